This is an optimization exercise on Yosys and OpenROAD, whose aim is small area, a short achievable clock period and few clock cycles per item, not a production implementation.
The RTL was checked by simulation tests, not by an equivalence proof against the original design.
Order is by start time. A run may have started before the one above it ended, and the first run may already hold edits.
Some runs may be left out. An edit can pass the tests and still lose a function that they never use.
Power figures rest on the tool's default switching activity, not on a simulated workload.

### flow/design.v
package segi_pkg;
  localparam int COORD_W        = 16;
  localparam int OUT_W          = 20;
  localparam int CNT_OUT_W      = 9;
  localparam int BOUND_W        = 12;
  localparam int CFG_IDX_W      = 4;
  localparam int CFG_DATA_W     = 12;
  localparam int MAX_POINTS_DEF = 64;
  localparam int FRAC_BITS_DEF  = 4;
  localparam int NEAR_PIXELS    = 15;
  localparam int DIFF_W         = COORD_W + 1;
  localparam int MUL_W          = 19;
  localparam int PROD_W         = 2 * MUL_W;
  localparam int ACC_W          = 36;
  localparam int NUM_W          = 53;
  localparam int LO_SPLIT       = 18;
  localparam int ENTRY_W        = 32;
  localparam logic [BOUND_W-1:0] WIDTH_RST  = 12'd640;
  localparam logic [BOUND_W-1:0] HEIGHT_RST = 12'd480;
  localparam logic [CFG_IDX_W-1:0] REG_WIDTH  = 4'd0;
  localparam logic [CFG_IDX_W-1:0] REG_HEIGHT = 4'd1;
  localparam logic CMD_TEST  = 1'b0;
  localparam logic CMD_CLEAR = 1'b1;
  typedef struct packed {
    logic                      cmd;
    logic signed [COORD_W-1:0] a_start_x;
    logic signed [COORD_W-1:0] a_start_y;
    logic signed [COORD_W-1:0] a_end_x;
    logic signed [COORD_W-1:0] a_end_y;
    logic signed [COORD_W-1:0] b_start_x;
    logic signed [COORD_W-1:0] b_start_y;
    logic signed [COORD_W-1:0] b_end_x;
    logic signed [COORD_W-1:0] b_end_y;
  } in_item_t;
  typedef struct packed {
    logic                    hit;
    logic                    in_bounds;
    logic                    stored;
    logic                    table_full;
    logic signed [OUT_W-1:0] point_x;
    logic signed [OUT_W-1:0] point_y;
    logic [CNT_OUT_W-1:0]    point_count;
  } out_item_t;
endpackage
module segi_mul (
  input  logic                              clk,
  input  logic signed [segi_pkg::MUL_W-1:0] mul_a,
  input  logic signed [segi_pkg::MUL_W-1:0] mul_b,
  output logic signed [segi_pkg::PROD_W-1:0] prod_r
);
  always_ff @(posedge clk) begin
    prod_r <= mul_a * mul_b;
  end
endmodule
module segi_div #(
  parameter int NW = 64,
  parameter int DW = 37
) (
  input  logic          clk,
  input  logic          rst_n,
  input  logic          start,
  input  logic [NW-1:0] num,
  input  logic [DW-1:0] den,
  output logic          done_r,
  output logic [NW-1:0] quo_r
);
  localparam int CW = $clog2(NW + 1);
  logic [DW-1:0] rem_r;
  logic [DW-1:0] den_r;
  logic [CW-1:0] cnt_r;
  logic          busy_r;
  logic [DW:0]   rem_sh;
  logic          ge;
  logic [DW:0]   diff;
  always_comb begin
    rem_sh = {rem_r, quo_r[NW-1]};
    ge     = rem_sh >= {1'b0, den_r};
    diff   = rem_sh - {1'b0, den_r};
  end
  always_ff @(posedge clk) begin
    if (!rst_n) begin
      busy_r <= 1'b0;
      done_r <= 1'b0;
      cnt_r  <= '0;
    end else begin
      done_r <= 1'b0;
      if (start) begin
        busy_r <= 1'b1;
        cnt_r  <= '0;
      end else if (busy_r) begin
        cnt_r <= cnt_r + 1'b1;
        if (cnt_r == CW'(NW - 1)) begin
          busy_r <= 1'b0;
          done_r <= 1'b1;
        end
      end
    end
  end
  always_ff @(posedge clk) begin
    if (start) begin
      quo_r <= num;
      rem_r <= '0;
      den_r <= den;
    end else if (busy_r) begin
      rem_r <= ge ? diff[DW-1:0] : rem_sh[DW-1:0];
      quo_r <= {quo_r[NW-2:0], ge};
    end
  end
endmodule
module segi_ptab #(
  parameter int DEPTH = 256,
  parameter int AW    = 8
) (
  input  logic                             clk,
  input  logic                             we,
  input  logic [AW-1:0]                    waddr,
  input  logic [segi_pkg::ENTRY_W-1:0]     wdata,
  input  logic                             re,
  input  logic [AW-1:0]                    raddr,
  output logic [segi_pkg::ENTRY_W-1:0]     rdata_r
);
  logic [segi_pkg::ENTRY_W-1:0] mem [DEPTH];
  always_ff @(posedge clk) begin
    if (we) begin
      mem[waddr] <= wdata;
    end
    if (re) begin
      rdata_r <= mem[raddr];
    end
  end
endmodule
module segment_intersect_dedup #(
  parameter int MAX_POINTS = segi_pkg::MAX_POINTS_DEF,
  parameter int FRAC_BITS  = segi_pkg::FRAC_BITS_DEF
) (
  input  logic                                clk,
  input  logic                                rst_n,
  input  logic                                in_valid,
  output logic                                in_stall,
  input  logic [128:0]                        in_data,
  output logic                                out_valid,
  input  logic                                out_stall,
  output logic [52:0]                         out_data,
  input  logic                                cfg_valid,
  output logic                                cfg_ready,
  input  logic [segi_pkg::CFG_IDX_W-1:0]      cfg_index,
  input  logic [segi_pkg::CFG_DATA_W-1:0]     cfg_data
);
  segi_pkg::in_item_t  in_s;
  assign in_s = in_data;
  localparam int CNT_W = $clog2(MAX_POINTS + 1);
  localparam int AW    = (MAX_POINTS > 1) ? $clog2(MAX_POINTS) : 1;
  localparam int NW    = segi_pkg::NUM_W + FRAC_BITS + 2;
  localparam int DW    = segi_pkg::ACC_W + 1;
  localparam int PW    = NW + 1;
  localparam int CW    = ((segi_pkg::OUT_W > segi_pkg::BOUND_W + FRAC_BITS) ?
                          segi_pkg::OUT_W : segi_pkg::BOUND_W + FRAC_BITS) + 1;
  localparam int AC    = segi_pkg::ACC_W;
  localparam int NU    = segi_pkg::NUM_W;
  localparam int OW    = segi_pkg::OUT_W;
  localparam int DFW   = segi_pkg::DIFF_W;
  localparam int COW   = segi_pkg::CNT_OUT_W;
  localparam logic signed [PW-1:0] SAT_HI = PW'((2 ** (segi_pkg::OUT_W - 1)) - 1);
  localparam logic signed [PW-1:0] SAT_LO = -SAT_HI - PW'(1);
  localparam logic signed [CW-1:0] NEAR_LIM = CW'(segi_pkg::NEAR_PIXELS * (2 ** FRAC_BITS));
  typedef enum logic [8:0] {
    ST_IDLE  = 9'b000000001,
    ST_MUL   = 9'b000000010,
    ST_TEST  = 9'b000000100,
    ST_DIVX  = 9'b000001000,
    ST_DIVY  = 9'b000010000,
    ST_BOUND = 9'b000100000,
    ST_WALK  = 9'b001000000,
    ST_DONE  = 9'b010000000,
    ST_SPARE = 9'b100000000
  } state_t;
  localparam logic [3:0] STEP_LAST = 4'd11;
  state_t state_r, state_nxt;
  logic [3:0] step_r, step_nxt;
  logic signed [segi_pkg::DIFF_W-1:0]  s1x_r, s1y_r, s2x_r, s2y_r, dx_r, dy_r;
  logic signed [segi_pkg::COORD_W-1:0] a0x_r, a0y_r;
  logic signed [AC-1:0] den_r, den_nxt, sn_r, sn_nxt, tn_r, tn_nxt;
  logic signed [NU-1:0] nx_r, nx_nxt, ny_r, ny_nxt;
  logic hit_r, hit_nxt, inb_r, inb_nxt, sto_r, sto_nxt, full_r, full_nxt;
  logic signed [OW-1:0] px_r, px_nxt, py_r, py_nxt;
  logic [CNT_W-1:0] total_r, total_nxt, idx_r, idx_nxt;
  logic             pend_r, pend_nxt;
  logic [segi_pkg::BOUND_W-1:0] width_r, height_r;
  logic             out_valid_r, out_valid_nxt;
  segi_pkg::out_item_t out_data_r, out_data_nxt;
  logic in_acc;
  logic signed [segi_pkg::MUL_W-1:0]  mul_a, mul_b;
  logic signed [segi_pkg::PROD_W-1:0] prod_r;
  logic signed [AC-1:0] prod_acc;
  logic signed [NU-1:0] prod_num;
  logic          div_start, div_done;
  logic [NW-1:0] div_num, div_quo;
  logic [DW-1:0] div_den;
  logic [AC-1:0] den_abs;
  logic [NU-1:0] nsel_abs;
  logic signed [NU-1:0] nsel;
  logic          tab_we, tab_re;
  logic [segi_pkg::ENTRY_W-1:0] tab_rdata;
  logic signed [CW-1:0] pxe, pye, dqx, dqy, wlim, hlim;
  logic          near, walk_end, is_hit;
  function automatic logic signed [segi_pkg::DIFF_W-1:0] DIFF_EXT(
    input logic signed [segi_pkg::COORD_W-1:0] v);
    DIFF_EXT = v;
  endfunction
  function automatic logic ratio_ok(input logic signed [AC-1:0] num, input logic signed [AC-1:0] den);
    if (den > 0) begin
      ratio_ok = (num >= 0) && (num <= den);
    end else begin
      ratio_ok = (num <= 0) && (num >= den);
    end
  endfunction
  function automatic logic signed [OW-1:0] make_pt(input logic signed [segi_pkg::COORD_W-1:0] a0,
                                                   input logic [NW-1:0] q, input logic neg);
    logic signed [PW-1:0] base;
    logic signed [PW-1:0] qs;
    logic signed [PW-1:0] sum;
    base = PW'(a0) <<< FRAC_BITS;
    qs   = signed'({1'b0, q});
    if (neg) begin
      qs = -qs;
    end
    sum = base + qs;
    if (sum > SAT_HI) begin
      sum = SAT_HI;
    end else if (sum < SAT_LO) begin
      sum = SAT_LO;
    end
    make_pt = sum[OW-1:0];
  endfunction
  assign in_stall  = (state_r != ST_IDLE);
  assign in_acc    = in_valid && !in_stall;
  assign cfg_ready = 1'b1;
  assign out_valid = out_valid_r;
  assign out_data  = out_data_r;
  segi_mul u_mul (
    .clk    (clk),
    .mul_a  (mul_a),
    .mul_b  (mul_b),
    .prod_r (prod_r)
  );
  segi_div #(.NW(NW), .DW(DW)) u_div (
    .clk    (clk),
    .rst_n  (rst_n),
    .start  (div_start),
    .num    (div_num),
    .den    (div_den),
    .done_r (div_done),
    .quo_r  (div_quo)
  );
  segi_ptab #(.DEPTH(MAX_POINTS), .AW(AW)) u_ptab (
    .clk     (clk),
    .we      (tab_we),
    .waddr   (total_r[AW-1:0]),
    .wdata   ({px_r[15:0], py_r[15:0]} == '0 ? '0 : {py_r[15:0], px_r[15:0]}),
    .re      (tab_re),
    .raddr   (idx_r[AW-1:0]),
    .rdata_r (tab_rdata)
  );
  always_comb begin
    mul_a = '0;
    mul_b = '0;
    unique case (step_r)
      4'd0: begin mul_a = 19'(s1x_r); mul_b = 19'(s2y_r); end
      4'd1: begin mul_a = 19'(s2x_r); mul_b = 19'(s1y_r); end
      4'd2: begin mul_a = 19'(s1x_r); mul_b = 19'(dy_r); end
      4'd3: begin mul_a = 19'(s1y_r); mul_b = 19'(dx_r); end
      4'd4: begin mul_a = 19'(s2x_r); mul_b = 19'(dy_r); end
      4'd5: begin mul_a = 19'(s2y_r); mul_b = 19'(dx_r); end
      4'd7: begin mul_a = signed'({1'b0, tn_r[segi_pkg::LO_SPLIT-1:0]});
                  mul_b = 19'(s1x_r); end
      4'd8: begin mul_a = 19'(signed'(tn_r[AC-1:segi_pkg::LO_SPLIT]));
                  mul_b = 19'(s1x_r); end
      4'd9: begin mul_a = signed'({1'b0, tn_r[segi_pkg::LO_SPLIT-1:0]});
                  mul_b = 19'(s1y_r); end
      4'd10: begin mul_a = 19'(signed'(tn_r[AC-1:segi_pkg::LO_SPLIT]));
                   mul_b = 19'(s1y_r); end
      default: begin mul_a = '0; mul_b = '0; end
    endcase
  end
  assign prod_acc = prod_r[AC-1:0];
  assign prod_num = NU'(prod_r);
  assign nsel     = (state_r == ST_TEST) ? nx_r : ny_r;
  assign nsel_abs = nsel[NU-1] ? NU'(-nsel) : NU'(nsel);
  assign den_abs  = den_r[AC-1] ? AC'(-den_r) : AC'(den_r);
  assign div_num  = ((NW'(nsel_abs) << FRAC_BITS) << 1) + NW'(den_abs);
  assign div_den  = {den_abs, 1'b0};
  assign is_hit   = (den_r != '0) && ratio_ok(sn_r, den_r) && ratio_ok(tn_r, den_r);
  assign pxe  = CW'(px_r);
  assign pye  = CW'(py_r);
  assign wlim = signed'(CW'(width_r) << FRAC_BITS);
  assign hlim = signed'(CW'(height_r) << FRAC_BITS);
  assign dqx  = pxe - signed'(CW'(tab_rdata[15:0]));
  assign dqy  = pye - signed'(CW'(tab_rdata[31:16]));
  assign near = (dqx < NEAR_LIM) && (dqx > -NEAR_LIM) &&
                (dqy < NEAR_LIM) && (dqy > -NEAR_LIM);
  assign walk_end = !(pend_r && near) && (idx_r >= total_r);
  always_comb begin
    state_nxt     = state_r;
    step_nxt      = step_r;
    den_nxt       = den_r;
    sn_nxt        = sn_r;
    tn_nxt        = tn_r;
    nx_nxt        = nx_r;
    ny_nxt        = ny_r;
    hit_nxt       = hit_r;
    inb_nxt       = inb_r;
    sto_nxt       = sto_r;
    full_nxt      = full_r;
    px_nxt        = px_r;
    py_nxt        = py_r;
    total_nxt     = total_r;
    idx_nxt       = idx_r;
    pend_nxt      = pend_r;
    out_valid_nxt = out_valid_r && out_stall;
    out_data_nxt  = out_data_r;
    div_start     = 1'b0;
    tab_we        = 1'b0;
    tab_re        = 1'b0;
    unique case (state_r)
      ST_IDLE: begin
        if (in_acc) begin
          hit_nxt  = 1'b0;
          inb_nxt  = 1'b0;
          sto_nxt  = 1'b0;
          full_nxt = 1'b0;
          px_nxt   = '0;
          py_nxt   = '0;
          step_nxt = '0;
          if (in_s.cmd == segi_pkg::CMD_CLEAR) begin
            total_nxt = '0;
            state_nxt = ST_DONE;
          end else begin
            state_nxt = ST_MUL;
          end
        end
      end
      ST_MUL: begin
        unique case (step_r)
          4'd1:  den_nxt = prod_acc;
          4'd2:  den_nxt = den_r - prod_acc;
          4'd3:  sn_nxt  = prod_acc;
          4'd4:  sn_nxt  = sn_r - prod_acc;
          4'd5:  tn_nxt  = prod_acc;
          4'd6:  tn_nxt  = tn_r - prod_acc;
          4'd8:  nx_nxt  = prod_num;
          4'd9:  nx_nxt  = nx_r + (prod_num <<< segi_pkg::LO_SPLIT);
          4'd10: ny_nxt  = prod_num;
          4'd11: ny_nxt  = ny_r + (prod_num <<< segi_pkg::LO_SPLIT);
          default: ;
        endcase
        step_nxt = step_r + 1'b1;
        if (step_r == STEP_LAST) begin
          state_nxt = ST_TEST;
        end
      end
      ST_TEST: begin
        if (is_hit) begin
          hit_nxt   = 1'b1;
          div_start = 1'b1;
          state_nxt = ST_DIVX;
        end else begin
          state_nxt = ST_DONE;
        end
      end
      ST_DIVX: begin
        if (div_done) begin
          px_nxt    = make_pt(a0x_r, div_quo, nx_r[NU-1] ^ den_r[AC-1]);
          div_start = 1'b1;
          state_nxt = ST_DIVY;
        end
      end
      ST_DIVY: begin
        if (div_done) begin
          py_nxt    = make_pt(a0y_r, div_quo, ny_r[NU-1] ^ den_r[AC-1]);
          state_nxt = ST_BOUND;
        end
      end
      ST_BOUND: begin
        idx_nxt  = '0;
        pend_nxt = 1'b0;
        if ((pxe > 0) && (pye > 0) && (pxe <= wlim) && (pye <= hlim)) begin
          inb_nxt   = 1'b1;
          state_nxt = ST_WALK;
        end else begin
          state_nxt = ST_DONE;
        end
      end
      ST_WALK: begin
        if (pend_r && near) begin
          state_nxt = ST_DONE;
        end else if (walk_end) begin
          if (total_r < CNT_W'(MAX_POINTS)) begin
            tab_we    = 1'b1;
            total_nxt = total_r + 1'b1;
            sto_nxt   = 1'b1;
          end else begin
            full_nxt = 1'b1;
          end
          state_nxt = ST_DONE;
        end else begin
          pend_nxt = idx_r < total_r;
          if (idx_r < total_r) begin
            tab_re  = 1'b1;
            idx_nxt = idx_r + 1'b1;
          end
        end
      end
      ST_DONE: begin
        if (!out_valid_r || !out_stall) begin
          out_valid_nxt            = 1'b1;
          out_data_nxt.hit         = hit_r;
          out_data_nxt.in_bounds   = inb_r;
          out_data_nxt.stored      = sto_r;
          out_data_nxt.table_full  = full_r;
          out_data_nxt.point_x     = px_r;
          out_data_nxt.point_y     = py_r;
          out_data_nxt.point_count = total_r;
          state_nxt                = ST_IDLE;
        end
      end
      default: state_nxt = ST_IDLE;
    endcase
  end
  always_ff @(posedge clk) begin
    if (!rst_n) begin
      state_r     <= ST_IDLE;
      step_r      <= '0;
      total_r     <= '0;
      idx_r       <= '0;
      pend_r      <= 1'b0;
      out_valid_r <= 1'b0;
      width_r     <= segi_pkg::WIDTH_RST;
      height_r    <= segi_pkg::HEIGHT_RST;
    end else begin
      state_r     <= state_nxt;
      step_r      <= step_nxt;
      total_r     <= total_nxt;
      idx_r       <= idx_nxt;
      pend_r      <= pend_nxt;
      out_valid_r <= out_valid_nxt;
      if (cfg_valid && cfg_ready) begin
        if (cfg_index == segi_pkg::REG_WIDTH) begin
          width_r <= cfg_data;
        end else if (cfg_index == segi_pkg::REG_HEIGHT) begin
          height_r <= cfg_data;
        end
      end
    end
  end
  always_ff @(posedge clk) begin
    if (in_acc) begin
      s1x_r <= DIFF_EXT(in_s.a_end_x) - DIFF_EXT(in_s.a_start_x);
      s1y_r <= DIFF_EXT(in_s.a_end_y) - DIFF_EXT(in_s.a_start_y);
      s2x_r <= DIFF_EXT(in_s.b_end_x) - DIFF_EXT(in_s.b_start_x);
      s2y_r <= DIFF_EXT(in_s.b_end_y) - DIFF_EXT(in_s.b_start_y);
      dx_r  <= DIFF_EXT(in_s.a_start_x) - DIFF_EXT(in_s.b_start_x);
      dy_r  <= DIFF_EXT(in_s.a_start_y) - DIFF_EXT(in_s.b_start_y);
      a0x_r <= in_s.a_start_x;
      a0y_r <= in_s.a_start_y;
    end
    den_r      <= den_nxt;
    sn_r       <= sn_nxt;
    tn_r       <= tn_nxt;
    nx_r       <= nx_nxt;
    ny_r       <= ny_nxt;
    hit_r      <= hit_nxt;
    inb_r      <= inb_nxt;
    sto_r      <= sto_nxt;
    full_r     <= full_nxt;
    px_r       <= px_nxt;
    py_r       <= py_nxt;
    out_data_r <= out_data_nxt;
  end
endmodule
### flow/run.sh
#!/bin/bash
# synth_recipe.tcl (not shown) runs the flow's synth.tcl, then flattens the netlist and writes it again
# the make line also repeats each setting of config.mk as NAME=value (left out here)
make -C /OpenROAD-flow-scripts/flow DESIGN_CONFIG=/design/flow/config.mk WORK_HOME=/design/flow/orfs CLKGATE_MAP_FILE= SYNTH_SCRIPT=/design/flow/synth_recipe.tcl finish
### flow/config.mk
export PLATFORM = sky130hd
export DESIGN_NAME = segment_intersect_dedup
export DESIGN_NICKNAME = segment_intersect_dedup
export VERILOG_FILES = /design/flow/design.v
export SDC_FILE = /design/flow/constraint.sdc
export NUM_CORES = 4
export LEC_CHECK = 0
export CAP_MARGIN = 20
export CORE_MARGIN = 2
export CORE_UTILIZATION = 40
export SLEW_MARGIN = 20
### flow/constraint.sdc
create_clock -name core_clock -period 11.0 [get_ports {clk}]
set_input_delay 2.2000 -clock core_clock [delete_from_list [all_inputs] [get_ports {clk}]]
set_output_delay 2.2000 -clock core_clock [all_outputs]
set_load 0.01 [all_outputs]
==> flow_metrics.py, run 1 <==
metrics = {
    "setup_path": {
        "path_common_cell": "inv_1",
        "reg2regPathDepth": 35,
        "cp_slowest_stage_delay_ps": 590,
        "cp_slowest_cell": "nand2_1",
        "worstPathRequired_ps": 11750,
        "cp_data_arrival_time_ps": 10920,
        "crit_type": "flip-flop to flip-flop",
        "worstPathMaxFanout": 17,
        "r2r_start": "step_r[2]$_SDFFE_PN0P_",
        "cp-start-kind": "flip-flop",
        "r2r_slack_ps": 830,
        "cp-end-kind": "flip-flop",
        "rr_endpoint": "u_mul.prod_r[35]$_DFF_P_",
    },
    "synth": {
        "syn_area_sq_um": 151000,
        "yosysSeqAreaShare": 0.540,
        "yosysTopAreaCell": "edfxtp_1",
        "syn_inst": 11300,
        "synth_top_area_frac": 0.522,
        "synth-edff-count": 2618,
        "avgSynthCellArea_sq_um": 13.3,
        "async_reset_ff_frac": 0,
        "yosys_warnings": 4,
        "synthFlopType": "edfxtp_1",
        "ys_types": 114,
        "ys_ff_latch": 2753,
        "synth.area.top_cells": "edfxtp_1 (52%), mux4_2 (10%), ha_1 (5.9%)",
    },
    "timing": {
        "clock.fmax_mhz": 98.4,
        "final-max-slew-violation-count": 0,
        "rsz0062_at_grt": "false",
        "worstMarginPinSlew_ps": 1090,
        "setup_viol": 0,
        "hold_viol": 0,
        "fin_crit_sh": 0.924,
        "maxSlewHeadroom": 0.273,
        "post-route-min-period_ps": 10170,
        "timing.setup.tns_ps": 0,
        "clock_skew_ps": 71.7,
    },
    "clock_tree": {
        "tritoncts": "built",
        "numCtsBuffers": 306,
        "cts_root_buffer": "clkbuf_16",
        "clockBufferDepth": 4,
        "postCtsSetupBuffers": 0,
        "clock_latency_ps": 940,
        "clk_pin_slew_worst_paths_ps": 60,
        "cts_htree_levels": 5,
        "clkSinkCount": 2753,
        "hold_buffers": 0,
        "cts_resized": 0,
    },
    "die": {
        "die_w_microns": 618,
        "fp.coreArea_sq_um": 375000,
        "rows": 225,
        "die_h_microns": 618,
        "die_area_sq_um": 381000,
        "io_pins": 206,
        "start_util": 0.401,
    },
    "min_path": {
        "min_to": "out_data_r[52]$_DFFE_PP_",
        "hold_path_class": "flip-flop to flip-flop",
        "min_delay_path_depth": 0,
        "min_from": "hit_r$_DFFE_PP_",
    },
    "drt": {
        "via_count": 98900,
        "routed-wl-met2_microns": 235000,
        "route.top_layer_used": "met5",
        "viasPerCell": 5.86,
        "dr.pass1.iters": 8,
        "wl_met3_microns": 30900,
        "wl_per_cell_microns": 28.9,
        "drc": 0,
        "dr.first_iter.drc_count": 10900,
        "ant_nets": 0,
        "totalWireLength_microns": 488000,
        "wl_met1_microns": 197000,
    },
    "layout": {
        "area_growth_pct": 12.9,
        "final_cell_mix": "edfxtp_1 (2618), nand2_1 (876), inv_1 (855), nor2_1 (732), ha_1 (705)",
        "finalNetCount": 12900,
        "layout_commonest_cell": "edfxtp_1",
        "drive_above_1_share": 0.133,
    },
    "grt": {
        "grt.total_usage": 0.252,
        "grt_overflow": 0,
        "grt_antenna_before_repair": 23,
        "grt_pass1_vias": 97900,
        "grt_max_degree": 120,
        "grt_pass1_wl_microns": 697000,
    },
    "placement": {
        "port-buffer-count": 202,
        "dpl.hpwl_microns": 346000,
        "place_congestion": 0.986,
    },
    "status": {
        "status": "timing/DRC/antenna clean",
    },
    "job": {
        "maxCapViolCount": 0,
    },
}
registers in the layout, summed over array words and instances, names as in the netlist, 20 cells and up:
name,count
u_div.quo_r,59
nx_r,53
u_mul.prod_r,38
den_r,36
u_ptab.rdata_r,32
ny_r,53
px_r,20
u_div.den_r,36
u_div.rem_r,37
out_data_r,51
u_ptab.mem,2048
tn_r,36
py_r,20
sn_r,36
synth_stat cells (48+ instances only):
cell / count
nor2b_1: 85
xor2_1: 243
nand2_1: 880
xnor2_1: 321
or3_1: 78
inv_1: 858
mux4_2: 672
nand3_1: 126
dfxtp_1: 135
a211oi_1: 118
o31ai_1: 92
a21oi_1: 474
nand2b_1: 103
buf_1: 66
edfxtp_1: 2618
clkbuf_1: 350
a21boi_0: 83
and2_1: 53
nand4_1: 97
nor2_1: 799
and3_1: 59
ha_1: 705
nor3_1: 163
a31oi_1: 48
mux2i_1: 104
o211ai_1: 48
fa_1: 384
nor4_1: 87
o21a_1: 75
o21ai_0: 491
a21o_1: 200
layer usage:
layer,vias up,global-route usage
met1,50800,0.332
met3,815,0.0299
met2,3966,0.419
li1,43300,-
met4,8,0.111
met5,-,0
worst max path at each step:
stage / slack (ps) / endpoint / start / cells after the start
2_1_floorplan: 2010 / u_mul.prod_r[37]$_DFF_P_ / step_r[2]$_SDFFE_PN0P_ / 35
3_3_place_gp: 910 / u_mul.prod_r[35]$_DFF_P_ / step_r[2]$_SDFFE_PN0P_ / 35
3_5_place_dp: 860 / u_mul.prod_r[35]$_DFF_P_ / step_r[2]$_SDFFE_PN0P_ / 35
4_1_cts: 790 / u_mul.prod_r[35]$_DFF_P_ / step_r[2]$_SDFFE_PN0P_ / 35
5_1_grt: 160 / u_mul.prod_r[35]$_DFF_P_ / step_r[2]$_SDFFE_PN0P_ / 35
6_report: 830 / u_mul.prod_r[35]$_DFF_P_ / step_r[2]$_SDFFE_PN0P_ / 35
layout make-up:
cell class	instances	area, sq um
Sequential cell	2753	81300
Antenna cell	9	22.5
Clock buffer	373	8110
Inverter	864	3250
Clock inverter	190	2170
Tap cell	4994	6250
Fill cell	33100	205000
Multi-Input combinational cell	7237	64900
Timing Repair Buffer	459	4010
logic make-up after synthesis:
| family | Yosys count | share of synthesized area |
|---|---|---|
| AO/OA/AOI/OAI | 2063 | 0.0899 |
| XOR/XNOR | 564 | 0.0328 |
| adder cells (fa/ha/maj) | 1089 | 0.110 |
| buffers and inverters | 1312 | 0.0332 |
| flip-flops | 2753 | 0.540 |
| multiplexers | 797 | 0.109 |
| other | 2 | 0.0000499 |
| AND/OR/NAND/NOR | 2721 | 0.0854 |
per-stage QoR:
step,worst slack [ps],hold slack [ps],area [sq um],cells,util
2_1_floorplan,2010,400,151000,11300,-
3_3_place_gp,908,403,160000,16300,0.426
3_5_place_dp,855,405,160000,16300,0.426
4_1_cts,795,419,170000,16900,0.453
5_1_grt,161,437,170000,16900,0.453
6_report,834,418,170000,16900,0.453
worst max-delay path: cells and delay by family, from the launching register on:
| family | cells | cell delay (ps) |
|---|---|---|
| DFF | 1 | 480 |
| AOI/OAI and AO/OA | 12 | 3080 |
| and+or+nand+nor | 6 | 2260 |
| buffers and inverters | 7 | 790 |
| xor gates and xnor gates | 1 | 140 |
| adders and majority gates | 9 | 3250 |
Testbench counts, summed over its fixed seeds: cycles 630,351, items 4,800.
Power of run 1 is not shown: the default activity estimate is doubtful for this run.
==> run 2, diff against run 1 <==
==> flow/design.v (replaced) <==
package segi_pkg;
  localparam int COORD_W    = 16;
  localparam int OUT_W      = 20;
  localparam int CNT_OUT_W  = 9;
  localparam int BOUND_W    = 12;
  localparam int CFG_IDX_W  = 4;
  localparam int CFG_DATA_W = 12;
  localparam int MAX_POINTS = 64;
  localparam int NEAR_FIX   = 240;    
  localparam int DIV_U = 3;
  localparam int DIV_M = 21;
  localparam int LANES = 16;
  localparam int ROWS  = MAX_POINTS / LANES;
  localparam logic [BOUND_W-1:0] WIDTH_RST  = 12'd640;
  localparam logic [BOUND_W-1:0] HEIGHT_RST = 12'd480;
endpackage
module segi_macc (
  input  logic signed [16:0] a,
  input  logic signed [16:0] b,
  input  logic signed [16:0] c,
  input  logic signed [16:0] d,
  output logic signed [33:0] p
);
  logic signed [35:0] full;
  assign full = a * b - c * d;
  assign p    = full[33:0];
endmodule
module segi_mul (
  input  logic signed [33:0] a,
  input  logic signed [16:0] b,
  output logic signed [49:0] p
);
  logic signed [50:0] full;
  assign full = a * b;
  assign p    = full[49:0];
endmodule
module segi_div #(
  parameter int PW = 8
) (
  input  logic                        clk,
  input  logic                        rst_n,
  input  logic                        load,
  input  logic [2:0]                  ld_k,
  input  logic [33:0]                 ld_dn,
  input  logic [33:0]                 ld_wx,
  input  logic [33:0]                 ld_wy,
  input  logic [segi_pkg::DIV_M-1:0]  ld_sx,
  input  logic [segi_pkg::DIV_M-1:0]  ld_sy,
  input  logic [PW-1:0]               ld_pay,
  input  logic                        take,
  output logic                        idle,
  output logic                        done,
  output logic [36:0]                 ws_x,
  output logic [36:0]                 wc_x,
  output logic [36:0]                 ws_y,
  output logic [36:0]                 wc_y,
  output logic [segi_pkg::DIV_M-1:0]  qp_x,
  output logic [segi_pkg::DIV_M-1:0]  qn_x,
  output logic [segi_pkg::DIV_M-1:0]  qp_y,
  output logic [segi_pkg::DIV_M-1:0]  qn_y,
  output logic [PW-1:0]               pay
);
  localparam int U = segi_pkg::DIV_U;
  localparam int M = segi_pkg::DIV_M;
  logic [1:0]  st_r;       
  logic [2:0]  cnt_r;
  logic [33:0] dn_r;
  logic [36:0] wsx_r, wcx_r, wsy_r, wcy_r;
  logic [M-1:0] sqx_r, qnx_r, sqy_r, qny_r;
  logic [PW-1:0] pay_r;
  logic [36:0] wsx_n, wcx_n, wsy_n, wcy_n;
  logic [M-1:0] sqx_n, qnx_n, sqy_n, qny_n;
  always_comb begin
    logic [36:0] s, c, ys, yc, dd;
    logic [M-1:0] sq, qn;
    logic [3:0] est;
    logic q1, qm;
    s = wsx_r; c = wcx_r; sq = sqx_r; qn = qnx_r;
    for (int i = 0; i < U; i++) begin
      ys  = {s[35:0], sq[M-1]};
      yc  = {c[35:0], 1'b0};
      est = ys[36:33] + yc[36:33];
      q1  = !est[3];
      qm  = est[3] && (est != 4'b1111);
      dd  = q1 ? ~{3'b000, dn_r} : (qm ? {3'b000, dn_r} : 37'd0);
      s   = ys ^ yc ^ dd;
      c   = {((ys[35:0] & yc[35:0]) | (ys[35:0] & dd[35:0]) | (yc[35:0] & dd[35:0])), q1};
      sq  = {sq[M-2:0], q1};
      qn  = {qn[M-2:0], qm};
    end
    wsx_n = s; wcx_n = c; sqx_n = sq; qnx_n = qn;
    s = wsy_r; c = wcy_r; sq = sqy_r; qn = qny_r;
    for (int i = 0; i < U; i++) begin
      ys  = {s[35:0], sq[M-1]};
      yc  = {c[35:0], 1'b0};
      est = ys[36:33] + yc[36:33];
      q1  = !est[3];
      qm  = est[3] && (est != 4'b1111);
      dd  = q1 ? ~{3'b000, dn_r} : (qm ? {3'b000, dn_r} : 37'd0);
      s   = ys ^ yc ^ dd;
      c   = {((ys[35:0] & yc[35:0]) | (ys[35:0] & dd[35:0]) | (yc[35:0] & dd[35:0])), q1};
      sq  = {sq[M-2:0], q1};
      qn  = {qn[M-2:0], qm};
    end
    wsy_n = s; wcy_n = c; sqy_n = sq; qny_n = qn;
  end
  always_ff @(posedge clk) begin
    if (!rst_n) begin
      st_r <= 2'd0;
    end else if (load) begin
      st_r <= (ld_k == 3'd0) ? 2'd2 : 2'd1;
    end else if (st_r == 2'd1) begin
      if (cnt_r == 3'd1) st_r <= 2'd2;
    end else if (st_r == 2'd2 && take) begin
      st_r <= 2'd0;
    end
  end
  always_ff @(posedge clk) begin
    if (load) begin
      cnt_r <= ld_k;
      dn_r  <= ld_dn;
      wsx_r <= {3'b000, ld_wx};
      wcx_r <= '0;
      wsy_r <= {3'b000, ld_wy};
      wcy_r <= '0;
      sqx_r <= ld_sx;
      sqy_r <= ld_sy;
      qnx_r <= '0;
      qny_r <= '0;
      pay_r <= ld_pay;
    end else if (st_r == 2'd1) begin
      cnt_r <= cnt_r - 3'd1;
      wsx_r <= wsx_n;
      wcx_r <= wcx_n;
      wsy_r <= wsy_n;
      wcy_r <= wcy_n;
      sqx_r <= sqx_n;
      sqy_r <= sqy_n;
      qnx_r <= qnx_n;
      qny_r <= qny_n;
    end
  end
  assign idle = (st_r == 2'd0);
  assign done = (st_r == 2'd2);
  assign ws_x = wsx_r;
  assign wc_x = wcx_r;
  assign ws_y = wsy_r;
  assign wc_y = wcy_r;
  assign qp_x = sqx_r;
  assign qn_x = qnx_r;
  assign qp_y = sqy_r;
  assign qn_y = qny_r;
  assign pay  = pay_r;
endmodule
module segi_ptab (
  input  logic        clk,
  input  logic        rst_n,
  input  logic        scan,       
  input  logic [15:0] px,         
  input  logic [15:0] py,
  input  logic [6:0]  count,      
  output logic        near        
);
  localparam int L  = segi_pkg::LANES;
  localparam int R  = segi_pkg::ROWS;
  localparam int RB = (R > 1) ? $clog2(R) : 1;
  localparam int LB = $clog2(L);
  logic [RB-1:0] ph_r;
  logic [16:0]   lox, hix, loy, hiy;
  logic [2:0]    cq;
  logic [LB-1:0] cr;
  logic          ph_lt, ph_eq, wr_row;
  logic [L-1:0]  hit_l;
  always_ff @(posedge clk) begin
    if (!rst_n) ph_r <= '0;
    else        ph_r <= (ph_r == RB'(R - 1)) ? '0 : ph_r + 1'b1;
  end
  assign lox = {1'b0, px} - 17'd239;
  assign hix = {1'b0, px} + 17'd239;
  assign loy = {1'b0, py} - 17'd239;
  assign hiy = {1'b0, py} + 17'd239;
  assign cq     = count[6:LB];
  assign cr     = count[LB-1:0];
  assign ph_lt  = {1'b0, ph_r} < cq;
  assign ph_eq  = {1'b0, ph_r} == cq;
  assign wr_row = scan && ph_eq && (count < 7'd64);
  for (genvar l = 0; l < L; l++) begin : g_lane
    logic [R*32-1:0] ring_r;
    logic [15:0]     qx, qy;
    logic            valid, wr, nx, ny;
    assign qx    = ring_r[15:0];
    assign qy    = ring_r[31:16];
    assign valid = ph_lt || (ph_eq && (LB'(l) < cr));
    assign wr    = wr_row && (cr == LB'(l));
    assign nx    = (lox[16] || ({1'b0, qx} >= lox)) && ({1'b0, qx} <= hix);
    assign ny    = (loy[16] || ({1'b0, qy} >= loy)) && ({1'b0, qy} <= hiy);
    assign hit_l[l] = valid && nx && ny;
    if (R > 1) begin : g_rot
      always_ff @(posedge clk) ring_r <= {(wr ? {py, px} : ring_r[31:0]), ring_r[R*32-1:32]};
    end else begin : g_one
      always_ff @(posedge clk) ring_r <= wr ? {py, px} : ring_r;
    end
  end
  assign near = |hit_l;
endmodule
module segment_intersect_dedup (
  input  logic                                clk,
  input  logic                                rst_n,
  input  logic                                in_valid,
  output logic                                in_stall,
  input  logic [128:0]                        in_data,
  output logic                                out_valid,
  input  logic                                out_stall,
  output logic [52:0]                         out_data,
  input  logic                                cfg_valid,
  output logic                                cfg_ready,
  input  logic [segi_pkg::CFG_IDX_W-1:0]      cfg_index,
  input  logic [segi_pkg::CFG_DATA_W-1:0]     cfg_data
);
  localparam int U  = segi_pkg::DIV_U;
  localparam int M  = segi_pkg::DIV_M;
  localparam int R  = segi_pkg::ROWS;
  localparam int RB = (R > 1) ? $clog2(R) : 1;
  localparam int PW = 36;    
  logic [11:0] width_r, height_r;
  assign cfg_ready = 1'b1;
  always_ff @(posedge clk) begin
    if (!rst_n) begin
      width_r  <= segi_pkg::WIDTH_RST;
      height_r <= segi_pkg::HEIGHT_RST;
    end else if (cfg_valid) begin
      if (cfg_index == 4'd0) width_r <= cfg_data;
      else if (cfg_index == 4'd1) height_r <= cfg_data;
    end
  end
  logic               s0_full;
  logic [1:0]         s0_ph;
  logic               s0_clr;
  logic signed [16:0] s1x, s1y, s2x, s2y, dx, dy;
  logic signed [15:0] a0x, a0y;
  logic signed [33:0] tn_r;
  logic               in_acc;
  logic               h_valid;
  logic signed [33:0] h_den;      
  logic               h_dsign;
  logic signed [33:0] h_sn;
  logic signed [49:0] h_nx, h_ny;
  logic               h_tnok, h_clr;
  logic signed [15:0] h_a0x, h_a0y;
  logic [2:0]         h_k;
  logic [5:0]         h_ck;
  logic               h_take, h_rr;
  logic signed [16:0] ma, mb, mc, md, yb;
  logic signed [33:0] mp;
  logic signed [49:0] yp;
  assign in_stall = s0_full && (s0_ph != 2'd2);
  assign in_acc   = in_valid && !in_stall;
  always_comb begin
    unique case (s0_ph)
      2'd0:    begin ma = s2x; mb = dy;  mc = s2y; md = dx;  end    
      2'd1:    begin ma = s1x; mb = s2y; mc = s2x; md = s1y; end    
      default: begin ma = s1x; mb = dy;  mc = s1y; md = dx;  end    
    endcase
    yb = (s0_ph == 2'd1) ? s1x : s1y;
  end
  segi_macc u_macc (.a(ma), .b(mb), .c(mc), .d(md), .p(mp));
  segi_mul  u_mul  (.a(tn_r), .b(yb), .p(yp));
  function automatic logic fits(input logic signed [16:0] v, input int b);
    fits = (v < (17'sd1 <<< b)) && (v > -(17'sd1 <<< b));
  endfunction
  logic [2:0] k_new;
  always_comb begin
    if      (fits(s1x, 1)  && fits(s1y, 1))  k_new = 3'd2;
    else if (fits(s1x, 4)  && fits(s1y, 4))  k_new = 3'd3;
    else if (fits(s1x, 7)  && fits(s1y, 7))  k_new = 3'd4;
    else if (fits(s1x, 10) && fits(s1y, 10)) k_new = 3'd5;
    else if (fits(s1x, 13) && fits(s1y, 13)) k_new = 3'd6;
    else                                     k_new = 3'd7;
  end
  function automatic logic in_unit(input logic signed [33:0] num, input logic signed [33:0] den);
    if (den > 0) in_unit = (num >= 0) && (num <= den);
    else         in_unit = (num <= 0) && (num >= den);
  endfunction
  always_ff @(posedge clk) begin
    if (!rst_n) begin
      s0_full <= 1'b0;
      s0_ph   <= 2'd0;
      h_valid <= 1'b0;
    end else begin
      if (h_take) h_valid <= 1'b0;
      if (s0_full) begin
        if (s0_ph == 2'd0) begin
          if (!h_valid || h_take) s0_ph <= 2'd1;
        end else if (s0_ph == 2'd1) begin
          s0_ph <= 2'd2;
        end else begin
          h_valid <= 1'b1;
          s0_ph   <= 2'd0;
          s0_full <= in_acc;
        end
      end else if (in_acc) begin
        s0_full <= 1'b1;
        s0_ph   <= 2'd0;
      end
    end
  end
  always_ff @(posedge clk) begin
    if (in_acc) begin
      s1x    <= 17'(signed'(in_data[95:80]))  - 17'(signed'(in_data[127:112]));
      s1y    <= 17'(signed'(in_data[79:64]))  - 17'(signed'(in_data[111:96]));
      s2x    <= 17'(signed'(in_data[31:16]))  - 17'(signed'(in_data[63:48]));
      s2y    <= 17'(signed'(in_data[15:0]))   - 17'(signed'(in_data[47:32]));
      dx     <= 17'(signed'(in_data[127:112])) - 17'(signed'(in_data[63:48]));
      dy     <= 17'(signed'(in_data[111:96]))  - 17'(signed'(in_data[47:32]));
      a0x    <= in_data[127:112];
      a0y    <= in_data[111:96];
      s0_clr <= in_data[128];
    end
    if (s0_full && s0_ph == 2'd0) tn_r <= mp;
    if (s0_full && s0_ph == 2'd1) begin
      h_den <= mp;
      h_nx  <= yp;
    end
    if (s0_full && s0_ph == 2'd2) begin
      h_sn    <= mp;
      h_ny    <= yp;
      h_den   <= h_den[33] ? -h_den : h_den;
      h_dsign <= h_den[33];
      h_tnok  <= in_unit(tn_r, h_den);
      h_a0x   <= a0x;
      h_a0y   <= a0y;
      h_clr   <= s0_clr;
      h_k     <= k_new;
      h_ck    <= 6'(5 + M) - 6'(U) * {3'd0, k_new};
    end
  end
  logic [5:0]   lz;
  logic [33:0]  d_n;
  logic [48:0]  nxa, nya;
  logic [5:0]   sa;
  logic [M+33:0] yx, yy;
  logic         sn_ok, ld_hit;
  logic [2:0]   ld_k;
  logic [PW-1:0] ld_pay;
  always_comb begin
    lz = 6'd33;
    for (int i = 0; i < 34; i++) if (h_den[i]) lz = 6'(33 - i);
  end
  assign d_n   = 34'(h_den) << lz;
  assign nxa   = h_nx[49] ? 49'(-h_nx) : 49'(h_nx);
  assign nya   = h_ny[49] ? 49'(-h_ny) : 49'(h_ny);
  assign sa    = lz + h_ck;
  assign yx    = (M+34)'({{(M-15){1'b0}}, nxa} << sa);
  assign yy    = (M+34)'({{(M-15){1'b0}}, nya} << sa);
  assign sn_ok = h_dsign ? ((h_sn <= 0) && (h_sn + h_den >= 0)) : ((h_sn >= 0) && (h_sn <= h_den));
  assign ld_hit = !h_clr && (h_den != '0) && h_tnok && sn_ok;
  assign ld_k   = ld_hit ? h_k : 3'd0;
  assign ld_pay = {h_clr, ld_hit, h_nx[49] ^ h_dsign, h_ny[49] ^ h_dsign, h_a0x, h_a0y};
  logic [1:0]  u_idle, u_done, u_load, u_take;
  logic [36:0] u_wsx [2], u_wcx [2], u_wsy [2], u_wcy [2];
  logic [M-1:0] u_qpx [2], u_qnx [2], u_qpy [2], u_qny [2];
  logic [PW-1:0] u_pay [2];
  logic p1_full, p1_take, p1_rr;
  logic p2_full, p2_take;
  logic s2_full, s2_take, s2_leave;
  for (genvar g = 0; g < 2; g++) begin : g_div
    segi_div #(.PW(PW)) u_div (
      .clk    (clk),
      .rst_n  (rst_n),
      .load   (u_load[g]),
      .ld_k   (ld_k),
      .ld_dn  (d_n),
      .ld_wx  (yx[M+33:M]),
      .ld_wy  (yy[M+33:M]),
      .ld_sx  (yx[M-1:0]),
      .ld_sy  (yy[M-1:0]),
      .ld_pay (ld_pay),
      .take   (u_take[g]),
      .idle   (u_idle[g]),
      .done   (u_done[g]),
      .ws_x   (u_wsx[g]),
      .wc_x   (u_wcx[g]),
      .ws_y   (u_wsy[g]),
      .wc_y   (u_wcy[g]),
      .qp_x   (u_qpx[g]),
      .qn_x   (u_qnx[g]),
      .qp_y   (u_qpy[g]),
      .qn_y   (u_qny[g]),
      .pay    (u_pay[g])
    );
    assign u_take[g] = p1_take && (p1_rr == 1'(g));
    assign u_load[g] = h_take && (h_rr == 1'(g));
  end
  assign h_take = h_valid && (u_idle[h_rr] || u_take[h_rr]);
  always_ff @(posedge clk) begin
    if (!rst_n) begin
      h_rr  <= 1'b0;
      p1_rr <= 1'b0;
    end else begin
      if (h_take)  h_rr  <= !h_rr;
      if (p1_take) p1_rr <= !p1_rr;
    end
  end
  logic [36:0] wx, wy;
  logic [M:0]  qx_n, qy_n;
  logic [M-1:0] p1_qx, p1_qy;
  logic [PW-1:0] p1_pay;
  assign p1_take = u_done[p1_rr] && (!p1_full || p2_take);
  assign wx   = u_wsx[p1_rr] + u_wcx[p1_rr];
  assign wy   = u_wsy[p1_rr] + u_wcy[p1_rr];
  assign qx_n = {1'b0, u_qpx[p1_rr]} - {1'b0, u_qnx[p1_rr]} - (M+1)'(wx[36]);
  assign qy_n = {1'b0, u_qpy[p1_rr]} - {1'b0, u_qny[p1_rr]} - (M+1)'(wy[36]);
  always_ff @(posedge clk) begin
    if (!rst_n) p1_full <= 1'b0;
    else if (p1_take) p1_full <= 1'b1;
    else if (p2_take) p1_full <= 1'b0;
  end
  always_ff @(posedge clk) begin
    if (p1_take) begin
      p1_qx  <= qx_n[M-1:0];
      p1_qy  <= qy_n[M-1:0];
      p1_pay <= u_pay[p1_rr];
    end
  end
  logic        p1_clr, p1_hit, p1_negx, p1_negy;
  logic signed [15:0] p1_a0x, p1_a0y;
  assign {p1_clr, p1_hit, p1_negx, p1_negy, p1_a0x, p1_a0y} = p1_pay;
  function automatic logic signed [19:0] make_pt(input logic signed [15:0] a0,
                                                 input logic [M-1:0] q2, input logic neg);
    logic [M:0] q;
    logic signed [22:0] v, base, qs;
    q    = ({1'b0, q2} + 1'b1) >> 1;
    base = {{3{a0[15]}}, a0, 4'b0000};
    qs   = {{(22-M){1'b0}}, q};
    if (neg) qs = -qs;
    v = base + qs;
    if (v > 23'sd524287)       make_pt = 20'sd524287;
    else if (v < -23'sd524288) make_pt = -20'sd524288;
    else                       make_pt = v[19:0];
  endfunction
  logic signed [19:0] ptx, pty;
  logic               inb;
  logic               p2_clr, p2_hit, p2_inb;
  logic signed [19:0] p2_px, p2_py;
  assign ptx = p1_hit ? make_pt(p1_a0x, p1_qx, p1_negx) : 20'sd0;
  assign pty = p1_hit ? make_pt(p1_a0y, p1_qy, p1_negy) : 20'sd0;
  assign inb = p1_hit && (ptx > 0) && (pty > 0) &&
               (ptx <= signed'({4'b0, width_r, 4'b0})) && (pty <= signed'({4'b0, height_r, 4'b0}));
  assign p2_take = p1_full && (!p2_full || s2_take);
  always_ff @(posedge clk) begin
    if (!rst_n) p2_full <= 1'b0;
    else if (p2_take) p2_full <= 1'b1;
    else if (s2_take) p2_full <= 1'b0;
  end
  always_ff @(posedge clk) begin
    if (p2_take) begin
      p2_clr <= p1_clr;
      p2_hit <= p1_hit;
      p2_inb <= inb;
      p2_px  <= ptx;
      p2_py  <= pty;
    end
  end
  logic        s2_clr, s2_hit, s2_inb, s2_near;
  logic signed [19:0] s2_px, s2_py;
  logic [RB-1:0] s2_cnt;
  logic [6:0]  count_r, count_nx;
  logic        near_now, near_all, s2_done, out_ready, stored, full;
  segi_ptab u_ptab (
    .clk   (clk),
    .rst_n (rst_n),
    .scan  (s2_full && s2_inb),
    .px    (s2_px[15:0]),
    .py    (s2_py[15:0]),
    .count (count_r),
    .near  (near_now)
  );
  assign near_all  = s2_near || near_now;
  assign s2_done   = s2_full && (!s2_inb || (s2_cnt == RB'(R - 1)));
  assign out_ready = !out_valid || !out_stall;
  assign s2_leave  = s2_done && out_ready;
  assign s2_take   = p2_full && (!s2_full || s2_leave);
  assign stored    = s2_inb && !near_all && (count_r != 7'd64);
  assign full      = s2_inb && !near_all && (count_r == 7'd64);
  assign count_nx  = s2_clr ? 7'd0 : count_r + 7'(stored);
  always_ff @(posedge clk) begin
    if (!rst_n) begin
      s2_full <= 1'b0;
      count_r <= 7'd0;
    end else begin
      if (s2_leave) count_r <= count_nx;
      if (s2_take) s2_full <= 1'b1;
      else if (s2_leave) s2_full <= 1'b0;
    end
  end
  always_ff @(posedge clk) begin
    if (s2_take) begin
      s2_clr  <= p2_clr;
      s2_hit  <= p2_hit;
      s2_inb  <= p2_inb;
      s2_px   <= p2_px;
      s2_py   <= p2_py;
      s2_cnt  <= '0;
      s2_near <= 1'b0;
    end else begin
      s2_near <= near_all;
      if (s2_cnt != RB'(R - 1)) s2_cnt <= s2_cnt + 1'b1;
    end
  end
  logic        out_valid_r;
  logic [52:0] out_data_r;
  always_ff @(posedge clk) begin
    if (!rst_n) out_valid_r <= 1'b0;
    else if (s2_leave) out_valid_r <= 1'b1;
    else if (!out_stall) out_valid_r <= 1'b0;
  end
  always_ff @(posedge clk) begin
    if (s2_leave) out_data_r <= {s2_hit, s2_inb, stored, full, s2_px, s2_py, 2'b00, count_nx};
  end
  assign out_valid = out_valid_r;
  assign out_data  = out_data_r;
endmodule
==> run 2 against run 1 <==
Against the previous run:
- maximum frequency down 1.6%
- global-route usage rose by 0.18 points
- utilization decreased by 0.57 points
- first-iteration DRC count up 27%
- hold slack got worse by 160 ps
- register-to-register slack lost 160 ps
- critical path depth down 5
- sequential share of layout area down 14 points
- synthesized cell count is 73% higher
- non-clock buffer count increased by 108
==> flow_metrics.py, run 2 <==
metrics = {
    "drt": {
        "dr.first_iter.drc_count": 13800,
        "wl_per_cell_microns": 24.6,
        "viasPerCell": 5.47,
        "drc": 0,
        "totalWireLength_microns": 654000,
        "ant_nets": 0,
        "via_count": 145000,
        "dr.pass1.iters": 8,
    },
    "synth": {
        "syn_inst": 19500,
        "syn_area_sq_um": 201000,
        "synth-edff-count": 960,
        "yosysTopAreaCell": "dfxtp_1",
        "netlist_top_cells_count": "dfxtp_1 (2342), nand2_1 (2264), inv_1 (2025)",
        "yosys_warnings": 12,
        "synth_top_area_frac": 0.233,
        "async_reset_ff_frac": 0,
        "yosysSeqAreaShare": 0.377,
        "synth.most_common_cell": "dfxtp_1",
        "ys_ff_latch": 3302,
        "ys_types": 101,
        "synthFlopType": "dfxtp_1",
        "avgSynthCellArea_sq_um": 10.3,
        "synth.area.top_cells": "dfxtp_1 (23%), fa_1 (16%), edfxtp_1 (14%)",
    },
    "clock_tree": {
        "clkSinkCount": 3302,
        "clockBufferDepth": 4,
        "postCtsSetupBuffers": 0,
        "cts_root_buffer": "clkbuf_16",
        "cts_resized": 0,
        "tritoncts": "built",
        "hold_buffers": 0,
        "clk_pin_slew_worst_paths_ps": 70,
        "clock_latency_ps": 1000,
        "numCtsBuffers": 341,
        "cts_htree_levels": 5,
    },
    "timing": {
        "clock_skew_ps": 89.8,
        "setup_slack_ps": 671,
        "hold_viol": 0,
        "post-route-min-period_ps": 10330,
        "clock.fmax_mhz": 96.8,
        "timing.setup.tns_ps": 0,
        "final-max-slew-violation-count": 0,
        "rsz0062_at_grt": "false",
        "setup_viol": 0,
        "worstMarginPinSlew_ps": 1240,
        "maxSlewHeadroom": 0.171,
        "fin_crit_sh": 0.939,
    },
    "setup_path": {
        "startpoint": "s0_ph[0]$_SDFFE_PN0P_",
        "worstPathRequired_ps": 11700,
        "path_common_cell": "fa_1",
        "cp_slowest_cell": "mux2i_1",
        "cp-start-kind": "flip-flop",
        "worstPathMaxFanout": 22,
        "r2r_start": "s0_ph[0]$_SDFFE_PN0P_",
        "cp_data_arrival_time_ps": 11030,
        "cp_slowest_stage_delay_ps": 770,
        "cp-end-kind": "flip-flop",
        "crit_type": "flip-flop to flip-flop",
    },
    "die": {
        "io_pins": 206,
        "fp.coreArea_sq_um": 501000,
        "die_h_microns": 713,
        "start_util": 0.401,
        "die_area_sq_um": 508000,
        "rows": 260,
        "die_w_microns": 713,
    },
    "status": {
        "status": "timing/DRC/antenna clean",
    },
    "placement": {
        "place_congestion": 0.976,
        "port-buffer-count": 202,
        "dp_slack_ps": 773,
        "dpl.hpwl_microns": 480000,
        "placed_area_sq_um": 212000,
        "placed_cells": 25900,
    },
    "grt": {
        "grt_overflow": 0,
        "grt_pass1_wl_microns": 967000,
        "grt_antenna_before_repair": 50,
        "grt_pass1_vias": 145000,
        "grt.total_usage": 0.253,
        "grt_max_degree": 117,
    },
    "layout": {
        "area_growth_pct": 11.6,
        "drive_above_1_share": 0.100,
        "fin_area_sq_um": 224000,
        "final_cell_mix": "dfxtp_1 (2340), nand2_1 (2259), inv_1 (2020), ha_1 (1730), fa_1 (1629)",
        "finalNetCount": 23100,
        "largest_register": "u_ptab.g_lane.ring_r",
        "largest_register_ffs": 2048,
        "final_cells": 26600,
        "layout_commonest_cell": "dfxtp_1",
    },
    "job": {
        "maxCapViolCount": 0,
    },
    "min_path": {
        "hold_path_class": "flip-flop to flip-flop",
        "min_from": "u_ptab.g_lane[7].ring_r[122]$_DFF_P_",
    },
}
run 2: area by class of cell:
type	instances	area, sq um
antenna	22	55.1
clock buffer	442	9540
clock inverter	188	2270
fill	47000	277000
inverter	2027	7630
multi-input combinational	13300	116000
sequential	3302	75700
tap	6681	8360
timing repair buffer	567	4890
run 2: logic make-up (layout without fill, tap and decap cells):
logic type,after synthesis,in the layout,synth area share
xor+xnor,539,539,0.0235
fa+ha+maj,3361,3361,0.270
compound gates,3288,3288,0.101
mux,1097,1097,0.0602
flops,3302,3302,0.377
buf+inv,2881,3224,0.0542
simple gates,5053,5053,0.114
other cells,2,25,0.0000374
run 2: per-layer routing:
metal  vias to the layer above  GRT usage  wire [microns]
met4                        20      0.107           32200
met5                         -          0             139
li1                      66200          -               -
met3                      1303     0.0400           48400
met2                      5583      0.401          291000
met1                     72100      0.345          282000
run 2: critical path: cells and delay by family (launching register included):
family                   cells  cell delay [ps]
AO/OA/AOI/OAI                6             1530
flip-flops                   1              300
multiplexers                 1              770
adder cells (fa/ha/maj)      9             4470
buffers and inverters        7              620
XOR/XNOR                     1              160
AND/OR/NAND/NOR              6             2250
run 2: per-stage QoR:
stage               hold WS, ps  utilization
finish                      254        0.448
global route                272        0.447
global placement            310        0.424
floorplan                   310            -
detailed placement          312        0.424
CTS                         252        0.447
run 2: final timing paths:
| check | end | slack, ps | depth (start not counted) |
|---|---|---|---|
| setup / recovery | h_den[33]$_DFFE_PP_ | 670 | 30 |
| hold / removal | u_ptab.g_lane[7].ring_r[90]$_DFF_P_ | 250 | 0 |
| setup reg to reg | h_den[33]$_DFFE_PP_ | 670 | 30 |
| hold reg to reg | u_ptab.g_lane[7].ring_r[90]$_DFF_P_ | 250 | 0 |
Testbench counts for the RTL of run 2, summed over its fixed seeds: cycles 14,996, items 4,800.
Power of run 2 is not shown: default switching activity piles up to over one toggle a cycle in this logic, so the estimate is an artifact.
==> run 3, diff against run 2 <==
==> flow/design.v (replaced) <==
package segi_pkg;
  localparam int COORD_W    = 16;
  localparam int OUT_W      = 20;
  localparam int CNT_OUT_W  = 9;
  localparam int BOUND_W    = 12;
  localparam int CFG_IDX_W  = 4;
  localparam int CFG_DATA_W = 12;
  localparam int MAX_POINTS = 64;
  localparam int DIV_U = 2;
  localparam int DIV_M = 22;
  localparam int DIV_N = 3;
  localparam int LANES = 16;
  localparam int ROWS  = MAX_POINTS / LANES;
  localparam logic [BOUND_W-1:0] WIDTH_RST  = 12'd640;
  localparam logic [BOUND_W-1:0] HEIGHT_RST = 12'd480;
endpackage
module segi_macc (
  input  logic signed [16:0] a,
  input  logic signed [16:0] b,
  input  logic signed [16:0] c,
  input  logic signed [16:0] d,
  output logic [35:0]        ps,
  output logic [35:0]        pc
);
  logic [17:0] ab_bx;
  assign ab_bx = {b[16], b};
  logic [2:0] ab_t0; logic ab_n0; logic [18:0] ab_s0, ab_v0;
  assign ab_t0 = {ab_bx[1], ab_bx[0], 1'b0};
  assign ab_n0 = ab_t0[2] & ~(ab_t0[1] & ab_t0[0]);
  assign ab_s0 = ((ab_t0 == 3'b001) || (ab_t0 == 3'b010) || (ab_t0 == 3'b101) || (ab_t0 == 3'b110)) ? {{2{a[16]}}, a} :
                 ((ab_t0 == 3'b011) || (ab_t0 == 3'b100)) ? {a[16], a, 1'b0} : 19'd0;
  assign ab_v0 = ab_s0 ^ {19{ab_n0}};
  logic [35:0] ab_r0;
  assign ab_r0 = (36'({~ab_v0[18], ab_v0[17:0]}) << 0);
  logic [2:0] ab_t1; logic ab_n1; logic [18:0] ab_s1, ab_v1;
  assign ab_t1 = {ab_bx[3], ab_bx[2], ab_bx[1]};
  assign ab_n1 = ab_t1[2] & ~(ab_t1[1] & ab_t1[0]);
  assign ab_s1 = ((ab_t1 == 3'b001) || (ab_t1 == 3'b010) || (ab_t1 == 3'b101) || (ab_t1 == 3'b110)) ? {{2{a[16]}}, a} :
                 ((ab_t1 == 3'b011) || (ab_t1 == 3'b100)) ? {a[16], a, 1'b0} : 19'd0;
  assign ab_v1 = ab_s1 ^ {19{ab_n1}};
  logic [35:0] ab_r1;
  assign ab_r1 = (36'({~ab_v1[18], ab_v1[17:0]}) << 2) | (36'(ab_n0) << 0);
  logic [2:0] ab_t2; logic ab_n2; logic [18:0] ab_s2, ab_v2;
  assign ab_t2 = {ab_bx[5], ab_bx[4], ab_bx[3]};
  assign ab_n2 = ab_t2[2] & ~(ab_t2[1] & ab_t2[0]);
  assign ab_s2 = ((ab_t2 == 3'b001) || (ab_t2 == 3'b010) || (ab_t2 == 3'b101) || (ab_t2 == 3'b110)) ? {{2{a[16]}}, a} :
                 ((ab_t2 == 3'b011) || (ab_t2 == 3'b100)) ? {a[16], a, 1'b0} : 19'd0;
  assign ab_v2 = ab_s2 ^ {19{ab_n2}};
  logic [35:0] ab_r2;
  assign ab_r2 = (36'({~ab_v2[18], ab_v2[17:0]}) << 4) | (36'(ab_n1) << 2);
  logic [2:0] ab_t3; logic ab_n3; logic [18:0] ab_s3, ab_v3;
  assign ab_t3 = {ab_bx[7], ab_bx[6], ab_bx[5]};
  assign ab_n3 = ab_t3[2] & ~(ab_t3[1] & ab_t3[0]);
  assign ab_s3 = ((ab_t3 == 3'b001) || (ab_t3 == 3'b010) || (ab_t3 == 3'b101) || (ab_t3 == 3'b110)) ? {{2{a[16]}}, a} :
                 ((ab_t3 == 3'b011) || (ab_t3 == 3'b100)) ? {a[16], a, 1'b0} : 19'd0;
  assign ab_v3 = ab_s3 ^ {19{ab_n3}};
  logic [35:0] ab_r3;
  assign ab_r3 = (36'({~ab_v3[18], ab_v3[17:0]}) << 6) | (36'(ab_n2) << 4);
  logic [2:0] ab_t4; logic ab_n4; logic [18:0] ab_s4, ab_v4;
  assign ab_t4 = {ab_bx[9], ab_bx[8], ab_bx[7]};
  assign ab_n4 = ab_t4[2] & ~(ab_t4[1] & ab_t4[0]);
  assign ab_s4 = ((ab_t4 == 3'b001) || (ab_t4 == 3'b010) || (ab_t4 == 3'b101) || (ab_t4 == 3'b110)) ? {{2{a[16]}}, a} :
                 ((ab_t4 == 3'b011) || (ab_t4 == 3'b100)) ? {a[16], a, 1'b0} : 19'd0;
  assign ab_v4 = ab_s4 ^ {19{ab_n4}};
  logic [35:0] ab_r4;
  assign ab_r4 = (36'({~ab_v4[18], ab_v4[17:0]}) << 8) | (36'(ab_n3) << 6);
  logic [2:0] ab_t5; logic ab_n5; logic [18:0] ab_s5, ab_v5;
  assign ab_t5 = {ab_bx[11], ab_bx[10], ab_bx[9]};
  assign ab_n5 = ab_t5[2] & ~(ab_t5[1] & ab_t5[0]);
  assign ab_s5 = ((ab_t5 == 3'b001) || (ab_t5 == 3'b010) || (ab_t5 == 3'b101) || (ab_t5 == 3'b110)) ? {{2{a[16]}}, a} :
                 ((ab_t5 == 3'b011) || (ab_t5 == 3'b100)) ? {a[16], a, 1'b0} : 19'd0;
  assign ab_v5 = ab_s5 ^ {19{ab_n5}};
  logic [35:0] ab_r5;
  assign ab_r5 = (36'({~ab_v5[18], ab_v5[17:0]}) << 10) | (36'(ab_n4) << 8);
  logic [2:0] ab_t6; logic ab_n6; logic [18:0] ab_s6, ab_v6;
  assign ab_t6 = {ab_bx[13], ab_bx[12], ab_bx[11]};
  assign ab_n6 = ab_t6[2] & ~(ab_t6[1] & ab_t6[0]);
  assign ab_s6 = ((ab_t6 == 3'b001) || (ab_t6 == 3'b010) || (ab_t6 == 3'b101) || (ab_t6 == 3'b110)) ? {{2{a[16]}}, a} :
                 ((ab_t6 == 3'b011) || (ab_t6 == 3'b100)) ? {a[16], a, 1'b0} : 19'd0;
  assign ab_v6 = ab_s6 ^ {19{ab_n6}};
  logic [35:0] ab_r6;
  assign ab_r6 = (36'({~ab_v6[18], ab_v6[17:0]}) << 12) | (36'(ab_n5) << 10);
  logic [2:0] ab_t7; logic ab_n7; logic [18:0] ab_s7, ab_v7;
  assign ab_t7 = {ab_bx[15], ab_bx[14], ab_bx[13]};
  assign ab_n7 = ab_t7[2] & ~(ab_t7[1] & ab_t7[0]);
  assign ab_s7 = ((ab_t7 == 3'b001) || (ab_t7 == 3'b010) || (ab_t7 == 3'b101) || (ab_t7 == 3'b110)) ? {{2{a[16]}}, a} :
                 ((ab_t7 == 3'b011) || (ab_t7 == 3'b100)) ? {a[16], a, 1'b0} : 19'd0;
  assign ab_v7 = ab_s7 ^ {19{ab_n7}};
  logic [35:0] ab_r7;
  assign ab_r7 = (36'({~ab_v7[18], ab_v7[17:0]}) << 14) | (36'(ab_n6) << 12);
  logic [2:0] ab_t8; logic ab_n8; logic [18:0] ab_s8, ab_v8;
  assign ab_t8 = {ab_bx[17], ab_bx[16], ab_bx[15]};
  assign ab_n8 = ab_t8[2] & ~(ab_t8[1] & ab_t8[0]);
  assign ab_s8 = ((ab_t8 == 3'b001) || (ab_t8 == 3'b010) || (ab_t8 == 3'b101) || (ab_t8 == 3'b110)) ? {{2{a[16]}}, a} :
                 ((ab_t8 == 3'b011) || (ab_t8 == 3'b100)) ? {a[16], a, 1'b0} : 19'd0;
  assign ab_v8 = ab_s8 ^ {19{ab_n8}};
  logic [35:0] ab_r8;
  assign ab_r8 = (36'({~ab_v8[18], ab_v8[17:0]}) << 16) | (36'(ab_n7) << 14);
  logic [17:0] cd_bx;
  assign cd_bx = {d[16], d};
  logic [2:0] cd_t0; logic cd_n0; logic [18:0] cd_s0, cd_v0;
  assign cd_t0 = {cd_bx[1], cd_bx[0], 1'b0};
  assign cd_n0 = ~(cd_t0[2] & ~(cd_t0[1] & cd_t0[0])) & (cd_t0 != 3'b000) & (cd_t0 != 3'b111);
  assign cd_s0 = ((cd_t0 == 3'b001) || (cd_t0 == 3'b010) || (cd_t0 == 3'b101) || (cd_t0 == 3'b110)) ? {{2{c[16]}}, c} :
                 ((cd_t0 == 3'b011) || (cd_t0 == 3'b100)) ? {c[16], c, 1'b0} : 19'd0;
  assign cd_v0 = cd_s0 ^ {19{cd_n0}};
  logic [35:0] cd_r0;
  assign cd_r0 = (36'({~cd_v0[18], cd_v0[17:0]}) << 0);
  logic [2:0] cd_t1; logic cd_n1; logic [18:0] cd_s1, cd_v1;
  assign cd_t1 = {cd_bx[3], cd_bx[2], cd_bx[1]};
  assign cd_n1 = ~(cd_t1[2] & ~(cd_t1[1] & cd_t1[0])) & (cd_t1 != 3'b000) & (cd_t1 != 3'b111);
  assign cd_s1 = ((cd_t1 == 3'b001) || (cd_t1 == 3'b010) || (cd_t1 == 3'b101) || (cd_t1 == 3'b110)) ? {{2{c[16]}}, c} :
                 ((cd_t1 == 3'b011) || (cd_t1 == 3'b100)) ? {c[16], c, 1'b0} : 19'd0;
  assign cd_v1 = cd_s1 ^ {19{cd_n1}};
  logic [35:0] cd_r1;
  assign cd_r1 = (36'({~cd_v1[18], cd_v1[17:0]}) << 2) | (36'(cd_n0) << 0);
  logic [2:0] cd_t2; logic cd_n2; logic [18:0] cd_s2, cd_v2;
  assign cd_t2 = {cd_bx[5], cd_bx[4], cd_bx[3]};
  assign cd_n2 = ~(cd_t2[2] & ~(cd_t2[1] & cd_t2[0])) & (cd_t2 != 3'b000) & (cd_t2 != 3'b111);
  assign cd_s2 = ((cd_t2 == 3'b001) || (cd_t2 == 3'b010) || (cd_t2 == 3'b101) || (cd_t2 == 3'b110)) ? {{2{c[16]}}, c} :
                 ((cd_t2 == 3'b011) || (cd_t2 == 3'b100)) ? {c[16], c, 1'b0} : 19'd0;
  assign cd_v2 = cd_s2 ^ {19{cd_n2}};
  logic [35:0] cd_r2;
  assign cd_r2 = (36'({~cd_v2[18], cd_v2[17:0]}) << 4) | (36'(cd_n1) << 2);
  logic [2:0] cd_t3; logic cd_n3; logic [18:0] cd_s3, cd_v3;
  assign cd_t3 = {cd_bx[7], cd_bx[6], cd_bx[5]};
  assign cd_n3 = ~(cd_t3[2] & ~(cd_t3[1] & cd_t3[0])) & (cd_t3 != 3'b000) & (cd_t3 != 3'b111);
  assign cd_s3 = ((cd_t3 == 3'b001) || (cd_t3 == 3'b010) || (cd_t3 == 3'b101) || (cd_t3 == 3'b110)) ? {{2{c[16]}}, c} :
                 ((cd_t3 == 3'b011) || (cd_t3 == 3'b100)) ? {c[16], c, 1'b0} : 19'd0;
  assign cd_v3 = cd_s3 ^ {19{cd_n3}};
  logic [35:0] cd_r3;
  assign cd_r3 = (36'({~cd_v3[18], cd_v3[17:0]}) << 6) | (36'(cd_n2) << 4);
  logic [2:0] cd_t4; logic cd_n4; logic [18:0] cd_s4, cd_v4;
  assign cd_t4 = {cd_bx[9], cd_bx[8], cd_bx[7]};
  assign cd_n4 = ~(cd_t4[2] & ~(cd_t4[1] & cd_t4[0])) & (cd_t4 != 3'b000) & (cd_t4 != 3'b111);
  assign cd_s4 = ((cd_t4 == 3'b001) || (cd_t4 == 3'b010) || (cd_t4 == 3'b101) || (cd_t4 == 3'b110)) ? {{2{c[16]}}, c} :
                 ((cd_t4 == 3'b011) || (cd_t4 == 3'b100)) ? {c[16], c, 1'b0} : 19'd0;
  assign cd_v4 = cd_s4 ^ {19{cd_n4}};
  logic [35:0] cd_r4;
  assign cd_r4 = (36'({~cd_v4[18], cd_v4[17:0]}) << 8) | (36'(cd_n3) << 6);
  logic [2:0] cd_t5; logic cd_n5; logic [18:0] cd_s5, cd_v5;
  assign cd_t5 = {cd_bx[11], cd_bx[10], cd_bx[9]};
  assign cd_n5 = ~(cd_t5[2] & ~(cd_t5[1] & cd_t5[0])) & (cd_t5 != 3'b000) & (cd_t5 != 3'b111);
  assign cd_s5 = ((cd_t5 == 3'b001) || (cd_t5 == 3'b010) || (cd_t5 == 3'b101) || (cd_t5 == 3'b110)) ? {{2{c[16]}}, c} :
                 ((cd_t5 == 3'b011) || (cd_t5 == 3'b100)) ? {c[16], c, 1'b0} : 19'd0;
  assign cd_v5 = cd_s5 ^ {19{cd_n5}};
  logic [35:0] cd_r5;
  assign cd_r5 = (36'({~cd_v5[18], cd_v5[17:0]}) << 10) | (36'(cd_n4) << 8);
  logic [2:0] cd_t6; logic cd_n6; logic [18:0] cd_s6, cd_v6;
  assign cd_t6 = {cd_bx[13], cd_bx[12], cd_bx[11]};
  assign cd_n6 = ~(cd_t6[2] & ~(cd_t6[1] & cd_t6[0])) & (cd_t6 != 3'b000) & (cd_t6 != 3'b111);
  assign cd_s6 = ((cd_t6 == 3'b001) || (cd_t6 == 3'b010) || (cd_t6 == 3'b101) || (cd_t6 == 3'b110)) ? {{2{c[16]}}, c} :
                 ((cd_t6 == 3'b011) || (cd_t6 == 3'b100)) ? {c[16], c, 1'b0} : 19'd0;
  assign cd_v6 = cd_s6 ^ {19{cd_n6}};
  logic [35:0] cd_r6;
  assign cd_r6 = (36'({~cd_v6[18], cd_v6[17:0]}) << 12) | (36'(cd_n5) << 10);
  logic [2:0] cd_t7; logic cd_n7; logic [18:0] cd_s7, cd_v7;
  assign cd_t7 = {cd_bx[15], cd_bx[14], cd_bx[13]};
  assign cd_n7 = ~(cd_t7[2] & ~(cd_t7[1] & cd_t7[0])) & (cd_t7 != 3'b000) & (cd_t7 != 3'b111);
  assign cd_s7 = ((cd_t7 == 3'b001) || (cd_t7 == 3'b010) || (cd_t7 == 3'b101) || (cd_t7 == 3'b110)) ? {{2{c[16]}}, c} :
                 ((cd_t7 == 3'b011) || (cd_t7 == 3'b100)) ? {c[16], c, 1'b0} : 19'd0;
  assign cd_v7 = cd_s7 ^ {19{cd_n7}};
  logic [35:0] cd_r7;
  assign cd_r7 = (36'({~cd_v7[18], cd_v7[17:0]}) << 14) | (36'(cd_n6) << 12);
  logic [2:0] cd_t8; logic cd_n8; logic [18:0] cd_s8, cd_v8;
  assign cd_t8 = {cd_bx[17], cd_bx[16], cd_bx[15]};
  assign cd_n8 = ~(cd_t8[2] & ~(cd_t8[1] & cd_t8[0])) & (cd_t8 != 3'b000) & (cd_t8 != 3'b111);
  assign cd_s8 = ((cd_t8 == 3'b001) || (cd_t8 == 3'b010) || (cd_t8 == 3'b101) || (cd_t8 == 3'b110)) ? {{2{c[16]}}, c} :
                 ((cd_t8 == 3'b011) || (cd_t8 == 3'b100)) ? {c[16], c, 1'b0} : 19'd0;
  assign cd_v8 = cd_s8 ^ {19{cd_n8}};
  logic [35:0] cd_r8;
  assign cd_r8 = (36'({~cd_v8[18], cd_v8[17:0]}) << 16) | (36'(cd_n7) << 14);
  logic [35:0] kr;
  assign kr = 36'h555580000 | (36'({ab_n8 & cd_n8, ab_n8 ^ cd_n8}) << 16);
  logic [35:0] x_l0_0s, x_l0_0c;
  assign x_l0_0s = ab_r0 ^ ab_r1 ^ ab_r2;
  assign x_l0_0c = {((ab_r0[34:0] & ab_r1[34:0]) | (ab_r0[34:0] & ab_r2[34:0]) | (ab_r1[34:0] & ab_r2[34:0])), 1'b0};
  logic [35:0] x_l0_1s, x_l0_1c;
  assign x_l0_1s = ab_r3 ^ ab_r4 ^ ab_r5;
  assign x_l0_1c = {((ab_r3[34:0] & ab_r4[34:0]) | (ab_r3[34:0] & ab_r5[34:0]) | (ab_r4[34:0] & ab_r5[34:0])), 1'b0};
  logic [35:0] x_l0_2s, x_l0_2c;
  assign x_l0_2s = ab_r6 ^ ab_r7 ^ ab_r8;
  assign x_l0_2c = {((ab_r6[34:0] & ab_r7[34:0]) | (ab_r6[34:0] & ab_r8[34:0]) | (ab_r7[34:0] & ab_r8[34:0])), 1'b0};
  logic [35:0] x_l0_3s, x_l0_3c;
  assign x_l0_3s = cd_r0 ^ cd_r1 ^ cd_r2;
  assign x_l0_3c = {((cd_r0[34:0] & cd_r1[34:0]) | (cd_r0[34:0] & cd_r2[34:0]) | (cd_r1[34:0] & cd_r2[34:0])), 1'b0};
  logic [35:0] x_l0_4s, x_l0_4c;
  assign x_l0_4s = cd_r3 ^ cd_r4 ^ cd_r5;
  assign x_l0_4c = {((cd_r3[34:0] & cd_r4[34:0]) | (cd_r3[34:0] & cd_r5[34:0]) | (cd_r4[34:0] & cd_r5[34:0])), 1'b0};
  logic [35:0] x_l0_5s, x_l0_5c;
  assign x_l0_5s = cd_r6 ^ cd_r7 ^ cd_r8;
  assign x_l0_5c = {((cd_r6[34:0] & cd_r7[34:0]) | (cd_r6[34:0] & cd_r8[34:0]) | (cd_r7[34:0] & cd_r8[34:0])), 1'b0};
  logic [35:0] x_l1_0s, x_l1_0c;
  assign x_l1_0s = x_l0_0s ^ x_l0_0c ^ x_l0_1s;
  assign x_l1_0c = {((x_l0_0s[34:0] & x_l0_0c[34:0]) | (x_l0_0s[34:0] & x_l0_1s[34:0]) | (x_l0_0c[34:0] & x_l0_1s[34:0])), 1'b0};
  logic [35:0] x_l1_1s, x_l1_1c;
  assign x_l1_1s = x_l0_1c ^ x_l0_2s ^ x_l0_2c;
  assign x_l1_1c = {((x_l0_1c[34:0] & x_l0_2s[34:0]) | (x_l0_1c[34:0] & x_l0_2c[34:0]) | (x_l0_2s[34:0] & x_l0_2c[34:0])), 1'b0};
  logic [35:0] x_l1_2s, x_l1_2c;
  assign x_l1_2s = x_l0_3s ^ x_l0_3c ^ x_l0_4s;
  assign x_l1_2c = {((x_l0_3s[34:0] & x_l0_3c[34:0]) | (x_l0_3s[34:0] & x_l0_4s[34:0]) | (x_l0_3c[34:0] & x_l0_4s[34:0])), 1'b0};
  logic [35:0] x_l1_3s, x_l1_3c;
  assign x_l1_3s = x_l0_4c ^ x_l0_5s ^ x_l0_5c;
  assign x_l1_3c = {((x_l0_4c[34:0] & x_l0_5s[34:0]) | (x_l0_4c[34:0] & x_l0_5c[34:0]) | (x_l0_5s[34:0] & x_l0_5c[34:0])), 1'b0};
  logic [35:0] x_l2_0s, x_l2_0c;
  assign x_l2_0s = x_l1_0s ^ x_l1_0c ^ x_l1_1s;
  assign x_l2_0c = {((x_l1_0s[34:0] & x_l1_0c[34:0]) | (x_l1_0s[34:0] & x_l1_1s[34:0]) | (x_l1_0c[34:0] & x_l1_1s[34:0])), 1'b0};
  logic [35:0] x_l2_1s, x_l2_1c;
  assign x_l2_1s = x_l1_1c ^ x_l1_2s ^ x_l1_2c;
  assign x_l2_1c = {((x_l1_1c[34:0] & x_l1_2s[34:0]) | (x_l1_1c[34:0] & x_l1_2c[34:0]) | (x_l1_2s[34:0] & x_l1_2c[34:0])), 1'b0};
  logic [35:0] x_l2_2s, x_l2_2c;
  assign x_l2_2s = x_l1_3s ^ x_l1_3c ^ kr;
  assign x_l2_2c = {((x_l1_3s[34:0] & x_l1_3c[34:0]) | (x_l1_3s[34:0] & kr[34:0]) | (x_l1_3c[34:0] & kr[34:0])), 1'b0};
  logic [35:0] x_l3_0s, x_l3_0c;
  assign x_l3_0s = x_l2_0s ^ x_l2_0c ^ x_l2_1s;
  assign x_l3_0c = {((x_l2_0s[34:0] & x_l2_0c[34:0]) | (x_l2_0s[34:0] & x_l2_1s[34:0]) | (x_l2_0c[34:0] & x_l2_1s[34:0])), 1'b0};
  logic [35:0] x_l3_1s, x_l3_1c;
  assign x_l3_1s = x_l2_1c ^ x_l2_2s ^ x_l2_2c;
  assign x_l3_1c = {((x_l2_1c[34:0] & x_l2_2s[34:0]) | (x_l2_1c[34:0] & x_l2_2c[34:0]) | (x_l2_2s[34:0] & x_l2_2c[34:0])), 1'b0};
  logic [35:0] x_l4_0s, x_l4_0c;
  assign x_l4_0s = x_l3_0s ^ x_l3_0c ^ x_l3_1s;
  assign x_l4_0c = {((x_l3_0s[34:0] & x_l3_0c[34:0]) | (x_l3_0s[34:0] & x_l3_1s[34:0]) | (x_l3_0c[34:0] & x_l3_1s[34:0])), 1'b0};
  logic [35:0] x_l5_0s, x_l5_0c;
  assign x_l5_0s = x_l4_0s ^ x_l4_0c ^ x_l3_1c;
  assign x_l5_0c = {((x_l4_0s[34:0] & x_l4_0c[34:0]) | (x_l4_0s[34:0] & x_l3_1c[34:0]) | (x_l4_0c[34:0] & x_l3_1c[34:0])), 1'b0};
  assign ps = x_l5_0s;
  assign pc = x_l5_0c;
endmodule
module segi_mul (
  input  logic signed [33:0] a,
  input  logic signed [16:0] b,
  output logic [51:0]        ps,
  output logic [51:0]        pc
);
  logic [17:0] yb_bx;
  assign yb_bx = {b[16], b};
  logic [2:0] yb_t0; logic yb_n0; logic [35:0] yb_s0, yb_v0;
  assign yb_t0 = {yb_bx[1], yb_bx[0], 1'b0};
  assign yb_n0 = yb_t0[2] & ~(yb_t0[1] & yb_t0[0]);
  assign yb_s0 = ((yb_t0 == 3'b001) || (yb_t0 == 3'b010) || (yb_t0 == 3'b101) || (yb_t0 == 3'b110)) ? {{2{a[33]}}, a} :
                 ((yb_t0 == 3'b011) || (yb_t0 == 3'b100)) ? {a[33], a, 1'b0} : 36'd0;
  assign yb_v0 = yb_s0 ^ {36{yb_n0}};
  logic [51:0] yb_r0;
  assign yb_r0 = (52'({~yb_v0[35], yb_v0[34:0]}) << 0);
  logic [2:0] yb_t1; logic yb_n1; logic [35:0] yb_s1, yb_v1;
  assign yb_t1 = {yb_bx[3], yb_bx[2], yb_bx[1]};
  assign yb_n1 = yb_t1[2] & ~(yb_t1[1] & yb_t1[0]);
  assign yb_s1 = ((yb_t1 == 3'b001) || (yb_t1 == 3'b010) || (yb_t1 == 3'b101) || (yb_t1 == 3'b110)) ? {{2{a[33]}}, a} :
                 ((yb_t1 == 3'b011) || (yb_t1 == 3'b100)) ? {a[33], a, 1'b0} : 36'd0;
  assign yb_v1 = yb_s1 ^ {36{yb_n1}};
  logic [51:0] yb_r1;
  assign yb_r1 = (52'({~yb_v1[35], yb_v1[34:0]}) << 2) | (52'(yb_n0) << 0);
  logic [2:0] yb_t2; logic yb_n2; logic [35:0] yb_s2, yb_v2;
  assign yb_t2 = {yb_bx[5], yb_bx[4], yb_bx[3]};
  assign yb_n2 = yb_t2[2] & ~(yb_t2[1] & yb_t2[0]);
  assign yb_s2 = ((yb_t2 == 3'b001) || (yb_t2 == 3'b010) || (yb_t2 == 3'b101) || (yb_t2 == 3'b110)) ? {{2{a[33]}}, a} :
                 ((yb_t2 == 3'b011) || (yb_t2 == 3'b100)) ? {a[33], a, 1'b0} : 36'd0;
  assign yb_v2 = yb_s2 ^ {36{yb_n2}};
  logic [51:0] yb_r2;
  assign yb_r2 = (52'({~yb_v2[35], yb_v2[34:0]}) << 4) | (52'(yb_n1) << 2);
  logic [2:0] yb_t3; logic yb_n3; logic [35:0] yb_s3, yb_v3;
  assign yb_t3 = {yb_bx[7], yb_bx[6], yb_bx[5]};
  assign yb_n3 = yb_t3[2] & ~(yb_t3[1] & yb_t3[0]);
  assign yb_s3 = ((yb_t3 == 3'b001) || (yb_t3 == 3'b010) || (yb_t3 == 3'b101) || (yb_t3 == 3'b110)) ? {{2{a[33]}}, a} :
                 ((yb_t3 == 3'b011) || (yb_t3 == 3'b100)) ? {a[33], a, 1'b0} : 36'd0;
  assign yb_v3 = yb_s3 ^ {36{yb_n3}};
  logic [51:0] yb_r3;
  assign yb_r3 = (52'({~yb_v3[35], yb_v3[34:0]}) << 6) | (52'(yb_n2) << 4);
  logic [2:0] yb_t4; logic yb_n4; logic [35:0] yb_s4, yb_v4;
  assign yb_t4 = {yb_bx[9], yb_bx[8], yb_bx[7]};
  assign yb_n4 = yb_t4[2] & ~(yb_t4[1] & yb_t4[0]);
  assign yb_s4 = ((yb_t4 == 3'b001) || (yb_t4 == 3'b010) || (yb_t4 == 3'b101) || (yb_t4 == 3'b110)) ? {{2{a[33]}}, a} :
                 ((yb_t4 == 3'b011) || (yb_t4 == 3'b100)) ? {a[33], a, 1'b0} : 36'd0;
  assign yb_v4 = yb_s4 ^ {36{yb_n4}};
  logic [51:0] yb_r4;
  assign yb_r4 = (52'({~yb_v4[35], yb_v4[34:0]}) << 8) | (52'(yb_n3) << 6);
  logic [2:0] yb_t5; logic yb_n5; logic [35:0] yb_s5, yb_v5;
  assign yb_t5 = {yb_bx[11], yb_bx[10], yb_bx[9]};
  assign yb_n5 = yb_t5[2] & ~(yb_t5[1] & yb_t5[0]);
  assign yb_s5 = ((yb_t5 == 3'b001) || (yb_t5 == 3'b010) || (yb_t5 == 3'b101) || (yb_t5 == 3'b110)) ? {{2{a[33]}}, a} :
                 ((yb_t5 == 3'b011) || (yb_t5 == 3'b100)) ? {a[33], a, 1'b0} : 36'd0;
  assign yb_v5 = yb_s5 ^ {36{yb_n5}};
  logic [51:0] yb_r5;
  assign yb_r5 = (52'({~yb_v5[35], yb_v5[34:0]}) << 10) | (52'(yb_n4) << 8);
  logic [2:0] yb_t6; logic yb_n6; logic [35:0] yb_s6, yb_v6;
  assign yb_t6 = {yb_bx[13], yb_bx[12], yb_bx[11]};
  assign yb_n6 = yb_t6[2] & ~(yb_t6[1] & yb_t6[0]);
  assign yb_s6 = ((yb_t6 == 3'b001) || (yb_t6 == 3'b010) || (yb_t6 == 3'b101) || (yb_t6 == 3'b110)) ? {{2{a[33]}}, a} :
                 ((yb_t6 == 3'b011) || (yb_t6 == 3'b100)) ? {a[33], a, 1'b0} : 36'd0;
  assign yb_v6 = yb_s6 ^ {36{yb_n6}};
  logic [51:0] yb_r6;
  assign yb_r6 = (52'({~yb_v6[35], yb_v6[34:0]}) << 12) | (52'(yb_n5) << 10);
  logic [2:0] yb_t7; logic yb_n7; logic [35:0] yb_s7, yb_v7;
  assign yb_t7 = {yb_bx[15], yb_bx[14], yb_bx[13]};
  assign yb_n7 = yb_t7[2] & ~(yb_t7[1] & yb_t7[0]);
  assign yb_s7 = ((yb_t7 == 3'b001) || (yb_t7 == 3'b010) || (yb_t7 == 3'b101) || (yb_t7 == 3'b110)) ? {{2{a[33]}}, a} :
                 ((yb_t7 == 3'b011) || (yb_t7 == 3'b100)) ? {a[33], a, 1'b0} : 36'd0;
  assign yb_v7 = yb_s7 ^ {36{yb_n7}};
  logic [51:0] yb_r7;
  assign yb_r7 = (52'({~yb_v7[35], yb_v7[34:0]}) << 14) | (52'(yb_n6) << 12);
  logic [2:0] yb_t8; logic yb_n8; logic [35:0] yb_s8, yb_v8;
  assign yb_t8 = {yb_bx[17], yb_bx[16], yb_bx[15]};
  assign yb_n8 = yb_t8[2] & ~(yb_t8[1] & yb_t8[0]);
  assign yb_s8 = ((yb_t8 == 3'b001) || (yb_t8 == 3'b010) || (yb_t8 == 3'b101) || (yb_t8 == 3'b110)) ? {{2{a[33]}}, a} :
                 ((yb_t8 == 3'b011) || (yb_t8 == 3'b100)) ? {a[33], a, 1'b0} : 36'd0;
  assign yb_v8 = yb_s8 ^ {36{yb_n8}};
  logic [51:0] yb_r8;
  assign yb_r8 = (52'({~yb_v8[35], yb_v8[34:0]}) << 16) | (52'(yb_n7) << 14);
  logic [51:0] kr;
  assign kr = 52'h5555800000000 | (52'(yb_n8) << 16);
  logic [51:0] y_l0_0s, y_l0_0c;
  assign y_l0_0s = yb_r0 ^ yb_r1 ^ yb_r2;
  assign y_l0_0c = {((yb_r0[50:0] & yb_r1[50:0]) | (yb_r0[50:0] & yb_r2[50:0]) | (yb_r1[50:0] & yb_r2[50:0])), 1'b0};
  logic [51:0] y_l0_1s, y_l0_1c;
  assign y_l0_1s = yb_r3 ^ yb_r4 ^ yb_r5;
  assign y_l0_1c = {((yb_r3[50:0] & yb_r4[50:0]) | (yb_r3[50:0] & yb_r5[50:0]) | (yb_r4[50:0] & yb_r5[50:0])), 1'b0};
  logic [51:0] y_l0_2s, y_l0_2c;
  assign y_l0_2s = yb_r6 ^ yb_r7 ^ yb_r8;
  assign y_l0_2c = {((yb_r6[50:0] & yb_r7[50:0]) | (yb_r6[50:0] & yb_r8[50:0]) | (yb_r7[50:0] & yb_r8[50:0])), 1'b0};
  logic [51:0] y_l1_0s, y_l1_0c;
  assign y_l1_0s = y_l0_0s ^ y_l0_0c ^ y_l0_1s;
  assign y_l1_0c = {((y_l0_0s[50:0] & y_l0_0c[50:0]) | (y_l0_0s[50:0] & y_l0_1s[50:0]) | (y_l0_0c[50:0] & y_l0_1s[50:0])), 1'b0};
  logic [51:0] y_l1_1s, y_l1_1c;
  assign y_l1_1s = y_l0_1c ^ y_l0_2s ^ y_l0_2c;
  assign y_l1_1c = {((y_l0_1c[50:0] & y_l0_2s[50:0]) | (y_l0_1c[50:0] & y_l0_2c[50:0]) | (y_l0_2s[50:0] & y_l0_2c[50:0])), 1'b0};
  logic [51:0] y_l2_0s, y_l2_0c;
  assign y_l2_0s = y_l1_0s ^ y_l1_0c ^ y_l1_1s;
  assign y_l2_0c = {((y_l1_0s[50:0] & y_l1_0c[50:0]) | (y_l1_0s[50:0] & y_l1_1s[50:0]) | (y_l1_0c[50:0] & y_l1_1s[50:0])), 1'b0};
  logic [51:0] y_l3_0s, y_l3_0c;
  assign y_l3_0s = y_l2_0s ^ y_l2_0c ^ y_l1_1c;
  assign y_l3_0c = {((y_l2_0s[50:0] & y_l2_0c[50:0]) | (y_l2_0s[50:0] & y_l1_1c[50:0]) | (y_l2_0c[50:0] & y_l1_1c[50:0])), 1'b0};
  logic [51:0] y_l4_0s, y_l4_0c;
  assign y_l4_0s = y_l3_0s ^ y_l3_0c ^ kr;
  assign y_l4_0c = {((y_l3_0s[50:0] & y_l3_0c[50:0]) | (y_l3_0s[50:0] & kr[50:0]) | (y_l3_0c[50:0] & kr[50:0])), 1'b0};
  assign ps = y_l4_0s;
  assign pc = y_l4_0c;
endmodule
module segi_div #(
  parameter int PW = 8
) (
  input  logic                        clk,
  input  logic                        rst_n,
  input  logic                        load,
  input  logic [3:0]                  ld_k,
  input  logic [33:0]                 ld_dn,
  input  logic [33:0]                 ld_wx,
  input  logic [33:0]                 ld_wy,
  input  logic [segi_pkg::DIV_M-1:0]  ld_sx,
  input  logic [segi_pkg::DIV_M-1:0]  ld_sy,
  input  logic [PW-1:0]               ld_pay,
  input  logic                        take,
  output logic                        idle,
  output logic                        done,
  output logic                        idle_nx,    
  output logic                        done_nx,
  output logic [36:0]                 ws_x,
  output logic [36:0]                 wc_x,
  output logic [36:0]                 ws_y,
  output logic [36:0]                 wc_y,
  output logic [segi_pkg::DIV_M-1:0]  qp_x,
  output logic [segi_pkg::DIV_M-1:0]  qn_x,
  output logic [segi_pkg::DIV_M-1:0]  qp_y,
  output logic [segi_pkg::DIV_M-1:0]  qn_y,
  output logic [PW-1:0]               pay
);
  localparam int U = segi_pkg::DIV_U;
  localparam int M = segi_pkg::DIV_M;
  logic [1:0]  st_r;       
  logic [3:0]  cnt_r;
  logic [33:0] dn_r;
  logic [36:0] wsx_r, wcx_r, wsy_r, wcy_r;
  logic [M-1:0] sqx_r, qnx_r, sqy_r, qny_r;
  logic [PW-1:0] pay_r;
  logic [36:0] wsx_n, wcx_n, wsy_n, wcy_n;
  logic [M-1:0] sqx_n, qnx_n, sqy_n, qny_n;
  function automatic logic [3:0] est_of(input logic [4:0] ts, input logic [4:0] tc,
                                        input logic [4:0] td);
    logic [4:0] sx, mj;
    sx = ts ^ tc ^ td;
    mj = (ts & tc) | (ts & td) | (tc & td);
    est_of = sx[4:1] + mj[3:0];
  endfunction
  always_comb begin
    logic [36:0] s, c, ys, yc, dd;
    logic [M-1:0] sq, qn;
    logic [3:0] est, e_p, e_z, e_m;
    logic [4:0] dtop;
    logic q1, qm;
    dtop = {2'b00, dn_r[33:31]};
    s = wsx_r; c = wcx_r; sq = sqx_r; qn = qnx_r;
    est = s[35:32] + c[35:32];
    for (int i = 0; i < U; i++) begin
      ys  = {s[35:0], sq[M-1]};
      yc  = {c[35:0], 1'b0};
      q1  = !est[3];
      qm  = est[3] && (est != 4'b1111);
      e_p = est_of(ys[35:31], yc[35:31], ~dtop);
      e_z = est_of(ys[35:31], yc[35:31], 5'b00000);
      e_m = est_of(ys[35:31], yc[35:31], dtop);
      dd  = q1 ? ~{3'b000, dn_r} : (qm ? {3'b000, dn_r} : 37'd0);
      s   = ys ^ yc ^ dd;
      c   = {((ys[35:0] & yc[35:0]) | (ys[35:0] & dd[35:0]) | (yc[35:0] & dd[35:0])), q1};
      sq  = {sq[M-2:0], q1};
      qn  = {qn[M-2:0], qm};
      est = q1 ? e_p : (qm ? e_m : e_z);
    end
    wsx_n = s; wcx_n = c; sqx_n = sq; qnx_n = qn;
    s = wsy_r; c = wcy_r; sq = sqy_r; qn = qny_r;
    est = s[35:32] + c[35:32];
    for (int i = 0; i < U; i++) begin
      ys  = {s[35:0], sq[M-1]};
      yc  = {c[35:0], 1'b0};
      q1  = !est[3];
      qm  = est[3] && (est != 4'b1111);
      e_p = est_of(ys[35:31], yc[35:31], ~dtop);
      e_z = est_of(ys[35:31], yc[35:31], 5'b00000);
      e_m = est_of(ys[35:31], yc[35:31], dtop);
      dd  = q1 ? ~{3'b000, dn_r} : (qm ? {3'b000, dn_r} : 37'd0);
      s   = ys ^ yc ^ dd;
      c   = {((ys[35:0] & yc[35:0]) | (ys[35:0] & dd[35:0]) | (yc[35:0] & dd[35:0])), q1};
      sq  = {sq[M-2:0], q1};
      qn  = {qn[M-2:0], qm};
      est = q1 ? e_p : (qm ? e_m : e_z);
    end
    wsy_n = s; wcy_n = c; sqy_n = sq; qny_n = qn;
  end
  logic [1:0] st_nx;
  always_comb begin
    st_nx = st_r;
    if (load)                           st_nx = (ld_k == 4'd0) ? 2'd2 : 2'd1;
    else if (st_r == 2'd1)              st_nx = (cnt_r == 4'd1) ? 2'd2 : 2'd1;
    else if (st_r == 2'd2 && take)      st_nx = 2'd0;
  end
  always_ff @(posedge clk) begin
    if (!rst_n) st_r <= 2'd0;
    else        st_r <= st_nx;
  end
  assign idle_nx = (st_nx == 2'd0);
  assign done_nx = (st_nx == 2'd2);
  always_ff @(posedge clk) begin
    if (load) begin
      cnt_r <= ld_k;
      dn_r  <= ld_dn;
      wsx_r <= {3'b000, ld_wx};
      wcx_r <= '0;
      wsy_r <= {3'b000, ld_wy};
      wcy_r <= '0;
      sqx_r <= ld_sx;
      sqy_r <= ld_sy;
      qnx_r <= '0;
      qny_r <= '0;
      pay_r <= ld_pay;
    end else if (st_r == 2'd1) begin
      cnt_r <= cnt_r - 4'd1;
      wsx_r <= wsx_n;
      wcx_r <= wcx_n;
      wsy_r <= wsy_n;
      wcy_r <= wcy_n;
      sqx_r <= sqx_n;
      sqy_r <= sqy_n;
      qnx_r <= qnx_n;
      qny_r <= qny_n;
    end
  end
  assign idle = (st_r == 2'd0);
  assign done = (st_r == 2'd2);
  assign ws_x = wsx_r;
  assign wc_x = wcx_r;
  assign ws_y = wsy_r;
  assign wc_y = wcy_r;
  assign qp_x = sqx_r;
  assign qn_x = qnx_r;
  assign qp_y = sqy_r;
  assign qn_y = qny_r;
  assign pay  = pay_r;
endmodule
module segi_ptab (
  input  logic        clk,
  input  logic        rst_n,
  input  logic        scan,       
  input  logic [15:0] px,         
  input  logic [15:0] py,
  input  logic [16:0] lox,        
  input  logic [16:0] hix,
  input  logic [16:0] loy,
  input  logic [16:0] hiy,
  input  logic [6:0]  count,      
  output logic        near        
);
  localparam int L  = segi_pkg::LANES;
  localparam int R  = segi_pkg::ROWS;
  localparam int RB = (R > 1) ? $clog2(R) : 1;
  localparam int LB = $clog2(L);
  logic [RB-1:0] ph_r;
  logic [2:0]    cq;
  logic [LB-1:0] cr;
  logic          ph_lt, ph_eq, wr_row;
  logic [L-1:0]  hit_l;
  always_ff @(posedge clk) begin
    if (!rst_n) ph_r <= '0;
    else        ph_r <= (ph_r == RB'(R - 1)) ? '0 : ph_r + 1'b1;
  end
  assign cq     = count[6:LB];
  assign cr     = count[LB-1:0];
  assign ph_lt  = {1'b0, ph_r} < cq;
  assign ph_eq  = {1'b0, ph_r} == cq;
  assign wr_row = scan && ph_eq && (count < 7'd64);
  for (genvar l = 0; l < L; l++) begin : g_lane
    logic [R*32-1:0] ring_r;
    logic [15:0]     qx, qy;
    logic            valid, wr, nx, ny;
    assign qx    = ring_r[15:0];
    assign qy    = ring_r[31:16];
    assign valid = ph_lt || (ph_eq && (LB'(l) < cr));
    assign wr    = wr_row && (cr == LB'(l));
    assign nx    = (lox[16] || ({1'b0, qx} >= lox)) && ({1'b0, qx} <= hix);
    assign ny    = (loy[16] || ({1'b0, qy} >= loy)) && ({1'b0, qy} <= hiy);
    assign hit_l[l] = valid && nx && ny;
    if (R > 1) begin : g_rot
      always_ff @(posedge clk) ring_r <= {(wr ? {py, px} : ring_r[31:0]), ring_r[R*32-1:32]};
    end else begin : g_one
      always_ff @(posedge clk) ring_r <= wr ? {py, px} : ring_r;
    end
  end
  assign near = |hit_l;
endmodule
module segment_intersect_dedup (
  input  logic                                clk,
  input  logic                                rst_n,
  input  logic                                in_valid,
  output logic                                in_stall,
  input  logic [128:0]                        in_data,
  output logic                                out_valid,
  input  logic                                out_stall,
  output logic [52:0]                         out_data,
  input  logic                                cfg_valid,
  output logic                                cfg_ready,
  input  logic [segi_pkg::CFG_IDX_W-1:0]      cfg_index,
  input  logic [segi_pkg::CFG_DATA_W-1:0]     cfg_data
);
  localparam int U  = segi_pkg::DIV_U;
  localparam int M  = segi_pkg::DIV_M;
  localparam int NU = segi_pkg::DIV_N;
  localparam int R  = segi_pkg::ROWS;
  localparam int RB = (R > 1) ? $clog2(R) : 1;
  localparam int PW = 36;    
  logic [11:0] width_r, height_r;
  assign cfg_ready = 1'b1;
  always_ff @(posedge clk) begin
    if (!rst_n) begin
      width_r  <= segi_pkg::WIDTH_RST;
      height_r <= segi_pkg::HEIGHT_RST;
    end else if (cfg_valid) begin
      if (cfg_index == 4'd0) width_r <= cfg_data;
      else if (cfg_index == 4'd1) height_r <= cfg_data;
    end
  end
  logic [5:0]         v_r;        
  logic               freeze, run, in_acc;
  logic signed [16:0] s1x, s1y, s2x, s2y, dx, dy;
  logic signed [15:0] a0x, a0y;
  logic               clr;
  logic signed [16:0] ma_r, mb_r, mc_r, md_r, yb_r;
  logic [35:0]        xps, xpc, xs_r, xc_r, xsum;
  logic [51:0]        yps, ypc, ys_r, yc_r, ysum;
  logic signed [33:0] tn_r, den_r, sn_r;
  logic signed [49:0] nx_r, ny_r;
  logic signed [15:0] a0x_s, a0y_s;
  logic               clr_s;
  logic [3:0]         k_s;
  logic [33:0]        dabs_r, dn_r;
  logic               dsign_r, tnok_r, snok_r, nxs_r;
  logic [48:0]        nxa_r;
  logic [5:0]         sa_r;
  logic               h_valid, h_take;
  logic [33:0]        h_dn, h_wx, h_wy;
  logic [M-1:0]       h_sx, h_sy;
  logic [3:0]         h_k;
  logic [PW-1:0]      h_pay;
  logic [NU-1:0]      h_rr;
  assign freeze   = v_r[5] && h_valid && !h_take;
  assign run      = !freeze;
  assign in_acc   = in_valid && !in_stall;
  segi_macc u_macc (.a(ma_r), .b(mb_r), .c(mc_r), .d(md_r), .ps(xps), .pc(xpc));
  segi_mul  u_mul  (.a(tn_r), .b(yb_r), .ps(yps), .pc(ypc));
  assign xsum = xs_r + xc_r;
  assign ysum = ys_r + yc_r;
  function automatic logic fits(input logic signed [16:0] v, input int b);
    fits = (v < (17'sd1 <<< b)) && (v > -(17'sd1 <<< b));
  endfunction
  logic [3:0] k_new;
  always_comb begin
    k_new = 4'(M / U);
    for (int k = M / U; k >= 1; k--)
      if (U * k - 5 >= 16 || (U * k - 5 >= 0 && fits(s1x, U * k - 5) && fits(s1y, U * k - 5)))
        k_new = 4'(k);
  end
  function automatic logic in_unit(input logic signed [33:0] num, input logic signed [33:0] den);
    if (den > 0) in_unit = (num >= 0) && (num <= den);
    else         in_unit = (num <= 0) && (num >= den);
  endfunction
  logic [5:0] lz;
  always_comb begin
    lz = 6'd33;
    for (int i = 0; i < 34; i++) if (dabs_r[i]) lz = 6'(33 - i);
  end
  logic [5:0] v_nx;
  assign v_nx = run ? {v_r[4:0], in_acc} : v_r;
  always_ff @(posedge clk) begin
    if (!rst_n) v_r <= '0;
    else        v_r <= v_nx;
  end
  always_ff @(posedge clk) begin
    if (!in_stall) begin
      s1x <= 17'(signed'(in_data[95:80]))   - 17'(signed'(in_data[127:112]));
      s1y <= 17'(signed'(in_data[79:64]))   - 17'(signed'(in_data[111:96]));
      s2x <= 17'(signed'(in_data[31:16]))   - 17'(signed'(in_data[63:48]));
      s2y <= 17'(signed'(in_data[15:0]))    - 17'(signed'(in_data[47:32]));
      dx  <= 17'(signed'(in_data[127:112])) - 17'(signed'(in_data[63:48]));
      dy  <= 17'(signed'(in_data[111:96]))  - 17'(signed'(in_data[47:32]));
      a0x <= in_data[127:112];
      a0y <= in_data[111:96];
      clr <= in_data[128];
      ma_r <= 17'(signed'(in_data[31:16]))   - 17'(signed'(in_data[63:48]));
      mb_r <= 17'(signed'(in_data[111:96])) - 17'(signed'(in_data[47:32]));
      mc_r <= 17'(signed'(in_data[15:0]))    - 17'(signed'(in_data[47:32]));
      md_r <= 17'(signed'(in_data[127:112])) - 17'(signed'(in_data[63:48]));
    end else if (run && v_r[0]) begin
      ma_r <= s1x; mb_r <= s2y; mc_r <= s2x; md_r <= s1y;
    end else if (run && v_r[1]) begin
      ma_r <= s1x; mb_r <= dy;  mc_r <= s1y; md_r <= dx;
    end
    if (run) begin
      xs_r <= xps;
      xc_r <= xpc;
      ys_r <= yps;
      yc_r <= ypc;
      if (v_r[1]) yb_r <= s1x;
      if (v_r[2]) yb_r <= s1y;
      if (v_r[1]) tn_r <= xsum[33:0];
      if (v_r[2]) begin
        den_r <= xsum[33:0];
        a0x_s <= a0x;
        a0y_s <= a0y;
        clr_s <= clr;
        k_s   <= k_new;
      end
      if (v_r[3]) begin
        sn_r    <= xsum[33:0];
        nx_r    <= ysum[49:0];
        dabs_r  <= den_r[33] ? 34'(-den_r) : 34'(den_r);
        dsign_r <= den_r[33];
        tnok_r  <= in_unit(tn_r, den_r);
      end
      if (v_r[4]) begin
        ny_r   <= ysum[49:0];
        snok_r <= in_unit(sn_r, den_r);
        dn_r   <= dabs_r << lz;
        sa_r   <= lz + 6'(5 + M) - 6'(U) * {2'b00, k_s};
        nxa_r  <= nx_r[49] ? 49'(-nx_r) : 49'(nx_r);
        nxs_r  <= nx_r[49];
      end
    end
  end
  logic [48:0]   nya;
  logic [M+33:0] yx, yy;
  logic          hit5;
  assign nya  = ny_r[49] ? 49'(-ny_r) : 49'(ny_r);
  assign yx   = (M+34)'({{(M-15){1'b0}}, nxa_r} << sa_r);
  assign yy   = (M+34)'({{(M-15){1'b0}}, nya} << sa_r);
  assign hit5 = !clr_s && (dabs_r != '0) && tnok_r && snok_r;
  always_ff @(posedge clk) begin
    if (!rst_n) h_valid <= 1'b0;
    else        h_valid <= h_valid_nx;
  end
  always_ff @(posedge clk) begin
    if (v_r[5] && run) begin
      h_dn  <= dn_r;
      h_wx  <= yx[M+33:M];
      h_sx  <= yx[M-1:0];
      h_wy  <= yy[M+33:M];
      h_sy  <= yy[M-1:0];
      h_k   <= hit5 ? k_s : 4'd0;
      h_pay <= {clr_s, hit5, nxs_r ^ dsign_r, ny_r[49] ^ dsign_r, a0x_s, a0y_s};
    end
  end
  logic [NU-1:0] u_idle, u_done, u_load, u_take, u_ready;
  logic [NU-1:0] u_idle_nx, u_done_nx, u_ready_nx;
  logic [36:0]   u_wsx [NU], u_wcx [NU], u_wsy [NU], u_wcy [NU];
  logic [M-1:0]  u_qpx [NU], u_qnx [NU], u_qpy [NU], u_qny [NU];
  logic [PW-1:0] u_pay [NU];
  logic          p1_full, p1_take, p1_full_nx;
  logic [NU-1:0] p1_rr, p1_rr_nx;
  logic       p2_full, p2_take;
  logic       s2_full, s2_take, s2_leave;
  for (genvar g = 0; g < NU; g++) begin : g_div
    segi_div #(.PW(PW)) u_div (
      .clk    (clk),
      .rst_n  (rst_n),
      .load   (u_load[g]),
      .ld_k   (h_k),
      .ld_dn  (h_dn),
      .ld_wx  (h_wx),
      .ld_wy  (h_wy),
      .ld_sx  (h_sx),
      .ld_sy  (h_sy),
      .ld_pay (h_pay),
      .take   (u_take[g]),
      .idle   (u_idle[g]),
      .done   (u_done[g]),
      .idle_nx(u_idle_nx[g]),
      .done_nx(u_done_nx[g]),
      .ws_x   (u_wsx[g]),
      .wc_x   (u_wcx[g]),
      .ws_y   (u_wsy[g]),
      .wc_y   (u_wcy[g]),
      .qp_x   (u_qpx[g]),
      .qn_x   (u_qnx[g]),
      .qp_y   (u_qpy[g]),
      .qn_y   (u_qny[g]),
      .pay    (u_pay[g])
    );
    assign u_take[g]     = u_done[g] && !p1_full && p1_rr[g];
    assign u_ready[g]    = u_idle[g] || u_take[g];
    assign u_load[g]     = h_take && h_rr[g];
    assign u_ready_nx[g] = u_idle_nx[g] || (u_done_nx[g] && !p1_full_nx && p1_rr_nx[g]);
  end
  assign h_take = h_valid && |(u_ready & h_rr);
  logic [NU-1:0] h_rr_nx;
  logic          h_valid_nx, h_take_nx, stall_nx, stall_r;
  assign h_rr_nx    = h_take ? {h_rr[NU-2:0], h_rr[NU-1]} : h_rr;
  assign p1_rr_nx   = p1_take ? {p1_rr[NU-2:0], p1_rr[NU-1]} : p1_rr;
  assign p1_full_nx = p1_take || (p1_full && !p2_take);
  assign h_valid_nx = (v_r[5] && run) || (h_valid && !h_take);
  assign h_take_nx  = h_valid_nx && |(u_ready_nx & h_rr_nx);
  assign stall_nx   = v_nx[0] || v_nx[1] || (v_nx[5] && h_valid_nx && !h_take_nx);
  always_ff @(posedge clk) begin
    if (!rst_n) begin
      h_rr    <= NU'(1);
      p1_rr   <= NU'(1);
      stall_r <= 1'b0;
    end else begin
      h_rr    <= h_rr_nx;
      p1_rr   <= p1_rr_nx;
      stall_r <= stall_nx;
    end
  end
  assign in_stall = stall_r;
  logic [36:0] s_wsx, s_wcx, s_wsy, s_wcy, wx, wy;
  logic [M-1:0] s_qpx, s_qnx, s_qpy, s_qny;
  logic [PW-1:0] s_pay;
  logic [M:0]  dfx, dfy;
  logic [21:0] p1_dx, p1_dy;
  logic        p1_sx, p1_sy;
  logic [PW-1:0] p1_pay;
  always_comb begin
    s_wsx = '0; s_wcx = '0; s_wsy = '0; s_wcy = '0;
    s_qpx = '0; s_qnx = '0; s_qpy = '0; s_qny = '0; s_pay = '0;
    for (int g = 0; g < NU; g++) begin
      s_wsx = s_wsx | (u_wsx[g] & {37{p1_rr[g]}});
      s_wcx = s_wcx | (u_wcx[g] & {37{p1_rr[g]}});
      s_wsy = s_wsy | (u_wsy[g] & {37{p1_rr[g]}});
      s_wcy = s_wcy | (u_wcy[g] & {37{p1_rr[g]}});
      s_qpx = s_qpx | (u_qpx[g] & {M{p1_rr[g]}});
      s_qnx = s_qnx | (u_qnx[g] & {M{p1_rr[g]}});
      s_qpy = s_qpy | (u_qpy[g] & {M{p1_rr[g]}});
      s_qny = s_qny | (u_qny[g] & {M{p1_rr[g]}});
      s_pay = s_pay | (u_pay[g] & {PW{p1_rr[g]}});
    end
  end
  assign p1_take = |(u_done & p1_rr) && !p1_full;
  assign wx  = s_wsx + s_wcx;
  assign wy  = s_wsy + s_wcy;
  assign dfx = {1'b0, s_qpx} - {1'b0, s_qnx};
  assign dfy = {1'b0, s_qpy} - {1'b0, s_qny};
  always_ff @(posedge clk) begin
    if (!rst_n) p1_full <= 1'b0;
    else        p1_full <= p1_full_nx;
  end
  always_ff @(posedge clk) begin
    if (p1_take) begin
      p1_dx  <= dfx[21:0];
      p1_dy  <= dfy[21:0];
      p1_sx  <= wx[36];
      p1_sy  <= wy[36];
      p1_pay <= s_pay;
    end
  end
  logic        p1_clr, p1_hit, p1_negx, p1_negy;
  logic signed [15:0] p1_a0x, p1_a0y;
  assign {p1_clr, p1_hit, p1_negx, p1_negy, p1_a0x, p1_a0y} = p1_pay;
  function automatic logic signed [22:0] raw_pt(input logic signed [15:0] a0,
                                                input logic [21:0] d, input logic rneg,
                                                input logic neg);
    logic [22:0] base, qs;
    logic        cy;
    base   = {{3{a0[15]}}, a0, 4'b0000};
    qs     = {2'b00, d[21:1]};
    cy     = d[0] & !rneg;
    if (neg) qs = ~qs;
    raw_pt = signed'(base + qs + 23'(neg ^ cy));
  endfunction
  function automatic logic signed [19:0] clip20(input logic signed [22:0] v);
    if (v > 23'sd524287)       clip20 = 20'sd524287;
    else if (v < -23'sd524288) clip20 = -20'sd524288;
    else                       clip20 = v[19:0];
  endfunction
  logic signed [22:0] vx, vy;
  logic               inb;
  logic               p2_clr, p2_hit, p2_inb;
  logic signed [19:0] p2_px, p2_py;
  logic [16:0]        p2_lox, p2_hix, p2_loy, p2_hiy;
  assign vx  = raw_pt(p1_a0x, p1_dx, p1_sx, p1_negx);
  assign vy  = raw_pt(p1_a0y, p1_dy, p1_sy, p1_negy);
  assign inb = p1_hit && (vx > 0) && (vy > 0) &&
               (vx <= signed'({7'b0, width_r, 4'b0})) && (vy <= signed'({7'b0, height_r, 4'b0}));
  assign p2_take = p1_full && !p2_full;
  always_ff @(posedge clk) begin
    if (!rst_n) p2_full <= 1'b0;
    else if (p2_take) p2_full <= 1'b1;
    else if (s2_take) p2_full <= 1'b0;
  end
  always_ff @(posedge clk) begin
    if (p2_take) begin
      p2_clr <= p1_clr;
      p2_hit <= p1_hit;
      p2_inb <= inb;
      p2_px  <= p1_hit ? clip20(vx) : 20'sd0;
      p2_py  <= p1_hit ? clip20(vy) : 20'sd0;
      p2_lox <= vx[16:0] - 17'd239;
      p2_hix <= vx[16:0] + 17'd239;
      p2_loy <= vy[16:0] - 17'd239;
      p2_hiy <= vy[16:0] + 17'd239;
    end
  end
  logic        s2_clr, s2_hit, s2_inb, s2_near;
  logic signed [19:0] s2_px, s2_py;
  logic [16:0] s2_lox, s2_hix, s2_loy, s2_hiy;
  logic [RB-1:0] s2_cnt;
  logic [6:0]  count_r, count_nx;
  logic        near_now, near_all, s2_done, out_ready, stored, full;
  segi_ptab u_ptab (
    .clk   (clk),
    .rst_n (rst_n),
    .scan  (s2_full && s2_inb),
    .px    (s2_px[15:0]),
    .py    (s2_py[15:0]),
    .lox   (s2_lox),
    .hix   (s2_hix),
    .loy   (s2_loy),
    .hiy   (s2_hiy),
    .count (count_r),
    .near  (near_now)
  );
  assign near_all  = s2_near || near_now;
  assign s2_done   = s2_full && (!s2_inb || (s2_cnt == RB'(R - 1)));
  assign out_ready = !out_valid || !out_stall;
  assign s2_leave  = s2_done && out_ready;
  assign s2_take   = p2_full && (!s2_full || s2_leave);
  assign stored    = s2_inb && !near_all && (count_r != 7'd64);
  assign full      = s2_inb && !near_all && (count_r == 7'd64);
  assign count_nx  = s2_clr ? 7'd0 : count_r + 7'(stored);
  always_ff @(posedge clk) begin
    if (!rst_n) begin
      s2_full <= 1'b0;
      count_r <= 7'd0;
    end else begin
      if (s2_leave) count_r <= count_nx;
      if (s2_take) s2_full <= 1'b1;
      else if (s2_leave) s2_full <= 1'b0;
    end
  end
  always_ff @(posedge clk) begin
    if (s2_take) begin
      s2_clr  <= p2_clr;
      s2_hit  <= p2_hit;
      s2_inb  <= p2_inb;
      s2_px   <= p2_px;
      s2_py   <= p2_py;
      s2_lox  <= p2_lox;
      s2_hix  <= p2_hix;
      s2_loy  <= p2_loy;
      s2_hiy  <= p2_hiy;
      s2_cnt  <= '0;
      s2_near <= 1'b0;
    end else begin
      s2_near <= near_all;
      if (s2_cnt != RB'(R - 1)) s2_cnt <= s2_cnt + 1'b1;
    end
  end
  logic        out_valid_r;
  logic [52:0] out_data_r;
  always_ff @(posedge clk) begin
    if (!rst_n) out_valid_r <= 1'b0;
    else if (s2_leave) out_valid_r <= 1'b1;
    else if (!out_stall) out_valid_r <= 1'b0;
  end
  always_ff @(posedge clk) begin
    if (s2_leave) out_data_r <= {s2_hit, s2_inb, stored, full, s2_px, s2_py, 2'b00, count_nx};
  end
  assign out_valid = out_valid_r;
  assign out_data  = out_data_r;
endmodule
--- a/flow/config.mk
+++ b/flow/config.mk
@@ -10,2 +10,3 @@
 export CORE_UTILIZATION = 40
+export SETUP_SLACK_MARGIN = 5
 export SLEW_MARGIN = 20
==> run 3 against run 2 <==
Against the previous run:
- critical endpoint is now mb_r[16]$_DFFE_PP_
- sequential cell count grew 1018
- clock-buffer cell count grew 184
- critical path depth shrank 12
- final area grew 11%
- global-route usage shrank 1.2 points
- register-to-register slack gained 4600 ps
- die area grew 11%
- routed wire length grew 6.7%
- maximum frequency grew 78%
- hold slack lost 10 ps
- first-iteration DRC count grew 18%
==> flow_metrics.py, run 3 <==
metrics = {
    "pwr": {
        "intPower_mw": 43.6,
        "switchingPower_mw": 27.5,
        "clockPowerShare": 0.221,
        "totalPowerFinal_mw": 71.0,
        "leakagePower_nw": 103,
        "p_sw_frac": 0.387,
        "ir_worst_vdd_v": 0.000967,
        "p_per_area_nw_per_um2": 285,
        "comb_power_share": 0.478,
        "seq_power_share": 0.300,
    },
    "synth": {
        "syn_inst": 20400,
        "syn_area_sq_um": 223000,
        "ys_ff_latch": 4320,
        "synth_mux_area_frac": 0.0441,
        "yosysTopAreaCell": "edfxtp_1",
        "synth_xor_area_frac": 0.0442,
        "async_reset_ff_frac": 0,
        "netlist_top_cells_count": "nand2_1 (2558), dfxtp_1 (2480), edfxtp_1 (1840)",
        "synth.area.top_cells": "edfxtp_1 (25%), dfxtp_1 (22%), ha_1 (10%)",
        "yosys_warnings": 12,
        "synth_comb_area_leader": "adder cells",
        "synth_top_area_frac": 0.248,
        "synthSimpleGateAreaFrac": 0.0939,
        "avgSynthCellArea_sq_um": 10.9,
        "synth-edff-count": 1840,
        "synth-adder-area-share": 0.188,
        "yosysSeqAreaShare": 0.470,
        "synth.most_common_cell": "nand2_1",
        "synthFlopType": "dfxtp_1",
        "ys_types": 92,
        "synth_compound_area_frac": 0.116,
    },
    "layout": {
        "largest_register_ffs": 2048,
        "area_growth_pct": 11.8,
        "drive_above_1_share": 0.0888,
        "fin_area_sq_um": 249000,
        "final_cell_mix": "nand2_1 (2549), dfxtp_1 (2476), edfxtp_1 (1840), ha_1 (1775), inv_1 (1441)",
        "largest_register": "u_ptab.g_lane.ring_r",
        "regArea_sq_um": 105000,
        "fillers": 51800,
        "layout_commonest_cell": "nand2_1",
        "finalNetCount": 23200,
        "final_core_util": 0.448,
        "multiInputGateArea_sq_um": 109000,
    },
    "setup_path": {
        "worstPathMaxFanout": 3,
        "crit_type": "input port to flip-flop",
        "cp_data_arrival_time_ps": 6500,
        "worstPathRequired_ps": 11710,
        "cp-end-kind": "flip-flop",
        "r2r_slack_ps": 5230,
        "cp-start-kind": "input port",
    },
    "die": {
        "rows": 274,
        "start_util": 0.401,
        "die_area_sq_um": 563000,
        "fp.coreArea_sq_um": 556000,
        "io_pins": 206,
        "die_h_microns": 751,
        "die_w_microns": 751,
    },
    "timing": {
        "hold_viol": 0,
        "timing.setup.tns_ps": 0,
        "worstMarginPinSlew_ps": 1260,
        "rsz0062_at_grt": "false",
        "final-max-slew-violation-count": 0,
        "setup_slack_ps": 5210,
        "post-route-min-period_ps": 5790,
        "setup_viol": 0,
        "clock.fmax_mhz": 173,
        "maxSlewHeadroom": 0.163,
        "fin_crit_sh": 0.526,
        "clock_skew_ps": 155,
    },
    "clock_tree": {
        "clockBufferDepth": 4,
        "clk_pin_slew_worst_paths_ps": 60,
        "clock_latency_ps": 1090,
        "clkSinkCount": 4320,
        "numCtsBuffers": 443,
        "cts_htree_levels": 5,
        "cts_root_buffer": "clkbuf_16",
        "tritoncts": "built",
        "hold_buffers": 0,
    },
    "grt": {
        "grt.total_usage": 0.241,
        "grt_overflow": 0,
        "grt_max_degree": 139,
        "grt_pass1_wl_microns": 1020000,
        "grt_pass1_vias": 153000,
        "grt_antenna_before_repair": 46,
    },
    "placement": {
        "port-buffer-count": 202,
        "dp_slack_ps": 4230,
        "placed_area_sq_um": 234000,
        "place_congestion": 0.934,
        "dpl.hpwl_microns": 490000,
    },
    "drt": {
        "dr.pass1.iters": 13,
        "drc": 0,
        "viasPerCell": 5.54,
        "wl_per_cell_microns": 24.7,
        "dr.first_iter.drc_count": 16200,
        "totalWireLength_microns": 697000,
        "via_count": 156000,
        "ant_nets": 0,
    },
    "status": {
        "status": "timing/DRC/antenna clean",
    },
    "job": {
        "maxCapViolCount": 0,
    },
    "min_path": {
        "hold_path_class": "flip-flop to flip-flop",
    },
}
[run 3: area by class of cell]
type,instances,share of cell area
Clock inverter,209,0.0108
Tap cell,7452,0.0374
Sequential cell,4320,0.421
Inverter,1467,0.0222
Timing Repair Buffer,555,0.0195
Antenna cell,19,0.000191
Multi-Input combinational cell,13500,0.438
Clock buffer,626,0.0508
[run 3: power by group through the flow]
stage / clock (mW) / combinational, mW / sequential [mW]
after floorplan: 0 / 23.4 / 21.2
after global placement: 0 / 32.9 / 21.7
after detailed placement: 0 / 34.0 / 21.7
after CTS: 16.0 / 34.3 / 21.3
after global routing: 16.6 / 39.3 / 21.4
final: 15.7 / 34.0 / 21.3
[run 3: logic make-up after synthesis]
group | Yosys count
buffers and inverters | 2543
AND/OR/NAND/NOR | 4781
XOR/XNOR | 1126
adder cells (fa/ha/maj) | 2765
flip-flops | 4320
AO/OA/AOI/OAI | 3990
multiplexers | 866
other | 2
[run 3: metrics by stage]
| step | hold WS (ps) | std cells |
|---|---|---|
| after floorplan | 310 | 20400 |
| after global placement | 309 | 27300 |
| after detailed placement | 312 | 27300 |
| after CTS | 238 | 28200 |
| after global routing | 226 | 28200 |
| final | 244 | 28200 |
[run 3: timing repair]
| action | 4_1_cts | 5_1_grt |
|---|---|---|
| resized for setup | 2 | 13 |
| pin swaps | 0 | 3 |
| hold endpoints to repair | 0 | 0 |
| setup endpoints to repair | 31 | 30 |
| setup buffers | 1 | 0 |
[run 3: worst max-delay path, stage by stage]
cell and delay (ps):
clkdlybuf4s50_1 470, buf_4 230, inv_1 70, ha_1 210
fa_1 420, nor2b_1 120, o21ai_0 110, a21boi_0 270
o21ai_0 150, buf_4 190, a21boi_0 310, o21ai_0 160
a21boi_0 320, o311ai_0 250, a311oi_1 420, o21ai_0 130
a31o_2 250, o21a_1 160
[run 3: routing by layer]
metal	global-route usage	share of wire
met1	0.327	0.42
met2	0.381	0.45
met3	0.0354	0.075
met4	0.110	0.053
met5	0	0.000077
[run 3: path summary, 6_finish.rpt]
kind         cells after the start                                  end                                start
min reg2reg                      0  u_ptab.g_lane[2].ring_r[28]$_DFF_P_  u_ptab.g_lane[2].ring_r[60]$_DFF_P_
max                             18                   mb_r[16]$_DFFE_PP_                          in_data[96]
min                              0  u_ptab.g_lane[2].ring_r[28]$_DFF_P_  u_ptab.g_lane[2].ring_r[60]$_DFF_P_
max reg2reg                     14                   xs_r[19]$_DFFE_PN_                    mb_r[5]$_DFFE_PP_
Testbench counts for the RTL of run 3, summed over its fixed seeds: cycles 15,268, items 4,800.
==> run 4, diff against run 3 <==
--- a/flow/design.v
+++ b/flow/design.v
@@ -10,5 +10,5 @@
   localparam int DIV_M = 22;
-  localparam int DIV_N = 3;
-  localparam int LANES = 16;
-  localparam int ROWS  = MAX_POINTS / LANES;
+  localparam int DIV_N = 4;
+  localparam int LANES = 22;
+  localparam int ROWS  = (MAX_POINTS + LANES - 1) / LANES;
   localparam logic [BOUND_W-1:0] WIDTH_RST  = 12'd640;
@@ -337,2 +337,120 @@
 endmodule
+module segi_mac1 (
+  input  logic signed [16:0] a,
+  input  logic signed [16:0] b,
+  input  logic               neg,
+  input  logic [35:0]        as,
+  input  logic [35:0]        ac,
+  output logic [35:0]        ps,
+  output logic [35:0]        pc
+);
+  logic [17:0] mb_bx;
+  assign mb_bx = {b[16], b};
+  logic [2:0] mb_t0; logic mb_n0; logic [18:0] mb_s0, mb_v0;
+  assign mb_t0 = {mb_bx[1], mb_bx[0], 1'b0};
+  assign mb_n0 = (mb_t0[2] & ~(mb_t0[1] & mb_t0[0])) ^ (neg & (mb_t0 != 3'b000) & (mb_t0 != 3'b111));
+  assign mb_s0 = ((mb_t0 == 3'b001) || (mb_t0 == 3'b010) || (mb_t0 == 3'b101) || (mb_t0 == 3'b110)) ? {{2{a[16]}}, a} :
+                 ((mb_t0 == 3'b011) || (mb_t0 == 3'b100)) ? {a[16], a, 1'b0} : 19'd0;
+  assign mb_v0 = mb_s0 ^ {19{mb_n0}};
+  logic [35:0] mb_r0;
+  assign mb_r0 = (36'({~mb_v0[18], mb_v0[17:0]}) << 0);
+  logic [2:0] mb_t1; logic mb_n1; logic [18:0] mb_s1, mb_v1;
+  assign mb_t1 = {mb_bx[3], mb_bx[2], mb_bx[1]};
+  assign mb_n1 = (mb_t1[2] & ~(mb_t1[1] & mb_t1[0])) ^ (neg & (mb_t1 != 3'b000) & (mb_t1 != 3'b111));
+  assign mb_s1 = ((mb_t1 == 3'b001) || (mb_t1 == 3'b010) || (mb_t1 == 3'b101) || (mb_t1 == 3'b110)) ? {{2{a[16]}}, a} :
+                 ((mb_t1 == 3'b011) || (mb_t1 == 3'b100)) ? {a[16], a, 1'b0} : 19'd0;
+  assign mb_v1 = mb_s1 ^ {19{mb_n1}};
+  logic [35:0] mb_r1;
+  assign mb_r1 = (36'({~mb_v1[18], mb_v1[17:0]}) << 2) | (36'(mb_n0) << 0);
+  logic [2:0] mb_t2; logic mb_n2; logic [18:0] mb_s2, mb_v2;
+  assign mb_t2 = {mb_bx[5], mb_bx[4], mb_bx[3]};
+  assign mb_n2 = (mb_t2[2] & ~(mb_t2[1] & mb_t2[0])) ^ (neg & (mb_t2 != 3'b000) & (mb_t2 != 3'b111));
+  assign mb_s2 = ((mb_t2 == 3'b001) || (mb_t2 == 3'b010) || (mb_t2 == 3'b101) || (mb_t2 == 3'b110)) ? {{2{a[16]}}, a} :
+                 ((mb_t2 == 3'b011) || (mb_t2 == 3'b100)) ? {a[16], a, 1'b0} : 19'd0;
+  assign mb_v2 = mb_s2 ^ {19{mb_n2}};
+  logic [35:0] mb_r2;
+  assign mb_r2 = (36'({~mb_v2[18], mb_v2[17:0]}) << 4) | (36'(mb_n1) << 2);
+  logic [2:0] mb_t3; logic mb_n3; logic [18:0] mb_s3, mb_v3;
+  assign mb_t3 = {mb_bx[7], mb_bx[6], mb_bx[5]};
+  assign mb_n3 = (mb_t3[2] & ~(mb_t3[1] & mb_t3[0])) ^ (neg & (mb_t3 != 3'b000) & (mb_t3 != 3'b111));
+  assign mb_s3 = ((mb_t3 == 3'b001) || (mb_t3 == 3'b010) || (mb_t3 == 3'b101) || (mb_t3 == 3'b110)) ? {{2{a[16]}}, a} :
+                 ((mb_t3 == 3'b011) || (mb_t3 == 3'b100)) ? {a[16], a, 1'b0} : 19'd0;
+  assign mb_v3 = mb_s3 ^ {19{mb_n3}};
+  logic [35:0] mb_r3;
+  assign mb_r3 = (36'({~mb_v3[18], mb_v3[17:0]}) << 6) | (36'(mb_n2) << 4);
+  logic [2:0] mb_t4; logic mb_n4; logic [18:0] mb_s4, mb_v4;
+  assign mb_t4 = {mb_bx[9], mb_bx[8], mb_bx[7]};
+  assign mb_n4 = (mb_t4[2] & ~(mb_t4[1] & mb_t4[0])) ^ (neg & (mb_t4 != 3'b000) & (mb_t4 != 3'b111));
+  assign mb_s4 = ((mb_t4 == 3'b001) || (mb_t4 == 3'b010) || (mb_t4 == 3'b101) || (mb_t4 == 3'b110)) ? {{2{a[16]}}, a} :
+                 ((mb_t4 == 3'b011) || (mb_t4 == 3'b100)) ? {a[16], a, 1'b0} : 19'd0;
+  assign mb_v4 = mb_s4 ^ {19{mb_n4}};
+  logic [35:0] mb_r4;
+  assign mb_r4 = (36'({~mb_v4[18], mb_v4[17:0]}) << 8) | (36'(mb_n3) << 6);
+  logic [2:0] mb_t5; logic mb_n5; logic [18:0] mb_s5, mb_v5;
+  assign mb_t5 = {mb_bx[11], mb_bx[10], mb_bx[9]};
+  assign mb_n5 = (mb_t5[2] & ~(mb_t5[1] & mb_t5[0])) ^ (neg & (mb_t5 != 3'b000) & (mb_t5 != 3'b111));
+  assign mb_s5 = ((mb_t5 == 3'b001) || (mb_t5 == 3'b010) || (mb_t5 == 3'b101) || (mb_t5 == 3'b110)) ? {{2{a[16]}}, a} :
+                 ((mb_t5 == 3'b011) || (mb_t5 == 3'b100)) ? {a[16], a, 1'b0} : 19'd0;
+  assign mb_v5 = mb_s5 ^ {19{mb_n5}};
+  logic [35:0] mb_r5;
+  assign mb_r5 = (36'({~mb_v5[18], mb_v5[17:0]}) << 10) | (36'(mb_n4) << 8);
+  logic [2:0] mb_t6; logic mb_n6; logic [18:0] mb_s6, mb_v6;
+  assign mb_t6 = {mb_bx[13], mb_bx[12], mb_bx[11]};
+  assign mb_n6 = (mb_t6[2] & ~(mb_t6[1] & mb_t6[0])) ^ (neg & (mb_t6 != 3'b000) & (mb_t6 != 3'b111));
+  assign mb_s6 = ((mb_t6 == 3'b001) || (mb_t6 == 3'b010) || (mb_t6 == 3'b101) || (mb_t6 == 3'b110)) ? {{2{a[16]}}, a} :
+                 ((mb_t6 == 3'b011) || (mb_t6 == 3'b100)) ? {a[16], a, 1'b0} : 19'd0;
+  assign mb_v6 = mb_s6 ^ {19{mb_n6}};
+  logic [35:0] mb_r6;
+  assign mb_r6 = (36'({~mb_v6[18], mb_v6[17:0]}) << 12) | (36'(mb_n5) << 10);
+  logic [2:0] mb_t7; logic mb_n7; logic [18:0] mb_s7, mb_v7;
+  assign mb_t7 = {mb_bx[15], mb_bx[14], mb_bx[13]};
+  assign mb_n7 = (mb_t7[2] & ~(mb_t7[1] & mb_t7[0])) ^ (neg & (mb_t7 != 3'b000) & (mb_t7 != 3'b111));
+  assign mb_s7 = ((mb_t7 == 3'b001) || (mb_t7 == 3'b010) || (mb_t7 == 3'b101) || (mb_t7 == 3'b110)) ? {{2{a[16]}}, a} :
+                 ((mb_t7 == 3'b011) || (mb_t7 == 3'b100)) ? {a[16], a, 1'b0} : 19'd0;
+  assign mb_v7 = mb_s7 ^ {19{mb_n7}};
+  logic [35:0] mb_r7;
+  assign mb_r7 = (36'({~mb_v7[18], mb_v7[17:0]}) << 14) | (36'(mb_n6) << 12);
+  logic [2:0] mb_t8; logic mb_n8; logic [18:0] mb_s8, mb_v8;
+  assign mb_t8 = {mb_bx[17], mb_bx[16], mb_bx[15]};
+  assign mb_n8 = (mb_t8[2] & ~(mb_t8[1] & mb_t8[0])) ^ (neg & (mb_t8 != 3'b000) & (mb_t8 != 3'b111));
+  assign mb_s8 = ((mb_t8 == 3'b001) || (mb_t8 == 3'b010) || (mb_t8 == 3'b101) || (mb_t8 == 3'b110)) ? {{2{a[16]}}, a} :
+                 ((mb_t8 == 3'b011) || (mb_t8 == 3'b100)) ? {a[16], a, 1'b0} : 19'd0;
+  assign mb_v8 = mb_s8 ^ {19{mb_n8}};
+  logic [35:0] mb_r8;
+  assign mb_r8 = (36'({~mb_v8[18], mb_v8[17:0]}) << 16) | (36'(mb_n7) << 14);
+  logic [35:0] kr;
+  assign kr = 36'haaaac0000 | (36'(mb_n8) << 16);
+  logic [35:0] m_l0_0s, m_l0_0c;
+  assign m_l0_0s = mb_r0 ^ mb_r1 ^ mb_r2;
+  assign m_l0_0c = {((mb_r0[34:0] & mb_r1[34:0]) | (mb_r0[34:0] & mb_r2[34:0]) | (mb_r1[34:0] & mb_r2[34:0])), 1'b0};
+  logic [35:0] m_l0_1s, m_l0_1c;
+  assign m_l0_1s = mb_r3 ^ mb_r4 ^ mb_r5;
+  assign m_l0_1c = {((mb_r3[34:0] & mb_r4[34:0]) | (mb_r3[34:0] & mb_r5[34:0]) | (mb_r4[34:0] & mb_r5[34:0])), 1'b0};
+  logic [35:0] m_l0_2s, m_l0_2c;
+  assign m_l0_2s = mb_r6 ^ mb_r7 ^ mb_r8;
+  assign m_l0_2c = {((mb_r6[34:0] & mb_r7[34:0]) | (mb_r6[34:0] & mb_r8[34:0]) | (mb_r7[34:0] & mb_r8[34:0])), 1'b0};
+  logic [35:0] m_l0_3s, m_l0_3c;
+  assign m_l0_3s = kr ^ as ^ ac;
+  assign m_l0_3c = {((kr[34:0] & as[34:0]) | (kr[34:0] & ac[34:0]) | (as[34:0] & ac[34:0])), 1'b0};
+  logic [35:0] m_l1_0s, m_l1_0c;
+  assign m_l1_0s = m_l0_0s ^ m_l0_0c ^ m_l0_1s;
+  assign m_l1_0c = {((m_l0_0s[34:0] & m_l0_0c[34:0]) | (m_l0_0s[34:0] & m_l0_1s[34:0]) | (m_l0_0c[34:0] & m_l0_1s[34:0])), 1'b0};
+  logic [35:0] m_l1_1s, m_l1_1c;
+  assign m_l1_1s = m_l0_1c ^ m_l0_2s ^ m_l0_2c;
+  assign m_l1_1c = {((m_l0_1c[34:0] & m_l0_2s[34:0]) | (m_l0_1c[34:0] & m_l0_2c[34:0]) | (m_l0_2s[34:0] & m_l0_2c[34:0])), 1'b0};
+  logic [35:0] m_l2_0s, m_l2_0c;
+  assign m_l2_0s = m_l1_0s ^ m_l1_0c ^ m_l1_1s;
+  assign m_l2_0c = {((m_l1_0s[34:0] & m_l1_0c[34:0]) | (m_l1_0s[34:0] & m_l1_1s[34:0]) | (m_l1_0c[34:0] & m_l1_1s[34:0])), 1'b0};
+  logic [35:0] m_l2_1s, m_l2_1c;
+  assign m_l2_1s = m_l1_1c ^ m_l0_3s ^ m_l0_3c;
+  assign m_l2_1c = {((m_l1_1c[34:0] & m_l0_3s[34:0]) | (m_l1_1c[34:0] & m_l0_3c[34:0]) | (m_l0_3s[34:0] & m_l0_3c[34:0])), 1'b0};
+  logic [35:0] m_l3_0s, m_l3_0c;
+  assign m_l3_0s = m_l2_0s ^ m_l2_0c ^ m_l2_1s;
+  assign m_l3_0c = {((m_l2_0s[34:0] & m_l2_0c[34:0]) | (m_l2_0s[34:0] & m_l2_1s[34:0]) | (m_l2_0c[34:0] & m_l2_1s[34:0])), 1'b0};
+  logic [35:0] m_l4_0s, m_l4_0c;
+  assign m_l4_0s = m_l3_0s ^ m_l3_0c ^ m_l2_1c;
+  assign m_l4_0c = {((m_l3_0s[34:0] & m_l3_0c[34:0]) | (m_l3_0s[34:0] & m_l2_1c[34:0]) | (m_l3_0c[34:0] & m_l2_1c[34:0])), 1'b0};
+  assign ps = m_l4_0s;
+  assign pc = m_l4_0c;
+endmodule
 module segi_div #(
@@ -482,8 +600,10 @@
   input  logic [15:0] py,
-  input  logic [16:0] lox,        
-  input  logic [16:0] hix,
-  input  logic [16:0] loy,
-  input  logic [16:0] hiy,
+  input  logic [15:0] lox,        
+  input  logic [15:0] hix,
+  input  logic [15:0] loy,
+  input  logic [15:0] hiy,
   input  logic [6:0]  count,      
-  output logic        near        
+  output logic        near,       
+  output logic [segi_pkg::ROWS-1:0] row_at,    
+  output logic [segi_pkg::ROWS-1:0] row_need   
 );
@@ -493,4 +613,5 @@
   localparam int LB = $clog2(L);
+  localparam int QB = $clog2(R + 1);
   logic [RB-1:0] ph_r;
-  logic [2:0]    cq;
+  logic [QB-1:0] cq;
   logic [LB-1:0] cr;
@@ -502,6 +623,6 @@
   end
-  assign cq     = count[6:LB];
-  assign cr     = count[LB-1:0];
-  assign ph_lt  = {1'b0, ph_r} < cq;
-  assign ph_eq  = {1'b0, ph_r} == cq;
+  assign cq     = QB'(count / 7'(L));
+  assign cr     = LB'(count % 7'(L));
+  assign ph_lt  = QB'(ph_r) < cq;
+  assign ph_eq  = QB'(ph_r) == cq;
   assign wr_row = scan && ph_eq && (count < 7'd64);
@@ -515,4 +636,4 @@
     assign wr    = wr_row && (cr == LB'(l));
-    assign nx    = (lox[16] || ({1'b0, qx} >= lox)) && ({1'b0, qx} <= hix);
-    assign ny    = (loy[16] || ({1'b0, qy} >= loy)) && ({1'b0, qy} <= hiy);
+    assign nx    = (qx >= lox) && (qx <= hix);
+    assign ny    = (qy >= loy) && (qy <= hiy);
     assign hit_l[l] = valid && nx && ny;
@@ -525,2 +646,8 @@
   assign near = |hit_l;
+  always_comb begin
+    for (int r = 0; r < R; r++) begin
+      row_at[r]   = (ph_r == RB'(r));
+      row_need[r] = (QB'(r) < cq) || ((QB'(r) == cq) && ((cr != '0) || (count < 7'd64)));
+    end
+  end
 endmodule
@@ -557,3 +684,3 @@
   end
-  logic [5:0]         v_r;        
+  logic [5:0]         v_r, v_nx;   
   logic               freeze, run, in_acc;
@@ -562,4 +689,6 @@
   logic               clr;
-  logic signed [16:0] ma_r, mb_r, mc_r, md_r, yb_r;
-  logic [35:0]        xps, xpc, xs_r, xc_r, xsum;
+  logic signed [16:0] aa_r, ab_r, ac_r, ad_r, ba_r, bb_r, yb_r, yb2_r;
+  logic               bneg_r;
+  logic [35:0]        aps, apc, as_r, ac2_r, asum;
+  logic [35:0]        bps, bpc, bs_r, bc2_r, bsum;
   logic [51:0]        yps, ypc, ys_r, yc_r, ysum;
@@ -567,7 +696,7 @@
   logic signed [49:0] nx_r, ny_r;
-  logic signed [15:0] a0x_s, a0y_s;
-  logic               clr_s;
-  logic [3:0]         k_s;
+  logic signed [15:0] a0x_1, a0y_1, a0x_2, a0y_2;
+  logic               clr_1, clr_2;
+  logic [3:0]         k_1, k_2;
   logic [33:0]        dabs_r, dn_r;
-  logic               dsign_r, tnok_r, snok_r, nxs_r;
+  logic               dsign_r, dsign_2, tnok_r, hit_4, negx_r;
   logic [48:0]        nxa_r;
@@ -583,5 +712,8 @@
   assign in_acc   = in_valid && !in_stall;
-  segi_macc u_macc (.a(ma_r), .b(mb_r), .c(mc_r), .d(md_r), .ps(xps), .pc(xpc));
-  segi_mul  u_mul  (.a(tn_r), .b(yb_r), .ps(yps), .pc(ypc));
-  assign xsum = xs_r + xc_r;
+  segi_macc u_mac_a (.a(aa_r), .b(ab_r), .c(ac_r), .d(ad_r), .ps(aps), .pc(apc));
+  segi_mac1 u_mac_b (.a(ba_r), .b(bb_r), .neg(bneg_r), .as(bneg_r ? bs_r : 36'd0),
+                     .ac(bneg_r ? bc2_r : 36'd0), .ps(bps), .pc(bpc));
+  segi_mul  u_mul   (.a(tn_r), .b(yb_r), .ps(yps), .pc(ypc));
+  assign asum = as_r + ac2_r;
+  assign bsum = bs_r + bc2_r;
   assign ysum = ys_r + yc_r;
@@ -606,3 +738,2 @@
   end
-  logic [5:0] v_nx;
   assign v_nx = run ? {v_r[4:0], in_acc} : v_r;
@@ -623,28 +754,37 @@
       clr <= in_data[128];
-      ma_r <= 17'(signed'(in_data[31:16]))   - 17'(signed'(in_data[63:48]));
-      mb_r <= 17'(signed'(in_data[111:96])) - 17'(signed'(in_data[47:32]));
-      mc_r <= 17'(signed'(in_data[15:0]))    - 17'(signed'(in_data[47:32]));
-      md_r <= 17'(signed'(in_data[127:112])) - 17'(signed'(in_data[63:48]));
+      aa_r <= 17'(signed'(in_data[31:16]))   - 17'(signed'(in_data[63:48]));
+      ab_r <= 17'(signed'(in_data[111:96]))  - 17'(signed'(in_data[47:32]));
+      ac_r <= 17'(signed'(in_data[15:0]))    - 17'(signed'(in_data[47:32]));
+      ad_r <= 17'(signed'(in_data[127:112])) - 17'(signed'(in_data[63:48]));
+      ba_r   <= 17'(signed'(in_data[95:80]))   - 17'(signed'(in_data[127:112]));
+      bb_r   <= 17'(signed'(in_data[15:0]))    - 17'(signed'(in_data[47:32]));
+      bneg_r <= 1'b0;
     end else if (run && v_r[0]) begin
-      ma_r <= s1x; mb_r <= s2y; mc_r <= s2x; md_r <= s1y;
-    end else if (run && v_r[1]) begin
-      ma_r <= s1x; mb_r <= dy;  mc_r <= s1y; md_r <= dx;
+      aa_r <= s1x; ab_r <= dy; ac_r <= s1y; ad_r <= dx;
+      ba_r <= s2x; bb_r <= s1y; bneg_r <= 1'b1;
+    end else if (run) begin
+      bneg_r <= 1'b0;
     end
     if (run) begin
-      xs_r <= xps;
-      xc_r <= xpc;
-      ys_r <= yps;
-      yc_r <= ypc;
-      if (v_r[1]) yb_r <= s1x;
-      if (v_r[2]) yb_r <= s1y;
-      if (v_r[1]) tn_r <= xsum[33:0];
+      as_r  <= aps;
+      ac2_r <= apc;
+      bs_r  <= bps;
+      bc2_r <= bpc;
+      ys_r  <= yps;
+      yc_r  <= ypc;
+      if (v_r[1]) begin
+        yb_r  <= s1x;
+        yb2_r <= s1y;
+        tn_r  <= asum[33:0];
+        a0x_1 <= a0x;
+        a0y_1 <= a0y;
+        clr_1 <= clr;
+        k_1   <= k_new;
+      end
       if (v_r[2]) begin
-        den_r <= xsum[33:0];
-        a0x_s <= a0x;
-        a0y_s <= a0y;
-        clr_s <= clr;
-        k_s   <= k_new;
+        yb_r  <= yb2_r;
+        sn_r  <= asum[33:0];
+        den_r <= bsum[33:0];
       end
       if (v_r[3]) begin
-        sn_r    <= xsum[33:0];
         nx_r    <= ysum[49:0];
@@ -653,10 +793,15 @@
         tnok_r  <= in_unit(tn_r, den_r);
+        k_2     <= k_1;
+        clr_2   <= clr_1;
+        a0x_2   <= a0x_1;
+        a0y_2   <= a0y_1;
       end
       if (v_r[4]) begin
-        ny_r   <= ysum[49:0];
-        snok_r <= in_unit(sn_r, den_r);
-        dn_r   <= dabs_r << lz;
-        sa_r   <= lz + 6'(5 + M) - 6'(U) * {2'b00, k_s};
-        nxa_r  <= nx_r[49] ? 49'(-nx_r) : 49'(nx_r);
-        nxs_r  <= nx_r[49];
+        ny_r    <= ysum[49:0];
+        hit_4   <= !clr_2 && (dabs_r != '0) && tnok_r && in_unit(sn_r, den_r);
+        dn_r    <= dabs_r << lz;
+        sa_r    <= lz + 6'(5 + M) - 6'(U) * {2'b00, k_2};
+        nxa_r   <= nx_r[49] ? 49'(-nx_r) : 49'(nx_r);
+        negx_r  <= nx_r[49] ^ dsign_r;
+        dsign_2 <= dsign_r;
       end
@@ -666,7 +811,5 @@
   logic [M+33:0] yx, yy;
-  logic          hit5;
-  assign nya  = ny_r[49] ? 49'(-ny_r) : 49'(ny_r);
-  assign yx   = (M+34)'({{(M-15){1'b0}}, nxa_r} << sa_r);
-  assign yy   = (M+34)'({{(M-15){1'b0}}, nya} << sa_r);
-  assign hit5 = !clr_s && (dabs_r != '0) && tnok_r && snok_r;
+  assign nya = ny_r[49] ? 49'(-ny_r) : 49'(ny_r);
+  assign yx  = (M+34)'({{(M-15){1'b0}}, nxa_r} << sa_r);
+  assign yy  = (M+34)'({{(M-15){1'b0}}, nya} << sa_r);
   always_ff @(posedge clk) begin
@@ -682,4 +825,4 @@
       h_sy  <= yy[M-1:0];
-      h_k   <= hit5 ? k_s : 4'd0;
-      h_pay <= {clr_s, hit5, nxs_r ^ dsign_r, ny_r[49] ^ dsign_r, a0x_s, a0y_s};
+      h_k   <= hit_4 ? k_2 : 4'd0;
+      h_pay <= {clr_2, hit_4, negx_r, ny_r[49] ^ dsign_2, a0x_2, a0y_2};
     end
@@ -722,4 +865,4 @@
     );
-    assign u_take[g]     = u_done[g] && !p1_full && p1_rr[g];
-    assign u_ready[g]    = u_idle[g] || u_take[g];
+    assign u_take[g]     = u_done[g] && p1_rr[g] && (!p1_full || p2_take);
+    assign u_ready[g]    = u_idle[g] || (u_done[g] && p1_rr[g] && !p1_full);
     assign u_load[g]     = h_take && h_rr[g];
@@ -735,3 +878,3 @@
   assign h_take_nx  = h_valid_nx && |(u_ready_nx & h_rr_nx);
-  assign stall_nx   = v_nx[0] || v_nx[1] || (v_nx[5] && h_valid_nx && !h_take_nx);
+  assign stall_nx   = v_nx[0] || (v_nx[5] && h_valid_nx && !h_take_nx);
   always_ff @(posedge clk) begin
@@ -770,3 +913,3 @@
   end
-  assign p1_take = |(u_done & p1_rr) && !p1_full;
+  assign p1_take = |(u_done & p1_rr) && (!p1_full || p2_take);
   assign wx  = s_wsx + s_wcx;
@@ -811,3 +954,8 @@
   logic signed [19:0] p2_px, p2_py;
-  logic [16:0]        p2_lox, p2_hix, p2_loy, p2_hiy;
+  logic [15:0]        p2_lox, p2_hix, p2_loy, p2_hiy;
+  logic [16:0]        wlx, whx, wly, why;
+  assign wlx = vx[16:0] - 17'd239;
+  assign whx = vx[16:0] + 17'd239;
+  assign wly = vy[16:0] - 17'd239;
+  assign why = vy[16:0] + 17'd239;
   assign vx  = raw_pt(p1_a0x, p1_dx, p1_sx, p1_negx);
@@ -816,3 +964,3 @@
                (vx <= signed'({7'b0, width_r, 4'b0})) && (vy <= signed'({7'b0, height_r, 4'b0}));
-  assign p2_take = p1_full && !p2_full;
+  assign p2_take = p1_full && (!p2_full || p3_take);
   always_ff @(posedge clk) begin
@@ -820,3 +968,18 @@
     else if (p2_take) p2_full <= 1'b1;
-    else if (s2_take) p2_full <= 1'b0;
+    else if (p3_take) p2_full <= 1'b0;
+  end
+  logic               p3_full, p3_take, p3_clr, p3_hit, p3_inb;
+  logic signed [19:0] p3_px, p3_py;
+  logic [15:0]        p3_lox, p3_hix, p3_loy, p3_hiy;
+  assign p3_take = p2_full && (!p3_full || s2_take);
+  always_ff @(posedge clk) begin
+    if (!rst_n) p3_full <= 1'b0;
+    else if (p3_take) p3_full <= 1'b1;
+    else if (s2_take) p3_full <= 1'b0;
+  end
+  always_ff @(posedge clk) begin
+    if (p3_take) begin
+      p3_clr <= p2_clr; p3_hit <= p2_hit; p3_inb <= p2_inb; p3_px <= p2_px; p3_py <= p2_py;
+      p3_lox <= p2_lox; p3_hix <= p2_hix; p3_loy <= p2_loy; p3_hiy <= p2_hiy;
+    end
   end
@@ -829,6 +992,6 @@
       p2_py  <= p1_hit ? clip20(vy) : 20'sd0;
-      p2_lox <= vx[16:0] - 17'd239;
-      p2_hix <= vx[16:0] + 17'd239;
-      p2_loy <= vy[16:0] - 17'd239;
-      p2_hiy <= vy[16:0] + 17'd239;
+      p2_lox <= wlx[16] ? 16'd0 : wlx[15:0];
+      p2_hix <= whx[16] ? 16'hffff : whx[15:0];
+      p2_loy <= wly[16] ? 16'd0 : wly[15:0];
+      p2_hiy <= why[16] ? 16'hffff : why[15:0];
     end
@@ -837,4 +1000,4 @@
   logic signed [19:0] s2_px, s2_py;
-  logic [16:0] s2_lox, s2_hix, s2_loy, s2_hiy;
-  logic [RB-1:0] s2_cnt;
+  logic [15:0] s2_lox, s2_hix, s2_loy, s2_hiy;
+  logic [R-1:0] s2_seen, row_at, row_need;
   logic [6:0]  count_r, count_nx;
@@ -852,9 +1015,11 @@
     .count (count_r),
-    .near  (near_now)
+    .near  (near_now),
+    .row_at   (row_at),
+    .row_need (row_need)
   );
   assign near_all  = s2_near || near_now;
-  assign s2_done   = s2_full && (!s2_inb || (s2_cnt == RB'(R - 1)));
+  assign s2_done   = s2_full && (!s2_inb || ((row_need & ~(s2_seen | row_at)) == '0));
   assign out_ready = !out_valid || !out_stall;
   assign s2_leave  = s2_done && out_ready;
-  assign s2_take   = p2_full && (!s2_full || s2_leave);
+  assign s2_take   = p3_full && (!s2_full || s2_leave);
   assign stored    = s2_inb && !near_all && (count_r != 7'd64);
@@ -874,12 +1039,12 @@
     if (s2_take) begin
-      s2_clr  <= p2_clr;
-      s2_hit  <= p2_hit;
-      s2_inb  <= p2_inb;
-      s2_px   <= p2_px;
-      s2_py   <= p2_py;
-      s2_lox  <= p2_lox;
-      s2_hix  <= p2_hix;
-      s2_loy  <= p2_loy;
-      s2_hiy  <= p2_hiy;
-      s2_cnt  <= '0;
+      s2_clr  <= p3_clr;
+      s2_hit  <= p3_hit;
+      s2_inb  <= p3_inb;
+      s2_px   <= p3_px;
+      s2_py   <= p3_py;
+      s2_lox  <= p3_lox;
+      s2_hix  <= p3_hix;
+      s2_loy  <= p3_loy;
+      s2_hiy  <= p3_hiy;
+      s2_seen <= '0;
       s2_near <= 1'b0;
@@ -887,3 +1052,3 @@
       s2_near <= near_all;
-      if (s2_cnt != RB'(R - 1)) s2_cnt <= s2_cnt + 1'b1;
+      s2_seen <= s2_seen | row_at;
     end
==> run 4 against run 3 <==
Against the previous run:
- combinational power increased by 47%
- synthesized cell count increased by 24%
- clock power increased by 21%
- register-to-register slack about the same
- first-iteration DRC count increased by 25%
- critical path type is now flip-flop to flip-flop
- critical endpoint is now as_r[13]$_DFFE_PN_
- largest cell class unchanged
- largest power group unchanged
- highest routed layer unchanged
==> flow_metrics.py, run 4 <==
metrics = {
    "status": {
        "status": "timing/DRC/antenna clean",
    },
    "placement": {
        "port-buffer-count": 202,
        "dpl.hpwl_microns": 625000,
        "placed_area_sq_um": 284000,
        "place_congestion": 0.956,
    },
    "layout": {
        "regArea_sq_um": 121000,
        "area_growth_pct": 11.5,
        "drive_above_1_share": 0.0921,
        "layout_commonest_cell": "nand2_1",
        "largest_register_ffs": 2112,
        "fin_area_sq_um": 303000,
        "finalNetCount": 29000,
        "multiInputGateArea_sq_um": 141000,
        "largest_register": "u_ptab.g_lane.ring_r",
        "final_cell_mix": "nand2_1 (3587), dfxtp_1 (2667), ha_1 (2357), edfxtp_1 (2250), a21oi_1 (1564)",
        "fillers": 62500,
    },
    "timing": {
        "clock_skew_ps": 111,
        "hold_viol": 0,
        "maxSlewHeadroom": 0.159,
        "rsz0062_at_grt": "true",
        "worstMarginPinSlew_ps": 1250,
        "setup_viol": 0,
        "timing.setup.tns_ps": 0,
        "post-route-min-period_ps": 5760,
        "fin_crit_sh": 0.524,
        "final-max-slew-violation-count": 0,
        "clock.fmax_mhz": 174,
    },
    "die": {
        "die_w_microns": 828,
        "start_util": 0.402,
        "die_area_sq_um": 686000,
        "io_pins": 206,
        "rows": 302,
        "fp.coreArea_sq_um": 677000,
        "die_h_microns": 828,
    },
    "pwr": {
        "totalPowerFinal_mw": 94.7,
        "seq_power_share": 0.271,
        "clockPowerShare": 0.200,
        "p_per_area_nw_per_um2": 312,
        "leakagePower_nw": 126,
        "p_sw_frac": 0.410,
        "comb_power_share": 0.529,
        "ir_worst_vdd_v": 0.000939,
        "switchingPower_mw": 38.8,
        "intPower_mw": 55.8,
    },
    "job": {
        "maxCapViolCount": 0,
    },
    "synth": {
        "synthFlopType": "dfxtp_1",
        "yosysTopAreaCell": "edfxtp_1",
        "syn_area_sq_um": 272000,
        "yosys_warnings": 12,
        "synth-edff-count": 2250,
        "netlist_top_cells_count": "nand2_1 (3610), dfxtp_1 (2675), ha_1 (2361)",
        "avgSynthCellArea_sq_um": 10.7,
        "yosysSeqAreaShare": 0.446,
        "ys_ff_latch": 4925,
        "async_reset_ff_frac": 0,
        "synth.most_common_cell": "nand2_1",
        "syn_inst": 25400,
        "synth_top_area_frac": 0.249,
        "ys_types": 102,
        "synth.area.top_cells": "edfxtp_1 (25%), dfxtp_1 (20%), ha_1 (11%)",
    },
    "drt": {
        "dr.first_iter.drc_count": 20200,
        "via_count": 197000,
        "wl_per_cell_microns": 25.8,
        "dr.pass1.iters": 7,
        "drc": 0,
        "viasPerCell": 5.67,
        "ant_nets": 0,
        "totalWireLength_microns": 896000,
    },
    "setup_path": {
        "worstPathMaxFanout": 20,
        "cp-end-kind": "flip-flop",
        "worstPathRequired_ps": 11780,
        "startpoint": "ab_r[3]$_DFFE_PP_",
        "r2r_start": "ab_r[3]$_DFFE_PP_",
        "cp_data_arrival_time_ps": 6540,
        "cp-start-kind": "flip-flop",
        "crit_type": "flip-flop to flip-flop",
    },
    "clock_tree": {
        "cts_htree_levels": 6,
        "clk_pin_slew_worst_paths_ps": 60,
        "numCtsBuffers": 549,
        "clockBufferDepth": 4,
        "clock_latency_ps": 1140,
        "cts_root_buffer": "clkbuf_16",
        "clkSinkCount": 4925,
        "tritoncts": "built",
        "hold_buffers": 0,
    },
    "grt": {
        "grt_antenna_before_repair": 67,
        "grt_overflow": 0,
        "grt.total_usage": 0.252,
        "grt_pass1_vias": 195000,
        "grt_max_degree": 143,
        "grt_pass1_wl_microns": 1310000,
    },
    "min_path": {
        "hold_path_class": "flip-flop to flip-flop",
        "min_from": "u_ptab.g_lane[21].ring_r[37]$_DFF_P_",
    },
}
[run 4: cell types whose count changed in the layout (fill, tap and decap cells not counted), moves of 104 or more]
| cell | previous run | this run |
|---|---|---|
| o21ai_0 | 831 | 1006 |
| clkbuf_16 | 456 | 560 |
| a222oi_1 | 263 | 2 |
| a21oi_1 | 1174 | 1564 |
| xor2_1 | 430 | 545 |
| nand2_1 | 2549 | 3587 |
| ha_1 | 1775 | 2357 |
| fa_1 | 986 | 1312 |
| nor2_1 | 895 | 1141 |
| mux2_2 | 573 | 781 |
| edfxtp_1 | 1840 | 2250 |
| dfxtp_1 | 2476 | 2667 |
| a22oi_1 | 493 | 1040 |
[run 4: critical path, stage by stage, from the launching register on]
cell	delay [ps]
edfxtp_1	420
inv_1	90
ha_1	600
nor2_2	730
a22oi_1	180
xor2_1	220
fa_1	520
inv_1	60
fa_1	520
fa_1	560
fa_1	530
fa_1	560
inv_1	60
fa_1	460
[run 4: routing by layer]
metal	vias to the layer above	GRT usage	part of all wire
li1	88700	-	-
met1	97300	0.334	0.41
met2	8625	0.401	0.45
met3	1848	0.0500	0.087
met4	10	0.113	0.051
met5	-	0	0.000068
[run 4: cells by family (layout without fill, tap and decap cells)]
logic type,count (synthesis),count (layout),synth area share
muxes,1080,1080,0.0451
xor gates and xnor gates,1339,1339,0.0431
other,2,44,0.0000276
and+or+nand+nor,6338,6339,0.101
AOI/OAI and AO/OA,5132,5132,0.120
adders and majority gates,3679,3679,0.206
DFF,4925,4925,0.446
buffers and inverters,2893,3153,0.0401
[run 4: path summary, 6_finish.rpt]
| kind | cells after the start | slack [ps] | to |
|---|---|---|---|
| worst max-delay path | 13 | 5240 | as_r[13]$_DFFE_PN_ |
| worst max register to register | 13 | 5240 | as_r[13]$_DFFE_PN_ |
| worst min register to register | 0 | 260 | u_ptab.g_lane[21].ring_r[5]$_DFF_P_ |
| worst min-delay path | 0 | 260 | u_ptab.g_lane[21].ring_r[5]$_DFF_P_ |
[run 4: layout make-up]
type / instances / area share
Clock inverter: 284 / 0.0114
Clock buffer: 716 / 0.0499
Antenna cell: 41 / 0.000338
Timing Repair Buffer: 648 / 0.0187
Multi-Input combinational cell: 17600 / 0.464
Tap cell: 8968 / 0.0370
Sequential cell: 4925 / 0.400
Inverter: 1505 / 0.0188
[run 4: power groups by stage]
stage                     clock, mW  combinational [mW]  sequential, mW
final                          19.0                50.0            25.6
after global routing           20.0                57.8            25.7
after CTS                      19.2                50.5            25.6
after detailed placement          0                50.4            26.0
after global placement            0                48.9            26.0
after floorplan                   0                35.0            25.5
[run 4: metrics by stage]
| stage | hold slack (ps) | utilization | cells | setup slack, ps |
|---|---|---|---|---|
| 5_1_grt | 277 | 0.448 | 34600 | 4990 |
| 6_report | 262 | 0.448 | 34700 | 5240 |
| 3_3_place_gp | 310 | 0.420 | 33600 | 3810 |
| 2_1_floorplan | 310 | - | 25400 | 3640 |
| 4_1_cts | 263 | 0.447 | 34600 | 5020 |
| 3_5_place_dp | 312 | 0.420 | 33600 | 3850 |
[run 4: what timing repair did]
item                                    CTS  global route
endpoints found under the setup margin  532           273
setup buffers                             1             7
pin swaps                                 1             1
gates cloned                              1             0
gates resized for setup                  20            15
Testbench counts for the RTL of run 4, summed over its fixed seeds: cycles 10,572, items 4,800.
==> run 5, diff against run 4 <==
--- a/flow/design.v
+++ b/flow/design.v
@@ -8,5 +8,5 @@
   localparam int MAX_POINTS = 64;
-  localparam int DIV_U = 2;
-  localparam int DIV_M = 22;
-  localparam int DIV_N = 4;
+  localparam int DIV_U = 3;
+  localparam int DIV_M = 21;
+  localparam int DIV_N = 3;
   localparam int LANES = 22;
@@ -491,2 +491,4 @@
   logic [PW-1:0] pay_r;
+  logic [3:0]   ex_r, ey_r;       
+  logic [3:0]   ex_n, ey_n;
   logic [36:0] wsx_n, wcx_n, wsy_n, wcy_n;
@@ -508,3 +510,3 @@
     s = wsx_r; c = wcx_r; sq = sqx_r; qn = qnx_r;
-    est = s[35:32] + c[35:32];
+    est = ex_r;
     for (int i = 0; i < U; i++) begin
@@ -524,5 +526,5 @@
     end
-    wsx_n = s; wcx_n = c; sqx_n = sq; qnx_n = qn;
+    wsx_n = s; wcx_n = c; sqx_n = sq; qnx_n = qn; ex_n = est;
     s = wsy_r; c = wcy_r; sq = sqy_r; qn = qny_r;
-    est = s[35:32] + c[35:32];
+    est = ey_r;
     for (int i = 0; i < U; i++) begin
@@ -542,3 +544,3 @@
     end
-    wsy_n = s; wcy_n = c; sqy_n = sq; qny_n = qn;
+    wsy_n = s; wcy_n = c; sqy_n = sq; qny_n = qn; ey_n = est;
   end
@@ -562,2 +564,4 @@
       wsx_r <= {3'b000, ld_wx};
+      ex_r  <= {2'b00, ld_wx[33:32]};
+      ey_r  <= {2'b00, ld_wy[33:32]};
       wcx_r <= '0;
@@ -573,2 +577,4 @@
       wsx_r <= wsx_n;
+      ex_r  <= ex_n;
+      ey_r  <= ey_n;
       wcx_r <= wcx_n;
==> run 5 against run 4 <==
Against the previous run:
- still clean on timing, DRC and antenna
- combinational power rose by 8.0%
- routed wire length rose by 1.3%
- first-iteration DRC count rose by 12%
- clock power fell by 11%
- power rose by 0.63%
- clock-buffer cell count fell by 101
- register-to-register slack got worse by 280 ps
- maximum frequency fell by 4.7%
==> flow_metrics.py, run 5 <==
metrics = {
    "setup_path": {
        "crit_end": "p1_sy$_DFFE_PN_",
        "worstPathMaxFanout": 86,
        "cp_slowest_cell": "dfxtp_4",
        "reg2regPathDepth": 15,
        "r2r_start": "p1_rr[1]$_SDFF_PN0_",
        "rr_endpoint": "p1_sy$_DFFE_PN_",
        "r2r_slack_ps": 4960,
        "cp-start-kind": "flip-flop",
        "cp_data_arrival_time_ps": 6850,
        "cp-end-kind": "flip-flop",
        "cp_slowest_stage_delay_ps": 790,
        "worstPathRequired_ps": 11800,
        "startpoint": "p1_rr[1]$_SDFF_PN0_",
        "crit_type": "flip-flop to flip-flop",
        "path_cells": "buf_4, buf_12, buf_6, a222oi_1, inv_1, ha_1, a21o_1, a21o_1, a21oi_1, o21ai_0, o21ai_1, o211ai_1, a221oi_1, xnor2_2, buf_4",
    },
    "drt": {
        "via_count": 196000,
        "wl_per_cell_microns": 26.2,
        "dr.pass1.iters": 10,
        "dr.first_iter.drc_count": 22600,
        "viasPerCell": 5.66,
        "drc": 0,
        "ant_nets": 0,
        "totalWireLength_microns": 908000,
    },
    "die": {
        "fp.coreArea_sq_um": 668000,
        "start_util": 0.402,
        "die_h_microns": 823,
        "die_area_sq_um": 677000,
        "io_pins": 206,
        "die_w_microns": 823,
        "rows": 300,
    },
    "job": {
        "maxCapViolCount": 0,
    },
    "clock_tree": {
        "clock_latency_ps": 1130,
        "cts_root_buffer": "clkbuf_16",
        "clk_pin_slew_worst_paths_ps": 60,
        "numCtsBuffers": 479,
        "clkSinkCount": 4618,
        "cts_htree_levels": 5,
        "clockBufferDepth": 4,
        "tritoncts": "built",
    },
    "synth": {
        "netlist_top_cells_count": "nand2_1 (2679), inv_1 (2555), dfxtp_1 (2553)",
        "synthFlopType": "dfxtp_1",
        "yosys_warnings": 12,
        "ys_ff_latch": 4618,
        "avgSynthCellArea_sq_um": 10.6,
        "syn_area_sq_um": 268000,
        "synth.area.top_cells": "edfxtp_1 (23%), dfxtp_1 (19%), ha_1 (12%)",
        "synth-edff-count": 2065,
        "async_reset_ff_frac": 0,
        "synth_top_area_frac": 0.231,
        "synth.most_common_cell": "nand2_1",
        "yosysSeqAreaShare": 0.422,
        "yosysTopAreaCell": "edfxtp_1",
        "ys_types": 90,
        "syn_inst": 25200,
    },
    "pwr": {
        "seq_power_share": 0.255,
        "leakagePower_nw": 129,
        "comb_power_share": 0.567,
        "ir_worst_vdd_v": 0.00126,
        "clockPowerShare": 0.179,
        "intPower_mw": 55.0,
        "p_sw_frac": 0.423,
        "totalPowerFinal_mw": 95.3,
        "switchingPower_mw": 40.3,
        "p_per_area_nw_per_um2": 318,
    },
    "timing": {
        "clock_skew_ps": 137,
        "worstMarginPinSlew_ps": 1310,
        "maxSlewHeadroom": 0.130,
        "rsz0062_at_grt": "true",
        "hold_viol": 0,
        "clock.fmax_mhz": 165,
        "post-route-min-period_ps": 6040,
        "setup_slack_ps": 4960,
        "final-max-slew-violation-count": 0,
        "fin_crit_sh": 0.549,
        "timing.setup.tns_ps": 0,
        "setup_viol": 0,
    },
    "layout": {
        "largest_register": "u_ptab.g_lane.ring_r",
        "fillers": 62200,
        "area_growth_pct": 11.7,
        "final_cell_mix": "nand2_1 (2661), dfxtp_1 (2532), inv_1 (2521), ha_1 (2487), edfxtp_1 (2065)",
        "layout_commonest_cell": "nand2_1",
        "regArea_sq_um": 113000,
        "multiInputGateArea_sq_um": 142000,
        "finalNetCount": 29300,
        "fin_area_sq_um": 299000,
        "drive_above_1_share": 0.0988,
        "largest_register_ffs": 2112,
    },
    "placement": {
        "dp_slack_ps": 3150,
        "dpl.hpwl_microns": 634000,
        "port-buffer-count": 202,
        "placed_area_sq_um": 280000,
        "place_congestion": 0.987,
    },
    "grt": {
        "grt_overflow": 0,
        "grt_max_degree": 156,
        "grt_antenna_before_repair": 119,
        "grt_pass1_vias": 192000,
        "grt_pass1_wl_microns": 1310000,
        "grt.total_usage": 0.259,
    },
    "min_path": {
        "min_from": "u_ptab.g_lane[3].ring_r[53]$_DFF_P_",
        "hold_path_class": "flip-flop to flip-flop",
    },
    "status": {
        "status": "timing/DRC/antenna clean",
    },
}
-- run 5: power groups by stage --
stage               Clock, mW  Sequential, mW  Combinational (mW)
floorplan                   0            24.1                36.5
global placement            0            24.6                52.4
detailed placement          0            24.6                53.4
CTS                      17.2            24.2                54.2
global route             17.9            24.3                62.0
finish                   17.0            24.2                54.0
-- run 5: kinds of logic after synthesis --
kind of cell,Yosys count,share of synthesized area
flip-flops,4618,0.422
other,2,0.0000280
multiplexers,1131,0.0474
AND/OR/NAND/NOR,5416,0.0903
XOR/XNOR,1365,0.0446
buffers and inverters,3874,0.0543
adder cells (fa/ha/maj),3929,0.223
AO/OA/AOI/OAI,4905,0.118
-- run 5: repair_timing --
item                       4_1_cts  5_1_grt
setup buffers                   51       76
resized for setup              116      157
setup endpoints to repair     1199      438
pin swaps                       19       80
hold buffers                     0        0
cloned                          10        8
-- run 5: final cells by class --
type	instances	share of cell area
flip-flops and latches	4618	0.378
clock buffers	615	0.0438
clock inverters	283	0.0112
repair buffers	786	0.0239
multi-input cells	16800	0.473
diodes	52	0.000435
inverters	2573	0.0326
well taps	8909	0.0372
-- run 5: through the flow --
stage	hold WS (ps)	instances	utilization
finish	214	34600	0.448
global route	247	34600	0.448
CTS	225	34500	0.446
detailed placement	312	33500	0.420
global placement	310	33500	0.420
floorplan	310	25200	-
-- run 5: critical path: cells and delay by family (launching register included) --
kind	cells	cell delay (ps)
xor+xnor	1	160
buf+inv	5	1750
fa+ha+maj	1	250
flops	1	790
compound gates	8	2640
-- run 5: worst min path at each step --
stage / end / cells past startpoint / slack [ps]
floorplan: u_ptab.g_lane[0].ring_r[0]$_DFF_P_ / 0 / 310
global placement: u_ptab.g_lane[13].ring_r[62]$_DFF_P_ / 0 / 310
detailed placement: u_ptab.g_lane[5].ring_r[4]$_DFF_P_ / 0 / 310
CTS: u_ptab.g_lane[3].ring_r[21]$_DFF_P_ / 0 / 220
global route: u_ptab.g_lane[3].ring_r[21]$_DFF_P_ / 0 / 250
finish: u_ptab.g_lane[3].ring_r[21]$_DFF_P_ / 0 / 210
-- run 5: per-layer routing --
layer  global-route usage  vias up  routed length (microns)
met4                0.137       38                    57700
met5                    0        -                      253
met2                0.403     9493                   400000
li1                     -    87700                        -
met3               0.0481     2290                    81900
met1                0.342    96300                   368000
Testbench counts for the RTL of run 5, summed over its fixed seeds: cycles 10,334, items 4,800.

port drivers added, routing unchanged:
No port has a modelled driver above. Below, the same layouts with a new extraction and two added sets of constraints.
Step 1: set_driving_cell puts a clkbuf_16 on clk and a buf_2 on each other input, an assumption about the parent block.
Step 2, shift: input delay + t, output delay - t, t = (earliest + latest rising clock arrival at the registers) / 2. This alone moves slack from input paths to output paths.
a / b / c = ideal / step 1 / step 2; a / b = the first two.
run	t (ns)	setup WS [ns]	worst setup path after step 2	worst slew at a driven data input, ns
run 1	0.995	0.834 / 0.834 / 0.834	register to register	0.24
run 2	1.088	0.671 / 0.671 / 0.671	register to register	0.14
run 3	1.142	5.211 / 5.227 / 4.162	input to register	0.13
run 4	1.221	5.240 / 5.240 / 4.481	input to register	0.37
run 5	1.200	4.956 / 4.956 / 4.287	input to register	0.31
After both steps setup and hold are still met in every run listed. For run 3, which loses most, drivers alone change the setup slack by +0.016 ns; drivers and shift together by -1.049 ns.
